This design comes from an exercise in tuning for small area and a short achievable clock period on the open sky130 flow, not from production work.
At most, simulation tests tie the RTL to the original design; equivalence was not proved.
Runs are listed by start time; runs that overlapped did not see each other's results, and the first one shown may already differ from the original design.
Not every run is shown, and edits may drop behaviour that the tests do not exercise.
Function not checked in runs 3 to 6: the RTL went through the layout flow alone.

==> flow/run.sh <==
#!/bin/bash
# synth_recipe.tcl (not shown) runs the flow's synth.tcl, then flattens the netlist and writes it again
# the make line also repeats each setting of config.mk as NAME=value (left out here)
make -C /OpenROAD-flow-scripts/flow DESIGN_CONFIG=/design/flow/config.mk WORK_HOME=/design/flow/orfs CLKGATE_MAP_FILE= SYNTH_SCRIPT=/design/flow/synth_recipe.tcl finish
==> flow/constraint.sdc <==
create_clock -name core_clock -period 5.0 [get_ports {clk}]
set_input_delay 1.0000 -clock core_clock [delete_from_list [all_inputs] [get_ports {clk}]]
set_output_delay 1.0000 -clock core_clock [all_outputs]
set_load 0.01 [all_outputs]
==> flow/config.mk <==
export PLATFORM = sky130hd
export DESIGN_NAME = periph_top
export DESIGN_NICKNAME = periph_top
export VERILOG_FILES = /design/flow/design.v
export SDC_FILE = /design/flow/constraint.sdc
export NUM_CORES = 4
export LEC_CHECK = 0
export CAP_MARGIN = 20
export CORE_MARGIN = 2
export CORE_UTILIZATION = 40
export SLEW_MARGIN = 20
==> flow/design.v <==
package periph_pkg;
    localparam int data_w    = 32;
    localparam int n_lanes   = data_w / 8;
    localparam int cnt_w     = 64;
    localparam int reg_idx_w = 4;
    localparam int n_ext_irq = 8;
    localparam int n_irq     = n_ext_irq + 1;
    localparam int irq_num_w = 4;
    localparam logic [reg_idx_w-1:0] reg_gpio_data   = 4'd0;
    localparam logic [reg_idx_w-1:0] reg_gpio_dir    = 4'd1;
    localparam logic [reg_idx_w-1:0] reg_counter_lo  = 4'd2;
    localparam logic [reg_idx_w-1:0] reg_counter_hi  = 4'd3;
    localparam logic [reg_idx_w-1:0] reg_irq_ctrl    = 4'd4;
    localparam logic [reg_idx_w-1:0] reg_timer_ie    = 4'd5;
    localparam logic [reg_idx_w-1:0] reg_timer_if    = 4'd6;
    localparam logic [reg_idx_w-1:0] reg_timer_value = 4'd7;
    localparam logic [reg_idx_w-1:0] reg_timer_max   = 4'd8;
    localparam logic [reg_idx_w-1:0] reg_irq_number  = 4'd9;
    localparam logic [reg_idx_w-1:0] reg_counter_ld_lo = 4'd10;
    localparam logic [reg_idx_w-1:0] reg_counter_ld_hi = 4'd11;
    typedef struct packed {
        logic                 cyc;
        logic                 stb;
        logic                 we;
        logic [reg_idx_w-1:0] adr;
        logic [n_lanes-1:0]   sel;
        logic [data_w-1:0]    wdata;
    } bus_req_s;
    typedef struct packed {
        logic               gpio_data;
        logic               gpio_dir;
        logic               counter_cmd;
        logic               irq_ctrl;
        logic               timer_ie;
        logic               timer_if_cmd;
        logic               timer_max;
        logic               counter_ld_lo;
        logic               counter_ld_hi;
        logic [n_lanes-1:0] lanes;
    } reg_wr_s;
    typedef struct packed {
        logic [data_w-3:0] rsvd;
        logic              clear;
        logic              sample;
    } counter_cmd_s;
    typedef struct packed {
        logic [data_w-3:0] rsvd;
        logic              reload;
        logic              flag_clr;
    } timer_cmd_s;
    typedef union packed {
        logic [data_w-1:0] word;
        counter_cmd_s      counter;
        timer_cmd_s        timer;
    } cmd_word_u;
    typedef struct packed {
        logic [cnt_w-1:0]  counter_sample;
        logic [data_w-1:0] value;
        logic [data_w-1:0] max;
        logic              flag;
        logic              enable;
    } timer_stat_s;
    typedef struct packed {
        logic                 in_service;
        logic [irq_num_w-1:0] number;
    } irq_stat_s;
    function automatic logic [data_w-1:0] merge_bytes(
        input logic [data_w-1:0]  old_word,
        input logic [data_w-1:0]  new_word,
        input logic [n_lanes-1:0] lanes
    );
        logic [data_w-1:0] result;
        result = old_word;
        for (int b = 0; b < n_lanes; b++) begin
            if (lanes[b]) begin
                result[b*8 +: 8] = new_word[b*8 +: 8];
            end
        end
        merge_bytes = result;
    endfunction
endpackage
`timescale 1ns/100ps
module periph_bus (
    input  logic                          clk,
    input  logic                          rst,
    input  periph_pkg::bus_req_s          req,
    output periph_pkg::reg_wr_s           wr,
    output logic [periph_pkg::data_w-1:0] wdata,
    input  periph_pkg::timer_stat_s       tstat,
    input  logic [periph_pkg::data_w-1:0] gpio_data,
    input  logic [periph_pkg::data_w-1:0] gpio_dir,
    input  periph_pkg::irq_stat_s         istat,
    output logic [periph_pkg::data_w-1:0] rdata,
    output logic                          ack
);
    logic                          valid;
    logic                          wr_en;
    logic                          rd_en;
    logic                          ack_q;
    logic [periph_pkg::data_w-1:0] rd_word;
    assign valid = req.cyc & req.stb;
    assign wr_en = valid & req.we;
    assign rd_en = valid & ~req.we;
    assign wdata = req.wdata;
    always_comb begin
        wr = '0;
        wr.lanes = req.sel;
        if (wr_en) begin
            case (req.adr)
                periph_pkg::reg_gpio_data: wr.gpio_data = 1'b1;
                periph_pkg::reg_gpio_dir:  wr.gpio_dir = 1'b1;
                periph_pkg::reg_timer_max: wr.timer_max = 1'b1;
                periph_pkg::reg_counter_ld_lo: wr.counter_ld_lo = 1'b1;
                periph_pkg::reg_counter_ld_hi: wr.counter_ld_hi = 1'b1;
                periph_pkg::reg_counter_lo: wr.counter_cmd = req.sel[0];
                periph_pkg::reg_irq_ctrl:   wr.irq_ctrl = req.sel[0];
                periph_pkg::reg_timer_ie:   wr.timer_ie = req.sel[0];
                periph_pkg::reg_timer_if:   wr.timer_if_cmd = req.sel[0];
                default: ;
            endcase
        end
    end
    always_comb begin
        case (req.adr)
            periph_pkg::reg_gpio_data: rd_word = gpio_data;
            periph_pkg::reg_gpio_dir:  rd_word = gpio_dir;
            periph_pkg::reg_counter_lo: begin
                rd_word = tstat.counter_sample[periph_pkg::data_w-1:0];
            end
            periph_pkg::reg_counter_hi: begin
                rd_word = tstat.counter_sample[periph_pkg::cnt_w-1:periph_pkg::data_w];
            end
            periph_pkg::reg_irq_ctrl: begin
                rd_word = {{(periph_pkg::data_w-1){1'b0}}, istat.in_service};
            end
            periph_pkg::reg_timer_ie: begin
                rd_word = {{(periph_pkg::data_w-1){1'b0}}, tstat.enable};
            end
            periph_pkg::reg_timer_if: begin
                rd_word = {{(periph_pkg::data_w-1){1'b0}}, tstat.flag};
            end
            periph_pkg::reg_timer_value: rd_word = tstat.value;
            periph_pkg::reg_timer_max:   rd_word = tstat.max;
            periph_pkg::reg_irq_number: begin
                rd_word = periph_pkg::data_w'(istat.number) << 2;
            end
            default: rd_word = '0;
        endcase
    end
    always_ff @(posedge clk) begin
        if (rst) begin
            ack_q <= 1'b0;
        end else begin
            ack_q <= req.stb;
        end
    end
    always_ff @(posedge clk) begin
        if (rd_en) begin
            rdata <= rd_word;
        end
    end
    assign ack = req.cyc & ack_q;
endmodule
`timescale 1ns/100ps
module sys_timer (
    input  logic                          clk,
    input  logic                          rst,
    input  periph_pkg::reg_wr_s           wr,
    input  logic [periph_pkg::data_w-1:0] wdata,
    output periph_pkg::timer_stat_s       tstat,
    output logic                          timer_irq
);
    periph_pkg::cmd_word_u          cmd;
    logic [periph_pkg::cnt_w-1:0]   counter;
    logic [periph_pkg::cnt_w-1:0]   sample;
    logic [periph_pkg::data_w-1:0]  value;
    logic [periph_pkg::data_w-1:0]  max_q;
    logic                           flag;
    logic                           enable;
    logic                           expired;
    assign cmd = wdata;
    assign expired = (value == '0);
    always_ff @(posedge clk) begin
        if (rst) begin
            counter <= '0;
            sample <= '0;
        end else if (wr.counter_cmd && cmd.counter.clear) begin
            counter <= '0;
            sample <= '0;
        end else if (wr.counter_ld_lo) begin
            counter[periph_pkg::data_w-1:0] <= periph_pkg::merge_bytes(
                counter[periph_pkg::data_w-1:0], wdata, wr.lanes);
        end else if (wr.counter_ld_hi) begin
            counter[periph_pkg::cnt_w-1:periph_pkg::data_w] <= periph_pkg::merge_bytes(
                counter[periph_pkg::cnt_w-1:periph_pkg::data_w], wdata, wr.lanes);
        end else begin
            counter <= counter + 1'b1;
            if (wr.counter_cmd && cmd.counter.sample) begin
                sample <= counter;
            end
        end
    end
    always_ff @(posedge clk) begin
        if (rst) begin
            value <= '0;
            max_q <= '0;
            flag <= 1'b0;
            enable <= 1'b0;
        end else begin
            if (wr.timer_max) begin
                max_q <= periph_pkg::merge_bytes(max_q, wdata, wr.lanes);
            end
            if (wr.timer_ie) begin
                enable <= wdata[0];
            end
            if ((wr.timer_if_cmd && cmd.timer.reload) || expired) begin
                value <= max_q;
            end else begin
                value <= value - 1'b1;
            end
            if (wr.timer_if_cmd && cmd.timer.flag_clr) begin
                flag <= 1'b0;
            end else if (expired) begin
                flag <= 1'b1;
            end
        end
    end
    assign timer_irq = flag & enable;
    assign tstat = {sample, value, max_q, flag, enable};
endmodule
`timescale 1ns/100ps
module gpio_port (
    input  logic                          clk,
    input  logic                          rst,
    input  periph_pkg::reg_wr_s           wr,
    input  logic [periph_pkg::data_w-1:0] wdata,
    input  logic [periph_pkg::data_w-1:0] gpio_in,
    output logic [periph_pkg::data_w-1:0] gpio_out,
    output logic [periph_pkg::data_w-1:0] gpio_dir,
    output logic [periph_pkg::data_w-1:0] data,
    output logic [periph_pkg::data_w-1:0] dir_reg
);
    logic [periph_pkg::data_w-1:0] data_q;
    logic [periph_pkg::data_w-1:0] data_wr;
    logic [periph_pkg::data_w-1:0] dir_q;
    logic [periph_pkg::data_w-1:0] dir_s1;
    logic [periph_pkg::data_w-1:0] in_s;
    logic [periph_pkg::data_w-1:0] out_s;
    assign data_wr = wr.gpio_data ? periph_pkg::merge_bytes(data_q, wdata, wr.lanes) : data_q;
    always_ff @(posedge clk) begin
        if (rst) begin
            data_q <= '0;
            dir_q <= '0;
            dir_s1 <= '0;
            in_s <= '0;
            out_s <= '0;
            gpio_dir <= '0;
            gpio_out <= '0;
        end else begin
            if (wr.gpio_dir) begin
                dir_q <= periph_pkg::merge_bytes(dir_q, wdata, wr.lanes);
            end
            dir_s1 <= dir_q;
            gpio_dir <= dir_s1;
            in_s <= gpio_in;
            out_s <= data_q;
            data_q <= (dir_q & in_s) | (~dir_q & data_wr);
            gpio_out <= (dir_q & gpio_out) | (~dir_q & out_s);
        end
    end
    assign data = data_q;
    assign dir_reg = dir_q;
endmodule
`timescale 1ns/100ps
module irq_controller (
    input  logic                             clk,
    input  logic                             rst,
    input  periph_pkg::reg_wr_s              wr,
    input  logic [periph_pkg::data_w-1:0]    wdata,
    input  logic [periph_pkg::n_ext_irq-1:0] ext_irq,
    input  logic                             timer_irq,
    input  logic                             irq_ack,
    input  logic                             irq_exit,
    output logic                             cpu_irq,
    output periph_pkg::irq_stat_s            istat
);
    logic [periph_pkg::n_irq-1:0]     sources;
    logic [periph_pkg::irq_num_w-1:0] pick;
    logic [periph_pkg::irq_num_w-1:0] number;
    logic                             pending;
    logic                             req_q;
    logic                             in_service;
    assign sources = {timer_irq, ext_irq};
    always_comb begin
        pending = 1'b0;
        pick = '0;
        for (int i = 0; i < periph_pkg::n_irq; i++) begin
            if (sources[i]) begin
                pending = 1'b1;
                pick = periph_pkg::irq_num_w'(i);
            end
        end
    end
    always_ff @(posedge clk) begin
        if (rst) begin
            req_q <= 1'b0;
            number <= '0;
            in_service <= 1'b0;
        end else begin
            if (irq_ack) begin
                req_q <= 1'b0;
                in_service <= 1'b1;
            end else if (!req_q && !in_service && pending) begin
                req_q <= 1'b1;
                number <= pick;
            end
            if (irq_exit) begin
                in_service <= 1'b0;
            end
            if (wr.irq_ctrl) begin
                in_service <= wdata[0];
            end
        end
    end
    assign cpu_irq = req_q & ~in_service & sources[number];
    assign istat = {in_service, number};
endmodule
`timescale 1ns/100ps
module periph_top (
    input  logic                             clk,
    input  logic                             rst,
    input  logic                             req_cyc,
    input  logic                             req_stb,
    input  logic                             req_we,
    input  logic [periph_pkg::reg_idx_w-1:0] req_adr,
    input  logic [periph_pkg::n_lanes-1:0]   req_sel,
    input  logic [periph_pkg::data_w-1:0]    req_wdata,
    output logic [periph_pkg::data_w-1:0]    rdata,
    output logic                             ack,
    input  logic [periph_pkg::data_w-1:0]    gpio_in,
    output logic [periph_pkg::data_w-1:0]    gpio_out,
    output logic [periph_pkg::data_w-1:0]    gpio_dir,
    input  logic [periph_pkg::n_ext_irq-1:0] ext_irq,
    input  logic                             irq_ack,
    input  logic                             irq_exit,
    output logic                             cpu_irq
);
    periph_pkg::bus_req_s          req;
    periph_pkg::reg_wr_s           wr;
    logic [periph_pkg::data_w-1:0] wdata;
    periph_pkg::timer_stat_s       tstat;
    periph_pkg::irq_stat_s         istat;
    logic [periph_pkg::data_w-1:0] gpio_data;
    logic [periph_pkg::data_w-1:0] gpio_dir_reg;
    logic                          timer_irq;
    assign req = {req_cyc, req_stb, req_we, req_adr, req_sel, req_wdata};
    periph_bus u_bus (
        .clk       (clk),
        .rst       (rst),
        .req       (req),
        .wr        (wr),
        .wdata     (wdata),
        .tstat     (tstat),
        .gpio_data (gpio_data),
        .gpio_dir  (gpio_dir_reg),
        .istat     (istat),
        .rdata     (rdata),
        .ack       (ack)
    );
    sys_timer u_timer (
        .clk       (clk),
        .rst       (rst),
        .wr        (wr),
        .wdata     (wdata),
        .tstat     (tstat),
        .timer_irq (timer_irq)
    );
    gpio_port u_gpio (
        .clk      (clk),
        .rst      (rst),
        .wr       (wr),
        .wdata    (wdata),
        .gpio_in  (gpio_in),
        .gpio_out (gpio_out),
        .gpio_dir (gpio_dir),
        .data     (gpio_data),
        .dir_reg  (gpio_dir_reg)
    );
    irq_controller u_irq (
        .clk       (clk),
        .rst       (rst),
        .wr        (wr),
        .wdata     (wdata),
        .ext_irq   (ext_irq),
        .timer_irq (timer_irq),
        .irq_ack   (irq_ack),
        .irq_exit  (irq_exit),
        .cpu_irq   (cpu_irq),
        .istat     (istat)
    );
endmodule
==> results.py, run 1 <==
metrics = {
    "layout": {
        "drive_gt1_frac": 0.06525,
        "instances_no_fill": 2976,
        "mostFrequentLayoutCell": "dfxtp_1",
        "fin_nets": 2409,
        "layout_common_cells": "425 x dfxtp_1, 303 x nand2_1, 193 x a21oi_1, 183 x nor2_1, 183 x clkdlybuf4s50_1",
        "area_growth_pct": 21.64,
    },
    "floorplanning": {
        "rows": 80,
        "core-area_um2": 47550,
        "dieWidth_um": 222.9,
        "fp.dieH_um": 222.9,
        "top_level_ports": 185,
        "initial_core_util": 0.4033,
        "die_area_um2": 49700,
    },
    "yosys": {
        "synthFlopType": "dfxtp_1",
        "seq_area_frac_synth": 0.4939,
        "async_flop_share": 0,
        "synth_cells": 2194,
        "synth_area_um2": 19170,
        "postSynthAreaPerCell_um2": 8.739,
        "yosys_warnings": 4,
        "syn_nets": 2283,
        "ys_types": 69,
        "synth_edf_count": 32,
        "ys_seq_elements": 457,
    },
    "critical_path": {
        "cp.arrival_ns": 2.80,
        "cp-end-kind": "primary output",
        "cp_cell_sequence": "clkdlybuf4s50_1 -> mux4_2 -> mux2i_1 -> nor2_1 -> a21oi_1 -> nor3b_1 -> clkdlybuf4s50_1",
        "required_ns": 4.00,
        "cp_max_fo": 4,
        "cp_slowest_stage_delay_ns": 0.48,
        "cp_common_cell": "clkdlybuf4s50_1",
        "reg2regPathDepth": 7,
        "startpoint_type": "input port",
        "crit_slowest_cell": "clkdlybuf4s50_1",
        "crit_type": "in2out",
    },
    "place": {
        "place_inst": 2883,
        "port_buffers": 184,
        "hpwl_mm": 42.76,
        "place.gp.congestion": 0.9155,
        "post-place-ws_ns": 1.123,
    },
    "global_routing": {
        "gr-usage-all-layers": 0.2407,
        "grt_remaining_overflow": 0,
        "grt_pass1_vias": 15749,
        "antenna_found_initial": 1,
        "grt_pass1_wl_mm": 93.78,
        "grt_max_degree": 143,
    },
    "drt": {
        "vias_per_cell": 5.705,
        "wl_mm": 61.13,
        "routed-via-count": 16977,
        "drtIter0Drc": 1737,
        "drc_errors": 0,
        "ant_nets": 0,
        "drtPass1Iterations": 6,
        "wl_per_cell_um": 20.54,
    },
    "clock_tree": {
        "cts.clk_slew.worst_paths_ns": 0.06,
        "clk_path_buf_depth": 3,
        "insertion_delay_ns": 0.59,
        "cts_sinks": 457,
        "post_cts.repair.setup_buffers": 0,
        "numCtsBuffers": 50,
        "holdBufCountCts": 0,
        "cts_tree": "done",
        "cts_resized": 0,
        "ctsHtreeMaxLevel": 2,
        "cts_root_buf": "clkbuf_16",
    },
    "timing": {
        "fin_setup_tns_ns": 0,
        "rsz0062_at_grt": "false",
        "min_period_ns": 3.799,
        "period_share": 0.7599,
        "finalHoldViolCount": 0,
        "max_slew_margin": 0.2247,
        "fin_skew_ns": 0.01804,
        "finalWorstSetupSlack_ns": 1.201,
        "fmax_ghz": 0.2632,
        "finalSetupViolations": 0,
        "drv_slew": 0,
        "tightest_slew_ns": 1.163,
    },
    "hold_path": {
        "worstHoldPathType": "reg2reg",
        "whs_path_depth": 1,
    },
    "flow_run": {
        "max_cap_viol_count": 0,
    },
    "outcome": {
        "status": "timing/DRC/antenna clean",
    },
}
[cell usage after synthesis, drive strengths merged, types with 5 or more instances]
cell type,instances,area [µm²]
o31ai,9,67.56
a21o,13,97.59
a311oi,7,61.31
buf,23,98.85
nand3,126,630.6
o21a,5,37.54
inv,13,48.80
dfxtp,425,8508
nand2b,8,50.05
nor2b,154,963.4
nor3,43,215.2
nand2,304,1141
and4,6,52.55
edfxtp,32,960.9
clkbuf,119,449.2
a31oi,17,106.4
and2,6,37.54
xnor2,18,157.7
or3,20,125.1
a22oi,99,743.2
or4,14,108.9
a21oi,194,970.9
nor2,186,698.2
nor4,24,168.9
o21ai,66,330.3
a211oi,36,275.3
nand4,34,219.0
xor2,9,78.83
mux2,12,135.1
and3,17,106.4
mux2i,95,950.9
[critical path: cells and delay by family]
family          cells  cell delay [ns]
mux                 2             0.61
simple gates        2             0.12
buf+inv             2             0.95
compound gates      1             0.12
[layer usage]
layer | global-route usage | wire length (µm)
met3 | 0.04386 | 5359
met5 | 0 | 0
met1 | 0.3601 | 28780
met4 | 0.06906 | 1443
met2 | 0.3519 | 25550
[area by class of cell]
cell class / count / area (µm²)
Antenna cell: 1 / 2.502
Clock buffer: 68 / 1421
Fill cell: 4526 / 24220
Timing Repair Buffer: 216 / 2112
Multi-Input combinational cell: 1582 / 9168
Sequential cell: 457 / 9469
Inverter: 13 / 48.80
Tap cell: 615 / 769.5
Clock inverter: 24 / 331.6
[path summary, 6_finish.rpt]
| check | slack (ns) | endpoint | start |
|---|---|---|---|
| setup / recovery | 1.20 | cpu_irq | ext_irq[5] |
| setup reg to reg | 1.80 | u_timer.counter[62] | u_timer.counter[1] |
| hold / removal | 0.43 | u_gpio.gpio_dir[11] | u_gpio.dir_s1[11] |
| hold reg to reg | 0.43 | u_gpio.gpio_dir[11] | u_gpio.dir_s1[11] |
[through the flow]
stage	util	instance area, µm²	hold WS [ns]
detailed placement	0.4536	21570	0.4204
global placement	0.4536	21570	0.4200
CTS	0.4905	23320	0.4308
floorplan	-	19170	0.4138
finish	0.4905	23320	0.4310
global route	0.4905	23320	0.4445
[cell families after synthesis]
logic type / Yosys count / share of synthesized area
AOI/OAI and AO/OA: 489 / 0.1605
xor gates and xnor gates: 27 / 0.01233
adders and majority gates: 2 / 0.001305
buffers and inverters: 155 / 0.03113
DFF: 457 / 0.4939
muxes: 109 / 0.05899
and+or+nand+nor: 955 / 0.2419
Power of run 1 is not shown: the default activity estimate is doubtful for this run.
==> inputs of run 2 (changes only) <==
==> flow/design.v (replaced) <==
package periph_pkg;
    localparam int data_w    = 32;
    localparam int n_lanes   = data_w / 8;
    localparam int cnt_w     = 64;
    localparam int reg_idx_w = 4;
    localparam int n_ext_irq = 8;
    localparam int n_irq     = n_ext_irq + 1;
    localparam int irq_num_w = 4;
    localparam logic [reg_idx_w-1:0] reg_gpio_data   = 4'd0;
    localparam logic [reg_idx_w-1:0] reg_gpio_dir    = 4'd1;
    localparam logic [reg_idx_w-1:0] reg_counter_lo  = 4'd2;
    localparam logic [reg_idx_w-1:0] reg_counter_hi  = 4'd3;
    localparam logic [reg_idx_w-1:0] reg_irq_ctrl    = 4'd4;
    localparam logic [reg_idx_w-1:0] reg_timer_ie    = 4'd5;
    localparam logic [reg_idx_w-1:0] reg_timer_if    = 4'd6;
    localparam logic [reg_idx_w-1:0] reg_timer_value = 4'd7;
    localparam logic [reg_idx_w-1:0] reg_timer_max   = 4'd8;
    localparam logic [reg_idx_w-1:0] reg_irq_number  = 4'd9;
    localparam logic [reg_idx_w-1:0] reg_counter_ld_lo = 4'd10;
    localparam logic [reg_idx_w-1:0] reg_counter_ld_hi = 4'd11;
    typedef struct packed {
        logic                 cyc;
        logic                 stb;
        logic                 we;
        logic [reg_idx_w-1:0] adr;
        logic [n_lanes-1:0]   sel;
        logic [data_w-1:0]    wdata;
    } bus_req_s;
    typedef struct packed {
        logic               gpio_data;
        logic               gpio_dir;
        logic               counter_cmd;
        logic               irq_ctrl;
        logic               timer_ie;
        logic               timer_if_cmd;
        logic               timer_max;
        logic               counter_ld_lo;
        logic               counter_ld_hi;
        logic [n_lanes-1:0] lanes;
    } reg_wr_s;
    typedef struct packed {
        logic [data_w-3:0] rsvd;
        logic              clear;
        logic              sample;
    } counter_cmd_s;
    typedef struct packed {
        logic [data_w-3:0] rsvd;
        logic              reload;
        logic              flag_clr;
    } timer_cmd_s;
    typedef union packed {
        logic [data_w-1:0] word;
        counter_cmd_s      counter;
        timer_cmd_s        timer;
    } cmd_word_u;
    typedef struct packed {
        logic [cnt_w-1:0]  counter_sample;
        logic [data_w-1:0] value;
        logic [data_w-1:0] max;
        logic              flag;
        logic              enable;
    } timer_stat_s;
    typedef struct packed {
        logic                 in_service;
        logic [irq_num_w-1:0] number;
    } irq_stat_s;
    function automatic logic [data_w-1:0] merge_bytes(
        input logic [data_w-1:0]  old_word,
        input logic [data_w-1:0]  new_word,
        input logic [n_lanes-1:0] lanes
    );
        logic [data_w-1:0] result;
        result = old_word;
        for (int b = 0; b < n_lanes; b++) begin
            if (lanes[b]) begin
                result[b*8 +: 8] = new_word[b*8 +: 8];
            end
        end
        merge_bytes = result;
    endfunction
endpackage
`timescale 1ns/100ps
module periph_top (
    input  logic        clk,
    input  logic        rst,
    input  logic        req_cyc,
    input  logic        req_stb,
    input  logic        req_we,
    input  logic [3:0]  req_adr,
    input  logic [3:0]  req_sel,
    input  logic [31:0] req_wdata,
    output logic [31:0] rdata,
    output logic        ack,
    input  logic [31:0] gpio_in,
    output logic [31:0] gpio_out,
    output logic [31:0] gpio_dir,
    input  logic [7:0]  ext_irq,
    input  logic        irq_ack,
    input  logic        irq_exit,
    output logic        cpu_irq
);
    logic wr_en;
    logic w_data, w_dir, w_cnt, w_irq, w_ie, w_if, w_max, w_ldlo, w_ldhi;
    assign wr_en  = req_cyc & req_stb & req_we;
    assign w_data = wr_en & (req_adr == 4'd0);
    assign w_dir  = wr_en & (req_adr == 4'd1);
    assign w_cnt  = wr_en & (req_adr == 4'd2) & req_sel[0];
    assign w_irq  = wr_en & (req_adr == 4'd4) & req_sel[0];
    assign w_ie   = wr_en & (req_adr == 4'd5) & req_sel[0];
    assign w_if   = wr_en & (req_adr == 4'd6) & req_sel[0];
    assign w_max  = wr_en & (req_adr == 4'd8);
    assign w_ldlo = wr_en & (req_adr == 4'd10);
    assign w_ldhi = wr_en & (req_adr == 4'd11);
    logic ack_q;
    logic rst_d;
    always_ff @(posedge clk) begin
        ack_q <= ~rst & req_stb;
        rst_d <= rst;
    end
    assign ack = req_cyc & ack_q;
    logic [63:0] counter;
    logic [63:0] sample;
    logic        clr;
    assign clr = w_cnt & req_wdata[1];
    always_ff @(posedge clk) begin
        if (rst | clr) begin
            counter <= '0;
            sample <= '0;
        end else begin
            if (w_ldlo) begin
                counter[31:0] <= periph_pkg::merge_bytes(counter[31:0], req_wdata, req_sel);
            end else if (w_ldhi) begin
                counter[63:32] <= periph_pkg::merge_bytes(counter[63:32], req_wdata, req_sel);
            end else begin
                counter <= counter + 64'd1;
            end
            if (w_cnt & req_wdata[0]) begin
                sample <= counter;
            end
        end
    end
    logic [31:0] value;
    logic [31:0] max_q;
    logic        flag;
    logic        enable;
    logic        expired;
    logic        timer_irq;
    assign expired = (value == '0);
    always_ff @(posedge clk) begin
        if (rst) begin
            value <= '0;
            max_q <= '0;
            flag <= 1'b0;
            enable <= 1'b0;
        end else begin
            if (w_max) begin
                max_q <= periph_pkg::merge_bytes(max_q, req_wdata, req_sel);
            end
            if (w_ie) begin
                enable <= req_wdata[0];
            end
            if ((w_if & req_wdata[1]) | expired) begin
                value <= max_q;
            end else begin
                value <= value - 32'd1;
            end
            if (w_if & req_wdata[0]) begin
                flag <= 1'b0;
            end else if (expired) begin
                flag <= 1'b1;
            end
        end
    end
    assign timer_irq = flag & enable;
    logic [31:0] data_q;
    logic [31:0] dir_q;
    logic [31:0] dir_s1;
    logic [31:0] in_s;
    logic [31:0] out_s;
    logic [31:0] data_wr;
    logic        rst_any;
    assign data_wr = w_data ? periph_pkg::merge_bytes(data_q, req_wdata, req_sel) : data_q;
    assign rst_any = rst | rst_d;
    always_ff @(posedge clk) begin
        if (rst) begin
            data_q <= '0;
            dir_q <= '0;
        end else begin
            if (w_dir) begin
                dir_q <= periph_pkg::merge_bytes(dir_q, req_wdata, req_sel);
            end
            data_q <= (dir_q & in_s) | (~dir_q & data_wr);
        end
    end
    always_ff @(posedge clk) begin
        dir_s1 <= dir_q;
        in_s <= gpio_in;
        out_s <= data_q;
    end
    always_ff @(posedge clk) begin
        if (rst_any) begin
            gpio_dir <= '0;
            gpio_out <= '0;
        end else begin
            gpio_dir <= dir_s1;
            gpio_out <= (dir_q & gpio_out) | (~dir_q & out_s);
        end
    end
    logic [8:0] sources;
    logic [3:0] pick;
    logic [3:0] number;
    logic       pending;
    logic       req_q;
    logic       in_service;
    assign sources = {timer_irq, ext_irq};
    always_comb begin
        pending = 1'b0;
        pick = '0;
        for (int i = 0; i < 9; i++) begin
            if (sources[i]) begin
                pending = 1'b1;
                pick = 4'(i);
            end
        end
    end
    always_ff @(posedge clk) begin
        if (rst) begin
            req_q <= 1'b0;
            number <= '0;
            in_service <= 1'b0;
        end else begin
            if (irq_ack) begin
                req_q <= 1'b0;
                in_service <= 1'b1;
            end else if (!req_q && !in_service && pending) begin
                req_q <= 1'b1;
                number <= pick;
            end
            if (irq_exit) begin
                in_service <= 1'b0;
            end
            if (w_irq) begin
                in_service <= req_wdata[0];
            end
        end
    end
    assign cpu_irq = req_q & ~in_service & sources[number];
    logic [3:0] adr_q;
    logic       exp_q;
    logic       bit0_q;
    logic [3:0] num_q;
    always_ff @(posedge clk) begin
        adr_q <= req_adr;
        exp_q <= expired;
        bit0_q <= (req_adr[1]) ? flag : in_service;
        num_q <= number;
    end
    always_comb begin
        case (adr_q)
            4'd0: rdata = out_s;
            4'd1: rdata = dir_s1;
            4'd2: rdata = sample[31:0];
            4'd3: rdata = sample[63:32];
            4'd4: rdata = {31'b0, bit0_q};
            4'd5: rdata = {31'b0, enable};
            4'd6: rdata = {31'b0, bit0_q};
            4'd7: rdata = exp_q ? 32'd0 : value + 32'd1;
            4'd8: rdata = max_q;
            4'd9: rdata = {26'b0, num_q, 2'b00};
            default: rdata = '0;
        endcase
    end
endmodule
==> run 2 against run 1 <==
Effect of this change: global-route usage grew 1.2 points; register-to-register slack gained 0.11 ns; wire length shrank 1.2%; worst hold slack lost 0.089 ns.
==> results.py, run 2 <==
metrics = {
    "yosys": {
        "synth_area_leaders": "dfxtp_1 48%, mux2i_1 5.9%, nand2_1 5.6%",
        "async_flop_share": 0,
        "netlist.area_leader.share": 0.4775,
        "synth_area_um2": 18280,
        "synth_cells": 2073,
        "synth_edf_count": 0,
        "synthFlopType": "dfxtp_1",
        "netlist_top_cells_count": "436 x dfxtp_1, 275 x nand2_1, 205 x nor2_1, 179 x a21oi_1, 134 x clkbuf_1",
        "yosysMostFrequentCell": "dfxtp_1",
        "synth_largest_area_cell": "dfxtp_1",
        "ys_seq_elements": 436,
        "yosys_warnings": 1,
        "postSynthAreaPerCell_um2": 8.817,
        "syn_nets": 2164,
        "ys_types": 66,
        "seq_area_frac_synth": 0.4775,
    },
    "drt": {
        "wl_mm": 60.41,
        "topRoutingLayerUsed": "met4",
        "routedLengthMet1_mm": 27.97,
        "wl_per_cell_um": 21.41,
        "routed-via-count": 16000,
        "drtPass1Iterations": 6,
        "drc_errors": 0,
        "ant_nets": 0,
        "dr_wl_met2_mm": 27.12,
        "wl_met3_mm": 4.050,
        "drtIter0Drc": 1699,
        "vias_per_cell": 5.670,
    },
    "timing": {
        "finalSetupViolations": 0,
        "tightest_slew_ns": 1.023,
        "fin_setup_tns_ns": 0,
        "min_period_ns": 4.453,
        "rsz0062_at_grt": "false",
        "drv_slew": 0,
        "fmax_ghz": 0.2246,
        "max_slew_margin": 0.3179,
        "period_share": 0.8906,
        "finalHoldViolCount": 0,
        "fin_skew_ns": 0.009922,
    },
    "clock_tree": {
        "cts_sinks": 436,
        "insertion_delay_ns": 0.58,
        "cts.clk_slew.worst_paths_ns": 0.06,
        "ctsHtreeMaxLevel": 2,
        "post_cts.repair.setup_buffers": 0,
        "cts_root_buf": "clkbuf_16",
        "cts_resized": 0,
        "holdBufCountCts": 0,
        "cts_tree": "done",
        "numCtsBuffers": 46,
        "clk_path_buf_depth": 3,
    },
    "global_routing": {
        "gr-usage-all-layers": 0.2526,
        "grt_pass1_wl_mm": 93.01,
        "grt_remaining_overflow": 0,
        "grt_pass1_vias": 15464,
        "grt_max_degree": 83,
        "antenna_found_initial": 3,
    },
    "critical_path": {
        "crit_start": "value[0]",
        "reg2reg_slack_ns": 1.91,
        "cp.arrival_ns": 3.45,
        "reg2regPathDepth": 6,
        "startpoint_type": "flop",
        "r2r_end": "counter[47]",
        "required_ns": 4.00,
        "r2r-start": "counter[27]",
        "cp_max_fo": 7,
        "cp-end-kind": "primary output",
        "crit_type": "reg2out",
    },
    "floorplanning": {
        "fp.dieH_um": 217.8,
        "initial_core_util": 0.4036,
        "dieWidth_um": 217.8,
        "die_area_um2": 47420,
        "top_level_ports": 185,
        "rows": 78,
        "core-area_um2": 45280,
    },
    "flow_run": {
        "max_cap_viol_count": 0,
    },
    "place": {
        "hpwl_mm": 42.92,
        "place.gp.congestion": 0.9104,
        "port_buffers": 184,
    },
    "layout": {
        "seq_area_um2": 8728,
        "drive_gt1_frac": 0.08243,
        "fin_nets": 2276,
        "layout_common_cells": "436 x dfxtp_1, 275 x nand2_1, 203 x nor2_1, 183 x clkdlybuf4s50_1, 179 x a21oi_1",
        "multiInputGateArea_um2": 9016,
        "area_growth_pct": 21.78,
        "fillers": 4324,
        "mostFrequentLayoutCell": "dfxtp_1",
    },
    "hold_path": {
        "worstHoldPathType": "reg2reg",
        "hold_end": "out_s[0]",
        "whs_path_depth": 0,
    },
    "outcome": {
        "status": "timing/DRC/antenna clean",
    },
}
run 2: cell count changes after synthesis, sizes merged, moves of 28 or more:
cell    previous run  this run
a22oi             99        26
and2               6        47
edfxtp            32         0
mux2              12        47
nand2            304       275
nand3            126        93
nor2b            154         8
xor2               9        37
run 2: layout make-up:
class	count	area share
multi-input cells	1480	0.4051
flip-flops and latches	436	0.3921
repair buffers	212	0.09320
clock buffers	68	0.06133
well taps	600	0.03373
clock inverters	15	0.01282
inverters	9	0.001518
diodes	2	0.0002248
run 2: kinds of logic after synthesis:
family,count (synthesis),share of synthesized area
AO/OA/AOI/OAI,448,0.1540
XOR/XNOR,62,0.02971
adder cells (fa/ha/maj),4,0.002738
buffers and inverters,157,0.03354
flip-flops,436,0.4775
multiplexers,156,0.09002
AND/OR/NAND/NOR,810,0.2124
run 2: worst max path at each step:
stage	to	slack, ns
2_1_floorplan	rdata[25]	1.88
3_3_place_gp	cpu_irq	1.08
3_5_place_dp	cpu_irq	1.06
4_1_cts	rdata[26]	0.50
5_1_grt	rdata[26]	0.26
6_report	rdata[30]	0.55
run 2: worst max-delay path, stage by stage (launching register included):
cell             delay [ns]
dfxtp_1                0.44
ha_1                   0.24
and4_1                 0.32
nand4_1                0.22
nor3_1                 0.50
nand3_1                0.16
xor2_1                 0.16
o21ai_0                0.22
clkdlybuf4s50_1        0.60
run 2: metrics by stage:
step                hold slack, ns  std cells  worst slack (ns)  utilization  area, µm²
floorplan                   0.3257       2073             1.880            -      18280
global placement            0.3270       2737             1.084       0.4550      20600
detailed placement          0.3340       2737             1.063       0.4550      20600
CTS                         0.3391       2820            0.5002       0.4914      22250
global route                0.3493       2821            0.2591       0.4915      22260
finish                      0.3421       2822            0.5468       0.4915      22260
run 2: routing by layer:
metal,track usage,vias up
li1,-,7613
met1,0.3578,7790
met2,0.3936,503
met3,0.04421,94
met4,0.07234,0
met5,0,-
Power of run 2 is not shown: the default activity estimate is doubtful for this run.
==> inputs of run 3 (changes only) <==
--- a/flow/design.v
+++ b/flow/design.v
@@ -120,49 +120,68 @@
     assign ack = req_cyc & ack_q;
     logic [63:0] counter;
     logic [63:0] sample;
+    logic        szero;
     logic        clr;
     assign clr = w_cnt & req_wdata[1];
     always_ff @(posedge clk) begin
         if (rst | clr) begin
             counter <= '0;
-            sample <= '0;
-        end else begin
-            if (w_ldlo) begin
-                counter[31:0] <= periph_pkg::merge_bytes(counter[31:0], req_wdata, req_sel);
-            end else if (w_ldhi) begin
-                counter[63:32] <= periph_pkg::merge_bytes(counter[63:32], req_wdata, req_sel);
-            end else begin
-                counter <= counter + 64'd1;
-            end
-            if (w_cnt & req_wdata[0]) begin
-                sample <= counter;
-            end
+        end else if (w_ldlo) begin
+            counter[31:0] <= periph_pkg::merge_bytes(counter[31:0], req_wdata, req_sel);
+        end else if (w_ldhi) begin
+            counter[63:32] <= periph_pkg::merge_bytes(counter[63:32], req_wdata, req_sel);
+        end else begin
+            counter <= counter + 64'd1;
+        end
+    end
+    always_ff @(posedge clk) begin
+        if (rst | clr) begin
+            szero <= 1'b1;
+        end else if (w_cnt & req_wdata[0]) begin
+            szero <= 1'b0;
+            sample <= counter;
         end
     end
     logic [31:0] value;
     logic [31:0] max_q;
+    logic [31:0] max_eff;
+    logic [3:0]  mzero;
     logic        flag;
     logic        enable;
     logic        expired;
     logic        timer_irq;
-    assign expired = (value == '0);
+    assign expired = rst_d | (value == '0);
+    always_comb begin
+        for (int b = 0; b < 4; b++) begin
+            max_eff[b*8 +: 8] = mzero[b] ? 8'd0 : max_q[b*8 +: 8];
+        end
+    end
+    always_ff @(posedge clk) begin
+        for (int b = 0; b < 4; b++) begin
+            if (rst) begin
+                mzero[b] <= 1'b1;
+            end else if (w_max & req_sel[b]) begin
+                mzero[b] <= 1'b0;
+            end
+            if (w_max & req_sel[b]) begin
+                max_q[b*8 +: 8] <= req_wdata[b*8 +: 8];
+            end
+        end
+    end
+    always_ff @(posedge clk) begin
+        if ((w_if & req_wdata[1]) | expired) begin
+            value <= max_eff;
+        end else begin
+            value <= value - 32'd1;
+        end
+    end
     always_ff @(posedge clk) begin
         if (rst) begin
-            value <= '0;
-            max_q <= '0;
             flag <= 1'b0;
             enable <= 1'b0;
         end else begin
-            if (w_max) begin
-                max_q <= periph_pkg::merge_bytes(max_q, req_wdata, req_sel);
-            end
             if (w_ie) begin
                 enable <= req_wdata[0];
-            end
-            if ((w_if & req_wdata[1]) | expired) begin
-                value <= max_q;
-            end else begin
-                value <= value - 32'd1;
             end
             if (w_if & req_wdata[0]) begin
                 flag <= 1'b0;
@@ -208,10 +227,14 @@
     end
     logic [8:0] sources;
     logic [3:0] pick;
+    logic       pending;
     logic [3:0] number;
-    logic       pending;
     logic       req_q;
     logic       in_service;
+    logic [3:0] number_n;
+    logic       req_n;
+    logic       in_service_n;
+    logic [8:0] en;
     assign sources = {timer_irq, ext_irq};
     always_comb begin
         pending = 1'b0;
@@ -223,51 +246,55 @@
             end
         end
     end
-    always_ff @(posedge clk) begin
+    always_comb begin
+        req_n = req_q;
+        number_n = number;
+        in_service_n = in_service;
+        if (irq_ack) begin
+            req_n = 1'b0;
+            in_service_n = 1'b1;
+        end else if (!req_q && !in_service && pending) begin
+            req_n = 1'b1;
+            number_n = pick;
+        end
+        if (irq_exit) begin
+            in_service_n = 1'b0;
+        end
+        if (w_irq) begin
+            in_service_n = req_wdata[0];
+        end
         if (rst) begin
-            req_q <= 1'b0;
-            number <= '0;
-            in_service <= 1'b0;
-        end else begin
-            if (irq_ack) begin
-                req_q <= 1'b0;
-                in_service <= 1'b1;
-            end else if (!req_q && !in_service && pending) begin
-                req_q <= 1'b1;
-                number <= pick;
-            end
-            if (irq_exit) begin
-                in_service <= 1'b0;
-            end
-            if (w_irq) begin
-                in_service <= req_wdata[0];
-            end
-        end
-    end
-    assign cpu_irq = req_q & ~in_service & sources[number];
-    logic [3:0] adr_q;
-    logic       exp_q;
-    logic       bit0_q;
-    logic [3:0] num_q;
-    always_ff @(posedge clk) begin
-        adr_q <= req_adr;
-        exp_q <= expired;
-        bit0_q <= (req_adr[1]) ? flag : in_service;
-        num_q <= number;
-    end
+            req_n = 1'b0;
+            number_n = '0;
+            in_service_n = 1'b0;
+        end
+    end
+    always_ff @(posedge clk) begin
+        req_q <= req_n;
+        number <= number_n;
+        in_service <= in_service_n;
+        for (int i = 0; i < 9; i++) begin
+            en[i] <= req_n & ~in_service_n & (number_n == 4'(i));
+        end
+    end
+    assign cpu_irq = |(en & sources);
+    logic [31:0] rd_word;
     always_comb begin
-        case (adr_q)
-            4'd0: rdata = out_s;
-            4'd1: rdata = dir_s1;
-            4'd2: rdata = sample[31:0];
-            4'd3: rdata = sample[63:32];
-            4'd4: rdata = {31'b0, bit0_q};
-            4'd5: rdata = {31'b0, enable};
-            4'd6: rdata = {31'b0, bit0_q};
-            4'd7: rdata = exp_q ? 32'd0 : value + 32'd1;
-            4'd8: rdata = max_q;
-            4'd9: rdata = {26'b0, num_q, 2'b00};
-            default: rdata = '0;
+        case (req_adr)
+            4'd0: rd_word = data_q;
+            4'd1: rd_word = dir_q;
+            4'd2: rd_word = szero ? 32'd0 : sample[31:0];
+            4'd3: rd_word = szero ? 32'd0 : sample[63:32];
+            4'd4: rd_word = {31'b0, in_service};
+            4'd5: rd_word = {31'b0, enable};
+            4'd6: rd_word = {31'b0, flag};
+            4'd7: rd_word = rst_d ? 32'd0 : value;
+            4'd8: rd_word = max_eff;
+            4'd9: rd_word = {26'b0, number, 2'b00};
+            default: rd_word = '0;
         endcase
     end
+    always_ff @(posedge clk) begin
+        rdata <= rd_word;
+    end
 endmodule
--- a/flow/config.mk
+++ b/flow/config.mk
@@ -7,5 +7,7 @@
 export LEC_CHECK = 0
 export CAP_MARGIN = 20
 export CORE_MARGIN = 2
-export CORE_UTILIZATION = 40
+export CORE_UTILIZATION = 60
+export CTS_BUF_LIST = sky130_fd_sc_hd__clkbuf_8
+export SETUP_SLACK_MARGIN = 1.5
 export SLEW_MARGIN = 20
==> run 3 against run 2 <==
Effect of this change: still clean on timing, DRC and antenna; clock-buffer cell count is 24 higher; cell count shrank 14%; wire length decreased by 16%; worst hold slack gained 0.028 ns; synthesized cell count shrank 14%; global-route usage rose by 6.7 points; sequential cell count rose by 36; non-clock buffer count fell by 1; sequential share of layout area increased by 8.1 points; synthesized area fell by 0.58%; critical path type is now in2out; critical endpoint is now cpu_irq.
==> results.py, run 3 <==
metrics = {
    "floorplanning": {
        "top_level_ports": 185,
        "fp.dieH_um": 178.0,
        "die_area_um2": 31690,
        "core-area_um2": 29720,
        "initial_core_util": 0.6115,
        "dieWidth_um": 178.0,
        "rows": 63,
    },
    "critical_path": {
        "crit_type": "in2out",
        "cp_cell_sequence": "clkdlybuf4s50_1 -> a22o_1 -> a221oi_1 -> nand4_1 -> dlygate4sd2_1",
        "worst-path-buf-inv": 2,
        "reg2reg_slack_ns": 2.09,
        "cp.arrival_ns": 2.34,
        "crit_start": "ext_irq[2]",
        "cp_max_fo": 5,
        "crit_slowest_cell": "clkdlybuf4s50_1",
        "required_ns": 4.00,
        "cp-end-kind": "primary output",
        "r2r_end": "counter[44]",
        "cp_top_family": "buffers and inverters",
        "reg2regPathDepth": 7,
        "r2r-start": "counter[0]",
        "startpoint_type": "input port",
        "cp_slowest_stage_delay_ns": 0.49,
    },
    "yosys": {
        "async_flop_share": 0,
        "synth_largest_area_cell": "dfxtp_1",
        "yosys_warnings": 1,
        "ys_seq_elements": 472,
        "synth_area_um2": 18170,
        "ys_types": 72,
        "postSynthAreaPerCell_um2": 10.24,
        "netlist_top_cells_count": "376 x dfxtp_1, 207 x nor2_1, 134 x nand2_1, 115 x mux2i_1, 96 x edfxtp_1",
        "synth_cells": 1775,
        "netlist.area_leader.share": 0.4142,
        "syn_nets": 1865,
        "seq_area_frac_synth": 0.5729,
        "synthFlopType": "dfxtp_1",
        "synth_area_leaders": "dfxtp_1 41%, edfxtp_1 16%, mux2i_1 6.3%",
        "synth_edf_count": 96,
        "yosysMostFrequentCell": "dfxtp_1",
    },
    "clock_tree": {
        "clk_path_buf_depth": 3,
        "cts_root_buf": "clkbuf_8",
        "insertion_delay_ns": 0.62,
        "cts_tree": "done",
        "cts_sinks": 472,
        "cts.clk_slew.worst_paths_ns": 0.06,
        "ctsHtreeMaxLevel": 3,
        "holdBufCountCts": 0,
        "post_cts.repair.setup_buffers": 0,
        "numCtsBuffers": 76,
    },
    "timing": {
        "rsz0062_at_grt": "false",
        "fin_skew_ns": 0.04212,
        "tightest_slew_ns": 0.8267,
        "fin_setup_tns_ns": 0,
        "period_share": 0.6676,
        "finalHoldViolCount": 0,
        "holdWs_ns": 0.3700,
        "max_slew_margin": 0.4459,
        "min_period_ns": 3.338,
        "fmax_ghz": 0.2996,
        "finalSetupViolations": 0,
        "drv_slew": 0,
    },
    "layout": {
        "instances_no_fill": 2423,
        "layout_common_cells": "376 x dfxtp_1, 205 x nor2_1, 182 x clkdlybuf4s50_1, 134 x nand2_1, 115 x mux2i_1",
        "utilization": 0.7409,
        "area_growth_pct": 21.17,
        "fillers": 2176,
        "fin_nets": 2064,
        "drive_gt1_frac": 0.08567,
        "mostFrequentLayoutCell": "dfxtp_1",
    },
    "global_routing": {
        "antenna_found_initial": 4,
        "grt_pass1_wl_mm": 77.85,
        "grt_remaining_overflow": 0,
        "gr-usage-all-layers": 0.3198,
        "grt_pass1_vias": 14113,
        "grt_max_degree": 65,
    },
    "drt": {
        "vias_per_cell": 6.156,
        "wl_mm": 50.64,
        "drtPass1Iterations": 5,
        "routed-via-count": 14916,
        "ant_nets": 0,
        "wl_per_cell_um": 20.90,
        "drc_errors": 0,
        "drtIter0Drc": 1549,
    },
    "hold_path": {
        "worstHoldPathType": "reg2reg",
        "whs_path_depth": 0,
        "hold_end": "out_s[0]",
    },
    "place": {
        "place.gp.congestion": 0.9293,
        "place_inst": 2286,
        "port_buffers": 184,
        "hpwl_mm": 35.56,
    },
    "outcome": {
        "status": "timing/DRC/antenna clean",
    },
    "flow_run": {
        "max_cap_viol_count": 0,
    },
}
==> run 3: cell types whose count changed after synthesis, sizes merged, moves of 16 or more <==
cell / change
a211oi: -39
xor2: -28
mux2: -44
nand3: -38
a21oi: -88
dfxtp: -60
a221o: -16
nand2: -141
a221oi: +25
edfxtp: +96
clkbuf: -61
a22oi: +19
nor2b: +27
==> run 3: worst max path at each step <==
stage | depth (start not counted) | to | slack [ns]
floorplan | 7 | sample[0] | 1.51
global placement | 6 | sample[28] | 1.30
detailed placement | 6 | sample[30] | 1.27
CTS | 5 | cpu_irq | 1.67
global route | 5 | cpu_irq | 1.55
finish | 5 | cpu_irq | 1.66
==> run 3: per-layer routing <==
metal	part of all wire	wire, µm	up-vias	track usage
met5	0.00014	7	-	0
met4	0.031	1581	2	0.1120
met3	0.098	4945	143	0.07118
met2	0.44	22170	728	0.4876
met1	0.43	21940	7108	0.4500
li1	-	-	6935	-
==> run 3: area by class of cell <==
type	instances	area, µm²	area share
antenna	2	5.005	0.0002273
clock buffer	92	1266	0.05751
clock inverter	43	311.5	0.01415
inverter	20	75.07	0.003410
multi-input combinational	1193	7398	0.3360
sequential	472	10410	0.4728
tap	390	488.0	0.02216
timing repair buffer	211	2063	0.09371
==> run 3: cell families (layout without fill, tap and decap cells) <==
logic type	count (synthesis)	count (layout)	share of synthesized area
compound gates	392	392	0.1435
xor+xnor	29	29	0.01398
fa+ha+maj	3	3	0.002066
buf+inv	110	366	0.02355
flops	472	472	0.5729
mux	118	118	0.06521
other cells	0	2	0
simple gates	651	651	0.1788
==> run 3: timing repair <==
action | 4_1_cts | 5_1_grt
resized for setup | 1 | 0
hold endpoints to repair | 0 | 0
setup endpoints to repair | 1 | 0
==> run 3: per-stage QoR <==
stage | worst slack, ns | area, µm²
after global routing | 1.551 | 22010
after detailed placement | 1.269 | 20440
after CTS | 1.666 | 22010
final | 1.662 | 22020
after global placement | 1.298 | 20440
after floorplan | 1.510 | 18190
Power of run 3 is not shown: the default activity estimate is doubtful for this run.
==> inputs of run 4 (changes only) <==
==> flow/flow/run.sh (new file) <==
#!/bin/bash
# The standard layout, with every port buffered by a plain buf_1 instead of
# the delay buffer buffer_ports picks on its own; timing repair sizes them up
# where a path needs it.
set -euo pipefail
export BUFFER_PORTS_ARGS="-buffer_cell sky130_fd_sc_hd__buf_1"
bash standard.sh > standard.log 2>&1
==> flow/standard.sh (new file) <==
#!/bin/bash
# synth_recipe.tcl (not shown) runs the flow's synth.tcl, then flattens the netlist and writes it again
# the make line also repeats each setting of config.mk as NAME=value (left out here)
make -C /OpenROAD-flow-scripts/flow DESIGN_CONFIG=/design/flow/config.mk WORK_HOME=/design/flow/orfs CLKGATE_MAP_FILE= SYNTH_SCRIPT=/design/flow/synth_recipe.tcl "${@:-finish}"
--- a/flow/config.mk
+++ b/flow/config.mk
@@ -8,6 +8,5 @@
 export CAP_MARGIN = 20
 export CORE_MARGIN = 2
 export CORE_UTILIZATION = 60
-export CTS_BUF_LIST = sky130_fd_sc_hd__clkbuf_8
-export SETUP_SLACK_MARGIN = 1.5
+export SETUP_SLACK_MARGIN = 2.5
 export SLEW_MARGIN = 20
removed: flow/run.sh
==> run 4 against run 3 <==
Effect of this change: non-clock buffer count rose by 19; first-iteration DRC count rose by 3.9%; critical path depth is the same; via count fell by 0.70%; core utilization is 2.2 points lower; sequential cell count unchanged; wire length up 2.7%; critical endpoint unchanged; largest cell class unchanged.
==> results.py, run 4 <==
metrics = {
    "global_routing": {
        "grt_pass1_wl_mm": 77.42,
        "grt_remaining_overflow": 0,
        "gr-usage-all-layers": 0.3177,
        "grt_pass1_vias": 13538,
        "antenna_found_initial": 2,
        "grt_max_degree": 85,
    },
    "clock_tree": {
        "cts_root_buf": "clkbuf_16",
        "holdBufCountCts": 0,
        "clk_path_buf_depth": 3,
        "cts_tree": "done",
        "cts.clk_slew.worst_paths_ns": 0.06,
        "insertion_delay_ns": 0.56,
        "cts_sinks": 472,
        "ctsHtreeMaxLevel": 2,
        "numCtsBuffers": 47,
    },
    "yosys": {
        "netlist.area_leader.share": 0.4142,
        "seq_area_frac_synth": 0.5729,
        "postSynthAreaPerCell_um2": 10.24,
        "synth_largest_area_cell": "dfxtp_1",
        "syn_nets": 1865,
        "synth_area_um2": 18170,
        "synth_area_leaders": "dfxtp_1 41%, edfxtp_1 16%, mux2i_1 6.3%",
        "netlist_top_cells_count": "376 x dfxtp_1, 207 x nor2_1, 134 x nand2_1, 115 x mux2i_1, 96 x edfxtp_1",
        "yosys_warnings": 1,
        "async_flop_share": 0,
        "yosysMostFrequentCell": "dfxtp_1",
        "synth_edf_count": 96,
        "synthFlopType": "dfxtp_1",
        "ys_types": 72,
        "synth_cells": 1775,
        "ys_seq_elements": 472,
    },
    "drt": {
        "routed-via-count": 14811,
        "wl_per_cell_um": 21.77,
        "wl_mm": 52.00,
        "drc_errors": 0,
        "drtIter0Drc": 1610,
        "vias_per_cell": 6.200,
        "drtPass1Iterations": 5,
        "ant_nets": 0,
    },
    "floorplanning": {
        "die_area_um2": 31690,
        "fp.dieH_um": 178.0,
        "core-area_um2": 29720,
        "initial_core_util": 0.6115,
        "top_level_ports": 185,
        "rows": 63,
        "dieWidth_um": 178.0,
    },
    "outcome": {
        "status": "timing/DRC/antenna clean",
    },
    "layout": {
        "fin_nets": 2054,
        "utilization": 0.7192,
        "area_growth_pct": 17.62,
        "final_area_um2": 21370,
        "insertedDiodeCount": 0,
        "layout_common_cells": "370 x dfxtp_1, 204 x nor2_1, 176 x buf_1, 131 x nand2_1, 115 x mux2i_1",
        "drive_gt1_frac": 0.1016,
        "mostFrequentLayoutCell": "dfxtp_1",
    },
    "timing": {
        "max_slew_margin": 0.3260,
        "holdWs_ns": 0.3734,
        "period_share": 0.5414,
        "finalHoldViolCount": 0,
        "min_period_ns": 2.707,
        "drv_slew": 0,
        "fin_setup_tns_ns": 0,
        "finalSetupViolations": 0,
        "fmax_ghz": 0.3694,
        "tightest_slew_ns": 1.011,
        "rsz0062_at_grt": "true",
        "fin_skew_ns": 0.02217,
    },
    "critical_path": {
        "cp_max_fo": 5,
        "cp.arrival_ns": 1.71,
        "crit_type": "in2out",
        "cp-end-kind": "primary output",
        "startpoint_type": "input port",
        "required_ns": 4.00,
    },
    "place": {
        "port_buffers": 184,
        "place.gp.congestion": 0.9403,
        "placed_area_um2": 19280,
        "hpwl_mm": 35.34,
    },
    "flow_run": {
        "max_cap_viol_count": 0,
    },
    "hold_path": {
        "worstHoldPathType": "reg2reg",
    },
}
-- run 4: final timing paths --
path	end	startpoint	depth (start not counted)	slack (ns)
worst max register to register	counter[44]	counter[4]	6	2.58
worst max-delay path	cpu_irq	ext_irq[5]	5	2.29
worst min-delay path	out_s[28]	flop	0	0.37
worst min register to register	out_s[28]	flop	0	0.37
-- run 4: final cells by class --
class,count,area (µm²)
Tap cell,390,488.0
Multi-Input combinational cell,1193,7616
Inverter,20,75.07
Fill cell,2262,8344
Timing Repair Buffer,230,1161
Clock buffer,73,1468
Clock inverter,11,147.6
Sequential cell,472,10420
-- run 4: timing repair --
item | CTS | global route
hold endpoints to repair | 0 | 0
resized for setup | 36 | 41
pin swaps | 6 | 14
gates cloned | 0 | 3
endpoints found under the setup margin | 226 | 127
setup buffers | 5 | 12
-- run 4: per-layer routing --
metal,track usage,wire (µm)
met1,0.4548,22400
met2,0.4903,23160
met3,0.05477,5047
met4,0.1045,1377
met5,0,13
-- run 4: critical path: stages --
cell and delay, ns:
buf_8 0.10, a22o_1 0.20, a221oi_2 0.16, nand4_1 0.09, buf_2 0.15
-- run 4: cell families (layout without fill, tap and decap cells) --
family | after synthesis | count (layout) | share of synthesized area
AOI/OAI and AO/OA | 392 | 392 | 0.1435
xor gates and xnor gates | 29 | 29 | 0.01398
adders and majority gates | 3 | 3 | 0.002066
buffers and inverters | 110 | 334 | 0.02355
DFF | 472 | 472 | 0.5729
muxes | 118 | 118 | 0.06521
and+or+nand+nor | 651 | 651 | 0.1788
-- run 4: stage by stage --
stage | setup WS (ns) | std cells
3_3_place_gp | 1.508 | 2285
4_1_cts | 2.258 | 2374
5_1_grt | 2.188 | 2389
3_5_place_dp | 1.412 | 2285
2_1_floorplan | 1.806 | 1775
6_report | 2.293 | 2389
Power of run 4 is not shown: the default activity estimate is doubtful for this run.
==> inputs of run 5 (changes only) <==
--- a/flow/design.v
+++ b/flow/design.v
@@ -123,15 +123,32 @@
     logic        szero;
     logic        clr;
     assign clr = w_cnt & req_wdata[1];
+    logic        cinc_in;
+    logic [15:0] cblk_ones;
+    logic [16:0] cblk_cin;
+    logic [64:0] cchain;
+    logic [63:0] cinc;
+    assign cinc_in = ~(w_ldlo | w_ldhi);
+    assign cblk_cin[0] = cinc_in;
+    for (genvar k = 0; k < 16; k++) begin : g_cblk
+        assign cblk_ones[k] = &counter[4*k +: 4];
+        assign cblk_cin[k+1] = cblk_cin[k] & cblk_ones[k];
+        for (genvar j = 0; j < 4; j++) begin : g_cbit
+            logic c;
+            assign c = (j == 0) ? cblk_cin[k] : cchain[4*k+j];
+            assign cchain[4*k+j+1] = c & counter[4*k+j];
+            assign cinc[4*k+j] = counter[4*k+j] ^ c;
+        end
+    end
     always_ff @(posedge clk) begin
-        if (rst | clr) begin
-            counter <= '0;
-        end else if (w_ldlo) begin
-            counter[31:0] <= periph_pkg::merge_bytes(counter[31:0], req_wdata, req_sel);
-        end else if (w_ldhi) begin
-            counter[63:32] <= periph_pkg::merge_bytes(counter[63:32], req_wdata, req_sel);
-        end else begin
-            counter <= counter + 64'd1;
+        for (int b = 0; b < 4; b++) begin
+            if (rst | clr) begin
+                counter[b*8 +: 8] <= '0;
+                counter[32+b*8 +: 8] <= '0;
+            end else begin
+                counter[b*8 +: 8] <= (w_ldlo & req_sel[b]) ? req_wdata[b*8 +: 8] : cinc[b*8 +: 8];
+                counter[32+b*8 +: 8] <= (w_ldhi & req_sel[b]) ? req_wdata[b*8 +: 8] : cinc[32+b*8 +: 8];
+            end
         end
     end
     always_ff @(posedge clk) begin
@@ -142,7 +159,7 @@
             sample <= counter;
         end
     end
-    logic [31:0] value;
+    logic [31:0] nvalue;
     logic [31:0] max_q;
     logic [31:0] max_eff;
     logic [3:0]  mzero;
@@ -150,7 +167,7 @@
     logic        enable;
     logic        expired;
     logic        timer_irq;
-    assign expired = rst_d | (value == '0);
+    assign expired = rst_d | (&nvalue);
     always_comb begin
         for (int b = 0; b < 4; b++) begin
             max_eff[b*8 +: 8] = mzero[b] ? 8'd0 : max_q[b*8 +: 8];
@@ -168,11 +185,26 @@
             end
         end
     end
+    logic [7:0]  vblk_ones;
+    logic [8:0]  vblk_cin;
+    logic [32:0] vchain;
+    logic [31:0] nvinc;
+    assign vblk_cin[0] = 1'b1;
+    for (genvar k = 0; k < 8; k++) begin : g_vblk
+        assign vblk_ones[k] = &nvalue[4*k +: 4];
+        assign vblk_cin[k+1] = vblk_cin[k] & vblk_ones[k];
+        for (genvar j = 0; j < 4; j++) begin : g_vbit
+            logic c;
+            assign c = (j == 0) ? vblk_cin[k] : vchain[4*k+j];
+            assign vchain[4*k+j+1] = c & nvalue[4*k+j];
+            assign nvinc[4*k+j] = nvalue[4*k+j] ^ c;
+        end
+    end
     always_ff @(posedge clk) begin
         if ((w_if & req_wdata[1]) | expired) begin
-            value <= max_eff;
+            nvalue <= ~max_eff;
         end else begin
-            value <= value - 32'd1;
+            nvalue <= nvinc;
         end
     end
     always_ff @(posedge clk) begin
@@ -288,7 +320,7 @@
             4'd4: rd_word = {31'b0, in_service};
             4'd5: rd_word = {31'b0, enable};
             4'd6: rd_word = {31'b0, flag};
-            4'd7: rd_word = rst_d ? 32'd0 : value;
+            4'd7: rd_word = rst_d ? 32'd0 : ~nvalue;
             4'd8: rd_word = max_eff;
             4'd9: rd_word = {26'b0, number, 2'b00};
             default: rd_word = '0;
==> run 5 against run 4 <==
Effect of this change: still clean; critical path depth is 7 higher; worst hold slack worse by 0.0061 ns; first-iteration DRC count is 53% lower; clock-buffer cell count up 6; fmax is 5.1% lower; non-clock buffer count up 20; via count fell by 20%; register-to-register slack lost 0.38 ns; cell count down 13%; global-route usage is 4.9 points lower; clock skew down 0.0099 ns; wire length down 20%; critical endpoint is now counter[62].
==> results.py, run 5 <==
metrics = {
    "drt": {
        "wl_mm": 41.63,
        "drtIter0Drc": 753,
        "routed-via-count": 11795,
        "ant_nets": 0,
        "drc_errors": 0,
        "drtPass1Iterations": 5,
        "wl_per_cell_um": 20.03,
        "vias_per_cell": 5.673,
    },
    "layout": {
        "layout_common_cells": "368 x dfxtp_1, 176 x nor2_1, 174 x buf_1, 128 x mux2i_1, 96 x edfxtp_1",
        "fin_nets": 1816,
        "drive_gt1_frac": 0.1888,
        "final_area_um2": 21290,
        "insertedDiodeCount": 0,
        "mostFrequentLayoutCell": "dfxtp_1",
        "area_growth_pct": 23.65,
    },
    "clock_tree": {
        "numCtsBuffers": 46,
        "cts_sinks": 472,
        "cts_root_buf": "clkbuf_16",
        "cts.clk_slew.worst_paths_ns": 0.06,
        "insertion_delay_ns": 0.54,
        "clk_path_buf_depth": 3,
        "cts_tree": "done",
        "ctsHtreeMaxLevel": 2,
        "holdBufCountCts": 0,
    },
    "critical_path": {
        "crit_type": "in2reg",
        "cp_slowest_stage_delay_ns": 0.35,
        "required_ns": 5.41,
        "cp_max_fo": 4,
        "r2r_end": "counter[62]",
        "cp.arrival_ns": 3.26,
        "crit_slowest_cell": "a311o_1",
        "startpoint_type": "input port",
        "cp_common_cell": "ha_4",
        "r2r-start": "counter[8]",
        "cp_cell_sequence": "buf_6 -> and3_4 -> a311o_1 -> or3_4 -> buf_4 -> and3b_2 -> and3_4 -> ha_4 -> ha_4 -> ha_4 -> mux2i_1 -> nor2_1",
        "cp-end-kind": "flop",
        "reg2reg_slack_ns": 2.20,
        "reg2regPathDepth": 11,
    },
    "flow_run": {
        "max_cap_viol_count": 0,
    },
    "yosys": {
        "yosysMostFrequentCell": "dfxtp_1",
        "synth_cells": 1424,
        "async_flop_share": 0,
        "netlist_top_cells_count": "376 x dfxtp_1, 183 x nor2_1, 129 x mux2i_1, 96 x edfxtp_1, 71 x ha_1",
        "synth_area_um2": 17220,
        "ys_types": 50,
        "ys_seq_elements": 472,
        "synth_largest_area_cell": "dfxtp_1",
        "synth_area_leaders": "dfxtp_1 44%, edfxtp_1 17%, mux2i_1 7.5%",
        "synthFlopType": "dfxtp_1",
        "syn_nets": 1582,
        "yosys_warnings": 1,
        "netlist.area_leader.share": 0.4371,
        "seq_area_frac_synth": 0.6045,
        "synth_edf_count": 96,
        "postSynthAreaPerCell_um2": 12.09,
    },
    "floorplanning": {
        "core-area_um2": 28470,
        "initial_core_util": 0.6049,
        "rows": 62,
        "top_level_ports": 185,
        "fp.dieH_um": 173.4,
        "die_area_um2": 30070,
        "dieWidth_um": 173.4,
    },
    "timing": {
        "min_period_ns": 2.853,
        "tightest_slew_ns": 1.104,
        "finalSetupViolations": 0,
        "finalHoldViolCount": 0,
        "max_slew_margin": 0.2642,
        "fmax_ghz": 0.3505,
        "fin_skew_ns": 0.01228,
        "drv_slew": 0,
        "rsz0062_at_grt": "true",
        "period_share": 0.5706,
        "fin_setup_tns_ns": 0,
    },
    "place": {
        "placed_area_um2": 18690,
        "place.gp.congestion": 0.8299,
        "port_buffers": 184,
        "hpwl_mm": 26.36,
    },
    "global_routing": {
        "grt_pass1_vias": 11546,
        "grt_pass1_wl_mm": 63.69,
        "grt_remaining_overflow": 0,
        "antenna_found_initial": 0,
        "grt_max_degree": 66,
        "gr-usage-all-layers": 0.2690,
    },
    "hold_path": {
        "hold_end": "out_s[0]",
        "whs_path_depth": 0,
        "worstHoldPathType": "reg2reg",
    },
    "outcome": {
        "status": "timing/DRC/antenna clean",
    },
}
run 5: cell count changes in the layout (fill, tap and decap cells not counted), moves of 23 or more:
cell | before | now
a21oi_1 | 87 | 29
ha_4 | 0 | 41
mux2_2 | 3 | 34
nand2_1 | 131 | 48
nand2b_1 | 2 | 27
nand3_1 | 46 | 23
nor2_1 | 204 | 176
nor3_1 | 34 | 8
o21ai_0 | 64 | 4
o21ai_1 | 32 | 0
o221ai_1 | 2 | 31
run 5: worst max-delay path: cells and delay by family:
family | cells | cell delay (ns)
buffers and inverters | 2 | 0.23
muxes | 1 | 0.12
adders and majority gates | 3 | 0.43
and+or+nand+nor | 5 | 1.11
AOI/OAI and AO/OA | 1 | 0.35
run 5: cell type report:
class | instances | area, µm²
repair buffers | 250 | 1403
well taps | 384 | 480.5
inverters | 13 | 58.81
multi-input cells | 875 | 7315
fillers | 1961 | 7177
flip-flops and latches | 472 | 10420
clock inverters | 6 | 56.30
clock buffers | 79 | 1558
run 5: routing by layer:
| layer | wire length (µm) | global-route usage | share of wire | vias to the layer above |
|---|---|---|---|---|
| li1 | - | - | - | 5642 |
| met1 | 18190 | 0.3596 | 0.44 | 5744 |
| met2 | 20530 | 0.4615 | 0.49 | 328 |
| met3 | 1829 | 0.03640 | 0.044 | 81 |
| met4 | 1078 | 0.07415 | 0.026 | 0 |
| met5 | 0 | 0 | 0 | - |
run 5: logic make-up (layout without fill, tap and decap cells):
kind of cell | count (synthesis) | after routing | synth area share
XOR/XNOR | 24 | 24 | 0.01221
AND/OR/NAND/NOR | 422 | 422 | 0.1194
flip-flops | 472 | 472 | 0.6045
adder cells (fa/ha/maj) | 71 | 71 | 0.05159
multiplexers | 185 | 185 | 0.1164
buffers and inverters | 77 | 348 | 0.02013
AO/OA/AOI/OAI | 173 | 173 | 0.07578
run 5: worst max-delay path by stage:
stage	end	slack (ns)	from
floorplan	sample[0]	1.76	req_adr[0]
global placement	counter[46]	1.14	req_adr[2]
detailed placement	counter[46]	1.04	req_adr[2]
CTS	counter[39]	2.14	req_stb
global route	counter[39]	2.06	req_stb
finish	counter[62]	2.15	req_stb
run 5: timing repair:
item | in CTS | in global routing
setup buffers | 25 | 21
cloned | 1 | 2
pin swaps | 20 | 25
resized for setup | 62 | 57
endpoints found under the setup margin | 291 | 209
run 5: through the flow:
stage / hold WS (ns) / cells / util / worst slack [ns]
6_report: 0.3673 / 2079 / 0.7479 / 2.147
5_1_grt: 0.3770 / 2079 / 0.7479 / 2.058
4_1_cts: 0.3705 / 2056 / 0.7311 / 2.145
3_5_place_dp: 0.3617 / 1945 / 0.6565 / 1.038
3_3_place_gp: 0.3593 / 1945 / 0.6565 / 1.144
2_1_floorplan: 0.3399 / 1424 / - / 1.764
Power of run 5 is not shown: the default activity estimate is doubtful for this run.
==> inputs of run 6 (changes only) <==
--- a/flow/config.mk
+++ b/flow/config.mk
@@ -8,5 +8,7 @@
 export CAP_MARGIN = 20
 export CORE_MARGIN = 2
 export CORE_UTILIZATION = 60
+export CTS_CLUSTER_DIAMETER = 60
+export CTS_CLUSTER_SIZE = 30
 export SETUP_SLACK_MARGIN = 2.5
 export SLEW_MARGIN = 20
==> run 6 against run 5 <==
Effect of this change: global-route usage decreased by 0.71 points; clock skew grew 0.015 ns; first-iteration DRC count shrank 8.5%; clock-buffer cell count shrank 37; critical path depth is 1 higher; die area stayed put; highest routed layer unchanged; via count is 2.4% lower; sequential cell count did not move; core utilization shrank 2.7 points; worst hold slack improved by 0.0020 ns; register-to-register slack about the same; synthesized area stayed put.
==> results.py, run 6 <==
metrics = {
    "outcome": {
        "status": "timing/DRC/antenna clean",
    },
    "timing": {
        "period_share": 0.5741,
        "finalHoldViolCount": 0,
        "max_slew_margin": 0.2651,
        "rsz0062_at_grt": "true",
        "fin_skew_ns": 0.02744,
        "fin_setup_tns_ns": 0,
        "finalSetupViolations": 0,
        "fmax_ghz": 0.3484,
        "holdWs_ns": 0.3693,
        "min_period_ns": 2.871,
        "drv_slew": 0,
        "tightest_slew_ns": 1.102,
    },
    "critical_path": {
        "r2r-start": "counter[14]",
        "crit_type": "in2reg",
        "cp.arrival_ns": 3.26,
        "reg2regPathDepth": 12,
        "cp-end-kind": "flop",
        "cp_slowest_stage_delay_ns": 0.39,
        "r2r_end": "counter[35]",
        "reg2reg_slack_ns": 2.19,
        "required_ns": 5.39,
        "crit_slowest_cell": "a311o_1",
        "cp_cell_sequence": "buf_6 -> and3_4 -> a311o_1 -> or3_4 -> or2_4 -> nor2_2 -> ha_2 -> ha_4 -> ha_4 -> xnor2_2 -> nor2_1 -> a21oi_1 -> nor2_1",
        "startpoint_type": "input port",
        "cp_max_fo": 5,
    },
    "place": {
        "place.gp.congestion": 0.8299,
        "hpwl_mm": 26.36,
        "port_buffers": 184,
    },
    "clock_tree": {
        "cts.clk_slew.worst_paths_ns": 0.08,
        "ctsHtreeMaxLevel": 2,
        "cts_sinks": 472,
        "clk_path_buf_depth": 3,
        "insertion_delay_ns": 0.53,
        "cts_root_buf": "clkbuf_16",
        "numCtsBuffers": 34,
        "cts_tree": "done",
    },
    "layout": {
        "layout_common_cells": "370 x dfxtp_1, 177 x nor2_1, 173 x buf_1, 128 x mux2i_1, 96 x edfxtp_1",
        "insertedDiodeCount": 0,
        "fillers": 2061,
        "area_growth_pct": 19.15,
        "mostFrequentLayoutCell": "dfxtp_1",
        "fin_nets": 1788,
        "drive_gt1_frac": 0.1681,
    },
    "floorplanning": {
        "rows": 62,
        "die_area_um2": 30070,
        "initial_core_util": 0.6049,
        "top_level_ports": 185,
        "dieWidth_um": 173.4,
        "core-area_um2": 28470,
        "fp.dieH_um": 173.4,
    },
    "yosys": {
        "netlist.area_leader.share": 0.4371,
        "synth_edf_count": 96,
        "synthFlopType": "dfxtp_1",
        "synth_area_um2": 17220,
        "synth_cells": 1424,
        "postSynthAreaPerCell_um2": 12.09,
        "syn_nets": 1582,
        "synth_area_leaders": "dfxtp_1 44%, edfxtp_1 17%, mux2i_1 7.5%",
        "async_flop_share": 0,
        "synth_largest_area_cell": "dfxtp_1",
        "yosys_warnings": 1,
        "yosysMostFrequentCell": "dfxtp_1",
        "ys_seq_elements": 472,
        "ys_types": 50,
        "netlist_top_cells_count": "376 x dfxtp_1, 183 x nor2_1, 129 x mux2i_1, 96 x edfxtp_1, 71 x ha_1",
        "seq_area_frac_synth": 0.6045,
    },
    "flow_run": {
        "max_cap_viol_count": 0,
    },
    "global_routing": {
        "grt_pass1_wl_mm": 62.19,
        "gr-usage-all-layers": 0.2620,
        "antenna_found_initial": 0,
        "grt_pass1_vias": 11255,
        "grt_remaining_overflow": 0,
        "grt_max_degree": 66,
    },
    "drt": {
        "topRoutingLayerUsed": "met4",
        "ant_nets": 0,
        "dr_wl_met2_mm": 19.32,
        "wl_mm": 39.89,
        "routedLengthMet1_mm": 17.77,
        "wl_met3_mm": 1.860,
        "routed-via-count": 11517,
        "drtPass1Iterations": 5,
        "drc_errors": 0,
        "drtIter0Drc": 689,
        "vias_per_cell": 5.651,
        "wl_per_cell_um": 19.57,
    },
    "hold_path": {
        "whs_path_depth": 0,
        "hold_end": "out_s[0]",
        "worstHoldPathType": "reg2reg",
    },
}
run 6: cell counts after synthesis:
No cell type changed its count.
run 6: cell families (layout without fill, tap and decap cells):
kind of cell / count (synthesis) / in the layout / share of synthesized area
xor+xnor: 24 / 24 / 0.01221
mux: 185 / 185 / 0.1164
flops: 472 / 472 / 0.6045
fa+ha+maj: 71 / 71 / 0.05159
simple gates: 422 / 422 / 0.1194
buf+inv: 77 / 307 / 0.02013
compound gates: 173 / 173 / 0.07578
run 6: routing by layer:
layer,up-vias,track usage
met2,314,0.4420
met4,0,0.07274
met5,-,0
met1,5588,0.3590
li1,5561,-
met3,54,0.03136
run 6: what timing repair did:
action,in CTS,in global routing
hold buffers,0,0
cloned,1,1
setup buffers,22,9
resized for setup,64,31
hold endpoints to repair,0,0
endpoints found under the setup margin,293,142
pin swaps,17,22
run 6: worst max-delay path by stage:
| stage | from | to | slack [ns] | cells past startpoint |
|---|---|---|---|---|
| 3_5_place_dp | req_adr[2] | counter[46] | 1.04 | 11 |
| 4_1_cts | req_stb | counter[46] | 2.14 | 11 |
| 2_1_floorplan | req_adr[0] | sample[0] | 1.76 | 6 |
| 5_1_grt | req_stb | counter[39] | 2.04 | 13 |
| 3_3_place_gp | req_adr[2] | counter[46] | 1.14 | 11 |
| 6_report | req_stb | counter[35] | 2.13 | 13 |
run 6: final cells by class:
| type | instances | area [µm²] | share of cell area |
|---|---|---|---|
| Inverter | 13 | 58.81 | 0.002866 |
| Sequential cell | 472 | 10420 | 0.5079 |
| Clock buffer | 42 | 924.6 | 0.04507 |
| Timing Repair Buffer | 234 | 1235 | 0.06019 |
| Tap cell | 384 | 480.5 | 0.02342 |
| Clock inverter | 18 | 185.2 | 0.009026 |
| Multi-Input combinational cell | 875 | 7213 | 0.3516 |
run 6: critical path, delay by kind of cell:
| family | cells | cell delay [ns] |
|---|---|---|
| and+or+nand+nor | 6 | 1.07 |
| AOI/OAI and AO/OA | 2 | 0.54 |
| adders and majority gates | 3 | 0.47 |
| xor gates and xnor gates | 1 | 0.10 |
| buffers and inverters | 1 | 0.09 |
run 6: through the flow:
| step | std cells | setup WS (ns) | utilization | cell area (µm²) |
|---|---|---|---|---|
| finish | 2038 | 2.129 | 0.7207 | 20520 |
| detailed placement | 1945 | 1.038 | 0.6565 | 18690 |
| global placement | 1945 | 1.144 | 0.6565 | 18690 |
| floorplan | 1424 | 1.764 | - | 17790 |
| CTS | 2028 | 2.142 | 0.7129 | 20300 |
| global route | 2038 | 2.037 | 0.7207 | 20520 |
Power of run 6 is not shown: the default activity estimate is doubtful for this run.
==> inputs of run 7 (changes only) <==
--- a/flow/design.v
+++ b/flow/design.v
@@ -132,7 +132,7 @@
     assign cblk_cin[0] = cinc_in;
     for (genvar k = 0; k < 16; k++) begin : g_cblk
         assign cblk_ones[k] = &counter[4*k +: 4];
-        assign cblk_cin[k+1] = cblk_cin[k] & cblk_ones[k];
+        assign cblk_cin[k+1] = cinc_in & (&cblk_ones[k:0]);
         for (genvar j = 0; j < 4; j++) begin : g_cbit
             logic c;
             assign c = (j == 0) ? cblk_cin[k] : cchain[4*k+j];
@@ -192,7 +192,7 @@
     assign vblk_cin[0] = 1'b1;
     for (genvar k = 0; k < 8; k++) begin : g_vblk
         assign vblk_ones[k] = &nvalue[4*k +: 4];
-        assign vblk_cin[k+1] = vblk_cin[k] & vblk_ones[k];
+        assign vblk_cin[k+1] = &vblk_ones[k:0];
         for (genvar j = 0; j < 4; j++) begin : g_vbit
             logic c;
             assign c = (j == 0) ? vblk_cin[k] : vchain[4*k+j];
@@ -207,21 +207,28 @@
             nvalue <= nvinc;
         end
     end
-    always_ff @(posedge clk) begin
+    logic flag_n;
+    logic enable_n;
+    always_comb begin
+        flag_n = flag;
+        enable_n = enable;
+        if (w_ie) begin
+            enable_n = req_wdata[0];
+        end
+        if (w_if & req_wdata[0]) begin
+            flag_n = 1'b0;
+        end else if (expired) begin
+            flag_n = 1'b1;
+        end
         if (rst) begin
-            flag <= 1'b0;
-            enable <= 1'b0;
-        end else begin
-            if (w_ie) begin
-                enable <= req_wdata[0];
-            end
-            if (w_if & req_wdata[0]) begin
-                flag <= 1'b0;
-            end else if (expired) begin
-                flag <= 1'b1;
-            end
+            flag_n = 1'b0;
+            enable_n = 1'b0;
         end
     end
+    always_ff @(posedge clk) begin
+        flag <= flag_n;
+        enable <= enable_n;
+    end
     assign timer_irq = flag & enable;
     logic [31:0] data_q;
     logic [31:0] dir_q;
@@ -266,7 +273,8 @@
     logic [3:0] number_n;
     logic       req_n;
     logic       in_service_n;
-    logic [8:0] en;
+    logic [7:0] en;
+    logic       en_timer;
     assign sources = {timer_irq, ext_irq};
     always_comb begin
         pending = 1'b0;
@@ -305,11 +313,12 @@
         req_q <= req_n;
         number <= number_n;
         in_service <= in_service_n;
-        for (int i = 0; i < 9; i++) begin
+        for (int i = 0; i < 8; i++) begin
             en[i] <= req_n & ~in_service_n & (number_n == 4'(i));
         end
+        en_timer <= req_n & ~in_service_n & (number_n == 4'd8) & flag_n & enable_n;
     end
-    assign cpu_irq = |(en & sources);
+    assign cpu_irq = |(en & ext_irq) | en_timer;
     logic [31:0] rd_word;
     always_comb begin
         case (req_adr)
==> flow/flow/run.sh (replaced) <==
#!/bin/bash
# The standard layout with two changes, both through ORFS's own hooks:
# every port is buffered by a plain buf_1 instead of the delay buffer that
# buffer_ports picks on its own (timing repair sizes them up where a path
# needs it), and after floorplanning cpu_irq.tcl rebuilds the cpu_irq gates
# in two levels. Each tool's full output stays in orfs/logs; make's in
# standard.log.
set -euo pipefail
here=$(pwd)
export BUFFER_PORTS_ARGS="-buffer_cell sky130_fd_sc_hd__buf_1"
export POST_FLOORPLAN_TCL="$here/flow/cpu_irq.tcl"
bash standard.sh > standard.log 2>&1
==> flow/flow/cpu_irq.tcl (new file) <==
# Rebuilds cpu_irq as two levels of gates: three a22oi and one a221oi over
# the (en[i], ext_irq[i]) pairs and en_timer, into one nand4. Synthesis maps
# the same function in three levels for area; this is the path from the
# interrupt inputs to cpu_irq, the longest one in the design.
set blk [ord::get_db_block]
set db [ord::get_db]

proc irq_net {blk name} {
  set n [$blk findNet $name]
  if {$n eq "NULL" || $n eq ""} { error "cpu_irq.tcl: no net $name" }
  return $n
}

set out [irq_net $blk cpu_irq]
set old {}
foreach it [$out getITerms] {
  if {[$it isOutputSignal]} { set old [$it getInst] }
}
if {$old eq ""} { error "cpu_irq.tcl: cpu_irq has no driver" }

# the old cone: cells whose outputs feed only the cone, back from the driver
proc irq_cone {inst} {
  set cone [list $inst]
  set grown 1
  while {$grown} {
  set grown 0
  set todo $cone
  while {[llength $todo]} {
    set i [lindex $todo 0]
    set todo [lrange $todo 1 end]
    foreach it [$i getITerms] {
      if {![$it isInputSignal]} { continue }
      set n [$it getNet]
      if {$n eq "NULL"} { continue }
      set drv ""
      foreach jt [$n getITerms] { if {[$jt isOutputSignal]} { set drv [$jt getInst] } }
      if {$drv eq ""} { continue }
      if {[string match "*_DFF_*" [$drv getName]] || [string match "*dfxtp*" [[$drv getMaster] getName]] || [string match "*edfxtp*" [[$drv getMaster] getName]]} { continue }
      # every load of n must already be in the cone
      set only 1
      foreach jt [$n getITerms] {
        if {[$jt isInputSignal] && [lsearch -exact $cone [$jt getInst]] < 0} { set only 0 }
      }
      if {[llength [$n getBTerms]]} { set only 0 }
      if {$only && [lsearch -exact $cone $drv] < 0} {
        lappend cone $drv
        lappend todo $drv
        set grown 1
      }
    }
  }
  }
  return $cone
}
set cone [irq_cone $old]

set ::irq_k 0
proc irq_gate {blk db master pins out} {

  set inst [odb::dbInst_create $blk [$db findMaster sky130_fd_sc_hd__$master] irq_rebuild_$::irq_k]
  incr ::irq_k
  foreach {pin net} $pins { [$inst findITerm $pin] connect $net }
  set y [odb::dbNet_create $blk irq_rebuild_net_$::irq_k]
  if {$out ne ""} { set y $out }
  [$inst findITerm Y] connect $y
  return $y
}

set e {}
set x {}
for {set i 0} {$i < 8} {incr i} {
  lappend e [irq_net $blk "en\\\[$i\\\]"]
  lappend x [irq_net $blk "ext_irq\[$i\]"]
}
set t [irq_net $blk en_timer]

# detach and delete the old cone
foreach it [$out getITerms] { if {[$it isOutputSignal]} { $it disconnect } }
set dead {}
foreach i $cone {
  foreach it [$i getITerms] {
    if {[$it isOutputSignal]} {
      set n [$it getNet]
      if {$n ne "NULL"} { lappend dead $n }
    }
  }
  odb::dbInst_destroy $i
}
foreach n $dead { if {[llength [$n getITerms]] == 0 && [llength [$n getBTerms]] == 0} { odb::dbNet_destroy $n } }

set g0 [irq_gate $blk $db a22oi_1 [list A1 [lindex $e 0] A2 [lindex $x 0] B1 [lindex $e 1] B2 [lindex $x 1]] ""]
set g1 [irq_gate $blk $db a22oi_1 [list A1 [lindex $e 2] A2 [lindex $x 2] B1 [lindex $e 3] B2 [lindex $x 3]] ""]
set g2 [irq_gate $blk $db a22oi_1 [list A1 [lindex $e 4] A2 [lindex $x 4] B1 [lindex $e 5] B2 [lindex $x 5]] ""]
set g3 [irq_gate $blk $db a221oi_1 [list A1 [lindex $e 6] A2 [lindex $x 6] B1 [lindex $e 7] B2 [lindex $x 7] C1 $t] ""]
irq_gate $blk $db nand4_1 [list A $g0 B $g1 C $g2 D $g3] $out
puts "cpu_irq.tcl: replaced [llength $cone] cells with 5"
==> run 7 against run 6 <==
Effect of this change: register-to-register slack better by 0.33 ns; synthesized cell count is 8.5% higher; worst hold slack is essentially flat; global-route usage rose by 0.83 points; critical path depth down 9; first-iteration DRC count up 24%; cell count is 6.2% higher; sequential cell count stayed put; wire length up 5.2%; still clean.
==> results.py, run 7 <==
metrics = {
    "outcome": {
        "status": "timing/DRC/antenna clean",
    },
    "timing": {
        "fin_skew_ns": 0.02207,
        "fmax_ghz": 0.3867,
        "holdWs_ns": 0.3689,
        "tightest_slew_ns": 0.8489,
        "period_share": 0.5172,
        "finalHoldViolCount": 0,
        "drv_slew": 0,
        "max_slew_margin": 0.4322,
        "fin_setup_tns_ns": 0,
        "rsz0062_at_grt": "true",
        "finalSetupViolations": 0,
        "min_period_ns": 2.586,
    },
    "global_routing": {
        "grt_use_met2": 0.4332,
        "met3_usage": 0.04675,
        "grt_remaining_overflow": 0,
        "grt_max_degree": 66,
        "gr-usage-met1": 0.3760,
        "grt_pass1_wl_mm": 65.00,
        "grt_pass1_vias": 11889,
        "antenna_found_initial": 3,
        "gr-usage-all-layers": 0.2702,
        "top_usage_layer": "met2",
    },
    "drt": {
        "drc_errors": 0,
        "vias_per_cell": 5.696,
        "routed-via-count": 12326,
        "ant_nets": 0,
        "wl_mm": 41.95,
        "wl_per_cell_um": 19.39,
        "drtPass1Iterations": 5,
        "drtIter0Drc": 855,
    },
    "critical_path": {
        "cp_top_family": "buffers and inverters",
        "cp_max_fo": 2,
        "crit_type": "in2out",
        "cp_slowest_stage_delay_ns": 0.23,
        "worst-path-buf-inv": 2,
        "crit_slowest_cell": "a221oi_2",
        "cp.arrival_ns": 1.59,
        "cp-end-kind": "primary output",
        "required_ns": 4.00,
        "cp_cell_sequence": "buf_8 -> a221oi_2 -> nand4_1 -> buf_2",
        "startpoint_type": "input port",
    },
    "yosys": {
        "synth_area_um2": 17640,
        "yosys_warnings": 1,
        "ys_types": 66,
        "synth_edf_count": 96,
        "syn_nets": 1703,
        "ys_seq_elements": 472,
        "synth_largest_area_cell": "dfxtp_1",
        "synth_area_leaders": "dfxtp_1 43%, edfxtp_1 16%, mux2i_1 5.7%",
        "synth_cells": 1545,
        "seq_area_frac_synth": 0.5901,
        "yosysMostFrequentCell": "dfxtp_1",
        "postSynthAreaPerCell_um2": 11.42,
        "async_flop_share": 0,
        "netlist.area_leader.share": 0.4267,
        "synthFlopType": "dfxtp_1",
        "netlist_top_cells_count": "376 x dfxtp_1, 167 x nor2_1, 101 x mux2i_1, 96 x edfxtp_1, 84 x a21oi_1",
    },
    "floorplanning": {
        "initial_core_util": 0.6113,
        "fp.dieH_um": 175.5,
        "core-area_um2": 28860,
        "rows": 62,
        "top_level_ports": 185,
        "die_area_um2": 30790,
        "dieWidth_um": 175.5,
    },
    "clock_tree": {
        "insertion_delay_ns": 0.54,
        "cts.clk_slew.worst_paths_ns": 0.08,
        "ctsHtreeMaxLevel": 2,
        "holdBufCountCts": 0,
        "cts_root_buf": "clkbuf_16",
        "numCtsBuffers": 34,
        "cts_tree": "done",
        "clk_path_buf_depth": 3,
        "cts_sinks": 472,
    },
    "layout": {
        "fin_nets": 1911,
        "drive_gt1_frac": 0.1603,
        "utilization": 0.7271,
        "mostFrequentLayoutCell": "dfxtp_1",
        "layout_common_cells": "376 x dfxtp_1, 176 x buf_1, 159 x nor2_1, 101 x mux2i_1, 96 x edfxtp_1",
        "area_growth_pct": 18.94,
        "final_area_um2": 20980,
    },
    "place": {
        "hpwl_mm": 27.55,
        "place.gp.congestion": 0.8496,
        "placed_area_um2": 19060,
        "port_buffers": 184,
    },
    "hold_path": {
        "worstHoldPathType": "reg2reg",
    },
    "flow_run": {
        "max_cap_viol_count": 0,
    },
}
run 7: cell families (layout without fill, tap and decap cells):
family                   after synthesis  after routing  share of synthesized area
flip-flops                           472            472                     0.5901
AND/OR/NAND/NOR                      502            503                     0.1543
multiplexers                         134            134                    0.07837
AO/OA/AOI/OAI                        228            229                    0.08780
other                                  0              2                          0
buffers and inverters                114            345                    0.02723
adder cells (fa/ha/maj)               71             71                    0.05035
XOR/XNOR                              24             24                    0.01191
run 7: layout make-up:
type                    count  area (µm²)
diodes                      2       5.005
multi-input cells         961        7371
flip-flops and latches    472       10410
inverters                  33       128.9
fillers                  2174        7875
well taps                 384       480.5
clock inverters            20       225.2
repair buffers            250        1378
clock buffers              42       984.7
run 7: path summary, 6_finish.rpt:
check | start | endpoint | slack, ns | cells past startpoint
worst min register to register | flop | out_s[10] | 0.37 | 0
worst max register to register | counter[8] | counter[39] | 2.52 | 12
worst min-delay path | flop | out_s[10] | 0.37 | 0
worst max-delay path | ext_irq[6] | cpu_irq | 2.41 | 4
run 7: through the flow:
stage                     std cells  worst slack (ns)
final                          2164             2.414
after detailed placement       2058             1.273
after global routing           2163             2.341
after CTS                      2140             2.430
after floorplan                1545             1.754
after global placement         2058             1.341
run 7: layer usage:
layer	wire, µm	vias up
met5	13	-
met2	19290	358
met4	1118	2
met3	2680	68
li1	-	5931
met1	18850	5967
run 7: what timing repair did:
action / in CTS / in global routing
cloned: 2 / 0
gates resized for setup: 36 / 48
setup buffers: 18 / 22
endpoints found under the setup margin: 298 / 118
pin swaps: 13 / 21
Power of run 7 is not shown: the default activity estimate is doubtful for this run.
==> inputs of run 8 (changes only) <==
--- a/flow/config.mk
+++ b/flow/config.mk
@@ -5,6 +5,7 @@
 export SDC_FILE = /design/flow/constraint.sdc
 export NUM_CORES = 4
 export LEC_CHECK = 0
+export ABC_AREA = 1
 export CAP_MARGIN = 20
 export CORE_MARGIN = 2
 export CORE_UTILIZATION = 60
==> run 8 against run 7 <==
Effect of this change: setup slack worse by 0.13 ns; core utilization decreased by 1.6 points; wire length about the same; largest cell class unchanged.
==> results.py, run 8 <==
metrics = {
    "outcome": {
        "status": "timing/DRC/antenna clean",
    },
    "flow_run": {
        "max_cap_viol_count": 0,
    },
    "clock_tree": {
        "ctsHtreeMaxLevel": 2,
        "cts_root_buf": "clkbuf_16",
        "cts.clk_slew.worst_paths_ns": 0.07,
        "cts_sinks": 472,
        "cts_tree": "done",
        "insertion_delay_ns": 0.55,
        "numCtsBuffers": 34,
        "holdBufCountCts": 0,
        "clk_path_buf_depth": 3,
    },
    "yosys": {
        "synth_edf_count": 96,
        "netlist.area_leader.share": 0.4353,
        "yosys_warnings": 1,
        "synth_area_leaders": "dfxtp_1 44%, edfxtp_1 17%, ha_1 5.1%",
        "postSynthAreaPerCell_um2": 9.899,
        "synth_largest_area_cell": "dfxtp_1",
        "seq_area_frac_synth": 0.6020,
        "syn_nets": 1905,
        "yosysMostFrequentCell": "dfxtp_1",
        "synth_area_um2": 17290,
        "ys_seq_elements": 472,
        "async_flop_share": 0,
        "ys_types": 45,
        "synth_cells": 1747,
        "synthFlopType": "dfxtp_1",
        "netlist_top_cells_count": "376 x dfxtp_1, 221 x nand2_1, 211 x inv_1, 172 x a21oi_1, 105 x o21ai_0",
    },
    "timing": {
        "holdWs_ns": 0.3566,
        "fin_skew_ns": 0.03301,
        "drv_slew": 0,
        "tightest_slew_ns": 0.7415,
        "finalWorstSetupSlack_ns": 2.287,
        "fin_setup_tns_ns": 0,
        "rsz0062_at_grt": "true",
        "fmax_ghz": 0.3686,
        "period_share": 0.5426,
        "finalSetupViolations": 0,
        "min_period_ns": 2.713,
        "finalHoldViolCount": 0,
        "max_slew_margin": 0.5038,
    },
    "critical_path": {
        "cp.arrival_ns": 2.87,
        "crit_type": "in2reg",
        "required_ns": 5.16,
        "startpoint_type": "input port",
        "cp_max_fo": 15,
        "cp-end-kind": "flop",
    },
    "global_routing": {
        "grt_pass1_wl_mm": 65.98,
        "antenna_found_initial": 0,
        "gr-usage-all-layers": 0.2770,
        "grt_pass1_vias": 12322,
        "grt_remaining_overflow": 0,
        "grt_max_degree": 66,
    },
    "floorplanning": {
        "initial_core_util": 0.6058,
        "die_area_um2": 30200,
        "rows": 62,
        "fp.dieH_um": 173.8,
        "top_level_ports": 185,
        "core-area_um2": 28550,
        "dieWidth_um": 173.8,
    },
    "drt": {
        "wl_mm": 41.99,
        "drtPass1Iterations": 7,
        "wl_per_cell_um": 17.88,
        "drtIter0Drc": 935,
        "routed-via-count": 12857,
        "ant_nets": 0,
        "drc_errors": 0,
        "vias_per_cell": 5.473,
    },
    "layout": {
        "mostFrequentLayoutCell": "dfxtp_1",
        "insertedDiodeCount": 0,
        "fin_nets": 2098,
        "drive_gt1_frac": 0.1135,
        "instances_no_fill": 2349,
        "area_growth_pct": 17.31,
        "layout_common_cells": "367 x dfxtp_1, 211 x nand2_1, 203 x inv_1, 175 x buf_1, 170 x a21oi_1",
    },
    "place": {
        "hpwl_mm": 28.43,
        "post-place-ws_ns": 1.247,
        "place_inst": 2258,
        "port_buffers": 184,
        "place.gp.congestion": 0.8507,
    },
    "hold_path": {
        "worstHoldPathType": "reg2reg",
    },
}
-- run 8: changes by cell type after synthesis, moves of 45 or more --
cell,change
inv_1,+178
o21ai_0,+78
mux2i_1,-101
o211ai_1,+45
a21oi_1,+88
nor3b_1,-58
nand2_1,+164
nor2_1,-64
-- run 8: final cells by class --
type	count	area (µm²)
clock buffers	42	985.9
clock inverters	20	269.0
fillers	2261	8260
inverters	223	864.6
multi-input cells	982	6177
flip-flops and latches	472	10420
well taps	384	480.5
repair buffers	225	1081
repair inverters	1	7.507
-- run 8: cell families after synthesis --
family	share of synthesized area
buf+inv	0.06736
fa+ha+maj	0.05137
simple gates	0.1099
xor+xnor	0.01216
compound gates	0.1572
flops	0.6020
-- run 8: layer usage --
metal / part of all wire / track usage / vias to the layer above / routed length, µm
li1: - / - / 6338 / -
met1: 0.44 / 0.3761 / 5982 / 18500
met2: 0.46 / 0.4489 / 445 / 19380
met3: 0.058 / 0.03399 / 92 / 2439
met4: 0.040 / 0.1225 / 0 / 1669
met5: 0 / 0 / - / 0
-- run 8: path summary, 6_finish.rpt --
path | startpoint | end | slack [ns] | cells after the start
setup / recovery | req_adr[0] | max_q[21] | 2.29 | 7
hold / removal | flop | out_s[16] | 0.36 | 0
setup reg to reg | counter[17] | counter[62] | 2.53 | 15
hold reg to reg | flop | out_s[16] | 0.36 | 0
-- run 8: worst max-delay path, stage by stage --
cell     delay [ns]
buf_1          0.13
nor2_1         0.29
inv_1          0.09
nor2_2         0.11
buf_4          0.31
nand2_1        0.28
nor2_1         0.64
-- run 8: timing repair --
action,4_1_cts,5_1_grt
pin swaps,16,15
setup buffers,21,6
gates resized for setup,65,51
gates cloned,2,0
endpoints found under the setup margin,289,164
-- run 8: per-stage QoR --
stage | util | instance area [µm²]
finish | 0.7106 | 20290
global route | 0.7106 | 20290
CTS | 0.7031 | 20070
detailed placement | 0.6439 | 18380
global placement | 0.6439 | 18380
floorplan | - | 17450
Power of run 8 is not shown: the default activity estimate is doubtful for this run.
==> inputs of run 9 (changes only) <==
--- a/flow/design.v
+++ b/flow/design.v
@@ -124,22 +124,9 @@
     logic        clr;
     assign clr = w_cnt & req_wdata[1];
     logic        cinc_in;
-    logic [15:0] cblk_ones;
-    logic [16:0] cblk_cin;
-    logic [64:0] cchain;
     logic [63:0] cinc;
     assign cinc_in = ~(w_ldlo | w_ldhi);
-    assign cblk_cin[0] = cinc_in;
-    for (genvar k = 0; k < 16; k++) begin : g_cblk
-        assign cblk_ones[k] = &counter[4*k +: 4];
-        assign cblk_cin[k+1] = cinc_in & (&cblk_ones[k:0]);
-        for (genvar j = 0; j < 4; j++) begin : g_cbit
-            logic c;
-            assign c = (j == 0) ? cblk_cin[k] : cchain[4*k+j];
-            assign cchain[4*k+j+1] = c & counter[4*k+j];
-            assign cinc[4*k+j] = counter[4*k+j] ^ c;
-        end
-    end
+    assign cinc = counter + {63'd0, cinc_in};
     always_ff @(posedge clk) begin
         for (int b = 0; b < 4; b++) begin
             if (rst | clr) begin
@@ -185,21 +172,8 @@
             end
         end
     end
-    logic [7:0]  vblk_ones;
-    logic [8:0]  vblk_cin;
-    logic [32:0] vchain;
     logic [31:0] nvinc;
-    assign vblk_cin[0] = 1'b1;
-    for (genvar k = 0; k < 8; k++) begin : g_vblk
-        assign vblk_ones[k] = &nvalue[4*k +: 4];
-        assign vblk_cin[k+1] = &vblk_ones[k:0];
-        for (genvar j = 0; j < 4; j++) begin : g_vbit
-            logic c;
-            assign c = (j == 0) ? vblk_cin[k] : vchain[4*k+j];
-            assign vchain[4*k+j+1] = c & nvalue[4*k+j];
-            assign nvinc[4*k+j] = nvalue[4*k+j] ^ c;
-        end
-    end
+    assign nvinc = nvalue + 32'd1;
     always_ff @(posedge clk) begin
         if ((w_if & req_wdata[1]) | expired) begin
             nvalue <= ~max_eff;
--- a/flow/config.mk
+++ b/flow/config.mk
@@ -5,7 +5,6 @@
 export SDC_FILE = /design/flow/constraint.sdc
 export NUM_CORES = 4
 export LEC_CHECK = 0
-export ABC_AREA = 1
 export CAP_MARGIN = 20
 export CORE_MARGIN = 2
 export CORE_UTILIZATION = 60
==> run 9 against run 8 <==
Effect of this change: still clean on timing, DRC and antenna; clock-buffer cell count fell by 7; clock skew fell by 0.013 ns; sequential share of layout area barely moved; synthesized area fell by 0.35%; cell area about the same; setup slack better by 0.079 ns; largest cell class unchanged; highest routed layer unchanged.
==> results.py, run 9 <==
metrics = {
    "yosys": {
        "synthFlopType": "dfxtp_1",
        "seq_area_frac_synth": 0.6041,
        "synth_edf_count": 96,
        "syn_nets": 1720,
        "synth_cells": 1630,
        "async_flop_share": 0,
        "yosys_warnings": 1,
        "synth_area_leaders": "dfxtp_1 44%, edfxtp_1 17%, mux2i_1 4.9%",
        "postSynthAreaPerCell_um2": 10.57,
        "netlist.area_leader.share": 0.4368,
        "netlist_top_cells_count": "376 x dfxtp_1, 203 x nor2_1, 107 x a21oi_1, 96 x edfxtp_1, 86 x nand2_1",
        "yosysMostFrequentCell": "dfxtp_1",
        "synth_area_um2": 17230,
        "synth_largest_area_cell": "dfxtp_1",
        "ys_seq_elements": 472,
        "ys_types": 53,
    },
    "clock_tree": {
        "insertion_delay_ns": 0.54,
        "numCtsBuffers": 34,
        "cts.clk_slew.worst_paths_ns": 0.08,
        "cts_sinks": 472,
        "cts_root_buf": "clkbuf_16",
        "cts_tree": "done",
        "clk_path_buf_depth": 3,
        "holdBufCountCts": 0,
        "ctsHtreeMaxLevel": 2,
    },
    "timing": {
        "drv_slew": 0,
        "fmax_ghz": 0.3797,
        "period_share": 0.5268,
        "finalHoldViolCount": 0,
        "max_slew_margin": 0.3740,
        "tightest_slew_ns": 0.9390,
        "min_period_ns": 2.634,
        "finalSetupViolations": 0,
        "fin_setup_tns_ns": 0,
        "rsz0062_at_grt": "true",
        "fin_skew_ns": 0.02050,
    },
    "layout": {
        "area_growth_pct": 17.70,
        "drive_gt1_frac": 0.1061,
        "mostFrequentLayoutCell": "dfxtp_1",
        "insertedDiodeCount": 0,
        "fillers": 2116,
        "fin_nets": 1904,
        "layout_common_cells": "376 x dfxtp_1, 195 x nor2_1, 168 x buf_1, 105 x a21oi_1, 96 x edfxtp_1",
    },
    "drt": {
        "wl_per_cell_um": 20.46,
        "drtIter0Drc": 1410,
        "ant_nets": 0,
        "wl_mm": 45.46,
        "drc_errors": 0,
        "vias_per_cell": 5.952,
        "drtPass1Iterations": 6,
        "routed-via-count": 13225,
    },
    "place": {
        "place.gp.congestion": 0.9657,
        "hpwl_mm": 31.59,
        "port_buffers": 184,
    },
    "critical_path": {
        "crit_start": "ext_irq[6]",
        "cp-end-kind": "primary output",
        "worst-path-buf-inv": 2,
        "cp.arrival_ns": 1.63,
        "crit_type": "in2out",
        "cp_cell_sequence": "buf_8 -> a221oi_2 -> nand4_1 -> buf_2",
        "cp_max_fo": 2,
        "r2r-start": "counter[35]",
        "cp_slowest_stage_delay_ns": 0.22,
        "cp_top_family": "buffers and inverters",
        "startpoint_type": "input port",
        "required_ns": 4.00,
        "crit_slowest_cell": "a221oi_2",
    },
    "global_routing": {
        "grt_pass1_wl_mm": 69.71,
        "grt_max_degree": 65,
        "antenna_found_initial": 0,
        "grt_pass1_vias": 11989,
        "grt_remaining_overflow": 0,
        "gr-usage-all-layers": 0.2969,
    },
    "floorplanning": {
        "core-area_um2": 28470,
        "dieWidth_um": 173.5,
        "top_level_ports": 185,
        "rows": 62,
        "die_area_um2": 30090,
        "fp.dieH_um": 173.5,
        "initial_core_util": 0.6053,
    },
    "hold_path": {
        "worstHoldPathType": "reg2reg",
    },
    "outcome": {
        "status": "timing/DRC/antenna clean",
    },
    "flow_run": {
        "max_cap_viol_count": 0,
    },
}
-- run 9: through the flow --
stage	worst slack, ns	cells	hold slack (ns)	util	instance area [µm²]
global placement	1.109	2138	0.3580	0.6531	18590
global route	2.317	2222	0.3692	0.7124	20280
detailed placement	1.060	2138	0.3584	0.6531	18590
CTS	2.384	2211	0.3658	0.7048	20060
floorplan	1.934	1630	0.3429	-	17610
finish	2.366	2222	0.3654	0.7124	20280
-- run 9: path summary, 6_finish.rpt --
check,to,slack [ns],cells after the start
hold / removal,out_s[0],0.37,0
setup / recovery,cpu_irq,2.37,4
setup reg to reg,counter[53],2.65,6
hold reg to reg,out_s[0],0.37,0
-- run 9: area by class of cell --
class	instances	area (µm²)	area share
Inverter	13	48.80	0.002406
Clock inverter	26	341.6	0.01684
Clock buffer	35	875.8	0.04318
Timing Repair Buffer	223	1106	0.05453
Tap cell	384	480.5	0.02369
Sequential cell	472	10410	0.5133
Multi-Input combinational cell	1069	7019	0.3461
-- run 9: cells by family after synthesis --
| group | share of synthesized area |
|---|---|
| DFF | 0.6041 |
| and+or+nand+nor | 0.1521 |
| buffers and inverters | 0.01982 |
| adders and majority gates | 0.002179 |
| muxes | 0.04938 |
| AOI/OAI and AO/OA | 0.1312 |
| xor gates and xnor gates | 0.04117 |
-- run 9: metal layers --
metal,track usage,vias to the layer above,part of all wire
met1,0.4636,6311,0.46
met2,0.4352,567,0.43
met5,0,-,0
met3,0.04123,70,0.084
met4,0.07486,0,0.021
li1,-,6277,-
-- run 9: what timing repair did --
item,CTS,global route
resized for setup,39,35
gates cloned,1,0
pin swaps,9,15
setup endpoints to repair,240,135
hold endpoints to repair,0,0
setup buffers,11,11
-- run 9: worst register-to-register path, cell delays in order (launching register included) --
cell and delay, ns:
dfxtp_1 0.42, nand4_1 0.21, nor4_2 0.68, nand2_4 0.32, nor4_2 0.34, xnor2_1 0.16
a21oi_1 0.09
Power of run 9 is not shown: the default activity estimate is doubtful for this run.
==> inputs of run 10 (changes only) <==
--- a/flow/config.mk
+++ b/flow/config.mk
@@ -7,7 +7,7 @@
 export LEC_CHECK = 0
 export CAP_MARGIN = 20
 export CORE_MARGIN = 2
-export CORE_UTILIZATION = 60
+export CORE_UTILIZATION = 72
 export CTS_CLUSTER_DIAMETER = 60
 export CTS_CLUSTER_SIZE = 30
 export SETUP_SLACK_MARGIN = 2.5
==> run 10 against run 9 <==
Effect of this change: still clean; global-route usage grew 7.0 points; critical path depth is the same; sequential share of layout area grew 0.91 points; clock skew grew 0.0011 ns; non-clock buffer count shrank 1; largest cell class unchanged.
==> results.py, run 10 <==
metrics = {
    "critical_path": {
        "reg2reg_slack_ns": 2.59,
        "required_ns": 4.00,
        "crit_start": "ext_irq[2]",
        "reg2regPathDepth": 8,
        "crit_type": "in2out",
        "r2r_end": "nvalue[25]",
        "cp_max_fo": 5,
        "cp-end-kind": "primary output",
        "startpoint_type": "input port",
        "critPathCapture": "cpu_irq",
        "r2r-start": "nvalue[0]",
        "cp.arrival_ns": 1.68,
    },
    "outcome": {
        "status": "timing/DRC/antenna clean",
    },
    "place": {
        "place.gp.congestion": 0.9311,
        "post-place-ws_ns": 1.064,
        "port_buffers": 184,
        "place_inst": 2072,
        "hpwl_mm": 31.27,
    },
    "global_routing": {
        "grt_remaining_overflow": 0,
        "grt_pass1_wl_mm": 73.03,
        "met3_usage": 0.07759,
        "gr-usage-met1": 0.5216,
        "grt_use_met2": 0.5768,
        "top_usage_layer": "met2",
        "grt_max_degree": 65,
        "antenna_found_initial": 1,
        "gr-usage-all-layers": 0.3671,
        "grt_pass1_vias": 12991,
    },
    "floorplanning": {
        "rows": 56,
        "fp.dieH_um": 158.7,
        "die_area_um2": 25190,
        "initial_core_util": 0.7341,
        "core-area_um2": 23470,
        "dieWidth_um": 158.7,
        "top_level_ports": 185,
    },
    "layout": {
        "fillers": 1328,
        "insertedDiodeCount": 0,
        "instances_no_fill": 2148,
        "multiInputGateArea_um2": 6968,
        "area_growth_pct": 15.66,
        "fin_nets": 1899,
        "layout_common_cells": "376 x dfxtp_1, 196 x nor2_1, 169 x buf_1, 105 x a21oi_1, 96 x edfxtp_1",
        "mostFrequentLayoutCell": "dfxtp_1",
        "drive_gt1_frac": 0.09841,
        "utilization": 0.8491,
        "seq_area_um2": 10410,
    },
    "clock_tree": {
        "cts_sinks": 472,
        "ctsHtreeMaxLevel": 1,
        "cts_root_buf": "clkbuf_16",
        "cts.clk_slew.worst_paths_ns": 0.10,
        "insertion_delay_ns": 0.60,
        "clk_path_buf_depth": 3,
        "numCtsBuffers": 30,
        "cts_tree": "done",
    },
    "hold_path": {
        "worstHoldPathType": "reg2reg",
    },
    "drt": {
        "vias_per_cell": 6.427,
        "routed-via-count": 13806,
        "drc_errors": 0,
        "wl_mm": 47.15,
        "ant_nets": 0,
        "wl_per_cell_um": 21.95,
        "drtIter0Drc": 1821,
        "drtPass1Iterations": 6,
    },
    "yosys": {
        "ys_seq_elements": 472,
        "seq_area_frac_synth": 0.6041,
        "yosys_warnings": 1,
        "ys_types": 53,
        "synth_area_um2": 17230,
        "synth_edf_count": 96,
        "async_flop_share": 0,
        "netlist_top_cells_count": "376 x dfxtp_1, 203 x nor2_1, 107 x a21oi_1, 96 x edfxtp_1, 86 x nand2_1",
        "postSynthAreaPerCell_um2": 10.57,
        "netlist.area_leader.share": 0.4368,
        "synth_largest_area_cell": "dfxtp_1",
        "syn_nets": 1720,
        "yosysMostFrequentCell": "dfxtp_1",
        "synth_area_leaders": "dfxtp_1 44%, edfxtp_1 17%, mux2i_1 4.9%",
        "synthFlopType": "dfxtp_1",
        "synth_cells": 1630,
    },
    "timing": {
        "max_slew_margin": 0.2805,
        "period_share": 0.5353,
        "drv_slew": 0,
        "rsz0062_at_grt": "true",
        "min_period_ns": 2.677,
        "fmax_ghz": 0.3736,
        "fin_setup_tns_ns": 0,
        "finalWorstSetupSlack_ns": 2.323,
        "finalSetupViolations": 0,
        "fin_skew_ns": 0.02165,
        "finalHoldViolCount": 0,
        "tightest_slew_ns": 1.077,
    },
    "flow_run": {
        "max_cap_viol_count": 0,
    },
}
## run 10: kinds of logic after synthesis
kind of cell | count (synthesis) | share of synthesized area
xor gates and xnor gates | 81 | 0.04117
buffers and inverters | 90 | 0.01982
and+or+nand+nor | 543 | 0.1521
AOI/OAI and AO/OA | 356 | 0.1312
adders and majority gates | 3 | 0.002179
DFF | 472 | 0.6041
muxes | 85 | 0.04938
## run 10: layer usage
| layer | routed length, µm | part of all wire |
|---|---|---|
| met5 | 13 | 0.00028 |
| met4 | 1399 | 0.030 |
| met3 | 5610 | 0.12 |
| met2 | 21220 | 0.45 |
| met1 | 18910 | 0.40 |
## run 10: critical path, cell delays in order
cell	delay [ns]
buf_2	0.14
a22oi_1	0.19
nand4_1	0.16
buf_2	0.18
## run 10: how the worst min path moves through the flow
stage / start / endpoint / slack (ns) / cells after the start
finish: flop / out_s[26] / 0.37 / 0
global route: flop / out_s[26] / 0.37 / 0
CTS: flop / out_s[26] / 0.36 / 0
detailed placement: flop / out_s[19] / 0.36 / 0
global placement: flop / out_s[0] / 0.36 / 0
floorplan: flop / out_s[0] / 0.34 / 0
## run 10: cell type report
type / count / area share
multi-input cells: 1069 / 0.3496
clock inverters: 20 / 0.01256
clock buffers: 33 / 0.03980
well taps: 319 / 0.02003
repair buffers: 222 / 0.05324
flip-flops and latches: 472 / 0.5223
inverters: 13 / 0.002448
## run 10: timing repair
action                                 4_1_cts  5_1_grt
hold buffers                                 0        0
endpoints found under the hold margin        0        0
gates resized for setup                     40       20
cloned                                       1        0
pin swaps                                   13        9
setup endpoints to repair                  219      177
setup buffers                               13        9
## run 10: through the flow
stage               instance area (µm²)  hold slack, ns
floorplan                         17610          0.3429
global placement                  18510          0.3570
detailed placement                18510          0.3613
CTS                               19800          0.3567
global route                      19930          0.3732
finish                            19930          0.3694
Power of run 10 is not shown: the default activity estimate is doubtful for this run.
==> inputs of run 11 (changes only) <==
--- a/flow/config.mk
+++ b/flow/config.mk
@@ -7,8 +7,8 @@
 export LEC_CHECK = 0
 export CAP_MARGIN = 20
 export CORE_MARGIN = 2
-export CORE_UTILIZATION = 72
+export CORE_UTILIZATION = 60
 export CTS_CLUSTER_DIAMETER = 60
 export CTS_CLUSTER_SIZE = 30
-export SETUP_SLACK_MARGIN = 2.5
+export SETUP_SLACK_MARGIN = 2.4
 export SLEW_MARGIN = 20
==> run 11 against run 10 <==
Effect of this change: still clean; register-to-register slack worse by 0.08 ns; cell area increased by 1.2%; via count down 4.5%; critical path depth did not move; largest cell class unchanged; highest routed layer is now met4.
==> results.py, run 11 <==
metrics = {
    "outcome": {
        "status": "timing/DRC/antenna clean",
    },
    "layout": {
        "drive_gt1_frac": 0.09625,
        "area_growth_pct": 17.11,
        "fin_nets": 1904,
        "layout_common_cells": "376 x dfxtp_1, 197 x nor2_1, 170 x buf_1, 104 x a21oi_1, 96 x edfxtp_1",
        "mostFrequentLayoutCell": "dfxtp_1",
        "insertedDiodeCount": 0,
    },
    "critical_path": {
        "crit_start": "ext_irq[6]",
        "worst-path-buf-inv": 2,
        "required_ns": 4.00,
        "cp-end-kind": "primary output",
        "cp.depth": 4,
        "crit_type": "in2out",
        "reg2regPathDepth": 8,
        "cp_cell_sequence": "buf_8 -> a221oi_2 -> nand4_1 -> buf_2",
        "r2r_end": "nvalue[3]",
        "startpoint_type": "input port",
        "crit_slowest_cell": "a221oi_2",
        "cp.arrival_ns": 1.65,
        "cp_max_fo": 2,
        "cp_top_family": "buffers and inverters",
        "reg2reg_slack_ns": 2.51,
        "cp_slowest_stage_delay_ns": 0.23,
        "r2r-start": "nvalue[0]",
        "critPathCapture": "cpu_irq",
    },
    "drt": {
        "wl_per_cell_um": 20.28,
        "routed-via-count": 13179,
        "drtPass1Iterations": 5,
        "drtIter0Drc": 1389,
        "wl_mm": 45.08,
        "ant_nets": 0,
        "drc_errors": 0,
        "vias_per_cell": 5.928,
    },
    "timing": {
        "min_period_ns": 2.647,
        "finalWorstSetupSlack_ns": 2.353,
        "drv_slew": 0,
        "rsz0062_at_grt": "true",
        "fin_skew_ns": 0.02584,
        "tightest_slew_ns": 0.9288,
        "holdWs_ns": 0.3698,
        "fin_setup_tns_ns": 0,
        "period_share": 0.5294,
        "max_slew_margin": 0.3808,
        "fmax_ghz": 0.3778,
        "finalHoldViolCount": 0,
        "finalSetupViolations": 0,
    },
    "clock_tree": {
        "clk_path_buf_depth": 3,
        "numCtsBuffers": 36,
        "cts_sinks": 472,
        "holdBufCountCts": 0,
        "ctsHtreeMaxLevel": 2,
        "cts_root_buf": "clkbuf_16",
        "cts_tree": "done",
        "insertion_delay_ns": 0.54,
        "cts.clk_slew.worst_paths_ns": 0.08,
    },
    "flow_run": {
        "max_cap_viol_count": 0,
    },
    "global_routing": {
        "grt_max_degree": 85,
        "grt_pass1_vias": 11963,
        "grt_pass1_wl_mm": 68.93,
        "antenna_found_initial": 0,
        "gr-usage-all-layers": 0.2947,
        "grt_remaining_overflow": 0,
    },
    "yosys": {
        "syn_nets": 1720,
        "netlist.area_leader.share": 0.4368,
        "synth_largest_area_cell": "dfxtp_1",
        "yosysMostFrequentCell": "dfxtp_1",
        "synth_cells": 1630,
        "yosys_warnings": 1,
        "synth_edf_count": 96,
        "async_flop_share": 0,
        "ys_types": 53,
        "synth_area_leaders": "dfxtp_1 44%, edfxtp_1 17%, mux2i_1 4.9%",
        "ys_seq_elements": 472,
        "synthFlopType": "dfxtp_1",
        "synth_area_um2": 17230,
        "netlist_top_cells_count": "376 x dfxtp_1, 203 x nor2_1, 107 x a21oi_1, 96 x edfxtp_1, 86 x nand2_1",
        "postSynthAreaPerCell_um2": 10.57,
        "seq_area_frac_synth": 0.6041,
    },
    "place": {
        "hpwl_mm": 31.53,
        "place.gp.congestion": 0.9135,
        "port_buffers": 184,
        "post-place-ws_ns": 1.042,
    },
    "hold_path": {
        "worstHoldPathType": "reg2reg",
    },
    "floorplanning": {
        "die_area_um2": 30090,
        "rows": 62,
        "fp.dieH_um": 173.5,
        "initial_core_util": 0.6053,
        "core-area_um2": 28470,
        "dieWidth_um": 173.5,
        "top_level_ports": 185,
    },
}
## run 11: per-stage QoR
stage	utilization	cell area (µm²)	cells
final	0.7088	20180	2223
after detailed placement	0.6529	18590	2141
after global routing	0.7088	20180	2223
after global placement	0.6529	18590	2141
after CTS	0.7055	20090	2219
after floorplan	-	17570	1630
## run 11: cell type report
| cell class | count | area, µm² |
|---|---|---|
| well taps | 384 | 480.5 |
| repair buffers | 221 | 1059 |
| clock inverters | 21 | 294.0 |
| flip-flops and latches | 472 | 10410 |
| clock buffers | 43 | 979.7 |
| multi-input cells | 1069 | 6908 |
| fillers | 2169 | 8290 |
| inverters | 13 | 48.80 |
## run 11: cells by family (layout without fill, tap and decap cells)
family,count (synthesis),count (layout),share of synthesized area
buf+inv,90,298,0.01982
simple gates,543,543,0.1521
flops,472,472,0.6041
fa+ha+maj,3,3,0.002179
compound gates,356,357,0.1312
xor+xnor,81,81,0.04117
mux,85,85,0.04938
## run 11: repair_timing
action	4_1_cts	5_1_grt
cloned	1	0
pin swaps	9	7
resized for setup	29	21
setup endpoints to repair	201	108
setup buffers	13	4
## run 11: how the worst min path moves through the flow
| stage | from | end | slack, ns | cells after the start |
|---|---|---|---|---|
| after global placement | flop | out_s[0] | 0.36 | 0 |
| final | flop | out_s[0] | 0.37 | 0 |
| after detailed placement | flop | out_s[0] | 0.36 | 0 |
| after global routing | flop | out_s[25] | 0.38 | 0 |
| after CTS | flop | out_s[25] | 0.37 | 0 |
| after floorplan | flop | out_s[0] | 0.34 | 0 |
## run 11: metal layers
layer  track usage  wire length (µm)
met5             0                 0
met3       0.03816              3781
met2        0.4362             19210
met1        0.4584             21170
met4       0.07345               928
## run 11: worst reg2reg max path, cell delays in order, from the launching register on
cell       delay (ns)
dfxtp_1          0.45
ha_1             0.25
and4_1           0.28
and3_2           0.31
nand4bb_2        0.29
o21ai_4          0.25
buf_6            0.25
o21ba_2          0.20
a31oi_1          0.12
Power of run 11 is not shown: the default activity estimate is doubtful for this run.
==> inputs of run 12 (changes only) <==
--- a/flow/config.mk
+++ b/flow/config.mk
@@ -8,7 +8,7 @@
 export CAP_MARGIN = 20
 export CORE_MARGIN = 2
 export CORE_UTILIZATION = 60
-export CTS_CLUSTER_DIAMETER = 60
-export CTS_CLUSTER_SIZE = 30
-export SETUP_SLACK_MARGIN = 2.4
+export CTS_CLUSTER_DIAMETER = 70
+export CTS_CLUSTER_SIZE = 36
+export SETUP_SLACK_MARGIN = 2.45
 export SLEW_MARGIN = 20
==> run 12 against run 11 <==
Effect of this change: synthesized cell count unchanged; still clean on timing, DRC and antenna; fmax down 2.9%; core utilization fell by 0.94 points; clock skew increased by 0.0075 ns; cell area is 1.3% lower; clock-buffer cell count down 17.
==> results.py, run 12 <==
metrics = {
    "timing": {
        "period_share": 0.5452,
        "finalSetupViolations": 0,
        "rsz0062_at_grt": "true",
        "min_period_ns": 2.726,
        "fin_setup_tns_ns": 0,
        "finalWorstSetupSlack_ns": 2.274,
        "fin_skew_ns": 0.03329,
        "fmax_ghz": 0.3669,
        "drv_slew": 0,
        "finalHoldViolCount": 0,
        "tightest_slew_ns": 0.9826,
        "max_slew_margin": 0.3450,
    },
    "floorplanning": {
        "fp.dieH_um": 173.5,
        "core-area_um2": 28470,
        "initial_core_util": 0.6053,
        "dieWidth_um": 173.5,
        "die_area_um2": 30090,
        "rows": 62,
        "top_level_ports": 185,
    },
    "layout": {
        "fillers": 2208,
        "utilization": 0.6994,
        "fin_nets": 1890,
        "layout_common_cells": "376 x dfxtp_1, 197 x nor2_1, 175 x buf_1, 105 x a21oi_1, 96 x edfxtp_1",
        "mostFrequentLayoutCell": "dfxtp_1",
        "multiInputGateArea_um2": 6955,
        "area_growth_pct": 15.55,
        "insertedDiodeCount": 0,
        "drive_gt1_frac": 0.08916,
        "seq_area_um2": 10410,
        "instances_no_fill": 2201,
    },
    "yosys": {
        "netlist.area_leader.share": 0.4368,
        "syn_nets": 1720,
        "synth_edf_count": 96,
        "seq_area_frac_synth": 0.6041,
        "synthFlopType": "dfxtp_1",
        "synth_area_um2": 17230,
        "yosysMostFrequentCell": "dfxtp_1",
        "netlist_top_cells_count": "376 x dfxtp_1, 203 x nor2_1, 107 x a21oi_1, 96 x edfxtp_1, 86 x nand2_1",
        "postSynthAreaPerCell_um2": 10.57,
        "synth_area_leaders": "dfxtp_1 44%, edfxtp_1 17%, mux2i_1 4.9%",
        "synth_largest_area_cell": "dfxtp_1",
        "ys_seq_elements": 472,
        "synth_cells": 1630,
        "yosys_warnings": 1,
        "ys_types": 53,
        "async_flop_share": 0,
    },
    "clock_tree": {
        "cts_sinks": 472,
        "numCtsBuffers": 25,
        "holdBufCountCts": 0,
        "insertion_delay_ns": 0.59,
        "cts.clk_slew.worst_paths_ns": 0.10,
        "ctsHtreeMaxLevel": 1,
        "cts_root_buf": "clkbuf_16",
        "clk_path_buf_depth": 3,
        "cts_tree": "done",
    },
    "critical_path": {
        "cp.arrival_ns": 1.73,
        "startpoint_type": "input port",
        "required_ns": 4.00,
        "cp-end-kind": "primary output",
        "cp_max_fo": 5,
        "crit_type": "in2out",
    },
    "place": {
        "post-place-ws_ns": 1.022,
        "port_buffers": 184,
        "hpwl_mm": 32.12,
        "place_inst": 2138,
        "place.gp.congestion": 0.9585,
    },
    "hold_path": {
        "worstHoldPathType": "reg2reg",
    },
    "global_routing": {
        "gr-usage-all-layers": 0.2965,
        "grt_pass1_vias": 12047,
        "grt_max_degree": 74,
        "grt_pass1_wl_mm": 69.68,
        "grt_remaining_overflow": 0,
        "antenna_found_initial": 0,
    },
    "drt": {
        "wl_per_cell_um": 20.51,
        "vias_per_cell": 5.942,
        "drc_errors": 0,
        "wl_mm": 45.14,
        "drtPass1Iterations": 6,
        "drtIter0Drc": 1160,
        "routed-via-count": 13078,
        "ant_nets": 0,
    },
    "flow_run": {
        "max_cap_viol_count": 0,
    },
    "outcome": {
        "status": "timing/DRC/antenna clean",
    },
}
## run 12: cells by family after synthesis
logic type	after synthesis	share of synthesized area
mux	85	0.04938
xor+xnor	81	0.04117
buf+inv	90	0.01982
flops	472	0.6041
fa+ha+maj	3	0.002179
simple gates	543	0.1521
compound gates	356	0.1312
## run 12: metrics by stage
stage | area, µm² | hold WS, ns
after CTS | 19770 | 0.3740
after floorplan | 17590 | 0.3429
after global routing | 19910 | 0.3804
final | 19910 | 0.3788
after global placement | 18590 | 0.3608
after detailed placement | 18590 | 0.3602
## run 12: worst paths after layout
kind | startpoint | slack [ns] | end | cells after the start
worst min-delay path | flop | 0.38 | out_s[30] | 0
worst min register to register | flop | 0.38 | out_s[30] | 0
worst max register to register | nvalue[0] | 2.62 | nvalue[27] | 8
worst max-delay path | ext_irq[7] | 2.27 | cpu_irq | 4
## run 12: layer usage
layer / GRT usage / part of all wire / vias up
li1: - / - / 6214
met1: 0.4605 / 0.46 / 6263
met2: 0.4418 / 0.43 / 537
met3: 0.04298 / 0.083 / 64
met4: 0.06356 / 0.021 / 0
met5: 0 / 0 / -
## run 12: worst max-delay path, stage by stage
cell and delay, ns:
buf_6 0.11, a221oi_2 0.25, nand4_1 0.18, buf_2 0.19
## run 12: layout make-up
class / count / share of cell area
Clock buffer: 26 / 0.03268
Clock inverter: 19 / 0.01659
Inverter: 13 / 0.002451
Multi-Input combinational cell: 1069 / 0.3493
Sequential cell: 472 / 0.5228
Tap cell: 384 / 0.02413
Timing Repair Buffer: 218 / 0.05197
## run 12: repair_timing
item,in CTS,in global routing
setup endpoints to repair,204,146
resized for setup,31,23
setup buffers,10,7
gates cloned,1,0
pin swaps,9,7
Power of run 12 is not shown: the default activity estimate is doubtful for this run.
==> inputs of run 13 (changes only) <==
--- a/flow/design.v
+++ b/flow/design.v
@@ -124,9 +124,22 @@
     logic        clr;
     assign clr = w_cnt & req_wdata[1];
     logic        cinc_in;
+    logic [15:0] cblk_ones;
+    logic [16:0] cblk_cin;
+    logic [64:0] cchain;
     logic [63:0] cinc;
     assign cinc_in = ~(w_ldlo | w_ldhi);
-    assign cinc = counter + {63'd0, cinc_in};
+    assign cblk_cin[0] = cinc_in;
+    for (genvar k = 0; k < 16; k++) begin : g_cblk
+        assign cblk_ones[k] = &counter[4*k +: 4];
+        assign cblk_cin[k+1] = cinc_in & (&cblk_ones[k:0]);
+        for (genvar j = 0; j < 4; j++) begin : g_cbit
+            logic c;
+            assign c = (j == 0) ? cblk_cin[k] : cchain[4*k+j];
+            assign cchain[4*k+j+1] = c & counter[4*k+j];
+            assign cinc[4*k+j] = counter[4*k+j] ^ c;
+        end
+    end
     always_ff @(posedge clk) begin
         for (int b = 0; b < 4; b++) begin
             if (rst | clr) begin
@@ -172,8 +185,21 @@
             end
         end
     end
+    logic [7:0]  vblk_ones;
+    logic [8:0]  vblk_cin;
+    logic [32:0] vchain;
     logic [31:0] nvinc;
-    assign nvinc = nvalue + 32'd1;
+    assign vblk_cin[0] = 1'b1;
+    for (genvar k = 0; k < 8; k++) begin : g_vblk
+        assign vblk_ones[k] = &nvalue[4*k +: 4];
+        assign vblk_cin[k+1] = &vblk_ones[k:0];
+        for (genvar j = 0; j < 4; j++) begin : g_vbit
+            logic c;
+            assign c = (j == 0) ? vblk_cin[k] : vchain[4*k+j];
+            assign vchain[4*k+j+1] = c & nvalue[4*k+j];
+            assign nvinc[4*k+j] = nvalue[4*k+j] ^ c;
+        end
+    end
     always_ff @(posedge clk) begin
         if ((w_if & req_wdata[1]) | expired) begin
             nvalue <= ~max_eff;
--- a/flow/config.mk
+++ b/flow/config.mk
@@ -5,10 +5,11 @@
 export SDC_FILE = /design/flow/constraint.sdc
 export NUM_CORES = 4
 export LEC_CHECK = 0
+export ABC_AREA = 1
 export CAP_MARGIN = 20
 export CORE_MARGIN = 2
 export CORE_UTILIZATION = 60
-export CTS_CLUSTER_DIAMETER = 70
-export CTS_CLUSTER_SIZE = 36
+export CTS_CLUSTER_DIAMETER = 60
+export CTS_CLUSTER_SIZE = 30
 export SETUP_SLACK_MARGIN = 2.45
 export SLEW_MARGIN = 20
==> run 13 against run 12 <==
Effect of this change: clock skew decreased by 0.019 ns; sequential cell count unchanged; non-clock buffer count rose by 7; clock-buffer cell count is 13 higher; fmax is 4.2% higher; die area rose by 0.35%; synthesized cell count increased by 7.2%; critical endpoint unchanged.
==> results.py, run 13 <==
metrics = {
    "yosys": {
        "ys_types": 45,
        "synth_cells": 1747,
        "yosys_warnings": 1,
        "postSynthAreaPerCell_um2": 9.899,
        "netlist.area_leader.share": 0.4353,
        "synth_area_leaders": "dfxtp_1 44%, edfxtp_1 17%, ha_1 5.1%",
        "synthFlopType": "dfxtp_1",
        "netlist_top_cells_count": "376 x dfxtp_1, 221 x nand2_1, 211 x inv_1, 172 x a21oi_1, 105 x o21ai_0",
        "ys_seq_elements": 472,
        "synth_edf_count": 96,
        "seq_area_frac_synth": 0.6020,
        "yosysMostFrequentCell": "dfxtp_1",
        "syn_nets": 1905,
        "synth_area_um2": 17290,
        "async_flop_share": 0,
        "synth_largest_area_cell": "dfxtp_1",
    },
    "layout": {
        "layout_common_cells": "362 x dfxtp_1, 209 x nand2_1, 204 x inv_1, 175 x buf_1, 170 x a21oi_1",
        "insertedDiodeCount": 0,
        "mostFrequentLayoutCell": "dfxtp_1",
        "area_growth_pct": 17.24,
        "multiInputGateArea_um2": 6195,
        "fillers": 2226,
        "fin_nets": 2099,
        "seq_area_um2": 10430,
        "drive_gt1_frac": 0.1181,
    },
    "drt": {
        "dr_wl_met2_mm": 20.03,
        "ant_nets": 0,
        "wl_met3_mm": 2.457,
        "wl_mm": 42.05,
        "drc_errors": 0,
        "wl_per_cell_um": 17.90,
        "routed-via-count": 12837,
        "drtIter0Drc": 1016,
        "drtPass1Iterations": 7,
        "topRoutingLayerUsed": "met4",
        "vias_per_cell": 5.465,
        "routedLengthMet1_mm": 18.71,
    },
    "global_routing": {
        "grt_pass1_vias": 12119,
        "grt_remaining_overflow": 0,
        "antenna_found_initial": 0,
        "grt_pass1_wl_mm": 65.79,
        "grt_max_degree": 66,
        "gr-usage-all-layers": 0.2740,
    },
    "timing": {
        "holdWs_ns": 0.3605,
        "fin_skew_ns": 0.01471,
        "period_share": 0.5233,
        "max_slew_margin": 0.4286,
        "fin_setup_tns_ns": 0,
        "finalHoldViolCount": 0,
        "rsz0062_at_grt": "true",
        "fmax_ghz": 0.3822,
        "drv_slew": 0,
        "finalSetupViolations": 0,
        "tightest_slew_ns": 0.8571,
        "min_period_ns": 2.616,
    },
    "clock_tree": {
        "holdBufCountCts": 0,
        "cts_tree": "done",
        "ctsHtreeMaxLevel": 2,
        "cts.clk_slew.worst_paths_ns": 0.08,
        "cts_root_buf": "clkbuf_16",
        "cts_sinks": 472,
        "clk_path_buf_depth": 3,
        "insertion_delay_ns": 0.53,
        "numCtsBuffers": 34,
    },
    "hold_path": {
        "worstHoldPathType": "reg2reg",
    },
    "flow_run": {
        "max_cap_viol_count": 0,
    },
    "critical_path": {
        "crit_type": "in2out",
        "cp_max_fo": 2,
        "crit_start": "ext_irq[6]",
        "cp.arrival_ns": 1.62,
        "r2r-start": "nvalue[0]",
        "required_ns": 4.00,
        "startpoint_type": "input port",
        "cp-end-kind": "primary output",
    },
    "outcome": {
        "status": "timing/DRC/antenna clean",
    },
    "place": {
        "place.gp.congestion": 0.8910,
        "port_buffers": 184,
        "hpwl_mm": 28.55,
    },
    "floorplanning": {
        "fp.dieH_um": 173.8,
        "top_level_ports": 185,
        "core-area_um2": 28550,
        "die_area_um2": 30200,
        "dieWidth_um": 173.8,
        "initial_core_util": 0.6058,
        "rows": 62,
    },
}
==> run 13: cell count changes after synthesis, moves of 47 or more <==
cell | before | now
ha_1 | 3 | 71
mux2i_1 | 85 | 0
nand2_1 | 86 | 221
nor2_1 | 203 | 103
o211ai_1 | 1 | 48
inv_1 | 12 | 211
a21oi_1 | 107 | 172
==> run 13: cell families (layout without fill, tap and decap cells) <==
kind of cell,count (synthesis),in the layout,share of synthesized area
adder cells (fa/ha/maj),71,71,0.05137
flip-flops,472,472,0.6020
AND/OR/NAND/NOR,430,433,0.1099
XOR/XNOR,24,24,0.01216
AO/OA/AOI/OAI,457,456,0.1572
buffers and inverters,293,509,0.06736
==> run 13: final cells by class <==
class,count,share of cell area
Clock buffer,39,0.04604
Inverter,223,0.04271
Multi-Input combinational cell,984,0.3055
Clock inverter,22,0.01370
Tap cell,384,0.02370
Sequential cell,472,0.5143
Timing Repair Buffer,225,0.05400
==> run 13: layer usage <==
metal | GRT usage | up-vias
met3 | 0.03969 | 53
met4 | 0.06863 | 0
met2 | 0.4588 | 383
met1 | 0.3766 | 6055
met5 | 0 | -
li1 | - | 6346
==> run 13: worst paths after layout <==
kind / endpoint / slack (ns) / cells past startpoint
min reg2reg: out_s[16] / 0.36 / 0
min: out_s[16] / 0.36 / 0
max: cpu_irq / 2.38 / 4
max reg2reg: nvalue[31] / 2.46 / 12
==> run 13: critical path, stage by stage <==
cell	delay, ns
buf_6	0.09
a221oi_2	0.25
nand4_1	0.11
buf_2	0.16
==> run 13: per-stage QoR <==
step	setup WS, ns	cell area (µm²)	utilization	std cells
global placement	1.298	18410	0.6449	2260
detailed placement	1.223	18410	0.6449	2260
global route	2.311	20270	0.7102	2349
CTS	2.403	19970	0.6996	2339
floorplan	2.066	17440	-	1747
finish	2.384	20270	0.7102	2349
==> run 13: repair_timing <==
item / 4_1_cts / 5_1_grt
endpoints found under the setup margin: 270 / 197
pin swaps: 19 / 21
setup buffers: 15 / 10
gates resized for setup: 64 / 54
cloned: 3 / 0
Power of run 13 is not shown: the default activity estimate is doubtful for this run.
==> inputs of run 14 (changes only) <==
--- a/flow/config.mk
+++ b/flow/config.mk
@@ -9,7 +9,8 @@
 export CAP_MARGIN = 20
 export CORE_MARGIN = 2
 export CORE_UTILIZATION = 60
-export CTS_CLUSTER_DIAMETER = 60
-export CTS_CLUSTER_SIZE = 30
+export CTS_CLUSTER_DIAMETER = 70
+export CTS_CLUSTER_SIZE = 36
+export GPL_TIMING_DRIVEN = 0
 export SETUP_SLACK_MARGIN = 2.45
 export SLEW_MARGIN = 20
==> run 14 against run 13 <==
Effect of this change: largest cell class unchanged; non-clock buffer count up 60; synthesized cell count unchanged; still clean; setup slack worse by 0.052 ns; worst hold slack better by 0.0024 ns; cell area about the same; wire length up 16%; synthesized area unchanged.
==> results.py, run 14 <==
metrics = {
    "timing": {
        "rsz0062_at_grt": "true",
        "fmax_ghz": 0.3748,
        "drv_slew": 0,
        "tightest_slew_ns": 0.9761,
        "min_period_ns": 2.668,
        "finalSetupViolations": 0,
        "fin_setup_tns_ns": 0,
        "finalHoldViolCount": 0,
        "max_slew_margin": 0.3493,
        "holdWs_ns": 0.3630,
        "fin_skew_ns": 0.02241,
        "period_share": 0.5336,
    },
    "drt": {
        "wl_mm": 48.71,
        "ant_nets": 0,
        "routed-via-count": 13417,
        "vias_per_cell": 5.611,
        "drtPass1Iterations": 6,
        "drtIter0Drc": 1429,
        "wl_per_cell_um": 20.37,
        "drc_errors": 0,
    },
    "yosys": {
        "postSynthAreaPerCell_um2": 9.899,
        "netlist.area_leader.share": 0.4353,
        "synth_edf_count": 96,
        "ys_seq_elements": 472,
        "synth_cells": 1747,
        "syn_nets": 1905,
        "yosys_warnings": 1,
        "synthFlopType": "dfxtp_1",
        "seq_area_frac_synth": 0.6020,
        "netlist_top_cells_count": "376 x dfxtp_1, 221 x nand2_1, 211 x inv_1, 172 x a21oi_1, 105 x o21ai_0",
        "synth_largest_area_cell": "dfxtp_1",
        "async_flop_share": 0,
        "synth_area_leaders": "dfxtp_1 44%, edfxtp_1 17%, ha_1 5.1%",
        "yosysMostFrequentCell": "dfxtp_1",
        "ys_types": 45,
        "synth_area_um2": 17290,
    },
    "critical_path": {
        "required_ns": 5.48,
        "startpoint_type": "input port",
        "cp.arrival_ns": 3.15,
        "cp-end-kind": "flop",
        "crit_type": "in2reg",
        "cp_max_fo": 2,
    },
    "flow_run": {
        "max_cap_viol_count": 0,
    },
    "global_routing": {
        "grt_pass1_wl_mm": 72.12,
        "antenna_found_initial": 2,
        "gr-usage-all-layers": 0.3148,
        "grt_remaining_overflow": 0,
        "grt_max_degree": 36,
        "grt_pass1_vias": 12732,
    },
    "clock_tree": {
        "cts_sinks": 472,
        "holdBufCountCts": 0,
        "cts.clk_slew.worst_paths_ns": 0.11,
        "cts_tree": "done",
        "cts_root_buf": "clkbuf_16",
        "insertion_delay_ns": 0.58,
        "ctsHtreeMaxLevel": 1,
        "numCtsBuffers": 24,
        "clk_path_buf_depth": 3,
    },
    "layout": {
        "mostFrequentLayoutCell": "dfxtp_1",
        "fin_nets": 2146,
        "layout_common_cells": "358 x dfxtp_1, 213 x nand2_1, 209 x inv_1, 179 x buf_1, 167 x a21oi_1",
        "fillers": 2281,
        "area_growth_pct": 17.25,
        "drive_gt1_frac": 0.1207,
        "utilization": 0.7102,
        "instances_no_fill": 2391,
    },
    "floorplanning": {
        "core-area_um2": 28550,
        "dieWidth_um": 173.8,
        "initial_core_util": 0.6058,
        "top_level_ports": 185,
        "die_area_um2": 30200,
        "fp.dieH_um": 173.8,
        "rows": 62,
    },
    "place": {
        "hpwl_mm": 34.82,
        "place.gp.congestion": 0.9434,
        "port_buffers": 184,
        "place_inst": 2316,
    },
    "hold_path": {
        "worstHoldPathType": "reg2reg",
    },
    "outcome": {
        "status": "timing/DRC/antenna clean",
    },
}
[run 14: cell families after synthesis]
| kind of cell | share of synthesized area |
|---|---|
| AO/OA/AOI/OAI | 0.1572 |
| XOR/XNOR | 0.01216 |
| adder cells (fa/ha/maj) | 0.05137 |
| buffers and inverters | 0.06736 |
| flip-flops | 0.6020 |
| AND/OR/NAND/NOR | 0.1099 |
[run 14: worst paths after layout]
| check | start | end | slack (ns) | cells after the start |
|---|---|---|---|---|
| worst max-delay path | req_we | counter[62] | 2.33 | 17 |
| worst min-delay path | flop | out_s[16] | 0.36 | 0 |
| worst max register to register | counter[15] | counter[62] | 2.35 | 15 |
| worst min register to register | flop | out_s[16] | 0.36 | 0 |
[run 14: per-layer routing]
layer | track usage | wire, µm | up-vias
li1 | - | - | 6432
met1 | 0.4099 | 20040 | 6332
met2 | 0.5274 | 22760 | 540
met3 | 0.04737 | 3772 | 113
met4 | 0.1310 | 2132 | 0
met5 | 0 | 0 | -
[run 14: through the flow]
step	worst slack, ns	area (µm²)
floorplan	2.066	17440
global placement	1.020	18610
detailed placement	1.033	18650
CTS	2.281	19910
global route	2.272	20270
finish	2.332	20280
[run 14: layout make-up]
class / instances / area (µm²) / area share
multi-input cells: 981 / 6167 / 0.3042
flip-flops and latches: 472 / 10430 / 0.5145
inverters: 223 / 854.6 / 0.04215
well taps: 384 / 480.5 / 0.02370
clock buffers: 27 / 654.4 / 0.03227
repair buffers: 215 / 1045 / 0.05153
clock inverters: 17 / 282.8 / 0.01395
plain buffers: 70 / 354.1 / 0.01746
diodes: 2 / 5.005 / 0.0002468
[run 14: worst max-delay path, stage by stage]
cell and delay [ns]:
buf_8 0.11, nand2_8 0.06, nor2_4 0.05, nand3_4 0.07, nand2_4 0.08, inv_4 0.07, nand4_4 0.13, nor2_4 0.12
nand4_1 0.26, nor2_4 0.28, nand3_4 0.12, nor2_4 0.15, ha_4 0.15, ha_4 0.12, ha_4 0.19, o21ai_2 0.12
a21oi_2 0.04
[run 14: repair_timing]
item                       in CTS  in global routing
gates resized for setup        72                 56
setup buffers                  11                 18
setup endpoints to repair     137                 88
pin swaps                      16                 30
gates cloned                    0                  0
Power of run 14 is not shown: the default activity estimate is doubtful for this run.
==> inputs of run 15 (changes only) <==
--- a/flow/design.v
+++ b/flow/design.v
@@ -124,22 +124,9 @@
     logic        clr;
     assign clr = w_cnt & req_wdata[1];
     logic        cinc_in;
-    logic [15:0] cblk_ones;
-    logic [16:0] cblk_cin;
-    logic [64:0] cchain;
     logic [63:0] cinc;
     assign cinc_in = ~(w_ldlo | w_ldhi);
-    assign cblk_cin[0] = cinc_in;
-    for (genvar k = 0; k < 16; k++) begin : g_cblk
-        assign cblk_ones[k] = &counter[4*k +: 4];
-        assign cblk_cin[k+1] = cinc_in & (&cblk_ones[k:0]);
-        for (genvar j = 0; j < 4; j++) begin : g_cbit
-            logic c;
-            assign c = (j == 0) ? cblk_cin[k] : cchain[4*k+j];
-            assign cchain[4*k+j+1] = c & counter[4*k+j];
-            assign cinc[4*k+j] = counter[4*k+j] ^ c;
-        end
-    end
+    assign cinc = counter + {63'd0, cinc_in};
     always_ff @(posedge clk) begin
         for (int b = 0; b < 4; b++) begin
             if (rst | clr) begin
@@ -185,21 +172,8 @@
             end
         end
     end
-    logic [7:0]  vblk_ones;
-    logic [8:0]  vblk_cin;
-    logic [32:0] vchain;
     logic [31:0] nvinc;
-    assign vblk_cin[0] = 1'b1;
-    for (genvar k = 0; k < 8; k++) begin : g_vblk
-        assign vblk_ones[k] = &nvalue[4*k +: 4];
-        assign vblk_cin[k+1] = &vblk_ones[k:0];
-        for (genvar j = 0; j < 4; j++) begin : g_vbit
-            logic c;
-            assign c = (j == 0) ? vblk_cin[k] : vchain[4*k+j];
-            assign vchain[4*k+j+1] = c & nvalue[4*k+j];
-            assign nvinc[4*k+j] = nvalue[4*k+j] ^ c;
-        end
-    end
+    assign nvinc = nvalue + 32'd1;
     always_ff @(posedge clk) begin
         if ((w_if & req_wdata[1]) | expired) begin
             nvalue <= ~max_eff;
==> flow/config.mk (replaced) <==
export PLATFORM = sky130hd
export DESIGN_NAME = periph_top
export DESIGN_NICKNAME = periph_top
export VERILOG_FILES = /design/flow/design.v
export SDC_FILE = /design/flow/constraint.sdc
export NUM_CORES = 4
export LEC_CHECK = 0
export CAP_MARGIN = 20
export CORE_MARGIN = 2
export CORE_UTILIZATION = 60
export CTS_CLUSTER_DIAMETER = 65
export CTS_CLUSTER_SIZE = 33
export SETUP_SLACK_MARGIN = 2.45
export SLEW_MARGIN = 20
==> run 15 against run 14 <==
Effect of this change: clock skew grew 0.0031 ns; global-route usage shrank 1.7 points; worst hold slack gained 0.011 ns; synthesized cell count shrank 6.7%; setup slack lost 0.062 ns; critical path depth shrank 13; still clean on timing, DRC and antenna; critical path type is now in2out; cell area shrank 0.73%.
==> results.py, run 15 <==
metrics = {
    "yosys": {
        "synth_cells": 1630,
        "postSynthAreaPerCell_um2": 10.57,
        "synth_area_um2": 17230,
        "async_flop_share": 0,
        "ys_seq_elements": 472,
        "synth_edf_count": 96,
        "synth_xor_area_frac": 0.04117,
        "synth_compound_area_frac": 0.1312,
        "synthFlopType": "dfxtp_1",
        "synth_simple_gate_area_frac": 0.1521,
        "synth_comb_area_leader": "simple AND/OR/NAND/NOR gates",
        "seq_area_frac_synth": 0.6041,
        "netlist.area_leader.share": 0.4368,
        "ys_types": 53,
        "netlist_top_cells_count": "376 x dfxtp_1, 203 x nor2_1, 107 x a21oi_1, 96 x edfxtp_1, 86 x nand2_1",
        "synth_largest_area_cell": "dfxtp_1",
        "syn_nets": 1720,
        "yosysMostFrequentCell": "dfxtp_1",
        "synthMuxAreaShare": 0.04938,
        "synth_area_leaders": "dfxtp_1 44%, edfxtp_1 17%, mux2i_1 4.9%",
        "yosys_warnings": 1,
        "yosys.area_share.adder": 0.002178,
    },
    "critical_path": {
        "cp.arrival_ns": 1.73,
        "reg2reg_slack_ns": 2.60,
        "required_ns": 4.00,
        "cp_cell_sequence": "buf_1 -> a22oi_1 -> nand4_1 -> buf_2",
        "cp_top_family": "buffers and inverters",
        "crit_start": "ext_irq[4]",
        "r2r-start": "nvalue[0]",
        "worst-path-buf-inv": 2,
        "reg2regPathDepth": 7,
        "crit_type": "in2out",
        "startpoint_type": "input port",
        "cp_max_fo": 5,
        "crit_slowest_cell": "a22oi_1",
        "cp.depth": 4,
        "cp-end-kind": "primary output",
        "critPathCapture": "cpu_irq",
        "cp_slowest_stage_delay_ns": 0.22,
        "r2r_end": "en_timer",
    },
    "drt": {
        "wl_mm": 45.28,
        "drtPass1Iterations": 5,
        "ant_nets": 0,
        "drtIter0Drc": 1301,
        "drc_errors": 0,
        "wl_per_cell_um": 20.40,
        "routed-via-count": 13124,
        "vias_per_cell": 5.912,
    },
    "layout": {
        "layout_common_cells": "376 x dfxtp_1, 197 x nor2_1, 172 x buf_1, 105 x a21oi_1, 96 x edfxtp_1",
        "area_growth_pct": 16.80,
        "fillers": 2185,
        "fin_nets": 1904,
        "insertedDiodeCount": 0,
        "drive_gt1_frac": 0.09749,
        "mostFrequentLayoutCell": "dfxtp_1",
    },
    "clock_tree": {
        "cts_root_buf": "clkbuf_16",
        "cts_sinks": 472,
        "numCtsBuffers": 34,
        "holdBufCountCts": 0,
        "cts_tree": "done",
        "clk_path_buf_depth": 3,
        "ctsHtreeMaxLevel": 2,
        "insertion_delay_ns": 0.54,
        "cts.clk_slew.worst_paths_ns": 0.07,
    },
    "global_routing": {
        "grt_remaining_overflow": 0,
        "grt_pass1_vias": 12168,
        "gr-usage-all-layers": 0.2981,
        "antenna_found_initial": 0,
        "grt_pass1_wl_mm": 69.98,
        "grt_max_degree": 74,
    },
    "place": {
        "port_buffers": 184,
        "place.gp.congestion": 0.9585,
        "hpwl_mm": 32.12,
    },
    "floorplanning": {
        "dieWidth_um": 173.5,
        "rows": 62,
        "top_level_ports": 185,
        "initial_core_util": 0.6053,
        "fp.dieH_um": 173.5,
        "die_area_um2": 30090,
        "core-area_um2": 28470,
    },
    "flow_run": {
        "max_cap_viol_count": 0,
    },
    "timing": {
        "finalHoldViolCount": 0,
        "finalSetupViolations": 0,
        "rsz0062_at_grt": "true",
        "fin_skew_ns": 0.02554,
        "drv_slew": 0,
        "tightest_slew_ns": 1.017,
        "max_slew_margin": 0.3221,
        "fmax_ghz": 0.3662,
        "fin_setup_tns_ns": 0,
        "period_share": 0.5461,
        "min_period_ns": 2.730,
    },
    "hold_path": {
        "worstHoldPathType": "reg2reg",
    },
    "outcome": {
        "status": "timing/DRC/antenna clean",
    },
}
run 15: cell count changes in the layout (fill, tap and decap cells not counted), sizes merged, moves of 32 or more:
cell and change:
o211ai -47, ha -68, inv -207, nand2 -137, nor2 +80, o21ai -67
a22oi +32, and2 +36, a21oi -65, a211oi +40, mux2i +85, xor2 +32
buf -34
run 15: cells by family (layout without fill, tap and decap cells):
logic type                 Yosys count  after routing
and+or+nand+nor                    543            544
DFF                                472            472
AOI/OAI and AO/OA                  356            356
buffers and inverters               90            295
muxes                               85             85
xor gates and xnor gates            81             81
adders and majority gates            3              3
run 15: worst min path at each step:
stage | endpoint | cells after the start
after floorplan | out_s[0] | 0
after global placement | out_s[30] | 0
after detailed placement | out_s[0] | 0
after CTS | out_s[31] | 0
after global routing | out_s[31] | 0
final | out_s[25] | 0
run 15: area by class of cell:
type                    instances  area (µm²)  share of cell area
flip-flops and latches        472       10410              0.5172
multi-input cells            1069        6959              0.3458
clock buffers                  40       914.6             0.04544
clock inverters                19       250.2             0.01243
well taps                     384       480.5             0.02387
repair buffers                223        1064             0.05284
inverters                      13       48.80            0.002424
run 15: metrics by stage:
stage	cell area, µm²	hold slack, ns	instances	util	setup slack, ns
after floorplan	17590	0.3429	1630	-	1.934
after global placement	18590	0.3608	2138	0.6530	1.124
after detailed placement	18590	0.3602	2138	0.6530	1.022
after CTS	19970	0.3727	2209	0.7013	2.294
after global routing	20130	0.3778	2220	0.7070	2.273
final	20130	0.3738	2220	0.7070	2.270
run 15: metal layers:
layer | part of all wire | vias to the layer above | routed length, µm | track usage
li1 | - | 6264 | - | -
met1 | 0.46 | 6204 | 20690 | 0.4580
met2 | 0.43 | 595 | 19510 | 0.4400
met3 | 0.096 | 61 | 4338 | 0.05110
met4 | 0.016 | 0 | 737 | 0.07203
met5 | 0 | - | 0 | 0
run 15: repair_timing:
action / CTS / global route
pin swaps: 9 / 10
setup buffers: 11 / 11
gates cloned: 1 / 0
gates resized for setup: 35 / 22
endpoints found under the setup margin: 222 / 119
run 15: worst register-to-register path, delay by kind of cell, from the launching register on:
| family | cells | cell delay [ns] |
|---|---|---|
| AO/OA/AOI/OAI | 2 | 0.61 |
| adder cells (fa/ha/maj) | 1 | 0.24 |
| flip-flops | 1 | 0.44 |
| AND/OR/NAND/NOR | 4 | 1.07 |
Power of run 15 is not shown: the default activity estimate is doubtful for this run.
==> inputs of run 16 (changes only) <==
--- a/flow/design.v
+++ b/flow/design.v
@@ -124,9 +124,22 @@
     logic        clr;
     assign clr = w_cnt & req_wdata[1];
     logic        cinc_in;
+    logic [15:0] cblk_ones;
+    logic [16:0] cblk_cin;
+    logic [64:0] cchain;
     logic [63:0] cinc;
     assign cinc_in = ~(w_ldlo | w_ldhi);
-    assign cinc = counter + {63'd0, cinc_in};
+    assign cblk_cin[0] = cinc_in;
+    for (genvar k = 0; k < 16; k++) begin : g_cblk
+        assign cblk_ones[k] = &counter[4*k +: 4];
+        assign cblk_cin[k+1] = cinc_in & (&cblk_ones[k:0]);
+        for (genvar j = 0; j < 4; j++) begin : g_cbit
+            logic c;
+            assign c = (j == 0) ? cblk_cin[k] : cchain[4*k+j];
+            assign cchain[4*k+j+1] = c & counter[4*k+j];
+            assign cinc[4*k+j] = counter[4*k+j] ^ c;
+        end
+    end
     always_ff @(posedge clk) begin
         for (int b = 0; b < 4; b++) begin
             if (rst | clr) begin
@@ -172,8 +185,21 @@
             end
         end
     end
+    logic [7:0]  vblk_ones;
+    logic [8:0]  vblk_cin;
+    logic [32:0] vchain;
     logic [31:0] nvinc;
-    assign nvinc = nvalue + 32'd1;
+    assign vblk_cin[0] = 1'b1;
+    for (genvar k = 0; k < 8; k++) begin : g_vblk
+        assign vblk_ones[k] = &nvalue[4*k +: 4];
+        assign vblk_cin[k+1] = &vblk_ones[k:0];
+        for (genvar j = 0; j < 4; j++) begin : g_vbit
+            logic c;
+            assign c = (j == 0) ? vblk_cin[k] : vchain[4*k+j];
+            assign vchain[4*k+j+1] = c & nvalue[4*k+j];
+            assign nvinc[4*k+j] = nvalue[4*k+j] ^ c;
+        end
+    end
     always_ff @(posedge clk) begin
         if ((w_if & req_wdata[1]) | expired) begin
             nvalue <= ~max_eff;
--- a/flow/config.mk
+++ b/flow/config.mk
@@ -5,6 +5,7 @@
 export SDC_FILE = /design/flow/constraint.sdc
 export NUM_CORES = 4
 export LEC_CHECK = 0
+export ABC_AREA = 1
 export CAP_MARGIN = 20
 export CORE_MARGIN = 2
 export CORE_UTILIZATION = 60
==> run 16 against run 15 <==
Effect of this change: worst hold slack lost 0.013 ns; clock skew shrank 0.0082 ns; cell area shrank 0.79%; register-to-register slack lost 0.14 ns; critical path type unchanged; critical endpoint unchanged.
==> results.py, run 16 <==
metrics = {
    "clock_tree": {
        "clk_path_buf_depth": 3,
        "numCtsBuffers": 26,
        "cts.clk_slew.worst_paths_ns": 0.10,
        "holdBufCountCts": 0,
        "cts_tree": "done",
        "cts_sinks": 472,
        "insertion_delay_ns": 0.57,
        "cts_root_buf": "clkbuf_16",
        "ctsHtreeMaxLevel": 1,
    },
    "layout": {
        "insertedDiodeCount": 0,
        "instances_no_fill": 2336,
        "area_growth_pct": 15.47,
        "utilization": 0.6995,
        "multiInputGateArea_um2": 6163,
        "fillers": 2287,
        "mostFrequentLayoutCell": "dfxtp_1",
        "fin_nets": 2091,
        "layout_common_cells": "360 x dfxtp_1, 208 x nand2_1, 205 x inv_1, 176 x buf_1, 170 x a21oi_1",
        "seq_area_um2": 10430,
        "drive_gt1_frac": 0.1127,
    },
    "yosys": {
        "postSynthAreaPerCell_um2": 9.899,
        "yosysMostFrequentCell": "dfxtp_1",
        "yosys_warnings": 1,
        "netlist_top_cells_count": "376 x dfxtp_1, 221 x nand2_1, 211 x inv_1, 172 x a21oi_1, 105 x o21ai_0",
        "ys_types": 45,
        "synth_cells": 1747,
        "async_flop_share": 0,
        "synth_edf_count": 96,
        "ys_seq_elements": 472,
        "netlist.area_leader.share": 0.4353,
        "synthFlopType": "dfxtp_1",
        "synth_area_um2": 17290,
        "synth_area_leaders": "dfxtp_1 44%, edfxtp_1 17%, ha_1 5.1%",
        "syn_nets": 1905,
        "seq_area_frac_synth": 0.6020,
        "synth_largest_area_cell": "dfxtp_1",
    },
    "place": {
        "place.gp.congestion": 0.8910,
        "place_inst": 2260,
        "port_buffers": 184,
        "hpwl_mm": 28.55,
        "post-place-ws_ns": 1.223,
    },
    "critical_path": {
        "required_ns": 4.00,
        "reg2regPathDepth": 12,
        "r2r_end": "nvalue[31]",
        "r2r-start": "nvalue[0]",
        "cp_max_fo": 2,
        "cp.arrival_ns": 1.61,
        "crit_start": "ext_irq[6]",
        "cp-end-kind": "primary output",
        "startpoint_type": "input port",
        "crit_type": "in2out",
        "reg2reg_slack_ns": 2.46,
        "critPathCapture": "cpu_irq",
    },
    "timing": {
        "fin_setup_tns_ns": 0,
        "min_period_ns": 2.606,
        "fmax_ghz": 0.3838,
        "rsz0062_at_grt": "true",
        "max_slew_margin": 0.4295,
        "tightest_slew_ns": 0.8557,
        "finalHoldViolCount": 0,
        "period_share": 0.5211,
        "finalSetupViolations": 0,
        "finalWorstSetupSlack_ns": 2.394,
        "fin_skew_ns": 0.01738,
        "drv_slew": 0,
    },
    "flow_run": {
        "max_cap_viol_count": 0,
    },
    "drt": {
        "vias_per_cell": 5.501,
        "drc_errors": 0,
        "ant_nets": 0,
        "routed-via-count": 12850,
        "wl_mm": 41.92,
        "wl_per_cell_um": 17.94,
        "drtPass1Iterations": 5,
        "drtIter0Drc": 1063,
    },
    "floorplanning": {
        "die_area_um2": 30200,
        "dieWidth_um": 173.8,
        "fp.dieH_um": 173.8,
        "top_level_ports": 185,
        "core-area_um2": 28550,
        "rows": 62,
        "initial_core_util": 0.6058,
    },
    "global_routing": {
        "grt_max_degree": 66,
        "grt_pass1_vias": 11980,
        "grt_remaining_overflow": 0,
        "antenna_found_initial": 0,
        "grt_pass1_wl_mm": 64.99,
        "gr-usage-all-layers": 0.2699,
    },
    "hold_path": {
        "worstHoldPathType": "reg2reg",
    },
    "outcome": {
        "status": "timing/DRC/antenna clean",
    },
}
[run 16: timing repair]
item,4_1_cts,5_1_grt
gates cloned,2,1
setup buffers,14,11
pin swaps,15,18
gates resized for setup,64,43
setup endpoints to repair,266,144
[run 16: critical path, cell delays in order]
cell and delay [ns]:
buf_6 0.09, a221oi_2 0.25, nand4_1 0.10, buf_2 0.15
[run 16: layer usage]
layer	global-route usage	vias up	wire length, µm
met5	0	-	0
met3	0.02895	59	2088
met2	0.4539	387	19980
met1	0.3769	6090	18950
met4	0.06513	0	903
li1	-	6314	-
[run 16: cell type report]
type	instances	share of cell area
sequential	472	0.5223
multi-input combinational	984	0.3087
timing repair buffer	225	0.05345
inverter	223	0.04336
clock buffer	28	0.03402
tap	384	0.02406
clock inverter	20	0.01410
[run 16: cells by family after synthesis]
| family | Yosys count | synth area share |
|---|---|---|
| and+or+nand+nor | 430 | 0.1099 |
| xor gates and xnor gates | 24 | 0.01216 |
| adders and majority gates | 71 | 0.05137 |
| AOI/OAI and AO/OA | 457 | 0.1572 |
| DFF | 472 | 0.6020 |
| buffers and inverters | 293 | 0.06736 |
[run 16: worst min-delay path by stage]
| stage | end | slack, ns | depth (start not counted) |
|---|---|---|---|
| final | out_s[16] | 0.36 | 0 |
| after global routing | out_s[15] | 0.38 | 0 |
| after CTS | out_s[16] | 0.36 | 0 |
| after detailed placement | out_s[16] | 0.34 | 0 |
| after global placement | out_s[16] | 0.34 | 0 |
| after floorplan | out_s[11] | 0.33 | 0 |
[run 16: stage by stage]
stage	hold WS, ns	instance area [µm²]
after global routing	0.3752	19970
after floorplan	0.3308	17440
final	0.3609	19970
after global placement	0.3354	18410
after detailed placement	0.3445	18410
after CTS	0.3617	19690
Power of run 16 is not shown: the default activity estimate is doubtful for this run.
==> inputs of run 17 (changes only) <==
--- a/flow/config.mk
+++ b/flow/config.mk
@@ -8,7 +8,7 @@
 export ABC_AREA = 1
 export CAP_MARGIN = 20
 export CORE_MARGIN = 2
-export CORE_UTILIZATION = 60
+export CORE_UTILIZATION = 70
 export CTS_CLUSTER_DIAMETER = 65
 export CTS_CLUSTER_SIZE = 33
 export SETUP_SLACK_MARGIN = 2.45
==> run 17 against run 16 <==
Effect of this change: cell area decreased by 0.36%; clock skew increased by 0.021 ns; core utilization increased by 12 points; fmax decreased by 0.89%; critical path depth increased by 4; wire length increased by 2.8%; sequential share of layout area increased by 0.21 points; critical path type is now in2reg.
==> results.py, run 17 <==
metrics = {
    "outcome": {
        "status": "timing/DRC/antenna clean",
    },
    "timing": {
        "max_slew_margin": 0.4085,
        "fin_skew_ns": 0.03841,
        "drv_slew": 0,
        "finalHoldViolCount": 0,
        "rsz0062_at_grt": "true",
        "tightest_slew_ns": 0.8873,
        "period_share": 0.5258,
        "fmax_ghz": 0.3804,
        "finalSetupViolations": 0,
        "min_period_ns": 2.629,
        "fin_setup_tns_ns": 0,
    },
    "yosys": {
        "ys_types": 45,
        "synth_edf_count": 96,
        "synth_area_leaders": "dfxtp_1 44%, edfxtp_1 17%, ha_1 5.1%",
        "yosysMostFrequentCell": "dfxtp_1",
        "netlist_top_cells_count": "376 x dfxtp_1, 221 x nand2_1, 211 x inv_1, 172 x a21oi_1, 105 x o21ai_0",
        "ys_seq_elements": 472,
        "syn_nets": 1905,
        "synth_largest_area_cell": "dfxtp_1",
        "async_flop_share": 0,
        "postSynthAreaPerCell_um2": 9.899,
        "seq_area_frac_synth": 0.6020,
        "synthFlopType": "dfxtp_1",
        "netlist.area_leader.share": 0.4353,
        "yosys_warnings": 1,
        "synth_area_um2": 17290,
        "synth_cells": 1747,
    },
    "clock_tree": {
        "ctsHtreeMaxLevel": 1,
        "clk_path_buf_depth": 3,
        "cts_tree": "done",
        "insertion_delay_ns": 0.58,
        "cts_root_buf": "clkbuf_16",
        "cts_sinks": 472,
        "holdBufCountCts": 0,
        "numCtsBuffers": 24,
        "cts.clk_slew.worst_paths_ns": 0.11,
    },
    "critical_path": {
        "startpoint_type": "input port",
        "r2r_end": "counter[58]",
        "cp_top_family": "simple AND/OR/NAND/NOR gates",
        "required_ns": 5.44,
        "cp_common_cell": "nand2_1",
        "cp_cell_sequence": "buf_1 -> inv_1 -> nor2_2 -> nand2_1 -> nor2_1 -> nand2_1 -> o21ai_0 -> a21oi_1",
        "cp.arrival_ns": 3.07,
        "reg2reg_slack_ns": 2.47,
        "cp_slowest_stage_delay_ns": 0.56,
        "crit_type": "in2reg",
        "reg2regPathDepth": 16,
        "crit_slowest_cell": "nand2_1",
        "worst-path-buf-inv": 2,
        "cp_max_fo": 16,
        "cp-end-kind": "flop",
        "r2r-start": "counter[8]",
    },
    "place": {
        "hpwl_mm": 28.03,
        "port_buffers": 184,
        "place.gp.congestion": 0.9277,
    },
    "floorplanning": {
        "die_area_um2": 25980,
        "top_level_ports": 185,
        "rows": 57,
        "core-area_um2": 24320,
        "dieWidth_um": 161.2,
        "initial_core_util": 0.7111,
        "fp.dieH_um": 161.2,
    },
    "global_routing": {
        "grt_remaining_overflow": 0,
        "grt_max_degree": 66,
        "gr-usage-all-layers": 0.3238,
        "antenna_found_initial": 0,
        "grt_pass1_wl_mm": 66.52,
        "grt_pass1_vias": 12760,
    },
    "layout": {
        "insertedDiodeCount": 0,
        "area_growth_pct": 15.05,
        "fin_nets": 2093,
        "drive_gt1_frac": 0.1087,
        "layout_common_cells": "357 x dfxtp_1, 208 x nand2_1, 205 x inv_1, 175 x buf_1, 170 x a21oi_1",
        "fillers": 1490,
        "mostFrequentLayoutCell": "dfxtp_1",
    },
    "drt": {
        "ant_nets": 0,
        "routed-via-count": 13350,
        "wl_mm": 43.10,
        "drc_errors": 0,
        "drtIter0Drc": 1231,
        "vias_per_cell": 5.868,
        "drtPass1Iterations": 6,
        "wl_per_cell_um": 18.94,
    },
    "hold_path": {
        "worstHoldPathType": "reg2reg",
        "hold_end": "out_s[16]",
        "whs_path_depth": 0,
    },
    "flow_run": {
        "max_cap_viol_count": 0,
    },
}
==> run 17: how the worst max path moves through the flow <==
stage	cells past startpoint	to	slack, ns	from
floorplan	6	sample[0]	2.07	req_adr[2]
global placement	10	counter[6]	1.29	req_adr[3]
detailed placement	10	counter[3]	1.20	req_adr[3]
CTS	16	counter[58]	2.41	counter[15]
global route	8	dir_q[15]	2.31	req_adr[0]
finish	8	dir_q[12]	2.37	req_adr[0]
==> run 17: cell type report <==
type,instances,area (µm²),area share
timing repair inverter,1,7.507,0.0003773
multi-input combinational,983,6156,0.3094
inverter,223,870.8,0.04377
sequential,472,10430,0.5244
clock inverter,15,299.0,0.01503
timing repair buffer,229,1107,0.05566
tap,324,405.4,0.02038
clock buffer,28,615.6,0.03094
==> run 17: routing by layer <==
metal	vias up	global-route usage	routed length (µm)
met4	0	0.1242	1698
li1	6313	-	-
met5	-	0	0
met1	6291	0.4299	17850
met3	118	0.04468	3216
met2	628	0.5451	20330
==> run 17: through the flow <==
step	hold slack (ns)	utilization	instance area (µm²)	worst slack, ns	std cells
after detailed placement	0.3374	0.7527	18310	1.201	2198
after global placement	0.3397	0.7527	18310	1.294	2198
final	0.3575	0.8181	19900	2.371	2275
after CTS	0.3577	0.8108	19720	2.406	2267
after global routing	0.3609	0.8181	19900	2.305	2275
after floorplan	0.3308	-	17440	2.066	1747
==> run 17: timing repair <==
action                                  4_1_cts  5_1_grt
endpoints found under the setup margin      288      171
pin swaps                                    24       19
resized for setup                            89       31
setup buffers                                23        8
gates cloned                                  3        0
==> run 17: kinds of logic after synthesis <==
group,Yosys count,synth area share
simple gates,430,0.1099
compound gates,457,0.1572
buf+inv,293,0.06736
flops,472,0.6020
fa+ha+maj,71,0.05137
xor+xnor,24,0.01216
Power of run 17 is not shown: the default activity estimate is doubtful for this run.
==> inputs of run 18 (changes only) <==
--- a/flow/config.mk
+++ b/flow/config.mk
@@ -8,8 +8,8 @@
 export ABC_AREA = 1
 export CAP_MARGIN = 20
 export CORE_MARGIN = 2
-export CORE_UTILIZATION = 70
+export CORE_UTILIZATION = 60
 export CTS_CLUSTER_DIAMETER = 65
 export CTS_CLUSTER_SIZE = 33
-export SETUP_SLACK_MARGIN = 2.45
+export SETUP_SLACK_MARGIN = 2.38
 export SLEW_MARGIN = 20
==> run 18 against run 17 <==
Effect of this change: still clean on timing, DRC and antenna; setup slack worse by 0.032 ns; synthesized cell count unchanged; worst hold slack worse by 0.0028 ns; die area is 16% higher; non-clock buffer count fell by 13; first-iteration DRC count shrank 13%; fmax is 1.2% lower; via count is 4.5% lower.
==> results.py, run 18 <==
metrics = {
    "drt": {
        "vias_per_cell": 5.480,
        "routed-via-count": 12753,
        "topRoutingLayerUsed": "met5",
        "drtIter0Drc": 1069,
        "wl_per_cell_um": 17.70,
        "wl_met3_mm": 2.558,
        "ant_nets": 0,
        "drc_errors": 0,
        "wl_mm": 41.19,
        "dr_wl_met2_mm": 19.34,
        "drtPass1Iterations": 5,
        "routedLengthMet1_mm": 18.46,
    },
    "clock_tree": {
        "holdBufCountCts": 0,
        "cts.clk_slew.worst_paths_ns": 0.10,
        "numCtsBuffers": 27,
        "cts_sinks": 472,
        "clk_path_buf_depth": 3,
        "ctsHtreeMaxLevel": 1,
        "insertion_delay_ns": 0.58,
        "cts_tree": "done",
        "cts_root_buf": "clkbuf_16",
    },
    "yosys": {
        "ys_seq_elements": 472,
        "netlist.area_leader.share": 0.4353,
        "synth_area_um2": 17290,
        "synth_edf_count": 96,
        "ys_types": 45,
        "syn_nets": 1905,
        "netlist_top_cells_count": "376 x dfxtp_1, 221 x nand2_1, 211 x inv_1, 172 x a21oi_1, 105 x o21ai_0",
        "yosysMostFrequentCell": "dfxtp_1",
        "yosys_warnings": 1,
        "synthFlopType": "dfxtp_1",
        "seq_area_frac_synth": 0.6020,
        "synth_area_leaders": "dfxtp_1 44%, edfxtp_1 17%, ha_1 5.1%",
        "synth_largest_area_cell": "dfxtp_1",
        "async_flop_share": 0,
        "postSynthAreaPerCell_um2": 9.899,
        "synth_cells": 1747,
    },
    "layout": {
        "layout_common_cells": "368 x dfxtp_1, 215 x nand2_1, 208 x inv_1, 176 x buf_1, 170 x a21oi_1",
        "area_growth_pct": 14.13,
        "drive_gt1_frac": 0.09161,
        "fin_nets": 2082,
        "mostFrequentLayoutCell": "dfxtp_1",
        "insertedDiodeCount": 0,
    },
    "outcome": {
        "status": "timing/DRC/antenna clean",
    },
    "hold_path": {
        "worstHoldPathType": "reg2reg",
    },
    "floorplanning": {
        "core-area_um2": 28550,
        "initial_core_util": 0.6058,
        "rows": 62,
        "fp.dieH_um": 173.8,
        "dieWidth_um": 173.8,
        "top_level_ports": 185,
        "die_area_um2": 30200,
    },
    "place": {
        "port_buffers": 184,
        "post-place-ws_ns": 1.218,
        "place.gp.congestion": 0.8724,
        "hpwl_mm": 28.12,
    },
    "critical_path": {
        "cp_cell_sequence": "buf_6 -> a221oi_2 -> nand4_1 -> buf_2",
        "required_ns": 4.00,
        "startpoint_type": "input port",
        "cp_max_fo": 2,
        "crit_slowest_cell": "a221oi_2",
        "cp_slowest_stage_delay_ns": 0.26,
        "cp-end-kind": "primary output",
        "cp.arrival_ns": 1.66,
        "crit_type": "in2out",
    },
    "global_routing": {
        "grt_pass1_vias": 11973,
        "antenna_found_initial": 1,
        "grt_pass1_wl_mm": 63.84,
        "grt_remaining_overflow": 0,
        "gr-usage-all-layers": 0.2648,
        "grt_max_degree": 66,
    },
    "timing": {
        "rsz0062_at_grt": "true",
        "fmax_ghz": 0.3758,
        "period_share": 0.5322,
        "min_period_ns": 2.661,
        "tightest_slew_ns": 0.8198,
        "finalWorstSetupSlack_ns": 2.339,
        "fin_setup_tns_ns": 0,
        "finalSetupViolations": 0,
        "max_slew_margin": 0.4529,
        "fin_skew_ns": 0.02428,
        "finalHoldViolCount": 0,
        "drv_slew": 0,
    },
    "flow_run": {
        "max_cap_viol_count": 0,
    },
}
[run 18: cell types whose count changed in the layout (fill, tap and decap cells not counted), sizes merged]
cell    change
buf        -15
bufinv      +3
clkbuf      +1
clkinv      -1
inv         +4
[run 18: layer usage]
metal,vias to the layer above,GRT usage
met5,-,0
met4,2,0.05952
met3,59,0.03333
met2,415,0.4414
met1,5995,0.3720
li1,6282,-
[run 18: repair_timing]
| action | 4_1_cts | 5_1_grt |
|---|---|---|
| pin swaps | 8 | 19 |
| setup buffers | 6 | 10 |
| resized for setup | 33 | 41 |
| cloned | 1 | 1 |
| setup endpoints to repair | 267 | 157 |
[run 18: critical path, delay by kind of cell]
kind | cells | cell delay (ns)
AOI/OAI and AO/OA | 1 | 0.26
buffers and inverters | 2 | 0.27
and+or+nand+nor | 1 | 0.14
[run 18: through the flow]
step	instances	area (µm²)	hold slack [ns]	util
6_report	2327	19740	0.3547	0.6914
4_1_cts	2316	19500	0.3537	0.6829
3_3_place_gp	2260	18330	0.3336	0.6420
2_1_floorplan	1747	17380	0.3308	-
5_1_grt	2327	19740	0.3709	0.6914
3_5_place_dp	2260	18330	0.3429	0.6420
[run 18: cell type report]
class	instances	area (µm²)
clock buffer	27	675.6
clock inverter	22	327.8
fill	2313	8811
inverter	223	853.3
multi-input combinational	983	6013
sequential	472	10420
tap	384	480.5
timing repair buffer	216	965.9
[run 18: path summary, 6_finish.rpt]
check / startpoint / endpoint / slack, ns / cells after the start
max: ext_irq[6] / cpu_irq / 2.34 / 4
min reg2reg: flop / out_s[6] / 0.35 / 0
max reg2reg: nvalue[0] / nvalue[30] / 2.42 / 12
min: flop / out_s[6] / 0.35 / 0
[run 18: cell families (layout without fill, tap and decap cells)]
logic type      Yosys count  after routing  share of synthesized area
buf+inv                 293            488                    0.06736
simple gates            430            432                     0.1099
fa+ha+maj                71             71                    0.05137
xor+xnor                 24             24                    0.01216
compound gates          457            456                     0.1572
flops                   472            472                     0.6020
Power of run 18 is not shown: the default activity estimate is doubtful for this run.
==> inputs of run 19 (changes only) <==
--- a/flow/config.mk
+++ b/flow/config.mk
@@ -6,10 +6,10 @@
 export NUM_CORES = 4
 export LEC_CHECK = 0
 export ABC_AREA = 1
-export CAP_MARGIN = 20
+export CAP_MARGIN = 5
 export CORE_MARGIN = 2
 export CORE_UTILIZATION = 60
 export CTS_CLUSTER_DIAMETER = 65
 export CTS_CLUSTER_SIZE = 33
-export SETUP_SLACK_MARGIN = 2.38
-export SLEW_MARGIN = 20
+export SETUP_SLACK_MARGIN = 2.45
+export SLEW_MARGIN = 5
==> run 19 against run 18 <==
Effect of this change: die area is the same; first-iteration DRC count shrank 0.56%; critical path depth is the same; synthesized cell count is the same; worst hold slack gained 0.0062 ns; sequential share of layout area shrank 0.56 points; clock skew shrank 0.0069 ns; still clean; register-to-register slack gained 0.04 ns; critical endpoint unchanged; critical path type unchanged; non-clock buffer count grew 9.
==> results.py, run 19 <==
metrics = {
    "outcome": {
        "status": "timing/DRC/antenna clean",
    },
    "yosys": {
        "postSynthAreaPerCell_um2": 9.899,
        "synth_area_leaders": "dfxtp_1 44%, edfxtp_1 17%, ha_1 5.1%",
        "yosysMostFrequentCell": "dfxtp_1",
        "netlist.area_leader.share": 0.4353,
        "syn_nets": 1905,
        "seq_area_frac_synth": 0.6020,
        "yosys_warnings": 1,
        "synthFlopType": "dfxtp_1",
        "synth_area_um2": 17290,
        "ys_seq_elements": 472,
        "netlist_top_cells_count": "376 x dfxtp_1, 221 x nand2_1, 211 x inv_1, 172 x a21oi_1, 105 x o21ai_0",
        "synth_largest_area_cell": "dfxtp_1",
        "synth_cells": 1747,
        "synth_edf_count": 96,
        "ys_types": 45,
        "async_flop_share": 0,
    },
    "critical_path": {
        "reg2regPathDepth": 12,
        "crit_type": "in2out",
        "cp.arrival_ns": 1.61,
        "crit_slowest_cell": "a221oi_2",
        "cp_cell_sequence": "buf_6 -> a221oi_2 -> nand4_1 -> buf_2",
        "crit_start": "ext_irq[6]",
        "cp-end-kind": "primary output",
        "cp_max_fo": 2,
        "r2r-start": "nvalue[0]",
        "startpoint_type": "input port",
        "required_ns": 4.00,
        "cp_slowest_stage_delay_ns": 0.25,
    },
    "global_routing": {
        "antenna_found_initial": 0,
        "grt_max_degree": 66,
        "grt_pass1_wl_mm": 64.99,
        "gr-usage-all-layers": 0.2699,
        "grt_remaining_overflow": 0,
        "grt_pass1_vias": 11980,
    },
    "timing": {
        "fmax_ghz": 0.3838,
        "rsz0062_at_grt": "true",
        "drv_slew": 0,
        "fin_skew_ns": 0.01738,
        "min_period_ns": 2.606,
        "period_share": 0.5211,
        "fin_setup_tns_ns": 0,
        "tightest_slew_ns": 0.8557,
        "finalSetupViolations": 0,
        "finalHoldViolCount": 0,
        "max_slew_margin": 0.4295,
        "holdWs_ns": 0.3609,
    },
    "clock_tree": {
        "insertion_delay_ns": 0.57,
        "ctsHtreeMaxLevel": 1,
        "cts_tree": "done",
        "cts.clk_slew.worst_paths_ns": 0.10,
        "numCtsBuffers": 26,
        "cts_root_buf": "clkbuf_16",
        "holdBufCountCts": 0,
        "cts_sinks": 472,
        "clk_path_buf_depth": 3,
    },
    "hold_path": {
        "worstHoldPathType": "reg2reg",
        "whs_path_depth": 0,
    },
    "floorplanning": {
        "top_level_ports": 185,
        "rows": 62,
        "die_area_um2": 30200,
        "initial_core_util": 0.6058,
        "fp.dieH_um": 173.8,
        "core-area_um2": 28550,
        "dieWidth_um": 173.8,
    },
    "drt": {
        "drtPass1Iterations": 5,
        "routed-via-count": 12850,
        "drc_errors": 0,
        "ant_nets": 0,
        "vias_per_cell": 5.501,
        "wl_mm": 41.92,
        "wl_per_cell_um": 17.94,
        "drtIter0Drc": 1063,
    },
    "layout": {
        "mostFrequentLayoutCell": "dfxtp_1",
        "layout_common_cells": "360 x dfxtp_1, 208 x nand2_1, 205 x inv_1, 176 x buf_1, 170 x a21oi_1",
        "insertedDiodeCount": 0,
        "drive_gt1_frac": 0.1127,
        "fin_nets": 2091,
        "area_growth_pct": 15.47,
        "fillers": 2287,
    },
    "place": {
        "place.gp.congestion": 0.8910,
        "hpwl_mm": 28.55,
        "port_buffers": 184,
    },
    "flow_run": {
        "max_cap_viol_count": 0,
    },
}
-- run 19: worst max-delay path, delay by kind of cell --
family	cells	cell delay (ns)
compound gates	1	0.25
buf+inv	2	0.24
simple gates	1	0.10
-- run 19: final timing paths --
path                end  slack, ns
max             cpu_irq       2.39
min           out_s[16]       0.36
min reg2reg   out_s[16]       0.36
max reg2reg  nvalue[31]       2.46
-- run 19: repair_timing --
action,CTS,global route
setup endpoints to repair,266,144
gates cloned,2,1
pin swaps,15,18
resized for setup,64,43
setup buffers,14,11
-- run 19: logic make-up after synthesis --
| family | Yosys count | share of synthesized area |
|---|---|---|
| xor gates and xnor gates | 24 | 0.01216 |
| buffers and inverters | 293 | 0.06736 |
| and+or+nand+nor | 430 | 0.1099 |
| DFF | 472 | 0.6020 |
| AOI/OAI and AO/OA | 457 | 0.1572 |
| adders and majority gates | 71 | 0.05137 |
-- run 19: layout make-up --
type                    count  area (µm²)  share of cell area
well taps                 384       480.5             0.02406
multi-input cells         984        6163              0.3087
flip-flops and latches    472       10430              0.5223
clock inverters            20       281.5             0.01410
repair buffers            225        1067             0.05345
clock buffers              28       679.4             0.03402
inverters                 223       865.8             0.04336
-- run 19: layer usage --
| layer | routed length, µm | vias up | share of wire | track usage |
|---|---|---|---|---|
| met5 | 0 | - | 0 | 0 |
| met4 | 903 | 0 | 0.022 | 0.06513 |
| met3 | 2088 | 59 | 0.050 | 0.02895 |
| met2 | 19980 | 387 | 0.48 | 0.4539 |
| met1 | 18950 | 6090 | 0.45 | 0.3769 |
| li1 | - | 6314 | - | - |
-- run 19: per-stage QoR --
| step | worst slack, ns | cell area, µm² | std cells | utilization |
|---|---|---|---|---|
| after floorplan | 2.066 | 17440 | 1747 | - |
| after global placement | 1.298 | 18410 | 2260 | 0.6449 |
| after detailed placement | 1.223 | 18410 | 2260 | 0.6449 |
| after CTS | 2.414 | 19690 | 2324 | 0.6896 |
| after global routing | 2.337 | 19970 | 2336 | 0.6995 |
| final | 2.394 | 19970 | 2336 | 0.6995 |
Power of run 19 is not shown: the default activity estimate is doubtful for this run.

## what the ideal ports hide
No port has a modelled driver above. Below, the same layouts with a new extraction and two added sets of constraints.
Step 1 (the two cells are an assumption about what drives the block):
set clk [get_ports {clk}]
set_driving_cell -lib_cell sky130_fd_sc_hd__clkbuf_16 $clk
set_driving_cell -lib_cell sky130_fd_sc_hd__buf_2 [delete_from_list [all_inputs] $clk]
Step 2, shift: input delay + t, output delay - t, t = (earliest + latest rising clock arrival at the registers) / 2. This alone moves slack from input paths to output paths.
Three values: no drivers, after step 1, after step 2; two values: the first two.
| run | t (ns) | setup slack, ns | worst hold slack (ns) | latest minus earliest clock arrival (ns) | cell pins on the clock port's net |
|---|---|---|---|---|---|
| run 1 | 0.633 | 1.201 / 1.177 / 1.053 | 0.431 / 0.431 / 0.431 | 0.020 / 0.020 | 1 |
| run 2 | 0.624 | 0.547 / 0.496 / 1.015 | 0.342 / 0.342 / 0.342 | 0.013 / 0.012 | 1 |
| run 3 | 0.653 | 1.662 / 1.641 / 1.198 | 0.370 / 0.370 / 0.370 | 0.042 / 0.042 | 1 |
| run 4 | 0.599 | 2.293 / 2.250 / 1.948 | 0.373 / 0.373 / 0.373 | 0.025 / 0.025 | 1 |
| run 5 | 0.587 | 2.147 / 2.155 / 1.567 | 0.367 / 0.367 / 0.367 | 0.013 / 0.013 | 1 |
| run 6 | 0.569 | 2.129 / 2.145 / 1.576 | 0.369 / 0.369 / 0.369 | 0.028 / 0.028 | 1 |
| run 7 | 0.573 | 2.414 / 2.370 / 1.849 | 0.369 / 0.369 / 0.369 | 0.024 / 0.024 | 1 |
| run 8 | 0.591 | 2.287 / 2.312 / 1.721 | 0.357 / 0.357 / 0.357 | 0.035 / 0.035 | 1 |
| run 9 | 0.579 | 2.366 / 2.318 / 1.951 | 0.365 / 0.365 / 0.365 | 0.025 / 0.024 | 1 |
| run 10 | 0.641 | 2.323 / 2.290 / 1.885 | 0.369 / 0.369 / 0.369 | 0.024 / 0.025 | 1 |
| run 11 | 0.581 | 2.353 / 2.310 / 1.855 | 0.370 / 0.370 / 0.370 | 0.031 / 0.031 | 1 |
| run 12 | 0.622 | 2.274 / 2.235 / 1.908 | 0.379 / 0.379 / 0.379 | 0.040 / 0.040 | 1 |
| run 13 | 0.581 | 2.384 / 2.348 / 1.854 | 0.361 / 0.361 / 0.361 | 0.015 / 0.015 | 1 |
| run 14 | 0.627 | 2.332 / 2.331 / 1.705 | 0.363 / 0.363 / 0.363 | 0.025 / 0.025 | 1 |
| run 15 | 0.581 | 2.270 / 2.230 / 1.974 | 0.374 / 0.374 / 0.374 | 0.028 / 0.027 | 1 |
| run 16 | 0.619 | 2.394 / 2.355 / 1.829 | 0.361 / 0.361 / 0.361 | 0.021 / 0.022 | 1 |
| run 17 | 0.613 | 2.371 / 2.364 / 1.770 | 0.358 / 0.358 / 0.358 | 0.040 / 0.040 | 1 |
| run 18 | 0.620 | 2.339 / 2.301 / 1.796 | 0.355 / 0.355 / 0.355 | 0.025 / 0.024 | 1 |
| run 19 | 0.619 | 2.394 / 2.355 / 1.829 | 0.361 / 0.361 / 0.361 | 0.021 / 0.022 | 1 |
After both steps setup and hold are still met in every run listed. The setup slack of run 14, which loses most, moves by -0.001 ns with the drivers and by -0.627 ns with both steps.
